From an optimization exercise on the open Yosys and OpenROAD flow, aimed at small area; shortcuts taken in it are not production practice. Function was checked by simulation only, so behaviour that the tests miss may differ from the original. Runs are listed by start time; runs that overlapped did not see each other's results, and the first one shown may already differ from the original design. The series may have gaps, and a smaller design here may also do less where the tests do not look. No activity file was given, so power comes from the tool's default toggle rates. The clock port is modelled as an ideal driver; clocking choices that lean on that would not hold on a real chip.

File: flow/run.sh
#!/bin/bash
# synth_recipe.tcl (not shown) runs the flow's synth.tcl, then flattens the netlist and writes it again
# the make line also repeats each setting of config.mk as NAME=value (left out here)
make -C /OpenROAD-flow-scripts/flow DESIGN_CONFIG=/design/flow/config.mk WORK_HOME=/design/flow/orfs CLKGATE_MAP_FILE= SYNTH_SCRIPT=/design/flow/synth_recipe.tcl finish
File: flow/config.mk
export PLATFORM = sky130hd
export DESIGN_NAME = nodeReturnPath
export DESIGN_NICKNAME = nodeReturnPath
export VERILOG_FILES = /design/flow/design.v
export SDC_FILE = /design/flow/constraint.sdc
export NUM_CORES = 4
export LEC_CHECK = 0
export CAP_MARGIN = 20
export CORE_MARGIN = 2
export CORE_UTILIZATION = 45
export PLACE_DENSITY = 0.6
export SLEW_MARGIN = 20
File: flow/constraint.sdc
create_clock -name core_clock -period 4.5 [get_ports {EXTCLK}]
set_input_delay 0.9000 -clock core_clock [delete_from_list [all_inputs] [get_ports {EXTCLK}]]
set_output_delay 0.9000 -clock core_clock [all_outputs]
set_load 0.01 [all_outputs]
File: flow/design.v
package nodeReturnPkg;
	localparam int DataWidth = 64;
	localparam int TagWidth = 8;
	localparam int SizeWidth = 3;
	typedef struct packed {
		logic [SizeWidth-1:0] size;
		logic [TagWidth-1:0] tag;
		logic [DataWidth-1:0] data;
	} returnWord_t;
	localparam int WordWidth = SizeWidth + TagWidth + DataWidth;
	typedef enum logic [1:0] {
		srcNone = 2'd0,
		srcLocal = 2'd1,
		srcStream = 2'd2,
		srcNet = 2'd3
	} returnSource_e;
endpackage
`timescale 1ns/10ps
module nodeControl #(
	parameter int TickScale = 20
) (
	input logic EXTCLK,
	input logic reset,
	input logic msgrResetReq,
	input logic contextResetReq,
	input logic intReq,
	input logic intAck,
	input logic intEnable,
	input logic coreEmpty,
	input logic msgBreakpoint,
	output logic sysReset,
	output logic tick,
	output logic coreStop,
	output logic msgIntReq
);
	localparam int CountWidth = (TickScale > 1) ? $clog2(TickScale) : 1;
	localparam logic [CountWidth-1:0] LastCount = CountWidth'(TickScale - 1);
	logic [CountWidth-1:0] tickCount;
	logic tickDue;
	logic intIssued;
	logic intLaunch;
	always_ff @(posedge EXTCLK)
	begin
		sysReset <= reset | msgrResetReq | contextResetReq;
	end
	assign tickDue = (tickCount == LastCount);
	always_ff @(posedge EXTCLK)
	begin
		if (sysReset)
		begin
			tickCount <= '0;
			tick <= 1'b0;
		end
		else
		begin
			tickCount <= tickDue ? '0 : tickCount + 1'b1;
			tick <= tickDue;
		end
	end
	assign intLaunch = coreStop & coreEmpty & ~msgBreakpoint & ~intIssued;
	always_ff @(posedge EXTCLK)
	begin
		if (sysReset)
		begin
			coreStop <= 1'b0;
			msgIntReq <= 1'b0;
			intIssued <= 1'b0;
		end
		else
		begin
			coreStop <= (coreStop | intReq) & ~intAck & intEnable;
			msgIntReq <= intLaunch;
			intIssued <= (intIssued | intLaunch) & coreStop;
		end
	end
endmodule
`timescale 1ns/10ps
module returnFifo #(
	parameter int FifoDepth = 16
) (
	input logic EXTCLK,
	input logic sysReset,
	input logic write,
	input logic [nodeReturnPkg::WordWidth-1:0] writeWord,
	input logic read,
	output logic empty,
	output logic [nodeReturnPkg::WordWidth-1:0] head
);
	localparam int AddrWidth = (FifoDepth > 1) ? $clog2(FifoDepth) : 1;
	localparam logic [AddrWidth:0] FullCount = (AddrWidth + 1)'(FifoDepth);
	logic [nodeReturnPkg::WordWidth-1:0] storage [FifoDepth];
	logic [AddrWidth-1:0] wrPtr;
	logic [AddrWidth-1:0] rdPtr;
	logic [AddrWidth:0] fillCount;
	logic full;
	logic wrEn;
	logic rdEn;
	assign full = (fillCount == FullCount);
	assign empty = (fillCount == '0);
	assign wrEn = write & ~full;
	assign rdEn = read & ~empty;
	assign head = storage[rdPtr];
	always_ff @(posedge EXTCLK)
	begin
		if (wrEn)
		begin
			storage[wrPtr] <= writeWord;
		end
	end
	always_ff @(posedge EXTCLK)
	begin
		if (sysReset)
		begin
			wrPtr <= '0;
			rdPtr <= '0;
			fillCount <= '0;
		end
		else
		begin
			if (wrEn)
			begin
				wrPtr <= wrPtr + 1'b1;
			end
			if (rdEn)
			begin
				rdPtr <= rdPtr + 1'b1;
			end
			case ({wrEn, rdEn})
				2'b10: fillCount <= fillCount + 1'b1;
				2'b01: fillCount <= fillCount - 1'b1;
				default: fillCount <= fillCount;
			endcase
		end
	end
endmodule
`timescale 1ns/10ps
module returnArbiter (
	input logic EXTCLK,
	input logic sysReset,
	input logic netEmpty,
	input logic [nodeReturnPkg::WordWidth-1:0] netHead,
	output logic netRead,
	input logic streamEmpty,
	input logic [nodeReturnPkg::WordWidth-1:0] streamHead,
	output logic streamRead,
	input logic localReady,
	input logic [nodeReturnPkg::WordWidth-1:0] localWord,
	output logic localRead,
	output logic coreReady,
	output logic [nodeReturnPkg::WordWidth-1:0] coreWord
);
	nodeReturnPkg::returnSource_e grant;
	nodeReturnPkg::returnSource_e grantReg;
	logic [nodeReturnPkg::WordWidth-1:0] selectedWord;
	always_comb
	begin
		if (!netEmpty)
		begin
			grant = nodeReturnPkg::srcNet;
		end
		else if (!streamEmpty)
		begin
			grant = nodeReturnPkg::srcStream;
		end
		else if (localReady)
		begin
			grant = nodeReturnPkg::srcLocal;
		end
		else
		begin
			grant = nodeReturnPkg::srcNone;
		end
	end
	assign netRead = (grant == nodeReturnPkg::srcNet);
	assign streamRead = (grant == nodeReturnPkg::srcStream);
	assign localRead = (grant == nodeReturnPkg::srcLocal);
	always_comb
	begin
		case (grant)
			nodeReturnPkg::srcNet: selectedWord = netHead;
			nodeReturnPkg::srcStream: selectedWord = streamHead;
			default: selectedWord = localWord;
		endcase
	end
	always_ff @(posedge EXTCLK)
	begin
		if (sysReset)
		begin
			grantReg <= nodeReturnPkg::srcNone;
		end
		else
		begin
			grantReg <= grant;
		end
	end
	always_ff @(posedge EXTCLK)
	begin
		if (grant != nodeReturnPkg::srcNone)
		begin
			coreWord <= selectedWord;
		end
	end
	assign coreReady = (grantReg != nodeReturnPkg::srcNone);
endmodule
`timescale 1ns/10ps
module nodeReturnPath #(
	parameter int TickScale = 20,
	parameter int FifoDepth = 16
) (
	input logic EXTCLK,
	input logic reset,
	input logic msgrResetReq,
	input logic contextResetReq,
	input logic intReq,
	input logic intAck,
	input logic intEnable,
	input logic coreEmpty,
	input logic msgBreakpoint,
	input logic streamWrite,
	input logic [nodeReturnPkg::WordWidth-1:0] streamWord,
	input logic netWrite,
	input logic [nodeReturnPkg::WordWidth-1:0] netWord,
	input logic localReady,
	input logic [nodeReturnPkg::WordWidth-1:0] localWord,
	output logic localRead,
	output logic coreReady,
	output logic [nodeReturnPkg::WordWidth-1:0] coreWord,
	output logic tick,
	output logic coreStop,
	output logic msgIntReq
);
	logic sysReset;
	logic streamEmpty;
	logic streamRead;
	logic [nodeReturnPkg::WordWidth-1:0] streamHead;
	logic netEmpty;
	logic netRead;
	logic [nodeReturnPkg::WordWidth-1:0] netHead;
	nodeControl #(
		.TickScale(TickScale)
	) u_control (
		.EXTCLK(EXTCLK),
		.reset(reset),
		.msgrResetReq(msgrResetReq),
		.contextResetReq(contextResetReq),
		.intReq(intReq),
		.intAck(intAck),
		.intEnable(intEnable),
		.coreEmpty(coreEmpty),
		.msgBreakpoint(msgBreakpoint),
		.sysReset(sysReset),
		.tick(tick),
		.coreStop(coreStop),
		.msgIntReq(msgIntReq)
	);
	returnFifo #(
		.FifoDepth(FifoDepth)
	) u_streamFifo (
		.EXTCLK(EXTCLK),
		.sysReset(sysReset),
		.write(streamWrite),
		.writeWord(streamWord),
		.read(streamRead),
		.empty(streamEmpty),
		.head(streamHead)
	);
	returnFifo #(
		.FifoDepth(FifoDepth)
	) u_netFifo (
		.EXTCLK(EXTCLK),
		.sysReset(sysReset),
		.write(netWrite),
		.writeWord(netWord),
		.read(netRead),
		.empty(netEmpty),
		.head(netHead)
	);
	returnArbiter u_arbiter (
		.EXTCLK(EXTCLK),
		.sysReset(sysReset),
		.netEmpty(netEmpty),
		.netHead(netHead),
		.netRead(netRead),
		.streamEmpty(streamEmpty),
		.streamHead(streamHead),
		.streamRead(streamRead),
		.localReady(localReady),
		.localWord(localWord),
		.localRead(localRead),
		.coreReady(coreReady),
		.coreWord(coreWord)
	);
endmodule
==> flow_summary.json, run 1 <==
{
  "synth_cell_types": 57,
  "die_w_um": 468,
  "syn_inst": 4591,
  "tritoncts": "done",
  "coreArea_mm2": 0.214,
  "grt_pass1_vias": 48100,
  "cp_data_arrival_time_ps": 3250,
  "clkTransAtPathRegs_ps": 60,
  "drt-wirelength-per-cell_um": 29.6,
  "setup_viol": 0,
  "area_delta_synth_final_pct": 16.6,
  "total_leakage_power_nw": 34.0,
  "routed_wl_um": 240000,
  "grt_max_degree": 79,
  "r2r_setup_slack_ps": 910,
  "clk_latency_ps": 930,
  "grt_overflow": 0,
  "postRouteAntennaNets": 0,
  "status": "complete, no violations",
  "fin_hold_ws_ps": 422,
  "holdPathEnd": "u_control.msgIntReq$_SDFF_PP0_",
  "rsz0062_at_grt": "false",
  "ctsLongestPathBuffers": 4,
  "die_area_mm2": 0.219,
  "htree_levels": 5,
  "io_pins": 317,
  "placed_area_mm2": 0.105,
  "io_buffers": 316,
  "route.detailed.drc": 0,
  "hpwlAfterDp_um": 134000,
  "min_from": "u_control.intIssued$_SDFF_PP0_",
  "startpoint_type": "flip-flop",
  "avgSynthCellArea_um2": 21.1,
  "r2r-end": "u_arbiter.coreWord[74]$_DFFE_PP_",
  "fp-row-count": 170,
  "synthArstFlopShare": 0,
  "cp.required_ps": 3600,
  "cts_buffers": 279,
  "dr.first_iter.drc_count": 4410,
  "vdd_drop_max_mv": 0.409,
  "max_slew_margin": 0.218,
  "fin_crit_ps": 4150,
  "worst-setup-path-type": "reg2out",
  "synth_edf_count": 2475,
  "final_cell_area_mm2": 0.113,
  "nNetsFinal": 5326,
  "tightest_slew_ps": 1160,
  "fmax_mhz": 241,
  "power.density_mw_per_mm2": 432,
  "grt_usage": 0.218,
  "fillers": 16700,
  "cts_root_buffer": "clkbuf_16",
  "cap_violations": 0,
  "end_kind": "output port",
  "yosysWarnings": 3,
  "hp-class": "reg2reg",
  "grt_pass1_wl_um": 341000,
  "min_path_cells": 1,
  "clkSinkCount": 2521,
  "hold_viol": 0,
  "syn_area_mm2": 0.0970,
  "drv_slew": 0,
  "skew_ps": 38.1,
  "start_util": 0.452,
  "holdBufCountCts": 0,
  "fin_crit_sh": 0.922,
  "drive_gt1_frac": 0.217,
  "die_h_um": 468,
  "dr_total_vias": 47300,
  "drt-vias-per-instance": 5.83,
  "rr_worst_depth": 5,
  "antenna_found_initial": 48,
  "gp_congestion": 0.777,
  "crit_fanout": 33,
  "syn_nets": 4847,
  "seq_area_frac_synth": 0.776,
  "ys.flop_type": "edfxtp_1",
  "r2r_start": "u_netFifo.fillCount[0]$_SDFFE_PP0P_",
  "ys_ff_latch": 2521,
  "first_pass_iters": 5
}
[where the power goes]
| group | internal, mW | switching, mW | total [mW] | leakage (nW) |
|---|---|---|---|---|
| combinational | 0.627 | 0.911 | 1.54 | 7.11 |
| clock | 12.5 | 8.71 | 21.2 | 4.07 |
| sequential | 26.0 | 0.129 | 26.2 | 22.8 |
| total | 39.1 | 9.75 | 48.9 | 34.0 |
[worst max-delay path: stages, from the launching register on]
cell             delay (ps)
dfxtp_1                 390
or4_4                   550
nor2_2                  330
nand2_8                 260
nor2_1                  200
clkdlybuf4s50_1         560
[synth_stat cells (31+ instances only)]
cell type,number,share of area
edfxtp_1,2475,0.77
a22oi_1,63,0.0049
buf_2,93,0.0048
a21oi_1,48,0.0025
a31oi_1,45,0.0029
mux4_2,388,0.090
a221oi_1,31,0.0028
a22o_1,62,0.0056
nor3_2,31,0.0032
o22ai_1,116,0.0075
clkbuf_1,131,0.0051
mux2i_1,488,0.050
nor2_1,110,0.0043
a311oi_1,46,0.0042
mux2_2,133,0.015
nand2_1,66,0.0026
dfxtp_1,46,0.0095
[what timing repair did]
| action | in CTS | in global routing |
|---|---|---|
| endpoints found under the hold margin | 0 | 0 |
| setup buffers | 0 | 0 |
| setup endpoints to repair | 0 | 1 |
| resized for setup | 0 | 2 |
[state kept, by name, indices dropped and copies added, names as in the netlist, named ones only]
register                flops
u_netFifo.wrPtr             4
u_control.sysReset          1
u_netFifo.fillCount         5
u_control.msgIntReq         1
u_control.coreStop          1
u_control.tickCount         5
u_streamFifo.fillCount      5
u_netFifo.rdPtr             4
u_control.intIssued         1
u_arbiter.coreWord         75
u_streamFifo.storage     1200
u_arbiter.grantReg          2
u_netFifo.storage        1200
u_control.tick              1
u_streamFifo.wrPtr          4
u_streamFifo.rdPtr          4
[cells in the final DEF, fill, tap and decap left out, types with 7 or more instances in the layout]
master           count
nand2_1             65
buf_12              58
diode_2             14
dfxtp_1             37
a21oi_1             48
xor2_1              12
clkinv_2            28
a211oi_1            11
bufinv_16           13
a22oi_1             63
nand2b_1             7
a211oi_2            30
a31oi_1             45
mux4_2             388
a311oi_1            45
a22o_1              62
nor3_4               8
buf_4               92
clkbuf_16          289
clkinv_1            54
mux2_2             133
edfxtp_1          2475
ha_1                18
a221oi_1            31
inv_1               15
dfxtp_4              8
o21ai_0              7
mux2i_1            488
clkdlybuf4s50_1    316
xnor2_1              7
nor2_1              81
o22ai_1            116
nor2_4              29
clkbuf_1            69
nor3_2              31
[per-layer routing]
layer | vias up | GRT usage | routed length [µm]
met3 | 405 | 0.0560 | 19200
met2 | 1612 | 0.342 | 115000
met4 | 34 | 0.0709 | 6670
met1 | 25100 | 0.298 | 99100
li1 | 20200 | - | -
met5 | - | 0 | 214
[stage by stage]
stage | worst slack (ps) | power, mW | instances | utilization | setup TNS [ps]
5_1_grt | 169 | 50.3 | 8106 | 0.527 | 0
3_3_place_gp | 747 | 28.2 | 7627 | 0.488 | 0
2_1_floorplan | -758 | 27.1 | 4591 | - | -1565620
6_report | 350 | 48.9 | 8109 | 0.528 | 0
4_1_cts | 12.7 | 49.3 | 8095 | 0.527 | 0
3_5_place_dp | 753 | 28.2 | 7627 | 0.488 | 0
[worst max path at each step]
stage	from	end	slack (ps)
2_1_floorplan	netWrite	u_netFifo.storage[15][0]$_DFFE_PP_	-760
3_3_place_gp	netWrite	u_netFifo.fillCount[4]$_SDFFE_PP0P_	750
3_5_place_dp	netWrite	u_netFifo.fillCount[4]$_SDFFE_PP0P_	750
4_1_cts	u_streamFifo.fillCount[1]$_SDFFE_PP0P_	localRead	10
5_1_grt	u_streamFifo.fillCount[1]$_SDFFE_PP0P_	localRead	170
6_report	u_streamFifo.fillCount[2]$_SDFFE_PP0P_	localRead	350
[cell type report]
cell class              count  area (µm²)  share of cell area
flip-flops and latches   2521       75300               0.666
multi-input cells        1785       20800               0.184
clock buffers             361        7530              0.0666
repair buffers            466        5010              0.0443
well taps                2838        3550              0.0314
clock inverters           107         830             0.00733
inverters                  17        63.8            0.000564
diodes                     14        35.0            0.000310
[kinds of logic (layout without fill, tap and decap cells)]
| kind of cell | after synthesis | in the layout | synth area share |
|---|---|---|---|
| AOI/OAI and AO/OA | 471 | 471 | 0.0365 |
| xor gates and xnor gates | 19 | 19 | 0.00172 |
| adders and majority gates | 19 | 19 | 0.00253 |
| buffers and inverters | 285 | 951 | 0.0134 |
| DFF | 2521 | 2521 | 0.776 |
| muxes | 1009 | 1009 | 0.156 |
| other | 0 | 14 | 0 |
| and+or+nand+nor | 267 | 267 | 0.0141 |
==> inputs of run 2 (changes only) <==
--- a/flow/design.v
+++ b/flow/design.v
@@ -88,22 +88,20 @@
 );
 	localparam int AddrWidth = (FifoDepth > 1) ? $clog2(FifoDepth) : 1;
-	localparam logic [AddrWidth:0] FullCount = (AddrWidth + 1)'(FifoDepth);
 	logic [nodeReturnPkg::WordWidth-1:0] storage [FifoDepth];
-	logic [AddrWidth-1:0] wrPtr;
-	logic [AddrWidth-1:0] rdPtr;
-	logic [AddrWidth:0] fillCount;
+	logic [AddrWidth:0] wrPtr;
+	logic [AddrWidth:0] rdPtr;
 	logic full;
 	logic wrEn;
 	logic rdEn;
-	assign full = (fillCount == FullCount);
-	assign empty = (fillCount == '0);
+	assign empty = (wrPtr == rdPtr);
+	assign full = (wrPtr == {~rdPtr[AddrWidth], rdPtr[AddrWidth-1:0]});
 	assign wrEn = write & ~full;
 	assign rdEn = read & ~empty;
-	assign head = storage[rdPtr];
+	assign head = storage[rdPtr[AddrWidth-1:0]];
 	always_ff @(posedge EXTCLK)
 	begin
 		if (wrEn)
 		begin
-			storage[wrPtr] <= writeWord;
+			storage[wrPtr[AddrWidth-1:0]] <= writeWord;
 		end
 	end
@@ -114,5 +112,4 @@
 			wrPtr <= '0;
 			rdPtr <= '0;
-			fillCount <= '0;
 		end
 		else
@@ -126,9 +123,4 @@
 				rdPtr <= rdPtr + 1'b1;
 			end
-			case ({wrEn, rdEn})
-				2'b10: fillCount <= fillCount + 1'b1;
-				2'b01: fillCount <= fillCount - 1'b1;
-				default: fillCount <= fillCount;
-			endcase
 		end
 	end
@@ -138,7 +130,6 @@
 	input logic EXTCLK,
 	input logic sysReset,
-	input logic netEmpty,
+	input logic netValid,
 	input logic [nodeReturnPkg::WordWidth-1:0] netHead,
-	output logic netRead,
 	input logic streamEmpty,
 	input logic [nodeReturnPkg::WordWidth-1:0] streamHead,
@@ -150,56 +141,34 @@
 	output logic [nodeReturnPkg::WordWidth-1:0] coreWord
 );
-	nodeReturnPkg::returnSource_e grant;
-	nodeReturnPkg::returnSource_e grantReg;
-	logic [nodeReturnPkg::WordWidth-1:0] selectedWord;
-	always_comb
-	begin
-		if (!netEmpty)
-		begin
-			grant = nodeReturnPkg::srcNet;
+	logic anyGrant;
+	assign streamRead = ~netValid & ~streamEmpty;
+	assign localRead = ~netValid & streamEmpty & localReady;
+	assign anyGrant = netValid | ~streamEmpty | localReady;
+	always_ff @(posedge EXTCLK)
+	begin
+		if (sysReset)
+		begin
+			coreReady <= 1'b0;
+		end
+		else
+		begin
+			coreReady <= anyGrant;
+		end
+	end
+	always_ff @(posedge EXTCLK)
+	begin
+		if (netValid)
+		begin
+			coreWord <= netHead;
 		end
 		else if (!streamEmpty)
 		begin
-			grant = nodeReturnPkg::srcStream;
-		end
-		else if (localReady)
-		begin
-			grant = nodeReturnPkg::srcLocal;
-		end
-		else
-		begin
-			grant = nodeReturnPkg::srcNone;
-		end
-	end
-	assign netRead = (grant == nodeReturnPkg::srcNet);
-	assign streamRead = (grant == nodeReturnPkg::srcStream);
-	assign localRead = (grant == nodeReturnPkg::srcLocal);
-	always_comb
-	begin
-		case (grant)
-			nodeReturnPkg::srcNet: selectedWord = netHead;
-			nodeReturnPkg::srcStream: selectedWord = streamHead;
-			default: selectedWord = localWord;
-		endcase
-	end
-	always_ff @(posedge EXTCLK)
-	begin
-		if (sysReset)
-		begin
-			grantReg <= nodeReturnPkg::srcNone;
-		end
-		else
-		begin
-			grantReg <= grant;
-		end
-	end
-	always_ff @(posedge EXTCLK)
-	begin
-		if (grant != nodeReturnPkg::srcNone)
-		begin
-			coreWord <= selectedWord;
-		end
-	end
-	assign coreReady = (grantReg != nodeReturnPkg::srcNone);
+			coreWord <= streamHead;
+		end
+		else
+		begin
+			coreWord <= localWord;
+		end
+	end
 endmodule
 `timescale 1ns/10ps
@@ -234,6 +203,5 @@
 	logic streamRead;
 	logic [nodeReturnPkg::WordWidth-1:0] streamHead;
-	logic netEmpty;
-	logic netRead;
+	logic netValid;
 	logic [nodeReturnPkg::WordWidth-1:0] netHead;
 	nodeControl #(
@@ -265,21 +233,21 @@
 		.head(streamHead)
 	);
-	returnFifo #(
-		.FifoDepth(FifoDepth)
-	) u_netFifo (
-		.EXTCLK(EXTCLK),
-		.sysReset(sysReset),
-		.write(netWrite),
-		.writeWord(netWord),
-		.read(netRead),
-		.empty(netEmpty),
-		.head(netHead)
-	);
+	always_ff @(posedge EXTCLK)
+	begin
+		netHead <= netWord;
+		if (sysReset)
+		begin
+			netValid <= 1'b0;
+		end
+		else
+		begin
+			netValid <= netWrite;
+		end
+	end
 	returnArbiter u_arbiter (
 		.EXTCLK(EXTCLK),
 		.sysReset(sysReset),
-		.netEmpty(netEmpty),
+		.netValid(netValid),
 		.netHead(netHead),
-		.netRead(netRead),
 		.streamEmpty(streamEmpty),
 		.streamHead(streamHead),
==> run 2 against run 1 <==
  * Still clean on timing, DRC and antenna
  * Cell area is 46% lower
  * Sequential share of layout area is 1.9 points lower
  * Clock power is 45% lower
  * First-iteration DRC count is 52% lower
  * Critical path depth stayed put
  * Non-clock buffer count is 77 lower
  * Global-route usage is 2.5 points lower
  * Power is 46% lower
  * Critical endpoint unchanged
==> flow_summary.json, run 2 <==
{
  "fp-row-count": 123,
  "post_cts_resized": 0,
  "grt_pass1_vias": 26900,
  "area.sequential_mm2": 0.0396,
  "synth_most_common_cell": "edfxtp_1",
  "multiInputGateArea_mm2": 0.0110,
  "postCtsSetupBuffers": 0,
  "startpoint_type": "flip-flop",
  "cts_root_buffer": "clkbuf_16",
  "cts_buffers": 144,
  "antennaDiodeCount": 0,
  "clkTransAtPathRegs_ps": 60,
  "start_util": 0.455,
  "largest_register_ffs": 1200,
  "status": "complete, no violations",
  "syn_inst": 2583,
  "drt-wirelength-per-cell_um": 24.8,
  "syn_nets": 2826,
  "worstSetupPathDepth": 5,
  "synth_area_leader_cell": "edfxtp_1",
  "routed_wl_um": 113000,
  "path_buf_inv": 1,
  "dr_total_vias": 25600,
  "clk_latency_ps": 740,
  "synth_top_area_share": 0.702,
  "grt_pass1_wl_um": 168000,
  "end_kind": "output port",
  "post-route-util": 0.543,
  "final_common_cell": "edfxtp_1",
  "avgSynthCellArea_um2": 19.9,
  "max_slew_margin": 0.259,
  "rr_worst_depth": 6,
  "synthArstFlopShare": 0,
  "ctsLongestPathBuffers": 3,
  "clkSinkCount": 1376,
  "cp_slowest_cell": "dfxtp_1",
  "final_cell_area_mm2": 0.0612,
  "worst-setup-path-type": "reg2out",
  "io_pins": 317,
  "seq_area_frac_synth": 0.770,
  "dr.first_iter.drc_count": 2123,
  "grt_max_degree": 129,
  "fillers": 8712,
  "cp.required_ps": 3600,
  "grt_overflow": 0,
  "tightest_slew_ps": 1110,
  "vdd_drop_max_mv": 0.353,
  "setup_viol": 0,
  "skew_ps": 26.1,
  "grt_usage": 0.193,
  "mostFrequentLayoutCells": "edfxtp_1 (1,200), mux2i_1 (340), clkdlybuf4s50_1 (316), dfxtp_1 (171)",
  "ys.flop_type": "edfxtp_1",
  "crit_chain": "xor2_1, nor4_4, nand2_1, nor3_1, clkdlybuf4s50_1",
  "drt-vias-per-instance": 5.59,
  "gp_congestion": 0.749,
  "hpwlAfterDp_um": 64500,
  "max_stage_delay_ps": 710,
  "holdBufCountCts": 0,
  "endpoint": "localRead",
  "ys_ff_latch": 1376,
  "io_buffers": 316,
  "crit_fanout": 10,
  "fmax_mhz": 248,
  "die_w_um": 342,
  "crit_start": "u_streamFifo.wrPtr[3]$_SDFFE_PP0P_",
  "coreArea_mm2": 0.113,
  "hp-class": "reg2reg",
  "antenna_found_initial": 2,
  "fin_crit_ps": 4040,
  "synth_common_cells": "edfxtp_1 (1,200), mux2i_1 (340), dfxtp_1 (176)",
  "yosysWarnings": 4,
  "first_pass_iters": 5,
  "synth_cell_types": 38,
  "cp_data_arrival_time_ps": 3140,
  "yosys-top-cells-area": "edfxtp_1 (70%), dfxtp_1 (6.9%), mux2i_1 (6.6%), mux4_2 (6.6%), a22oi_1 (2.2%)",
  "r2r_start": "u_streamFifo.wrPtr[2]$_SDFFE_PP0P_",
  "placed_area_mm2": 0.0565,
  "fin_crit_sh": 0.897,
  "nNetsFinal": 3202,
  "crit_family": "simple AND/OR/NAND/NOR gates",
  "hold_viol": 0,
  "syn_area_mm2": 0.0514,
  "rsz0062_at_grt": "false",
  "drive_gt1_frac": 0.161,
  "r2r-end": "u_streamFifo.storage[1][50]$_DFFE_PP_",
  "tritoncts": "done",
  "postRouteAntennaNets": 0,
  "power.density_mw_per_mm2": 435,
  "r2r_setup_slack_ps": 1240,
  "fin_hold_ws_ps": 430,
  "route.detailed.drc": 0,
  "area_delta_synth_final_pct": 19.1,
  "htree_levels": 4,
  "drv_slew": 0,
  "synth_edf_count": 1200,
  "die_h_um": 342,
  "cap_violations": 0,
  "die_area_mm2": 0.117,
  "total_leakage_power_nw": 18.9
}
==> run 2: cell types whose count changed after synthesis, sizes merged, moves of 45 or more <==
cell / before / now
a211oi: 41 / 113
nor2: 111 / 32
a31oi: 45 / 0
a22oi: 63 / 151
o22ai: 116 / 0
a311oi: 46 / 0
a221o: 0 / 75
mux4: 388 / 150
edfxtp: 2475 / 1200
a22o: 62 / 0
dfxtp: 46 / 176
mux2: 133 / 1
clkbuf: 131 / 47
mux2i: 488 / 340
==> run 2: how the worst min path moves through the flow <==
stage / startpoint / endpoint / cells after the start
detailed placement: u_control.intIssued$_SDFF_PP0_ / u_control.msgIntReq$_SDFF_PP0_ / 1
global route: u_control.intIssued$_SDFF_PP0_ / u_control.msgIntReq$_SDFF_PP0_ / 1
floorplan: u_control.intIssued$_SDFF_PP0_ / u_control.msgIntReq$_SDFF_PP0_ / 1
finish: u_control.intIssued$_SDFF_PP0_ / u_control.msgIntReq$_SDFF_PP0_ / 1
global placement: u_control.intIssued$_SDFF_PP0_ / u_control.msgIntReq$_SDFF_PP0_ / 1
CTS: u_control.intIssued$_SDFF_PP0_ / u_control.msgIntReq$_SDFF_PP0_ / 1
==> run 2: final cells by class <==
cell class / instances / area share
Sequential cell: 1376 / 0.647
Clock buffer: 194 / 0.0660
Inverter: 10 / 0.000613
Multi-Input combinational cell: 1038 / 0.180
Clock inverter: 72 / 0.0112
Timing Repair Buffer: 389 / 0.0653
Tap cell: 1500 / 0.0307
==> run 2: logic make-up (layout without fill, tap and decap cells) <==
family	count (synthesis)	after routing	synth area share
DFF	1376	1376	0.770
muxes	491	491	0.132
AOI/OAI and AO/OA	389	389	0.0611
buffers and inverters	169	665	0.0193
and+or+nand+nor	140	140	0.0137
xor gates and xnor gates	12	12	0.00205
adders and majority gates	6	6	0.00146
==> run 2: stage by stage <==
stage	std cells	power [mW]	setup WS (ps)	setup TNS, ps
finish	4579	26.6	465	0
global route	4579	27.4	258	0
CTS	4579	26.9	404	0
detailed placement	4313	15.2	797	0
global placement	4313	15.2	788	0
floorplan	2583	14.6	-640	-599810
==> run 2: power breakdown <==
group	internal [mW]	switching, mW	leakage, nW	total [mW]
sequential	14.0	0.0516	12.3	14.1
clock	6.87	4.79	2.32	11.7
combinational	0.451	0.414	4.22	0.865
total	21.3	5.26	18.9	26.6
==> run 2: per-layer routing <==
layer | routed length (µm) | up-vias | track usage | part of all wire
li1 | - | 11400 | - | -
met5 | 11 | - | 0 | 0.000097
met2 | 55600 | 730 | 0.322 | 0.49
met1 | 48500 | 13300 | 0.261 | 0.43
met3 | 6610 | 175 | 0.0352 | 0.058
met4 | 2590 | 2 | 0.0584 | 0.023
==> inputs of run 3 (changes only) <==
--- a/flow/design.v
+++ b/flow/design.v
@@ -85,5 +85,5 @@
 	input logic read,
 	output logic empty,
-	output logic [nodeReturnPkg::WordWidth-1:0] head
+	output logic [nodeReturnPkg::WordWidth-1:0] readWord
 );
 	localparam int AddrWidth = (FifoDepth > 1) ? $clog2(FifoDepth) : 1;
@@ -98,5 +98,15 @@
 	assign wrEn = write & ~full;
 	assign rdEn = read & ~empty;
-	assign head = storage[rdPtr[AddrWidth-1:0]];
+	logic [FifoDepth-1:0] rdHot;
+	logic [FifoDepth-1:0] rdSel;
+	assign rdSel = rdHot & {FifoDepth{rdEn}};
+	always_comb
+	begin
+		readWord = '0;
+		for (int i = 0; i < FifoDepth; i++)
+		begin
+			readWord = readWord | ({nodeReturnPkg::WordWidth{rdSel[i]}} & storage[i]);
+		end
+	end
 	always_ff @(posedge EXTCLK)
 	begin
@@ -112,4 +122,5 @@
 			wrPtr <= '0;
 			rdPtr <= '0;
+			rdHot <= FifoDepth'(1);
 		end
 		else
@@ -122,4 +133,5 @@
 			begin
 				rdPtr <= rdPtr + 1'b1;
+				rdHot <= {rdHot[FifoDepth-2:0], rdHot[FifoDepth-1]};
 			end
 		end
@@ -142,6 +154,8 @@
 );
 	logic anyGrant;
+	logic localSel;
 	assign streamRead = ~netValid & ~streamEmpty;
 	assign localRead = ~netValid & streamEmpty & localReady;
+	assign localSel = ~netValid & streamEmpty;
 	assign anyGrant = netValid | ~streamEmpty | localReady;
 	always_ff @(posedge EXTCLK)
@@ -158,16 +172,7 @@
 	always_ff @(posedge EXTCLK)
 	begin
-		if (netValid)
-		begin
-			coreWord <= netHead;
-		end
-		else if (!streamEmpty)
-		begin
-			coreWord <= streamHead;
-		end
-		else
-		begin
-			coreWord <= localWord;
-		end
+		coreWord <= ({nodeReturnPkg::WordWidth{netValid}} & netHead)
+			| streamHead
+			| ({nodeReturnPkg::WordWidth{localSel}} & localWord);
 	end
 endmodule
@@ -231,5 +236,5 @@
 		.read(streamRead),
 		.empty(streamEmpty),
-		.head(streamHead)
+		.readWord(streamHead)
 	);
 	always_ff @(posedge EXTCLK)
==> run 3 against run 2 <==
  * Now fails the layout checks on antenna violations
  * Core utilization increased by 0.083 points
  * Critical path depth rose by 1
  * Global-route usage up 5.2 points
  * Cell count is 1.1% lower
  * Critical path type unchanged
  * Largest power group unchanged
  * Highest routed layer unchanged
==> flow_summary.json, run 3 <==
{
  "status": "failed layout checks",
  "so_faults": "antenna violations",
  "nNetsFinal": 3245,
  "grt_pass1_wl_um": 198000,
  "mostFrequentLayoutCells": "edfxtp_1 (1,200), a22oi_1 (317), clkdlybuf4s50_1 (316), dfxtp_1 (172), clkbuf_16 (152)",
  "fin_crit_sh": 0.901,
  "drt-vias-per-instance": 6.24,
  "vdd_drop_max_mv": 0.356,
  "startpoint_type": "flip-flop",
  "clkSinkCount": 1388,
  "die_w_um": 332,
  "grt_usage": 0.245,
  "ys.flop_type": "edfxtp_1",
  "min_path_cells": 2,
  "hp-class": "reg2reg",
  "area.sequential_mm2": 0.0399,
  "grt_overflow": 0,
  "setup_viol": 0,
  "syn_area_mm2": 0.0485,
  "placed_area_mm2": 0.0535,
  "cts_buffers": 143,
  "first_pass_iters": 5,
  "syn_inst": 2668,
  "post_cts_resized": 0,
  "syn_nets": 2911,
  "skew_ps": 22.9,
  "r2r_start": "u_streamFifo.wrPtr[2]$_SDFFE_PP0P_",
  "cp_data_arrival_time_ps": 3150,
  "gp_congestion": 0.768,
  "synth_comb_area_leader": "compound AO/OA/AOI/OAI gates",
  "max_slew_margin": 0.210,
  "ys_ff_latch": 1388,
  "worst-setup-path-type": "reg2out",
  "die_h_um": 332,
  "ctsLongestPathBuffers": 3,
  "drv_slew": 0,
  "synth-compound-area-share": 0.127,
  "fillers": 8273,
  "yosysWarnings": 4,
  "io_buffers": 316,
  "postCtsSetupBuffers": 0,
  "rsz0062_at_grt": "false",
  "postRouteAntennaNets": 1,
  "cap_violations": 0,
  "yosys-top-cells-area": "edfxtp_1 (74%), dfxtp_1 (7.8%), a22oi_1 (4.9%), a221oi_1 (1.7%), a22o_1 (1.7%)",
  "synth_cell_types": 47,
  "largest_register_ffs": 1200,
  "route.detailed.drc": 0,
  "synth-simple-area-share": 0.0291,
  "cts_root_buffer": "clkbuf_16",
  "fmax_mhz": 247,
  "total_leakage_power_nw": 18.2,
  "synth_area_leader_cell": "edfxtp_1",
  "drt-wirelength-per-cell_um": 30.3,
  "holdPathEnd": "u_arbiter.coreWord[58]$_DFF_P_",
  "synth_xor_area_frac": 0.00283,
  "synth_common_cells": "edfxtp_1 (1,200), a22oi_1 (317), dfxtp_1 (188)",
  "synthMuxAreaShare": 0.00165,
  "multiInputGateArea_mm2": 0.00807,
  "avgSynthCellArea_um2": 18.2,
  "dr_total_vias": 28200,
  "tritoncts": "done",
  "clk_latency_ps": 740,
  "dp_cells": 4259,
  "synthArstFlopShare": 0,
  "final_cell_area_mm2": 0.0582,
  "power.density_mw_per_mm2": 458,
  "crit_fanout": 11,
  "tightest_slew_ps": 1190,
  "hpwlAfterDp_um": 71400,
  "dr.first_iter.drc_count": 3618,
  "hold_viol": 0,
  "min_from": "netHead[58]$_DFF_P_",
  "fp-row-count": 120,
  "seq_area_frac_synth": 0.820,
  "die_area_mm2": 0.111,
  "synth_edf_count": 1200,
  "r2r_setup_slack_ps": 860,
  "stdcell_count": 4528,
  "area_delta_synth_final_pct": 19.8,
  "routed_wl_um": 137000,
  "grt_max_degree": 65,
  "r2r-end": "u_streamFifo.storage[3][13]$_DFFE_PP_",
  "synth_top_area_share": 0.742,
  "rr_worst_depth": 6,
  "grt_pass1_vias": 28700,
  "drive_gt1_frac": 0.101,
  "final_common_cell": "edfxtp_1",
  "end_kind": "output port",
  "cp.required_ps": 3600,
  "io_pins": 317,
  "fin_crit_ps": 4050,
  "synth_most_common_cell": "edfxtp_1",
  "coreArea_mm2": 0.107,
  "htree_levels": 4,
  "start_util": 0.453,
  "holdBufCountCts": 0,
  "antenna_found_initial": 6,
  "clkTransAtPathRegs_ps": 60,
  "synthAdderAreaFrac": 0.00155
}
## run 3: changes by cell type after synthesis, sizes merged, moves of 76 or more
cell,before,now
a211oi,113,2
a221oi,0,93
a222oi,0,76
a22o,0,92
a22oi,151,317
clkbuf,47,130
mux2i,340,8
mux4,150,0
## run 3: worst max-delay path: stages (launching register included)
cell and delay [ps]:
dfxtp_1 750, xnor2_2 220, nand4_4 260, nor2_1 170
buf_4 280, and3_1 190, clkdlybuf4s50_1 540
## run 3: cells by family (layout without fill, tap and decap cells)
| family | count (synthesis) | in the layout |
|---|---|---|
| flip-flops | 1388 | 1388 |
| AO/OA/AOI/OAI | 765 | 765 |
| AND/OR/NAND/NOR | 286 | 286 |
| buffers and inverters | 201 | 653 |
| XOR/XNOR | 14 | 14 |
| multiplexers | 8 | 8 |
| adder cells (fa/ha/maj) | 6 | 6 |
| other | 0 | 5 |
## run 3: routing by layer
metal / vias to the layer above / part of all wire / global-route usage
met5: - / 0.00022 / 0
met4: 4 / 0.020 / 0.0651
met3: 209 / 0.088 / 0.0461
met2: 1486 / 0.48 / 0.395
met1: 14700 / 0.41 / 0.344
li1: 11900 / - / -
## run 3: metrics by stage
step | TNS (ps) | util | hold WS, ps | worst slack, ps | power, mW
final | 0 | 0.543 | 427 | 446 | 26.6
after global routing | 0 | 0.543 | 449 | 281 | 27.4
after CTS | 0 | 0.543 | 433 | 409 | 26.8
after detailed placement | 0 | 0.500 | 417 | 924 | 15.3
after global placement | 0 | 0.500 | 408 | 1010 | 15.3
after floorplan | -413040 | - | 400 | -476 | 14.7
## run 3: area by class of cell
class | count | area share
sequential | 1388 | 0.685
multi-input combinational | 1079 | 0.139
clock buffer | 197 | 0.0700
timing repair buffer | 384 | 0.0654
tap | 1403 | 0.0302
clock inverter | 66 | 0.00981
inverter | 6 | 0.000430
antenna | 5 | 0.000215
## run 3: power by group
| part | switching (mW) | total, mW | internal, mW |
|---|---|---|---|
| Sequential | 0.0606 | 14.2 | 14.1 |
| Clock | 4.77 | 11.6 | 6.85 |
| Combinational | 0.436 | 0.839 | 0.403 |
| Total | 5.26 | 26.6 | 21.4 |
## run 3: worst max-delay path by stage
| stage | from | to | slack, ps | cells past startpoint |
|---|---|---|---|---|
| final | u_streamFifo.wrPtr[2]$_SDFFE_PP0P_ | localRead | 450 | 6 |
| after global routing | u_streamFifo.wrPtr[2]$_SDFFE_PP0P_ | localRead | 280 | 6 |
| after CTS | u_streamFifo.wrPtr[2]$_SDFFE_PP0P_ | localRead | 410 | 6 |
| after detailed placement | u_streamFifo.wrPtr[2]$_SDFFE_PP0P_ | u_streamFifo.storage[3][13]$_DFFE_PP_ | 920 | 6 |
| after global placement | u_streamFifo.wrPtr[2]$_SDFFE_PP0P_ | u_streamFifo.storage[3][10]$_DFFE_PP_ | 1010 | 6 |
| after floorplan | u_streamFifo.wrPtr[3]$_SDFFE_PP0P_ | u_streamFifo.storage[12][0]$_DFFE_PP_ | -480 | 7 |
==> inputs of run 4 (changes only) <==
--- a/flow/config.mk
+++ b/flow/config.mk
@@ -8,5 +8,6 @@
 export CAP_MARGIN = 20
 export CORE_MARGIN = 2
-export CORE_UTILIZATION = 45
-export PLACE_DENSITY = 0.6
+export CORE_UTILIZATION = 60
+export CTS_BUF_LIST = sky130_fd_sc_hd__clkbuf_4 sky130_fd_sc_hd__clkbuf_8
+export PLACE_DENSITY = 0.7
 export SLEW_MARGIN = 20
==> run 4 against run 3 <==
  * Now clean on timing, DRC and antenna
  * Combinational power fell by 1%
  * Sequential share of layout area rose by 1.0 points
  * Power down 4.7%
  * First-iteration DRC count up 15%
  * Critical path type unchanged
  * Largest cell class unchanged
  * Largest power group unchanged
==> flow_summary.json, run 4 <==
{
  "status": "complete, no violations",
  "dr.first_iter.drc_count": 4166,
  "synth_most_common_cell": "edfxtp_1",
  "rsz0062_at_grt": "false",
  "die_w_um": 288,
  "grt_overflow": 0,
  "mostFrequentLayoutCells": "edfxtp_1 (1,200), a22oi_1 (317), clkdlybuf4s50_1 (316), clkbuf_8 (231), dfxtp_1 (171)",
  "gp_congestion": 0.798,
  "max_slew_margin": 0.187,
  "tightest_slew_ps": 1220,
  "worst-setup-path-type": "reg2out",
  "drt-vias-per-instance": 6.71,
  "synthArstFlopShare": 0,
  "seq_area_frac_synth": 0.820,
  "antenna_found_initial": 7,
  "syn_inst": 2668,
  "fp-row-count": 104,
  "synth_cell_types": 47,
  "largest_register_ffs": 1200,
  "route.detailed.drc": 0,
  "total_leakage_power_nw": 18.2,
  "tritoncts": "done",
  "vdd_drop_max_mv": 0.272,
  "drv_slew": 0,
  "min_path_cells": 1,
  "p_seq_frac": 0.559,
  "hold_viol": 0,
  "stdcell_count": 4297,
  "post-route-util": 0.714,
  "p_clk_frac": 0.409,
  "skew_ps": 49.0,
  "path_buf_inv": 2,
  "dp_cells": 3910,
  "first_pass_iters": 9,
  "fin_crit_sh": 0.918,
  "avgSynthCellArea_um2": 18.2,
  "setup_ws_ps": 369,
  "cts_root_buffer": "clkbuf_8",
  "die_h_um": 288,
  "fmax_mhz": 242,
  "startpoint_type": "flip-flop",
  "fin_crit_ps": 4130,
  "crit_fanout": 11,
  "synth_common_cells": "edfxtp_1 (1,200), a22oi_1 (317), dfxtp_1 (188)",
  "ctsLongestPathBuffers": 3,
  "clkTransAtPathRegs_ps": 60,
  "drive_gt1_frac": 0.140,
  "cts_buffers": 208,
  "hpwlAfterDp_um": 66700,
  "coreArea_mm2": 0.0803,
  "fillers": 4955,
  "ys.flop_type": "edfxtp_1",
  "r2r-end": "u_streamFifo.storage[15][62]$_DFFE_PP_",
  "worstSetupPathDepth": 6,
  "netSwitchingFraction": 0.204,
  "rr_worst_depth": 6,
  "post-place-ws_ps": 1140,
  "holdBufCountCts": 0,
  "post_cts_resized": 0,
  "final_common_cell": "edfxtp_1",
  "max_stage_delay_ps": 740,
  "syn_nets": 2911,
  "r2r_setup_slack_ps": 1040,
  "postRouteAntennaNets": 0,
  "synth_edf_count": 1200,
  "cap_violations": 0,
  "synth_area_leader_cell": "edfxtp_1",
  "end_kind": "output port",
  "setup_viol": 0,
  "grt_max_degree": 74,
  "postCtsSetupBuffers": 0,
  "hp-class": "reg2reg",
  "yosys-top-cells-area": "edfxtp_1 (74%), dfxtp_1 (7.8%), a22oi_1 (4.9%), a221oi_1 (1.7%), a22o_1 (1.7%)",
  "min_from": "u_control.intIssued$_SDFF_PP0_",
  "clk_latency_ps": 870,
  "cp_slowest_cell": "dfxtp_1",
  "dr_total_vias": 28800,
  "grt_usage": 0.313,
  "grt_pass1_wl_um": 188000,
  "crit_family": "buffers and inverters",
  "crit_chain": "xnor2_2, nand4_4, nor2_1, buf_4, and3_1, clkdlybuf4s50_1",
  "p_comb_frac": 0.033,
  "die_area_mm2": 0.0832,
  "cp_data_arrival_time_ps": 3230,
  "synth_top_area_share": 0.742,
  "start_util": 0.605,
  "holdPathEnd": "u_control.msgIntReq$_SDFF_PP0_",
  "syn_area_mm2": 0.0485,
  "r2r_start": "u_streamFifo.wrPtr[2]$_SDFFE_PP0P_",
  "drt-wirelength-per-cell_um": 30.2,
  "area_delta_synth_final_pct": 18.0,
  "htree_levels": 4,
  "p_sw_mw": 5.18,
  "power.density_mw_per_mm2": 443,
  "cp.required_ps": 3600,
  "io_buffers": 316,
  "clkSinkCount": 1388,
  "nNetsFinal": 3303,
  "io_pins": 317,
  "routed_wl_um": 130000,
  "yosysWarnings": 4,
  "intPower_mw": 20.2,
  "ys_ff_latch": 1388,
  "grt_pass1_vias": 29200
}
-- run 4: cell counts after synthesis --
No cell type changed its count.
-- run 4: metrics by stage --
| stage | TNS, ps | area, µm² | hold WS (ps) | total power, mW |
|---|---|---|---|---|
| 2_1_floorplan | -413040 | 48600 | 400 | 14.7 |
| 3_3_place_gp | 0 | 53000 | 411 | 15.3 |
| 3_5_place_dp | 0 | 53000 | 424 | 15.3 |
| 4_1_cts | 0 | 57300 | 397 | 25.5 |
| 5_1_grt | 0 | 57300 | 442 | 26.1 |
| 6_report | 0 | 57300 | 428 | 25.4 |
-- run 4: cells by family after synthesis --
| group | Yosys count | share of synthesized area |
|---|---|---|
| muxes | 8 | 0.00165 |
| and+or+nand+nor | 286 | 0.0291 |
| xor gates and xnor gates | 14 | 0.00283 |
| DFF | 1388 | 0.820 |
| AOI/OAI and AO/OA | 765 | 0.127 |
| buffers and inverters | 201 | 0.0178 |
| adders and majority gates | 6 | 0.00155 |
-- run 4: per-layer routing --
layer  up-vias  wire (µm)  GRT usage  part of all wire
met5         -         40          0           0.00031
met4         6       3400      0.105             0.026
met3       259      14500     0.0669              0.11
met2      1944      62500      0.496              0.48
met1     14600      49500      0.437              0.38
li1      12000          -          -                 -
-- run 4: power by group through the flow --
stage                     logic [mW]  clock network [mW]  registers [mW]
after floorplan                0.210                   0            14.5
after global placement         0.809                   0            14.4
after detailed placement       0.830                   0            14.4
after CTS                      0.834                10.5            14.2
after global routing           0.891                11.0            14.2
final                          0.830                10.4            14.2
-- run 4: worst max path at each step --
stage                                       startpoint                                      to  slack (ps)
global placement                           streamWrite  u_streamFifo.storage[14][23]$_DFFE_PP_        1190
global route        u_streamFifo.wrPtr[2]$_SDFFE_PP0P_                               localRead         320
detailed placement  u_streamFifo.wrPtr[2]$_SDFFE_PP0P_   u_streamFifo.storage[15][3]$_DFFE_PP_        1140
CTS                 u_streamFifo.wrPtr[2]$_SDFFE_PP0P_                               localRead         350
finish              u_streamFifo.wrPtr[2]$_SDFFE_PP0P_                               localRead         370
floorplan           u_streamFifo.wrPtr[3]$_SDFFE_PP0P_   u_streamFifo.storage[12][0]$_DFFE_PP_        -480
-- run 4: layout make-up --
cell class	instances	area (µm²)	share of cell area
Sequential cell	1388	39900	0.696
Multi-Input combinational cell	1079	8070	0.141
Clock buffer	318	3830	0.0669
Timing Repair Buffer	377	3710	0.0647
Tap cell	1060	1330	0.0231
Clock inverter	66	467	0.00815
Inverter	6	23.8	0.000415
Antenna cell	3	7.51	0.000131
==> inputs of run 5 (changes only) <==
==> flow/flow/run.sh (new file) <==
#!/bin/bash
# The standard layout, with plain buf_1 cells as the port buffers in place of
# the delay buffers buffer_ports picks by itself.
set -euo pipefail
bash standard.sh "BUFFER_PORTS_ARGS=-buffer_cell sky130_fd_sc_hd__buf_1" finish > standard.log 2>&1
==> flow/standard.sh (new file) <==
#!/bin/bash
# synth_recipe.tcl (not shown) runs the flow's synth.tcl, then flattens the netlist and writes it again
# the make line also repeats each setting of config.mk as NAME=value (left out here)
make -C /OpenROAD-flow-scripts/flow DESIGN_CONFIG=/design/flow/config.mk WORK_HOME=/design/flow/orfs CLKGATE_MAP_FILE= SYNTH_SCRIPT=/design/flow/synth_recipe.tcl "${@:-finish}"
removed: flow/run.sh
==> run 5 against run 4 <==
  * Now fails the layout checks on antenna violations
  * Setup slack better by 190 ps
  * Global-route usage is 0.46 points lower
  * Synthesized cell count stayed put
  * Critical path depth is 1 higher
  * Sequential power hardly changed
  * Clock skew is 0.74 ps lower
  * Clock power hardly changed
  * Count of clock-buffer cells in the layout is 12 lower
  * Sequential cell count stayed put
  * Register-to-register slack better by 160 ps
  * Largest cell class unchanged
  * Largest power group unchanged
==> flow_summary.json, run 5 <==
{
  "routed_wl_um": 129000,
  "vdd_drop_max_mv": 0.325,
  "syn_nets": 2911,
  "hold_viol": 0,
  "synthAdderAreaFrac": 0.00155,
  "r2r_setup_slack_ps": 1200,
  "grt_usage": 0.308,
  "synth_cell_types": 47,
  "grt_pass1_vias": 28900,
  "cts_buffers": 207,
  "first_pass_iters": 12,
  "synth_area_leader_cell": "edfxtp_1",
  "cp.required_ps": 3600,
  "power.density_mw_per_mm2": 455,
  "io_pins": 317,
  "end_kind": "output port",
  "fp-row-count": 104,
  "total_leakage_power_nw": 17.3,
  "drt-vias-per-instance": 6.71,
  "cp_data_arrival_time_ps": 3040,
  "setup_ws_ps": 562,
  "clk_latency_ps": 870,
  "drv_slew": 0,
  "r2r-end": "u_streamFifo.storage[8][62]$_DFFE_PP_",
  "ctsLongestPathBuffers": 3,
  "post_cts_resized": 0,
  "yosysWarnings": 4,
  "antenna_found_initial": 6,
  "cp_slowest_cell": "dfxtp_1",
  "synth-simple-area-share": 0.0291,
  "p_seq_frac": 0.564,
  "placed_area_mm2": 0.0510,
  "netSwitchingFraction": 0.209,
  "clkTransAtPathRegs_ps": 60,
  "route.detailed.drc": 0,
  "seq_area_frac_synth": 0.820,
  "synth_top_area_share": 0.742,
  "multiInputGateArea_mm2": 0.00806,
  "drt-wirelength-per-cell_um": 30.0,
  "synth_edf_count": 1200,
  "grt_max_degree": 62,
  "cts_root_buffer": "clkbuf_8",
  "fmax_mhz": 254,
  "tritoncts": "done",
  "synth_comb_area_leader": "compound AO/OA/AOI/OAI gates",
  "synth_xor_area_frac": 0.00283,
  "tightest_slew_ps": 1130,
  "drive_gt1_frac": 0.140,
  "p_clk_frac": 0.412,
  "max_slew_margin": 0.246,
  "endpoint": "localRead",
  "area.sequential_mm2": 0.0399,
  "skew_ps": 48.2,
  "synth_most_common_cell": "edfxtp_1",
  "gp_congestion": 0.820,
  "worst-setup-path-type": "reg2out",
  "hp-class": "in2reg",
  "ys.flop_type": "edfxtp_1",
  "fin_crit_ps": 3940,
  "grt_overflow": 0,
  "min_path_cells": 1,
  "dr.first_iter.drc_count": 4272,
  "fillers": 5119,
  "final_common_cell": "edfxtp_1",
  "grt_pass1_wl_um": 186000,
  "die_h_um": 288,
  "rr_worst_depth": 6,
  "holdBufCountCts": 0,
  "die_area_mm2": 0.0832,
  "postRouteAntennaNets": 1,
  "crit_chain": "xnor2_2, nand4_4, buf_4, nor2_1, buf_4, and3_1, buf_1",
  "area_delta_synth_final_pct": 14.0,
  "nNetsFinal": 3306,
  "die_w_um": 288,
  "critPathMostFrequentCell": "buf_4",
  "synth_common_cells": "edfxtp_1 (1,200), a22oi_1 (317), dfxtp_1 (188)",
  "synth-compound-area-share": 0.127,
  "crit_fanout": 26,
  "cap_violations": 0,
  "so_faults": "antenna violations",
  "synthArstFlopShare": 0,
  "clkSinkCount": 1388,
  "avgSynthCellArea_um2": 18.2,
  "io_buffers": 316,
  "intPower_mw": 19.9,
  "synthMuxAreaShare": 0.00165,
  "largest_register_ffs": 1200,
  "mostFrequentLayoutCells": "edfxtp_1 (1,200), a22oi_1 (317), buf_1 (316), clkbuf_8 (223), dfxtp_1 (172)",
  "fin_crit_sh": 0.875,
  "start_util": 0.605,
  "rsz0062_at_grt": "false",
  "r2r_start": "u_streamFifo.wrPtr[2]$_SDFFE_PP0P_",
  "coreArea_mm2": 0.0803,
  "fin_hold_ws_ps": 123,
  "status": "failed layout checks",
  "yosys-top-cells-area": "edfxtp_1 (74%), dfxtp_1 (7.8%), a22oi_1 (4.9%), a221oi_1 (1.7%), a22o_1 (1.7%)",
  "startpoint_type": "flip-flop",
  "hpwlAfterDp_um": 67000,
  "p_sw_mw": 5.25,
  "post-place-ws_ps": 1250,
  "ys_ff_latch": 1388,
  "p_comb_frac": 0.024,
  "htree_levels": 4,
  "dr_total_vias": 28900,
  "setup_viol": 0,
  "max_stage_delay_ps": 730,
  "syn_area_mm2": 0.0485,
  "syn_inst": 2668,
  "final_cell_area_mm2": 0.0554,
  "crit_start": "u_streamFifo.wrPtr[2]$_SDFFE_PP0P_",
  "postCtsSetupBuffers": 0
}
[run 5: cell types whose count changed in the layout (fill, tap and decap cells not counted), moves of 5 or more]
cell,before,now
clkbuf_8,231,223
clkinv_2,14,22
clkdlybuf4s50_1,316,0
inv_12,1,6
buf_1,0,316
clkinv_1,36,48
[run 5: metrics by stage]
stage	utilization	instances	total power [mW]	setup TNS, ps
6_report	0.690	4314	25.2	0
5_1_grt	0.689	4309	25.9	0
4_1_cts	0.689	4307	25.3	0
3_5_place_dp	0.636	3914	15.1	0
3_3_place_gp	0.636	3914	15.0	0
2_1_floorplan	-	2668	14.7	-413040
[run 5: layout make-up]
cell class              count  share of cell area
clock inverters            87              0.0110
diodes                      7            0.000316
well taps                1060              0.0240
flip-flops and latches   1388               0.720
clock buffers             306              0.0667
inverters                   6            0.000429
multi-input cells        1079               0.146
repair buffers            381              0.0320
[run 5: routing by layer]
metal	up-vias	global-route usage	routed length, µm
li1	12000	-	-
met1	14600	0.425	48700
met2	2027	0.494	62300
met3	270	0.0660	14800
met4	4	0.105	3470
met5	-	0	27
[run 5: how the worst min path moves through the flow]
stage / start / to / slack, ps
3_3_place_gp: u_control.intIssued$_SDFF_PP0_ / u_control.msgIntReq$_SDFF_PP0_ / 410
6_report: netWord[27] / netHead[27]$_DFF_P_ / 120
2_1_floorplan: u_control.intIssued$_SDFF_PP0_ / u_control.msgIntReq$_SDFF_PP0_ / 400
3_5_place_dp: u_control.intIssued$_SDFF_PP0_ / u_control.msgIntReq$_SDFF_PP0_ / 410
5_1_grt: netWord[69] / netHead[69]$_DFF_P_ / 90
4_1_cts: netWord[69] / netHead[69]$_DFF_P_ / 60
[run 5: kinds of logic (layout without fill, tap and decap cells)]
family,Yosys count,in the layout
AO/OA/AOI/OAI,765,765
buffers and inverters,201,780
XOR/XNOR,14,14
flip-flops,1388,1388
AND/OR/NAND/NOR,286,286
adder cells (fa/ha/maj),6,6
other,0,7
multiplexers,8,8
[run 5: power by group through the flow]
stage / sequential, mW / combinational [mW] / clock, mW
finish: 14.2 / 0.611 / 10.4
global route: 14.2 / 0.665 / 11.0
CTS: 14.2 / 0.613 / 10.5
detailed placement: 14.4 / 0.611 / 0
global placement: 14.4 / 0.587 / 0
floorplan: 14.5 / 0.210 / 0
[run 5: worst max-delay path: cells and delay by family, from the launching register on]
| family | cells | cell delay, ps |
|---|---|---|
| XOR/XNOR | 1 | 230 |
| AND/OR/NAND/NOR | 3 | 510 |
| buffers and inverters | 3 | 730 |
| flip-flops | 1 | 730 |
==> inputs of run 6 (changes only) <==
--- a/flow/config.mk
+++ b/flow/config.mk
@@ -9,5 +9,7 @@
 export CORE_MARGIN = 2
 export CORE_UTILIZATION = 60
-export CTS_BUF_LIST = sky130_fd_sc_hd__clkbuf_4 sky130_fd_sc_hd__clkbuf_8
+export CTS_BUF_LIST = sky130_fd_sc_hd__clkbuf_8
+export CTS_CLUSTER_DIAMETER = 50
+export CTS_CLUSTER_SIZE = 20
 export PLACE_DENSITY = 0.7
 export SLEW_MARGIN = 20
==> run 6 against run 5 <==
  * The run now finishes clean
  * Clock power down 28%
  * Combinational power about the same
  * Synthesized cell count is the same
  * Non-clock buffer count unchanged
  * Global-route usage down 0.66 points
  * Count of clock-buffer cells in the layout shrank 193
  * Highest routed layer unchanged
==> flow_summary.json, run 6 <==
{
  "crit_fanout": 26,
  "vdd_drop_max_mv": 0.400,
  "ys.flop_type": "edfxtp_1",
  "fin_crit_sh": 0.868,
  "synthAdderAreaFrac": 0.00155,
  "area_delta_synth_final_pct": 10.4,
  "total_leakage_power_nw": 16.3,
  "min_from": "netWord[27]",
  "dr_total_vias": 28500,
  "fp-row-count": 104,
  "synth_common_cells": "edfxtp_1 (1,200), a22oi_1 (317), dfxtp_1 (188)",
  "routed_wl_um": 127000,
  "syn_inst": 2668,
  "stdcell_count": 4129,
  "synth_xor_area_frac": 0.00283,
  "drive_gt1_frac": 0.101,
  "synth-simple-area-share": 0.0291,
  "antenna_found_initial": 5,
  "r2r_start": "u_streamFifo.wrPtr[2]$_SDFFE_PP0P_",
  "die_h_um": 288,
  "cp_data_arrival_time_ps": 3010,
  "dp_cells": 3914,
  "nNetsFinal": 3212,
  "grt_max_degree": 62,
  "start_util": 0.605,
  "mostFrequentLayoutCells": "edfxtp_1 (1,200), a22oi_1 (317), buf_1 (316), dfxtp_1 (172), clkbuf_8 (113)",
  "hpwlAfterDp_um": 67000,
  "grt_usage": 0.301,
  "crit_chain": "xnor2_2, nand4_4, buf_4, nor2_1, buf_4, and3_1, buf_1",
  "holdBufCountCts": 0,
  "fmax_mhz": 256,
  "htree_levels": 3,
  "seq_area_frac_synth": 0.820,
  "end_kind": "output port",
  "hp-class": "in2reg",
  "cp.required_ps": 3600,
  "synth-compound-area-share": 0.127,
  "yosysWarnings": 4,
  "drt-wirelength-per-cell_um": 30.8,
  "post-place-ws_ps": 1250,
  "syn_area_mm2": 0.0485,
  "cap_violations": 0,
  "tightest_slew_ps": 1140,
  "clkTransAtPathRegs_ps": 100,
  "startpoint_type": "flip-flop",
  "rsz0062_at_grt": "false",
  "grt_pass1_wl_um": 182000,
  "synth_area_leader_cell": "edfxtp_1",
  "drt-vias-per-instance": 6.89,
  "die_area_mm2": 0.0832,
  "cts_root_buffer": "clkbuf_8",
  "largest_register_ffs": 1200,
  "yosys-top-cells-area": "edfxtp_1 (74%), dfxtp_1 (7.8%), a22oi_1 (4.9%), a221oi_1 (1.7%), a22o_1 (1.7%)",
  "ctsLongestPathBuffers": 3,
  "setup_viol": 0,
  "status": "complete, no violations",
  "synth_comb_area_leader": "compound AO/OA/AOI/OAI gates",
  "io_buffers": 316,
  "io_pins": 317,
  "synthArstFlopShare": 0,
  "max_slew_margin": 0.238,
  "drv_slew": 0,
  "coreArea_mm2": 0.0803,
  "avgSynthCellArea_um2": 18.2,
  "postRouteAntennaNets": 0,
  "tritoncts": "done",
  "synthMuxAreaShare": 0.00165,
  "gp_congestion": 0.820,
  "syn_nets": 2911,
  "worst-setup-path-type": "reg2out",
  "fin_crit_ps": 3910,
  "grt_pass1_vias": 27800,
  "synth_top_area_share": 0.742,
  "post_cts_resized": 0,
  "cp_slowest_cell": "dfxtp_1",
  "cts_buffers": 113,
  "clkSinkCount": 1388,
  "final_common_cell": "edfxtp_1",
  "first_pass_iters": 8,
  "dr.first_iter.drc_count": 4218,
  "synth_edf_count": 1200,
  "max_stage_delay_ps": 730,
  "critPathMostFrequentCell": "buf_4",
  "die_w_um": 288,
  "hold_viol": 0,
  "setup_ws_ps": 595,
  "clk_latency_ps": 780,
  "postCtsSetupBuffers": 0,
  "rr_worst_depth": 6,
  "crit_start": "u_streamFifo.wrPtr[2]$_SDFFE_PP0P_",
  "skew_ps": 39.3,
  "ys_ff_latch": 1388,
  "power.density_mw_per_mm2": 416,
  "synth_most_common_cell": "edfxtp_1",
  "synth_cell_types": 47,
  "grt_overflow": 0,
  "route.detailed.drc": 0,
  "min_path_cells": 1
}
==> run 6: cell families after synthesis <==
group / after synthesis
fa+ha+maj: 6
simple gates: 286
mux: 8
xor+xnor: 14
flops: 1388
compound gates: 765
buf+inv: 201
==> run 6: layout make-up <==
| class | count | area (µm²) |
|---|---|---|
| sequential | 1388 | 39900 |
| multi-input combinational | 1079 | 8060 |
| fill | 5290 | 26700 |
| inverter | 6 | 23.8 |
| timing repair buffer | 381 | 1770 |
| clock buffer | 113 | 1560 |
| antenna | 2 | 5.00 |
| clock inverter | 100 | 986 |
| tap | 1060 | 1330 |
==> run 6: where the power goes <==
group	leakage (nW)	total (mW)	switching [mW]	internal (mW)
registers	12.4	14.2	0.0587	14.1
logic	2.62	0.611	0.423	0.188
clock network	1.26	7.52	4.54	2.98
==> run 6: path summary, 6_finish.rpt <==
| kind | end | slack, ps |
|---|---|---|
| worst max-delay path | localRead | 590 |
| worst min-delay path | netHead[27]$_DFF_P_ | 200 |
| worst max register to register | u_streamFifo.storage[1][16]$_DFFE_PP_ | 1180 |
| worst min register to register | u_control.msgIntReq$_SDFF_PP0_ | 420 |
==> run 6: worst max-delay path, delay by kind of cell, from the launching register on <==
family / cells / cell delay [ps]
buf+inv: 3 / 730
xor+xnor: 1 / 230
simple gates: 3 / 510
flops: 1 / 730
==> run 6: routing by layer <==
metal  part of all wire  global-route usage  routed length (µm)  vias to the layer above
met5            0.00024                   0                  30                        -
met3               0.11              0.0493               14500                      268
met4              0.029              0.0900                3720                        4
li1                   -                   -                   -                    11800
met2               0.48               0.489               61100                     1961
met1               0.38               0.428               47900                    14500
==> run 6: stage by stage <==
stage	total power [mW]	hold WS, ps	cell area, µm²	setup TNS [ps]	util
5_1_grt	22.9	166	53600	0	0.667
6_report	22.3	202	53600	0	0.667
3_5_place_dp	15.1	414	51000	0	0.636
2_1_floorplan	14.7	400	48600	-413040	-
3_3_place_gp	15.0	410	51000	0	0.636
4_1_cts	22.4	151	53600	0	0.667
==> inputs of run 7 (changes only) <==
--- a/flow/config.mk
+++ b/flow/config.mk
@@ -9,7 +9,7 @@
 export CORE_MARGIN = 2
 export CORE_UTILIZATION = 60
-export CTS_BUF_LIST = sky130_fd_sc_hd__clkbuf_8
-export CTS_CLUSTER_DIAMETER = 50
-export CTS_CLUSTER_SIZE = 20
+export CTS_BUF_LIST = sky130_fd_sc_hd__clkbuf_16
+export CTS_CLUSTER_DIAMETER = 80
+export CTS_CLUSTER_SIZE = 30
 export PLACE_DENSITY = 0.7
 export SLEW_MARGIN = 20
==> run 7 against run 6 <==
  * Still clean
  * Worst hold slack improved by 120 ps
  * Area after synthesis did not move
  * Via count fell by 2.0%
  * Sequential power barely moved
  * Clock skew fell by 16 ps
  * Count of clock-buffer cells in the layout fell by 57
  * Sequential share of layout area rose by 1.3 points
  * Largest cell class unchanged
==> flow_summary.json, run 7 <==
{
  "status": "complete, no violations",
  "syn_area_mm2": 0.0485,
  "setup_viol": 0,
  "holdBufCountCts": 0,
  "critPathMostFrequentCell": "buf_4",
  "die_area_mm2": 0.0832,
  "fp-row-count": 104,
  "clkTransAtPathRegs_ps": 110,
  "crit_start": "u_streamFifo.wrPtr[2]$_SDFFE_PP0P_",
  "io_buffers": 316,
  "rsz0062_at_grt": "false",
  "seq_area_frac_synth": 0.820,
  "yosysWarnings": 4,
  "power_mw": 20.8,
  "nNetsFinal": 3152,
  "avgSynthCellArea_um2": 18.2,
  "clk_latency_ps": 660,
  "cts_buffers": 53,
  "htree_levels": 2,
  "die_h_um": 288,
  "cp.required_ps": 3600,
  "synth_edf_count": 1200,
  "postCtsSetupBuffers": 0,
  "stdcell_count": 4014,
  "tritoncts": "done",
  "route.detailed.drc": 0,
  "hp-class": "in2reg",
  "largest_register_ffs": 1200,
  "drv_slew": 0,
  "cap_violations": 0,
  "synth_cell_types": 47,
  "crit_fanout": 26,
  "r2r_start": "u_streamFifo.wrPtr[2]$_SDFFE_PP0P_",
  "antenna_found_initial": 4,
  "fin_crit_ps": 3800,
  "final_common_cell": "edfxtp_1",
  "max_slew_margin": 0.238,
  "cts_root_buffer": "clkbuf_16",
  "synth_area_leader_cell": "edfxtp_1",
  "dr.first_iter.drc_count": 3979,
  "cp_data_arrival_time_ps": 2900,
  "crit_chain": "xnor2_2, nand4_4, buf_4, nor2_1, buf_4, and3_1, buf_1",
  "multiInputGateArea_mm2": 0.00806,
  "routed_wl_um": 126000,
  "hold_viol": 0,
  "gp_congestion": 0.820,
  "grt_pass1_vias": 27300,
  "drt-vias-per-instance": 6.95,
  "antennaDiodeCount": 0,
  "max_stage_delay_ps": 750,
  "io_pins": 317,
  "area.sequential_mm2": 0.0399,
  "synth_common_cells": "edfxtp_1 (1,200), a22oi_1 (317), dfxtp_1 (188)",
  "drive_gt1_frac": 0.0586,
  "die_w_um": 288,
  "grt_pass1_wl_um": 180000,
  "postRouteAntennaNets": 0,
  "min_from": "netWord[60]",
  "skew_ps": 23.3,
  "ctsLongestPathBuffers": 3,
  "coreArea_mm2": 0.0803,
  "syn_inst": 2668,
  "setup_ws_ps": 697,
  "tightest_slew_ps": 1140,
  "first_pass_iters": 7,
  "grt_overflow": 0,
  "finalSetupTns_ps": 0,
  "area_delta_synth_final_pct": 8.53,
  "synth_most_common_cell": "edfxtp_1",
  "total_leakage_power_nw": 16.0,
  "startpoint_type": "flip-flop",
  "grt_usage": 0.297,
  "start_util": 0.605,
  "grt_max_degree": 62,
  "dp_cells": 3914,
  "worst-setup-path-type": "reg2out",
  "fmax_mhz": 263,
  "synth_top_area_share": 0.742,
  "clkSinkCount": 1388,
  "power.density_mw_per_mm2": 395,
  "yosys-top-cells-area": "edfxtp_1 (74%), dfxtp_1 (7.8%), a22oi_1 (4.9%), a221oi_1 (1.7%), a22o_1 (1.7%)",
  "fillers": 5357,
  "ys.flop_type": "edfxtp_1",
  "post-place-ws_ps": 1250,
  "mostFrequentLayoutCells": "edfxtp_1 (1,200), a22oi_1 (317), buf_1 (316), dfxtp_1 (172), a221oi_1 (93)",
  "ys_ff_latch": 1388,
  "syn_nets": 2911,
  "end_kind": "output port",
  "post_cts_resized": 0,
  "hpwlAfterDp_um": 67000,
  "synthArstFlopShare": 0,
  "cp_slowest_cell": "dfxtp_1",
  "vdd_drop_max_mv": 0.369,
  "dr_total_vias": 27900,
  "fin_crit_sh": 0.845,
  "drt-wirelength-per-cell_um": 31.4
}
## run 7: cell count changes in the layout (fill, tap and decap cells not counted), moves of 15 or more
cell        delta
inv_6         -22
inv_8         -15
clkbuf_16     +56
inv_1         +28
clkinvlp_4    -15
clkbuf_8     -113
## run 7: layout make-up
cell class	instances	area share
well taps	1060	0.0252
inverters	6	0.000451
repair buffers	381	0.0337
clock inverters	44	0.00465
flip-flops and latches	1388	0.756
clock buffers	56	0.0266
multi-input cells	1079	0.153
## run 7: logic make-up after synthesis
family	count (synthesis)	synth area share
AOI/OAI and AO/OA	765	0.127
xor gates and xnor gates	14	0.00283
adders and majority gates	6	0.00155
buffers and inverters	201	0.0178
DFF	1388	0.820
muxes	8	0.00165
and+or+nand+nor	286	0.0291
## run 7: worst paths after layout
path	endpoint	slack, ps	cells past startpoint
setup / recovery	localRead	700	7
hold / removal	netHead[60]$_DFF_P_	320	1
setup reg to reg	u_streamFifo.storage[1][29]$_DFFE_PP_	1170	6
hold reg to reg	u_control.msgIntReq$_SDFF_PP0_	430	1
## run 7: worst max-delay path: cells and delay by family (launching register included)
kind / cells / cell delay, ps
flip-flops: 1 / 750
buffers and inverters: 3 / 730
AND/OR/NAND/NOR: 3 / 520
XOR/XNOR: 1 / 230
## run 7: per-layer routing
metal / vias up / wire length [µm] / track usage
met5: - / 23 / 0
met2: 1882 / 60400 / 0.485
met4: 4 / 3620 / 0.0799
li1: 11600 / - / -
met1: 14200 / 48100 / 0.424
met3: 241 / 13700 / 0.0462
## run 7: power breakdown
part	internal (mW)	switching [mW]	total, mW
clock	2.42	3.65	6.07
sequential	14.1	0.0581	14.2
combinational	0.188	0.422	0.610
## run 7: through the flow
step,util,area (µm²),hold slack [ps]
detailed placement,0.636,51000,414
CTS,0.656,52700,289
finish,0.656,52700,319
floorplan,-,48600,400
global route,0.656,52700,296
global placement,0.636,51000,410
==> inputs of run 8 (changes only) <==
--- a/flow/design.v
+++ b/flow/design.v
@@ -87,18 +87,15 @@
 	output logic [nodeReturnPkg::WordWidth-1:0] readWord
 );
-	localparam int AddrWidth = (FifoDepth > 1) ? $clog2(FifoDepth) : 1;
 	logic [nodeReturnPkg::WordWidth-1:0] storage [FifoDepth];
-	logic [AddrWidth:0] wrPtr;
-	logic [AddrWidth:0] rdPtr;
+	logic [FifoDepth:0] fill;
 	logic full;
 	logic wrEn;
 	logic rdEn;
-	assign empty = (wrPtr == rdPtr);
-	assign full = (wrPtr == {~rdPtr[AddrWidth], rdPtr[AddrWidth-1:0]});
+	logic [FifoDepth-1:0] rdSel;
+	assign empty = fill[0];
+	assign full = fill[FifoDepth];
 	assign wrEn = write & ~full;
 	assign rdEn = read & ~empty;
-	logic [FifoDepth-1:0] rdHot;
-	logic [FifoDepth-1:0] rdSel;
-	assign rdSel = rdHot & {FifoDepth{rdEn}};
+	assign rdSel = fill[FifoDepth:1] & {FifoDepth{rdEn}};
 	always_comb
 	begin
@@ -113,26 +110,24 @@
 		if (wrEn)
 		begin
-			storage[wrPtr[AddrWidth-1:0]] <= writeWord;
-		end
-	end
-	always_ff @(posedge EXTCLK)
-	begin
-		if (sysReset)
-		begin
-			wrPtr <= '0;
-			rdPtr <= '0;
-			rdHot <= FifoDepth'(1);
-		end
-		else
-		begin
-			if (wrEn)
+			storage[0] <= writeWord;
+			for (int i = 1; i < FifoDepth; i++)
 			begin
-				wrPtr <= wrPtr + 1'b1;
+				storage[i] <= storage[i-1];
 			end
-			if (rdEn)
-			begin
-				rdPtr <= rdPtr + 1'b1;
-				rdHot <= {rdHot[FifoDepth-2:0], rdHot[FifoDepth-1]};
-			end
+		end
+	end
+	always_ff @(posedge EXTCLK)
+	begin
+		if (sysReset)
+		begin
+			fill <= (FifoDepth + 1)'(1);
+		end
+		else
+		begin
+			case ({wrEn, rdEn})
+				2'b10: fill <= {fill[FifoDepth-1:0], 1'b0};
+				2'b01: fill <= {1'b0, fill[FifoDepth:1]};
+				default: fill <= fill;
+			endcase
 		end
 	end
==> run 8 against run 7 <==
  * Still clean on timing, DRC and antenna
  * Routed wire length down 12%
  * Cell count up 0.47%
  * Count of clock-buffer cells in the layout down 2
  * Combinational power down 7.7%
  * Power up 3.7%
  * Sequential cell count down 9
  * Non-clock buffer count down 25
  * Synthesized cell count up 1.4%
  * Critical path type unchanged
  * Critical endpoint unchanged
  * Largest cell class unchanged
  * Largest power group unchanged
==> flow_summary.json, run 8 <==
{
  "yosysWarnings": 5,
  "path_buf_inv": 2,
  "postRouteAntennaNets": 0,
  "power.density_mw_per_mm2": 421,
  "grt_max_degree": 207,
  "dr.first_iter.drc_count": 4110,
  "stdcell_count": 4033,
  "synth_edf_count": 1200,
  "max_stage_delay_ps": 470,
  "max_slew_margin": 0.228,
  "skew_ps": 26.8,
  "die_h_um": 286,
  "post-place-ws_ps": 1270,
  "fin_hold_ws_ps": 324,
  "intPower_mw": 17.1,
  "syn_inst": 2706,
  "p_sw_mw": 4.48,
  "start_util": 0.604,
  "rsz0062_at_grt": "false",
  "synth_cell_types": 38,
  "crit_chain": "clkinv_2, nand2_4, nor2_1, buf_1",
  "die_w_um": 286,
  "fillers": 5412,
  "fin_crit_sh": 0.691,
  "coreArea_mm2": 0.0789,
  "multiInputGateArea_mm2": 0.00725,
  "dp_cells": 3936,
  "synth_top_area_share": 0.756,
  "syn_area_mm2": 0.0477,
  "hp-class": "in2reg",
  "avgSynthCellArea_um2": 17.6,
  "drt-vias-per-instance": 6.70,
  "holdBufCountCts": 0,
  "cap_violations": 0,
  "synth_common_cells": "edfxtp_1 (1,200), a22oi_1 (451), dfxtp_1 (179)",
  "total_leakage_power_nw": 17.3,
  "status": "complete, no violations",
  "largest_register_ffs": 1200,
  "io_pins": 317,
  "mostFrequentLayoutCells": "edfxtp_1 (1,200), a22oi_1 (451), buf_1 (316), dfxtp_1 (163), a21oi_1 (162)",
  "routed_wl_um": 111000,
  "setup_ws_ps": 1390,
  "die_area_mm2": 0.0817,
  "startpoint_type": "flip-flop",
  "antenna_found_initial": 0,
  "final_common_cell": "edfxtp_1",
  "crit_fanout": 26,
  "first_pass_iters": 7,
  "grt_pass1_wl_um": 164000,
  "cp.required_ps": 3600,
  "worst-setup-path-type": "reg2out",
  "ys.flop_type": "edfxtp_1",
  "antennaDiodeCount": 0,
  "p_clk_frac": 0.272,
  "crit_family": "buffers and inverters",
  "grt_usage": 0.266,
  "post_cts_resized": 0,
  "grt_overflow": 0,
  "tightest_slew_ps": 1160,
  "dr_total_vias": 27000,
  "syn_nets": 2945,
  "cp_data_arrival_time_ps": 2210,
  "cts_buffers": 53,
  "ctsLongestPathBuffers": 3,
  "drive_gt1_frac": 0.0419,
  "area_delta_synth_final_pct": 7.83,
  "r2r_setup_slack_ps": 1580,
  "fmax_mhz": 321,
  "clk_latency_ps": 650,
  "area.sequential_mm2": 0.0397,
  "hpwlAfterDp_um": 60400,
  "power_mw": 21.6,
  "route.detailed.drc": 0,
  "setup_viol": 0,
  "seq_area_frac_synth": 0.831,
  "hold_viol": 0,
  "fin_crit_ps": 3110,
  "p_seq_frac": 0.702,
  "fp-row-count": 103,
  "grt_pass1_vias": 26200,
  "vdd_drop_max_mv": 0.350,
  "ys_ff_latch": 1379,
  "htree_levels": 2,
  "yosys-top-cells-area": "edfxtp_1 (76%), dfxtp_1 (7.5%), a22oi_1 (7.1%), a21oi_1 (1.7%), a222oi_1 (1.6%)",
  "drv_slew": 0,
  "synthArstFlopShare": 0,
  "cp_slowest_cell": "nand2_4",
  "netSwitchingFraction": 0.207,
  "tritoncts": "done",
  "synth_area_leader_cell": "edfxtp_1",
  "end_kind": "output port",
  "synth_most_common_cell": "edfxtp_1",
  "p_comb_frac": 0.026,
  "postCtsSetupBuffers": 0,
  "clkSinkCount": 1379,
  "finalSetupTns_ps": 0,
  "gp_congestion": 0.831,
  "clkTransAtPathRegs_ps": 110,
  "nNetsFinal": 3180,
  "io_buffers": 316,
  "drt-wirelength-per-cell_um": 27.6,
  "cts_root_buffer": "clkbuf_16"
}
## run 8: changes by cell type in the layout (fill, tap and decap cells not counted), sizes merged, moves of 43 or more
cell / delta
nand3: +43
o22ai: +73
nand2: +69
and3: -44
a22oi: +134
a21oi: +125
nor3: +51
a22o: -91
a221oi: -92
## run 8: metal layers
metal / up-vias / routed length (µm) / GRT usage / share of wire
met5: - / 0 / 0 / 0
met3: 153 / 10600 / 0.0366 / 0.095
met1: 13800 / 44600 / 0.390 / 0.40
li1: 11400 / - / - / -
met4: 0 / 2380 / 0.0648 / 0.021
met2: 1663 / 53600 / 0.431 / 0.48
## run 8: kinds of logic (layout without fill, tap and decap cells)
| logic type | after synthesis | after routing | share of synthesized area |
|---|---|---|---|
| mux | 16 | 16 | 0.00336 |
| compound gates | 769 | 769 | 0.115 |
| xor+xnor | 2 | 2 | 0.000368 |
| flops | 1379 | 1379 | 0.831 |
| buf+inv | 183 | 460 | 0.0170 |
| fa+ha+maj | 2 | 2 | 0.000525 |
| simple gates | 355 | 355 | 0.0329 |
## run 8: worst paths after layout
check                                              from                                     to  cells past startpoint
setup / recovery                    netValid$_SDFF_PP0_                              localRead                      4
hold / removal                              netWord[67]                    netHead[67]$_DFF_P_                      1
setup reg to reg     u_streamFifo.fill[16]$_SDFFE_PP0P_  u_streamFifo.storage[11][7]$_DFFE_PP_                      4
hold reg to reg   u_streamFifo.storage[8][66]$_DFFE_PP_  u_streamFifo.storage[9][66]$_DFFE_PP_                      0
## run 8: power groups by stage
stage / Combinational, mW / Sequential (mW) / Clock (mW)
global route: 0.621 / 15.2 / 6.42
floorplan: 0.286 / 15.6 / 0
detailed placement: 0.571 / 15.4 / 0
CTS: 0.572 / 15.1 / 6.02
global placement: 0.551 / 15.4 / 0
finish: 0.563 / 15.2 / 5.88
## run 8: worst register-to-register path, delay by kind of cell (launching register included)
family	cells	cell delay, ps
buffers and inverters	3	1690
flip-flops	1	520
AND/OR/NAND/NOR	1	280
## run 8: metrics by stage
stage                util  area, µm²
floorplan               -      47700
global placement    0.632      49800
detailed placement  0.632      49800
CTS                 0.652      51400
global route        0.652      51400
finish              0.652      51400
## run 8: cell type report
| type | count | area share |
|---|---|---|
| Clock buffer | 54 | 0.0263 |
| Clock inverter | 43 | 0.00390 |
| Inverter | 7 | 0.000609 |
| Multi-Input combinational cell | 1144 | 0.141 |
| Sequential cell | 1379 | 0.772 |
| Tap cell | 1050 | 0.0256 |
| Timing Repair Buffer | 356 | 0.0306 |
==> inputs of run 9 (changes only) <==
--- a/flow/config.mk
+++ b/flow/config.mk
@@ -6,5 +6,5 @@
 export NUM_CORES = 4
 export LEC_CHECK = 0
-export CAP_MARGIN = 20
+export CAP_MARGIN = 0
 export CORE_MARGIN = 2
 export CORE_UTILIZATION = 60
@@ -13,3 +13,3 @@
 export CTS_CLUSTER_SIZE = 30
 export PLACE_DENSITY = 0.7
-export SLEW_MARGIN = 20
+export SLEW_MARGIN = 0
==> run 9 against run 8 <==
  * Still clean
  * Worst hold slack did not move
  * Setup slack did not move
  * Routed wire length did not move
  * Cell count did not move
  * Register-to-register slack barely moved
  * Via count did not move
  * Non-clock buffer count did not move
  * Clock power barely moved
  * Critical endpoint unchanged
  * Largest cell class unchanged
  * Largest power group unchanged
==> flow_summary.json, run 9 <==
{
  "status": "complete, no violations",
  "start_util": 0.604,
  "avgSynthCellArea_um2": 17.6,
  "yosysWarnings": 5,
  "p_comb_frac": 0.026,
  "crit_fanout": 26,
  "skew_ps": 26.8,
  "worst-setup-path-type": "reg2out",
  "largest_register_ffs": 1200,
  "hpwlAfterDp_um": 60400,
  "max_slew_margin": 0.228,
  "area_delta_synth_final_pct": 7.83,
  "fp-row-count": 103,
  "seq_area_frac_synth": 0.831,
  "gp_congestion": 0.831,
  "netSwitchingFraction": 0.207,
  "drv_slew": 0,
  "cp_data_arrival_time_ps": 2210,
  "postRouteAntennaNets": 0,
  "p_sw_mw": 4.48,
  "grt_max_degree": 207,
  "syn_area_mm2": 0.0477,
  "power.density_mw_per_mm2": 421,
  "first_pass_iters": 7,
  "grt_usage": 0.266,
  "die_w_um": 286,
  "p_clk_frac": 0.272,
  "power_mw": 21.6,
  "holdBufCountCts": 0,
  "mostFrequentLayoutCells": "edfxtp_1 (1,200), a22oi_1 (451), buf_1 (316), dfxtp_1 (163), a21oi_1 (162)",
  "grt_pass1_vias": 26200,
  "end_kind": "output port",
  "fillers": 5412,
  "die_area_mm2": 0.0817,
  "total_leakage_power_nw": 17.3,
  "setup_viol": 0,
  "cap_violations": 0,
  "grt_overflow": 0,
  "drive_gt1_frac": 0.0419,
  "fin_crit_ps": 3110,
  "clk_latency_ps": 650,
  "antenna_found_initial": 0,
  "rr_worst_depth": 4,
  "post_cts_resized": 0,
  "synth_edf_count": 1200,
  "syn_inst": 2706,
  "synth_most_common_cell": "edfxtp_1",
  "route.detailed.drc": 0,
  "fmax_mhz": 321,
  "synth-simple-area-share": 0.0329,
  "synthAdderAreaFrac": 0.000525,
  "synth_area_leader_cell": "edfxtp_1",
  "min_path_cells": 1,
  "coreArea_mm2": 0.0789,
  "rsz0062_at_grt": "false",
  "htree_levels": 2,
  "ys_ff_latch": 1379,
  "tritoncts": "done",
  "p_seq_frac": 0.702,
  "syn_nets": 2945,
  "finalSetupTns_ps": 0,
  "ys.flop_type": "edfxtp_1",
  "clkSinkCount": 1379,
  "startpoint_type": "flip-flop",
  "synth-compound-area-share": 0.115,
  "postCtsSetupBuffers": 0,
  "clkTransAtPathRegs_ps": 110,
  "intPower_mw": 17.1,
  "io_buffers": 316,
  "synth_common_cells": "edfxtp_1 (1,200), a22oi_1 (451), dfxtp_1 (179)",
  "final_common_cell": "edfxtp_1",
  "synthMuxAreaShare": 0.00336,
  "synth_comb_area_leader": "compound AO/OA/AOI/OAI gates",
  "synthArstFlopShare": 0,
  "yosys-top-cells-area": "edfxtp_1 (76%), dfxtp_1 (7.5%), a22oi_1 (7.1%), a21oi_1 (1.7%), a222oi_1 (1.6%)",
  "cp.required_ps": 3600,
  "vdd_drop_max_mv": 0.350,
  "hold_viol": 0,
  "die_h_um": 286,
  "tightest_slew_ps": 1160,
  "nNetsFinal": 3180,
  "drt-vias-per-instance": 6.70,
  "io_pins": 317,
  "fin_hold_ws_ps": 324,
  "cts_root_buffer": "clkbuf_16",
  "routed_wl_um": 111000,
  "fin_crit_sh": 0.691,
  "antennaDiodeCount": 0,
  "drt-wirelength-per-cell_um": 27.6,
  "hp-class": "in2reg",
  "dr_total_vias": 27000,
  "grt_pass1_wl_um": 164000,
  "synth_cell_types": 38,
  "ctsLongestPathBuffers": 3,
  "synth_top_area_share": 0.756,
  "synth_xor_area_frac": 0.000368,
  "cts_buffers": 53,
  "dr.first_iter.drc_count": 4110
}
[run 9: worst max-delay path, cell delays in order (launching register included)]
cell and delay [ps]:
dfxtp_1 440, clkinv_2 420, nand2_4 470, nor2_1 90
buf_1 140
[run 9: cell families (layout without fill, tap and decap cells)]
family	count (synthesis)	in the layout
mux	16	16
compound gates	769	769
flops	1379	1379
fa+ha+maj	2	2
buf+inv	183	460
simple gates	355	355
xor+xnor	2	2
[run 9: path summary, 6_finish.rpt]
check / startpoint / endpoint / slack [ps]
hold / removal: netWord[67] / netHead[67]$_DFF_P_ / 320
setup / recovery: netValid$_SDFF_PP0_ / localRead / 1390
setup reg to reg: u_streamFifo.fill[16]$_SDFFE_PP0P_ / u_streamFifo.storage[11][7]$_DFFE_PP_ / 1580
hold reg to reg: u_streamFifo.storage[8][66]$_DFFE_PP_ / u_streamFifo.storage[9][66]$_DFFE_PP_ / 440
[run 9: cell type report]
type                            count  area [µm²]  area share
Sequential cell                  1379       39700       0.772
Clock inverter                     43         200     0.00390
Inverter                            7        31.3    0.000609
Clock buffer                       54        1350      0.0263
Multi-Input combinational cell   1144        7250       0.141
Tap cell                         1050        1310      0.0256
Timing Repair Buffer              356        1570      0.0306
[run 9: per-stage QoR]
| step | instances | worst slack [ps] | instance area (µm²) | utilization |
|---|---|---|---|---|
| final | 4033 | 1390 | 51400 | 0.652 |
| after global routing | 4033 | 1200 | 51400 | 0.652 |
| after CTS | 4033 | 1290 | 51400 | 0.652 |
| after detailed placement | 3936 | 1270 | 49800 | 0.632 |
| after global placement | 3936 | 1390 | 49800 | 0.632 |
| after floorplan | 2706 | -14970 | 47700 | - |
[run 9: per-layer routing]
metal / routed length, µm / track usage / part of all wire
met1: 44600 / 0.390 / 0.40
met4: 2380 / 0.0648 / 0.021
met2: 53600 / 0.431 / 0.48
met5: 0 / 0 / 0
met3: 10600 / 0.0366 / 0.095
[run 9: power by group through the flow]
stage	Sequential (mW)	Clock [mW]	Combinational [mW]
after floorplan	15.6	0	0.286
after global placement	15.4	0	0.551
after detailed placement	15.4	0	0.571
after CTS	15.1	6.02	0.572
after global routing	15.2	6.42	0.621
final	15.2	5.88	0.563
==> inputs of run 10 (changes only) <==
--- a/flow/config.mk
+++ b/flow/config.mk
@@ -6,10 +6,10 @@
 export NUM_CORES = 4
 export LEC_CHECK = 0
-export CAP_MARGIN = 0
+export CAP_MARGIN = 20
 export CORE_MARGIN = 2
 export CORE_UTILIZATION = 60
 export CTS_BUF_LIST = sky130_fd_sc_hd__clkbuf_16
-export CTS_CLUSTER_DIAMETER = 80
-export CTS_CLUSTER_SIZE = 30
+export CTS_CLUSTER_DIAMETER = 60
+export CTS_CLUSTER_SIZE = 40
 export PLACE_DENSITY = 0.7
-export SLEW_MARGIN = 0
+export SLEW_MARGIN = 20
==> run 10 against run 9 <==
  * Highest routed layer unchanged
  * Count of clock-buffer cells in the layout increased by 34
  * Critical path type unchanged
  * Via count increased by 1.0%
  * Still clean
  * Die area unchanged
  * Power increased by 13%
  * Synthesized cell count unchanged
  * Sequential cell count unchanged
  * Setup slack improved by 13 ps
  * Cell count increased by 1.4%
  * Combinational power about the same
  * Sequential power about the same
  * First-iteration DRC count decreased by 0.39%
  * Area after synthesis unchanged
==> flow_summary.json, run 10 <==
{
  "cp_data_arrival_time_ps": 2200,
  "status": "complete, no violations",
  "stdcell_count": 4088,
  "grt_pass1_wl_um": 166000,
  "fin_crit_sh": 0.689,
  "routed_wl_um": 113000,
  "startpoint_type": "flip-flop",
  "r2r-end": "u_streamFifo.storage[6][8]$_DFFE_PP_",
  "drt-vias-per-instance": 6.67,
  "gp_congestion": 0.831,
  "r2r_setup_slack_ps": 1550,
  "worst-setup-path-type": "reg2out",
  "nNetsFinal": 3209,
  "clkSinkCount": 1379,
  "htree_levels": 3,
  "start_util": 0.604,
  "grt_overflow": 0,
  "cts_buffers": 82,
  "postRouteAntennaNets": 0,
  "synthArstFlopShare": 0,
  "multiInputGateArea_mm2": 0.00725,
  "syn_nets": 2945,
  "hp-class": "in2reg",
  "crit_fanout": 26,
  "grt_pass1_vias": 26700,
  "setup_viol": 0,
  "avgSynthCellArea_um2": 17.6,
  "rr_worst_depth": 4,
  "hpwlAfterDp_um": 60400,
  "cap_violations": 0,
  "grt_usage": 0.271,
  "grt_max_degree": 207,
  "fin_crit_ps": 3100,
  "holdBufCountCts": 0,
  "max_stage_delay_ps": 470,
  "final_common_cell": "edfxtp_1",
  "area_delta_synth_final_pct": 11.0,
  "rsz0062_at_grt": "false",
  "clk_latency_ps": 660,
  "min_path_cells": 1,
  "power.density_mw_per_mm2": 462,
  "ys.flop_type": "edfxtp_1",
  "coreArea_mm2": 0.0789,
  "io_buffers": 316,
  "holdPathEnd": "netHead[1]$_DFF_P_",
  "dr_total_vias": 27300,
  "synth_top_area_share": 0.756,
  "drv_slew": 0,
  "antenna_found_initial": 0,
  "ctsLongestPathBuffers": 3,
  "synth_area_leader_cell": "edfxtp_1",
  "first_pass_iters": 8,
  "dp_cells": 3936,
  "crit_chain": "clkinv_2, nand2_4, nor2_1, buf_1",
  "fmax_mhz": 323,
  "post_cts_resized": 0,
  "drt-wirelength-per-cell_um": 27.6,
  "cp_slowest_cell": "nand2_4",
  "r2r_start": "u_streamFifo.fill[16]$_SDFFE_PP0P_",
  "die_w_um": 286,
  "final_cell_area_mm2": 0.0529,
  "seq_area_frac_synth": 0.831,
  "fp-row-count": 103,
  "area.sequential_mm2": 0.0397,
  "skew_ps": 28.8,
  "die_area_mm2": 0.0817,
  "drive_gt1_frac": 0.0688,
  "die_h_um": 286,
  "ys_ff_latch": 1379,
  "largest_register_ffs": 1200,
  "end_kind": "output port",
  "tightest_slew_ps": 1190,
  "hold_viol": 0,
  "io_pins": 317,
  "placed_area_mm2": 0.0498,
  "synth_most_common_cell": "edfxtp_1",
  "yosys-top-cells-area": "edfxtp_1 (76%), dfxtp_1 (7.5%), a22oi_1 (7.1%), a21oi_1 (1.7%), a222oi_1 (1.6%)",
  "total_leakage_power_nw": 17.9,
  "synth_edf_count": 1200,
  "finalSetupTns_ps": 0,
  "max_slew_margin": 0.210,
  "synth_common_cells": "edfxtp_1 (1,200), a22oi_1 (451), dfxtp_1 (179)",
  "min_from": "netWord[1]",
  "clkTransAtPathRegs_ps": 110,
  "power_mw": 24.4,
  "syn_inst": 2706,
  "tritoncts": "done",
  "route.detailed.drc": 0,
  "mostFrequentLayoutCells": "edfxtp_1 (1,200), a22oi_1 (451), buf_1 (316), dfxtp_1 (163), a21oi_1 (162)",
  "antennaDiodeCount": 0,
  "yosysWarnings": 5,
  "dr.first_iter.drc_count": 4094,
  "vdd_drop_max_mv": 0.336,
  "cts_root_buffer": "clkbuf_16",
  "synth_cell_types": 38,
  "postCtsSetupBuffers": 0,
  "fillers": 5261,
  "cp.required_ps": 3600,
  "syn_area_mm2": 0.0477
}
run 10: area by class of cell:
cell class                 count  area share
sequential                  1379       0.750
multi-input combinational   1144       0.137
inverter                       7    0.000591
tap                         1050      0.0248
timing repair buffer         356      0.0298
clock buffer                  88      0.0416
clock inverter                64      0.0160
run 10: worst max-delay path by stage:
stage / startpoint / depth (start not counted) / to
global route: netValid$_SDFF_PP0_ / 4 / localRead
global placement: streamWrite / 5 / u_streamFifo.storage[10][7]$_DFFE_PP_
detailed placement: streamWrite / 5 / u_streamFifo.storage[11][7]$_DFFE_PP_
CTS: netValid$_SDFF_PP0_ / 4 / localRead
floorplan: streamWrite / 2 / u_streamFifo.storage[0][0]$_DFFE_PP_
finish: netValid$_SDFF_PP0_ / 4 / localRead
run 10: logic make-up after synthesis:
group | share of synthesized area
mux | 0.00336
flops | 0.831
fa+ha+maj | 0.000525
buf+inv | 0.0170
simple gates | 0.0329
compound gates | 0.115
xor+xnor | 0.000368
run 10: report_power, final:
| part | leakage, nW | switching [mW] | total, mW | internal, mW |
|---|---|---|---|---|
| Clock | 1.49 | 4.65 | 8.71 | 4.06 |
| Combinational | 3.19 | 0.405 | 0.564 | 0.160 |
| Sequential | 13.3 | 0.432 | 15.2 | 14.7 |
| Total | 17.9 | 5.49 | 24.4 | 19.0 |
run 10: per-layer routing:
metal / track usage / up-vias / share of wire
met5: 0 / - / 0
met4: 0.0762 / 0 / 0.026
met3: 0.0409 / 210 / 0.098
met2: 0.434 / 1727 / 0.48
met1: 0.395 / 13800 / 0.40
li1: - / 11500 / -
run 10: per-stage QoR:
| stage | hold slack [ps] | setup slack, ps | util |
|---|---|---|---|
| after global placement | 412 | 1390 | 0.632 |
| after floorplan | 400 | -14970 | - |
| after detailed placement | 432 | 1270 | 0.632 |
| after global routing | 291 | 1210 | 0.671 |
| after CTS | 278 | 1290 | 0.671 |
| final | 314 | 1400 | 0.671 |
run 10: critical path, delay by kind of cell (launching register included):
family | cells | cell delay, ps
flip-flops | 1 | 440
AND/OR/NAND/NOR | 2 | 560
buffers and inverters | 2 | 550
==> inputs of run 11 (changes only) <==
--- a/flow/config.mk
+++ b/flow/config.mk
@@ -8,8 +8,8 @@
 export CAP_MARGIN = 20
 export CORE_MARGIN = 2
-export CORE_UTILIZATION = 60
+export CORE_UTILIZATION = 75
 export CTS_BUF_LIST = sky130_fd_sc_hd__clkbuf_16
-export CTS_CLUSTER_DIAMETER = 60
-export CTS_CLUSTER_SIZE = 40
-export PLACE_DENSITY = 0.7
+export CTS_CLUSTER_DIAMETER = 80
+export CTS_CLUSTER_SIZE = 30
+export PLACE_DENSITY = 0.85
 export SLEW_MARGIN = 20
==> run 11 against run 10 <==
  * Global-route usage increased by 6.9 points
  * Setup slack got worse by 320 ps
  * Clock power decreased by 34%
  * Sequential share of layout area increased by 2.7 points
  * Maximum frequency decreased by 9.4%
  * Critical path type unchanged
  * Synthesized cell count unchanged
==> flow_summary.json, run 11 <==
{
  "rsz0062_at_grt": "false",
  "htree_levels": 2,
  "synth_common_cells": "edfxtp_1 (1,200), a22oi_1 (451), dfxtp_1 (179)",
  "syn_inst": 2706,
  "clkTransAtPathRegs_ps": 110,
  "route.detailed.drc": 0,
  "grt_pass1_wl_um": 167000,
  "synth_xor_area_frac": 0.000368,
  "total_leakage_power_nw": 17.3,
  "min_path_cells": 1,
  "ctsLongestPathBuffers": 3,
  "rr_worst_depth": 6,
  "synth-simple-area-share": 0.0329,
  "coreArea_mm2": 0.0630,
  "mostFrequentLayoutCells": "edfxtp_1 (1,200), a22oi_1 (451), buf_1 (316), dfxtp_1 (163), a21oi_1 (162)",
  "vdd_drop_max_mv": 0.513,
  "synthAdderAreaFrac": 0.000525,
  "drive_gt1_frac": 0.0400,
  "hpwlAfterDp_um": 62600,
  "antennaDiodeCount": 0,
  "netSwitchingFraction": 0.206,
  "hp-class": "in2reg",
  "seq_area_frac_synth": 0.831,
  "grt_overflow": 0,
  "drv_slew": 0,
  "cp.required_ps": 3600,
  "p_sw_mw": 4.44,
  "ys_ff_latch": 1379,
  "synth_top_area_share": 0.756,
  "cts_buffers": 52,
  "tritoncts": "done",
  "skew_ps": 23.5,
  "fp-row-count": 92,
  "routed_wl_um": 113000,
  "end_kind": "output port",
  "cp_slowest_cell": "inv_2",
  "drt-vias-per-instance": 7.28,
  "synth_most_common_cell": "edfxtp_1",
  "ys.flop_type": "edfxtp_1",
  "setup_viol": 0,
  "fmax_mhz": 293,
  "finalSetupTns_ps": 0,
  "clk_latency_ps": 650,
  "syn_nets": 2945,
  "die_w_um": 256,
  "p_comb_frac": 0.027,
  "grt_max_degree": 180,
  "tightest_slew_ps": 1220,
  "gp_congestion": 0.852,
  "fin_hold_ws_ps": 332,
  "cts_root_buffer": "clkbuf_16",
  "yosysWarnings": 5,
  "die_area_mm2": 0.0656,
  "hold_viol": 0,
  "intPower_mw": 17.1,
  "dr_total_vias": 27800,
  "die_h_um": 256,
  "p_seq_frac": 0.706,
  "synth_edf_count": 1200,
  "io_buffers": 316,
  "holdBufCountCts": 0,
  "synth_comb_area_leader": "compound AO/OA/AOI/OAI gates",
  "final_common_cell": "edfxtp_1",
  "cp_data_arrival_time_ps": 2520,
  "startpoint_type": "flip-flop",
  "synthArstFlopShare": 0,
  "crit_fanout": 35,
  "worst-setup-path-type": "reg2out",
  "p_clk_frac": 0.267,
  "synthMuxAreaShare": 0.00336,
  "postCtsSetupBuffers": 0,
  "area_delta_synth_final_pct": 7.18,
  "dr.first_iter.drc_count": 4555,
  "synth_cell_types": 38,
  "post_cts_resized": 0,
  "io_pins": 317,
  "max_slew_margin": 0.186,
  "drt-wirelength-per-cell_um": 29.6,
  "grt_pass1_vias": 27500,
  "synth-compound-area-share": 0.115,
  "antenna_found_initial": 1,
  "start_util": 0.757,
  "syn_area_mm2": 0.0477,
  "avgSynthCellArea_um2": 17.6,
  "first_pass_iters": 10,
  "postRouteAntennaNets": 0,
  "max_stage_delay_ps": 630,
  "nNetsFinal": 3179,
  "clkSinkCount": 1379,
  "fin_crit_ps": 3420,
  "power.density_mw_per_mm2": 421,
  "grt_usage": 0.340,
  "synth_area_leader_cell": "edfxtp_1",
  "largest_register_ffs": 1200,
  "fin_crit_sh": 0.760,
  "status": "complete, no violations",
  "cap_violations": 0,
  "crit_chain": "inv_2, nand2_4, nor2_1, buf_1",
  "yosys-top-cells-area": "edfxtp_1 (76%), dfxtp_1 (7.5%), a22oi_1 (7.1%), a21oi_1 (1.7%), a222oi_1 (1.6%)"
}
==> run 11: cell types whose count changed in the layout (fill, tap and decap cells not counted), sizes merged <==
cell,change
clkbuf,-35
clkinv,-25
inv,+6
bufinv,-3
clkinvlp,-3
==> run 11: worst max-delay path, delay by kind of cell (launching register included) <==
kind	cells	cell delay [ps]
and+or+nand+nor	2	680
buffers and inverters	2	800
DFF	1	390
==> run 11: stage by stage <==
step	instance area [µm²]	util	setup WS [ps]	cells	total power [mW]
global route	51100	0.811	974	3824	22.1
global placement	49600	0.788	1330	3732	15.9
CTS	51100	0.811	1030	3824	21.5
detailed placement	49600	0.788	1270	3732	16.0
finish	51100	0.811	1080	3824	21.5
floorplan	47700	-	-14970	2706	15.9
==> run 11: path summary, 6_finish.rpt <==
check / startpoint / end / slack (ps)
max: netValid$_SDFF_PP0_ / localRead / 1080
min: netWord[3] / netHead[3]$_DFF_P_ / 330
max reg2reg: u_streamFifo.fill[0]$_SDFFE_PP1P_ / u_streamFifo.fill[14]$_SDFFE_PP0P_ / 1540
min reg2reg: u_streamFifo.storage[10][65]$_DFFE_PP_ / u_streamFifo.storage[11][65]$_DFFE_PP_ / 450
==> run 11: layout make-up <==
class | instances | area (µm²)
clock buffers | 53 | 1330
clock inverters | 39 | 173
fillers | 3022 | 11900
inverters | 7 | 30.0
multi-input cells | 1144 | 7250
flip-flops and latches | 1379 | 39700
well taps | 846 | 1060
repair buffers | 356 | 1570
==> run 11: cells by family after synthesis <==
family / after synthesis
buffers and inverters: 183
muxes: 16
adders and majority gates: 2
DFF: 1379
xor gates and xnor gates: 2
and+or+nand+nor: 355
AOI/OAI and AO/OA: 769
==> run 11: metal layers <==
layer | share of wire | track usage | vias up | wire length [µm]
li1 | - | - | 11400 | -
met1 | 0.35 | 0.476 | 13700 | 39100
met2 | 0.49 | 0.543 | 2423 | 54900
met3 | 0.13 | 0.0689 | 292 | 14900
met4 | 0.038 | 0.128 | 2 | 4250
met5 | 0.000088 | 0 | - | 10
==> run 11: power by group through the flow <==
stage / logic [mW] / registers, mW / clock network (mW)
after global placement: 0.551 / 15.4 / 0
after detailed placement: 0.577 / 15.4 / 0
after global routing: 0.632 / 15.2 / 6.18
after CTS: 0.580 / 15.2 / 5.77
final: 0.581 / 15.2 / 5.75
after floorplan: 0.286 / 15.6 / 0
==> inputs of run 12 (changes only) <==
--- a/flow/design.v
+++ b/flow/design.v
@@ -85,5 +85,6 @@
 	input logic read,
 	output logic empty,
-	output logic [nodeReturnPkg::WordWidth-1:0] readWord
+	output logic [FifoDepth*nodeReturnPkg::WordWidth-1:0] slots,
+	output logic [FifoDepth-1:0] rdSel
 );
 	logic [nodeReturnPkg::WordWidth-1:0] storage [FifoDepth];
@@ -92,5 +93,4 @@
 	logic wrEn;
 	logic rdEn;
-	logic [FifoDepth-1:0] rdSel;
 	assign empty = fill[0];
 	assign full = fill[FifoDepth];
@@ -100,8 +100,7 @@
 	always_comb
 	begin
-		readWord = '0;
 		for (int i = 0; i < FifoDepth; i++)
 		begin
-			readWord = readWord | ({nodeReturnPkg::WordWidth{rdSel[i]}} & storage[i]);
+			slots[i*nodeReturnPkg::WordWidth +: nodeReturnPkg::WordWidth] = storage[i];
 		end
 	end
@@ -140,5 +139,6 @@
 	input logic [nodeReturnPkg::WordWidth-1:0] netHead,
 	input logic streamEmpty,
-	input logic [nodeReturnPkg::WordWidth-1:0] streamHead,
+	input logic [16*nodeReturnPkg::WordWidth-1:0] streamSlots,
+	input logic [15:0] streamSel,
 	output logic streamRead,
 	input logic localReady,
@@ -150,8 +150,30 @@
 	logic anyGrant;
 	logic localSel;
+	logic [17:0] termSel;
+	logic [nodeReturnPkg::WordWidth-1:0] termWord [18];
+	logic [nodeReturnPkg::WordWidth-1:0] groupWord [6];
+	logic [nodeReturnPkg::WordWidth-1:0] nextWord;
 	assign streamRead = ~netValid & ~streamEmpty;
 	assign localRead = ~netValid & streamEmpty & localReady;
 	assign localSel = ~netValid & streamEmpty;
 	assign anyGrant = netValid | ~streamEmpty | localReady;
+	assign termSel = {localSel, netValid, streamSel};
+	always_comb
+	begin
+		for (int i = 0; i < 16; i++)
+		begin
+			termWord[i] = streamSlots[i*nodeReturnPkg::WordWidth +: nodeReturnPkg::WordWidth];
+		end
+		termWord[16] = netHead;
+		termWord[17] = localWord;
+		for (int g = 0; g < 6; g++)
+		begin
+			groupWord[g] = ({nodeReturnPkg::WordWidth{termSel[3*g]}} & termWord[3*g])
+				| ({nodeReturnPkg::WordWidth{termSel[3*g+1]}} & termWord[3*g+1])
+				| ({nodeReturnPkg::WordWidth{termSel[3*g+2]}} & termWord[3*g+2]);
+		end
+		nextWord = (groupWord[0] | groupWord[1] | groupWord[2])
+			| (groupWord[3] | groupWord[4] | groupWord[5]);
+	end
 	always_ff @(posedge EXTCLK)
 	begin
@@ -167,7 +189,5 @@
 	always_ff @(posedge EXTCLK)
 	begin
-		coreWord <= ({nodeReturnPkg::WordWidth{netValid}} & netHead)
-			| streamHead
-			| ({nodeReturnPkg::WordWidth{localSel}} & localWord);
+		coreWord <= nextWord;
 	end
 endmodule
@@ -202,5 +222,6 @@
 	logic streamEmpty;
 	logic streamRead;
-	logic [nodeReturnPkg::WordWidth-1:0] streamHead;
+	logic [FifoDepth*nodeReturnPkg::WordWidth-1:0] streamSlots;
+	logic [FifoDepth-1:0] streamSel;
 	logic netValid;
 	logic [nodeReturnPkg::WordWidth-1:0] netHead;
@@ -231,5 +252,6 @@
 		.read(streamRead),
 		.empty(streamEmpty),
-		.readWord(streamHead)
+		.slots(streamSlots),
+		.rdSel(streamSel)
 	);
 	always_ff @(posedge EXTCLK)
@@ -251,5 +273,6 @@
 		.netHead(netHead),
 		.streamEmpty(streamEmpty),
-		.streamHead(streamHead),
+		.streamSlots(streamSlots),
+		.streamSel(streamSel),
 		.streamRead(streamRead),
 		.localReady(localReady),
==> flow/flow/run.sh (replaced) <==
#!/bin/bash
# The standard layout with two changes:
#  - synthesis maps the logic with flow/area.abc, an area-first ABC script,
#    in place of ORFS's delay-first abc_speed.script (everything else in the
#    synthesis script, registers included, is the standard flow's own synth_recipe.tcl);
#  - port buffers are plain buf_1 cells in place of the delay buffers
#    buffer_ports picks by itself.
set -euo pipefail
work=$(pwd)
{
	head -n 1 synth_recipe.tcl
	echo 'proc abc {args} {'
	echo '	set i [lsearch -exact $args -script]'
	echo "	if {\$i >= 0} { lset args [expr {\$i + 1}] $work/flow/area.abc }"
	echo '	yosys abc {*}$args'
	echo '}'
	tail -n +2 synth_recipe.tcl
} > area_synth.tcl
bash standard.sh "SYNTH_SCRIPT=$work/area_synth.tcl" \
	"BUFFER_PORTS_ARGS=-buffer_cell sky130_fd_sc_hd__buf_1" finish > standard.log 2>&1
==> flow/flow/area.abc (new file) <==
&get -n
&st
&nf -R 1000 -p
&put
--- a/flow/config.mk
+++ b/flow/config.mk
@@ -8,8 +8,8 @@
 export CAP_MARGIN = 20
 export CORE_MARGIN = 2
-export CORE_UTILIZATION = 75
+export CORE_UTILIZATION = 60
 export CTS_BUF_LIST = sky130_fd_sc_hd__clkbuf_16
 export CTS_CLUSTER_DIAMETER = 80
 export CTS_CLUSTER_SIZE = 30
-export PLACE_DENSITY = 0.85
+export PLACE_DENSITY = 0.7
 export SLEW_MARGIN = 20
==> run 12 against run 11 <==
  * Core utilization is 15 points lower
  * Routed wire length is 6.7% lower
  * Cell area is 1.6% lower
  * Via count is 11% lower
  * Still clean on timing, DRC and antenna
  * Global-route usage is 7.7 points lower
  * Clock skew is 2.6 ps higher
  * Largest cell class unchanged
  * Die area is 20% higher
  * Synthesized cell count is 23% lower
  * Worst hold slack worse by 11 ps
  * Setup slack better by 590 ps
  * Sequential power hardly changed
==> flow_summary.json, run 12 <==
{
  "skew_ps": 26.1,
  "area_delta_synth_final_pct": 9.99,
  "r2r_start": "netValid$_SDFF_PP0_",
  "drive_gt1_frac": 0.0487,
  "clkTransAtPathRegs_ps": 110,
  "power_mw": 21.7,
  "cp.required_ps": 5010,
  "synth-simple-area-share": 0.0281,
  "rr_worst_depth": 7,
  "drv_slew": 0,
  "synthMuxAreaShare": 0.00328,
  "drt-vias-per-instance": 7.06,
  "synth_common_cells": "edfxtp_1 (1,200), a222oi_1 (450), dfxtp_1 (179)",
  "die_w_um": 280,
  "synth_xor_area_frac": 0.000575,
  "hp-class": "in2reg",
  "routed_wl_um": 106000,
  "die_area_mm2": 0.0784,
  "gp_congestion": 0.758,
  "critPathMostFrequentCell": "buf_4",
  "tightest_slew_ps": 1060,
  "cts_root_buffer": "clkbuf_16",
  "io_buffers": 316,
  "setup_viol": 0,
  "ctsLongestPathBuffers": 3,
  "io_pins": 317,
  "rsz0062_at_grt": "false",
  "synth_top_area_share": 0.788,
  "crit_chain": "nor2_1, buf_4, and2_4, buf_4, a222oi_1, and3_1, nand4_1",
  "fp-row-count": 101,
  "largest_register_ffs": 1200,
  "fin_crit_ps": 2830,
  "hpwlAfterDp_um": 59100,
  "grt_pass1_vias": 24300,
  "synth_comb_area_leader": "compound AO/OA/AOI/OAI gates",
  "tritoncts": "done",
  "fmax_mhz": 353,
  "cts_buffers": 53,
  "yosys-top-cells-area": "edfxtp_1 (79%), a222oi_1 (9.9%), dfxtp_1 (7.8%), and3_1 (1.0%), nand4_1 (1.0%)",
  "syn_nets": 2332,
  "avgSynthCellArea_um2": 21.8,
  "final_common_cell": "edfxtp_1",
  "grt_max_degree": 203,
  "synth-compound-area-share": 0.101,
  "synthAdderAreaFrac": 0.000547,
  "holdPathEnd": "netHead[28]$_DFF_P_",
  "synth_area_leader_cell": "edfxtp_1",
  "antenna_found_initial": 3,
  "max_slew_margin": 0.291,
  "hold_viol": 0,
  "mostFrequentLayoutCells": "edfxtp_1 (1,200), a222oi_1 (450), buf_1 (316), dfxtp_1 (178)",
  "ys.flop_type": "edfxtp_1",
  "fin_crit_sh": 0.630,
  "first_pass_iters": 9,
  "clkSinkCount": 1379,
  "synthArstFlopShare": 0,
  "area.sequential_mm2": 0.0396,
  "die_h_um": 280,
  "multiInputGateArea_mm2": 0.00614,
  "cp_data_arrival_time_ps": 3340,
  "cap_violations": 0,
  "max_stage_delay_ps": 810,
  "htree_levels": 2,
  "min_path_cells": 1,
  "dr.first_iter.drc_count": 5501,
  "status": "complete, no violations",
  "holdBufCountCts": 0,
  "total_leakage_power_nw": 16.1,
  "grt_overflow": 0,
  "start_util": 0.604,
  "syn_inst": 2093,
  "cp_slowest_cell": "dfxtp_4",
  "fillers": 5004,
  "postRouteAntennaNets": 0,
  "r2r_setup_slack_ps": 1670,
  "grt_pass1_wl_um": 154000,
  "end_kind": "flip-flop",
  "min_from": "netWord[28]",
  "worst-setup-path-type": "reg2reg",
  "drt-wirelength-per-cell_um": 29.9,
  "post-place-ws_ps": 1390,
  "coreArea_mm2": 0.0757,
  "setup_ws_ps": 1670,
  "postCtsSetupBuffers": 0,
  "yosysWarnings": 7,
  "antennaDiodeCount": 0,
  "synth_cell_types": 23,
  "grt_usage": 0.263,
  "route.detailed.drc": 0,
  "nNetsFinal": 2745,
  "synth_most_common_cell": "edfxtp_1",
  "dr_total_vias": 24900,
  "ys_ff_latch": 1379,
  "vdd_drop_max_mv": 0.319,
  "synth_edf_count": 1200,
  "post_cts_resized": 0,
  "clk_latency_ps": 660,
  "startpoint_type": "flip-flop",
  "crit_fanout": 55,
  "syn_area_mm2": 0.0457,
  "seq_area_frac_synth": 0.867,
  "r2r-end": "u_arbiter.coreWord[18]$_DFF_P_",
  "power.density_mw_per_mm2": 431
}
run 12: cell types whose count changed after synthesis, sizes merged, moves of 73 or more:
cell,before,now
a222oi,74,450
nand2,149,2
a21oi,162,17
clkbuf,83,0
and3,1,75
buf,93,0
a22oi,451,0
o22ai,73,0
run 12: final cells by class:
| class | instances | share of cell area |
|---|---|---|
| Clock buffer | 54 | 0.0269 |
| Clock inverter | 42 | 0.00425 |
| Inverter | 2 | 0.000672 |
| Multi-Input combinational cell | 712 | 0.122 |
| Sequential cell | 1379 | 0.788 |
| Tap cell | 978 | 0.0243 |
| Timing Repair Buffer | 358 | 0.0338 |
run 12: logic make-up after synthesis:
kind of cell               after synthesis
AOI/OAI and AO/OA                      469
xor gates and xnor gates                 3
adders and majority gates                2
buffers and inverters                    2
DFF                                   1379
muxes                                   15
and+or+nand+nor                        223
run 12: critical path: cells and delay by family, from the launching register on:
kind | cells | cell delay, ps
and+or+nand+nor | 4 | 870
AOI/OAI and AO/OA | 1 | 360
buffers and inverters | 2 | 570
DFF | 1 | 810
run 12: per-layer routing:
metal / track usage / routed length [µm]
met1: 0.388 / 41800
met2: 0.409 / 49900
met3: 0.0541 / 11500
met4: 0.0642 / 2310
met5: 0 / 13
run 12: power breakdown:
group / total [mW] / leakage, nW / internal (mW) / switching (mW)
registers: 15.1 / 13.2 / 14.7 / 0.407
logic: 0.582 / 2.01 / 0.169 / 0.413
clock network: 5.95 / 0.876 / 2.29 / 3.67
run 12: worst max-delay path by stage:
stage / depth (start not counted) / slack, ps / startpoint / to
CTS: 3 / 1660 / netValid$_SDFF_PP0_ / localRead
detailed placement: 4 / 1390 / streamWrite / u_streamFifo.storage[1][13]$_DFFE_PP_
finish: 7 / 1670 / netValid$_SDFF_PP0_ / u_arbiter.coreWord[18]$_DFF_P_
global placement: 4 / 1440 / streamWrite / u_streamFifo.storage[8][72]$_DFFE_PP_
global route: 7 / 1580 / netValid$_SDFF_PP0_ / u_arbiter.coreWord[8]$_DFF_P_
floorplan: 2 / -350 / netValid$_SDFF_PP0_ / localRead
run 12: per-stage QoR:
stage	hold WS [ps]	cells	area, µm²	util	TNS [ps]
2_1_floorplan	392	2093	45700	-	-350
3_3_place_gp	398	3429	48700	0.644	0
3_5_place_dp	418	3429	48700	0.644	0
4_1_cts	295	3525	50300	0.664	0
5_1_grt	300	3525	50300	0.664	0
6_report	320	3525	50300	0.664	0
==> inputs of run 13 (changes only) <==
--- a/flow/config.mk
+++ b/flow/config.mk
@@ -9,5 +9,5 @@
 export CORE_MARGIN = 2
 export CORE_UTILIZATION = 60
-export CTS_BUF_LIST = sky130_fd_sc_hd__clkbuf_16
+export CTS_BUF_LIST = sky130_fd_sc_hd__clkbuf_8 sky130_fd_sc_hd__clkbuf_16
 export CTS_CLUSTER_DIAMETER = 80
 export CTS_CLUSTER_SIZE = 30
==> run 13 against run 12 <==
  * Critical path type unchanged
  * Via count up 0.47%
  * Highest routed layer unchanged
  * Largest cell class unchanged
  * Count of clock-buffer cells in the layout up 4
  * Global-route usage about the same
  * Synthesized cell count unchanged
  * Setup slack worse by 16 ps
  * Maximum frequency down 0.55%
  * Combinational power about the same
==> flow_summary.json, run 13 <==
{
  "nNetsFinal": 2745,
  "cts_root_buffer": "clkbuf_16",
  "ys_ff_latch": 1379,
  "crit_family": "simple AND/OR/NAND/NOR gates",
  "end_kind": "flip-flop",
  "grt_overflow": 0,
  "io_pins": 317,
  "seq_area_frac_synth": 0.867,
  "postCtsSetupBuffers": 0,
  "fillers": 4999,
  "fin_crit_ps": 2850,
  "synth_common_cells": "edfxtp_1 (1,200), a222oi_1 (450), dfxtp_1 (179)",
  "vdd_drop_max_mv": 0.314,
  "grt_usage": 0.263,
  "die_w_um": 280,
  "dp_cells": 3429,
  "final_common_cell": "edfxtp_1",
  "p_seq_frac": 0.696,
  "synth-simple-area-share": 0.0281,
  "drt-vias-per-instance": 7.10,
  "largest_register_ffs": 1200,
  "grt_pass1_vias": 24300,
  "route.detailed.drc": 0,
  "area.sequential_mm2": 0.0396,
  "coreArea_mm2": 0.0757,
  "cap_violations": 0,
  "cp_data_arrival_time_ps": 3360,
  "placed_area_mm2": 0.0487,
  "mostFrequentLayoutCells": "edfxtp_1 (1,200), a222oi_1 (450), buf_1 (316), dfxtp_1 (178)",
  "clkTransAtPathRegs_ps": 110,
  "syn_inst": 2093,
  "max_stage_delay_ps": 810,
  "p_sw_mw": 4.49,
  "routed_wl_um": 106000,
  "synth_cell_types": 23,
  "multiInputGateArea_mm2": 0.00614,
  "die_area_mm2": 0.0784,
  "syn_area_mm2": 0.0457,
  "drive_gt1_frac": 0.0499,
  "postRouteAntennaNets": 0,
  "syn_nets": 2332,
  "cp_slowest_cell": "dfxtp_4",
  "htree_levels": 2,
  "die_h_um": 280,
  "fp-row-count": 101,
  "setup_ws_ps": 1650,
  "synth_most_common_cell": "edfxtp_1",
  "hpwlAfterDp_um": 59100,
  "tritoncts": "done",
  "status": "complete, no violations",
  "synthMuxAreaShare": 0.00328,
  "ys.flop_type": "edfxtp_1",
  "avgSynthCellArea_um2": 21.8,
  "startpoint_type": "flip-flop",
  "power.density_mw_per_mm2": 432,
  "final_cell_area_mm2": 0.0503,
  "holdBufCountCts": 0,
  "start_util": 0.604,
  "p_clk_frac": 0.277,
  "p_comb_frac": 0.027,
  "drt-wirelength-per-cell_um": 30.0,
  "synth_xor_area_frac": 0.000575,
  "ctsLongestPathBuffers": 3,
  "io_buffers": 316,
  "clk_latency_ps": 660,
  "crit_chain": "nor2_1, buf_4, and2_4, buf_4, a222oi_1, and3_1, nand4_1",
  "hp-class": "in2reg",
  "grt_pass1_wl_um": 154000,
  "synth_edf_count": 1200,
  "synth_area_leader_cell": "edfxtp_1",
  "fmax_mhz": 351,
  "stdcell_count": 3525,
  "tightest_slew_ps": 1020,
  "antennaDiodeCount": 0,
  "path_buf_inv": 2,
  "grt_max_degree": 203,
  "synthArstFlopShare": 0,
  "intPower_mw": 17.3,
  "synthAdderAreaFrac": 0.000547,
  "dr_total_vias": 25000,
  "synth-compound-area-share": 0.101,
  "hold_viol": 0,
  "synth_comb_area_leader": "compound AO/OA/AOI/OAI gates",
  "dr.first_iter.drc_count": 5338,
  "cp.required_ps": 5010,
  "cts_buffers": 53,
  "area_delta_synth_final_pct": 10.1,
  "gp_congestion": 0.758,
  "post_cts_resized": 0,
  "rsz0062_at_grt": "false",
  "skew_ps": 23.8,
  "worst-setup-path-type": "reg2reg",
  "synth_top_area_share": 0.788,
  "first_pass_iters": 10,
  "yosys-top-cells-area": "edfxtp_1 (79%), a222oi_1 (9.9%), dfxtp_1 (7.8%), and3_1 (1.0%), nand4_1 (1.0%)",
  "max_slew_margin": 0.319,
  "drv_slew": 0,
  "setup_viol": 0,
  "yosysWarnings": 7,
  "crit_fanout": 55,
  "netSwitchingFraction": 0.206,
  "critPathMostFrequentCell": "buf_4",
  "fin_crit_sh": 0.633,
  "post-place-ws_ps": 1390,
  "antenna_found_initial": 3,
  "clkSinkCount": 1379,
  "power_mw": 21.7,
  "total_leakage_power_nw": 16.2
}
## run 13: layout make-up
cell class | instances | area share
tap | 978 | 0.0243
multi-input combinational | 712 | 0.122
clock buffer | 58 | 0.0279
timing repair buffer | 358 | 0.0338
sequential | 1379 | 0.787
inverter | 2 | 0.000671
clock inverter | 38 | 0.00395
## run 13: worst register-to-register path, delay by kind of cell, from the launching register on
family,cells,cell delay (ps)
AND/OR/NAND/NOR,4,890
AO/OA/AOI/OAI,1,370
buffers and inverters,2,620
flip-flops,1,810
## run 13: path summary, 6_finish.rpt
kind / cells after the start / endpoint / startpoint / slack, ps
worst max-delay path: 7 / u_arbiter.coreWord[18]$_DFF_P_ / netValid$_SDFF_PP0_ / 1650
worst max register to register: 7 / u_arbiter.coreWord[18]$_DFF_P_ / netValid$_SDFF_PP0_ / 1650
worst min-delay path: 1 / netHead[28]$_DFF_P_ / netWord[28] / 320
worst min register to register: 1 / u_control.msgIntReq$_SDFF_PP0_ / u_control.intIssued$_SDFF_PP0_ / 430
## run 13: stage by stage
step                      utilization  hold WS, ps  setup TNS (ps)
final                           0.665          323               0
after global routing            0.665          300               0
after CTS                       0.665          295               0
after detailed placement        0.644          418               0
after global placement          0.644          398               0
after floorplan                     -          392            -350
## run 13: layer usage
| layer | global-route usage | vias up | wire length (µm) |
|---|---|---|---|
| met1 | 0.388 | 12800 | 41400 |
| li1 | - | 10500 | - |
| met5 | 0 | - | 13 |
| met3 | 0.0558 | 136 | 12100 |
| met2 | 0.408 | 1647 | 50000 |
| met4 | 0.0642 | 2 | 2250 |
## run 13: power by group through the flow
stage	clock [mW]	sequential [mW]	combinational, mW
detailed placement	0	15.4	0.581
CTS	6.15	15.1	0.585
global placement	0	15.4	0.563
global route	6.54	15.2	0.632
finish	6.02	15.1	0.582
floorplan	0	15.3	0.274
## run 13: cell families (layout without fill, tap and decap cells)
logic type,Yosys count,in the layout
simple gates,223,223
mux,15,15
buf+inv,2,456
fa+ha+maj,2,2
xor+xnor,3,3
flops,1379,1379
compound gates,469,469
==> inputs of run 14 (changes only) <==
==> flow/config.mk (replaced) <==
export PLATFORM = sky130hd
export DESIGN_NAME = nodeReturnPath
export DESIGN_NICKNAME = nodeReturnPath
export VERILOG_FILES = /design/flow/design.v
export SDC_FILE = /design/flow/constraint.sdc
export NUM_CORES = 4
export LEC_CHECK = 0
export CAP_MARGIN = 20
export CORE_MARGIN = 2
export CORE_UTILIZATION = 70
export CTS_BUF_LIST = sky130_fd_sc_hd__clkbuf_16
export CTS_CLUSTER_DIAMETER = 70
export CTS_CLUSTER_SIZE = 32
export PLACE_DENSITY = 0.8
export SLEW_MARGIN = 20
==> run 14 against run 13 <==
  * Still clean on timing, DRC and antenna
  * Die area fell by 14%
  * Clock skew rose by 5.9 ps
  * Non-clock buffer count rose by 2
  * Area after synthesis did not move
  * Combinational power barely moved
  * Count of clock-buffer cells in the layout fell by 3
  * Maximum frequency fell by 15%
  * Setup slack got worse by 500 ps
  * Via count rose by 1.3%
==> flow_summary.json, run 14 <==
{
  "status": "complete, no violations",
  "dr_total_vias": 25300,
  "grt_usage": 0.304,
  "startpoint_type": "flip-flop",
  "drive_gt1_frac": 0.0526,
  "setup_ws_ps": 1150,
  "fin_crit_ps": 3350,
  "synth_top_area_share": 0.788,
  "synthAdderAreaFrac": 0.000547,
  "die_h_um": 260,
  "grt_pass1_vias": 24800,
  "die_w_um": 260,
  "r2r-end": "u_arbiter.coreWord[49]$_DFF_P_",
  "cp_data_arrival_time_ps": 2450,
  "syn_nets": 2332,
  "finalSetupTns_ps": 0,
  "hold_viol": 0,
  "cp.required_ps": 3600,
  "route.detailed.drc": 0,
  "synthArstFlopShare": 0,
  "ys.flop_type": "edfxtp_1",
  "yosysWarnings": 7,
  "htree_levels": 2,
  "end_kind": "output port",
  "clkTransAtPathRegs_ps": 120,
  "fin_hold_ws_ps": 323,
  "start_util": 0.709,
  "io_buffers": 316,
  "clkSinkCount": 1379,
  "clk_latency_ps": 650,
  "placed_area_mm2": 0.0486,
  "final_common_cell": "edfxtp_1",
  "first_pass_iters": 11,
  "hp-class": "in2reg",
  "grt_overflow": 0,
  "routed_wl_um": 105000,
  "vdd_drop_max_mv": 0.441,
  "met1_length_um": 37500,
  "skew_ps": 29.7,
  "postRouteAntennaNets": 0,
  "drv_slew": 0,
  "synthMuxAreaShare": 0.00328,
  "power.density_mw_per_mm2": 435,
  "yosys-top-cells-area": "edfxtp_1 (79%), a222oi_1 (9.9%), dfxtp_1 (7.8%), and3_1 (1.0%), nand4_1 (1.0%)",
  "syn_area_mm2": 0.0457,
  "synth_edf_count": 1200,
  "postCtsSetupBuffers": 0,
  "area_delta_synth_final_pct": 10.1,
  "drt-wirelength-per-cell_um": 30.7,
  "tightest_slew_ps": 968,
  "r2r_start": "netValid$_SDFF_PP0_",
  "rr_worst_depth": 6,
  "tritoncts": "done",
  "met3_wirelength_um": 12500,
  "cts_root_buffer": "clkbuf_16",
  "synth_xor_area_frac": 0.000575,
  "crit_fanout": 41,
  "largest_register_ffs": 1200,
  "avgSynthCellArea_um2": 21.8,
  "antenna_found_initial": 3,
  "synth-compound-area-share": 0.101,
  "mostFrequentLayoutCells": "edfxtp_1 (1,200), a222oi_1 (450), buf_1 (316), dfxtp_1 (178)",
  "met2_length_um": 51300,
  "ctsLongestPathBuffers": 3,
  "total_leakage_power_nw": 16.2,
  "top_layer_used": "met5",
  "setup_viol": 0,
  "cap_violations": 0,
  "fp-row-count": 93,
  "synth_cell_types": 23,
  "hpwlAfterDp_um": 58800,
  "ys_ff_latch": 1379,
  "synth_comb_area_leader": "compound AO/OA/AOI/OAI gates",
  "coreArea_mm2": 0.0645,
  "fin_crit_sh": 0.744,
  "r2r_setup_slack_ps": 1580,
  "grt_max_degree": 172,
  "endpoint": "localRead",
  "synth-simple-area-share": 0.0281,
  "seq_area_frac_synth": 0.867,
  "synth_common_cells": "edfxtp_1 (1,200), a222oi_1 (450), dfxtp_1 (179)",
  "rsz0062_at_grt": "false",
  "syn_inst": 2093,
  "synth_area_leader_cell": "edfxtp_1",
  "drt-vias-per-instance": 7.44,
  "max_slew_margin": 0.355,
  "grt_pass1_wl_um": 152000,
  "cts_buffers": 52,
  "io_pins": 317,
  "post_cts_resized": 0,
  "worst-setup-path-type": "reg2out",
  "die_area_mm2": 0.0674,
  "crit_start": "netValid$_SDFF_PP0_",
  "fmax_mhz": 299,
  "final_cell_area_mm2": 0.0503,
  "holdBufCountCts": 0,
  "gp_congestion": 0.831,
  "synth_most_common_cell": "edfxtp_1",
  "post-place-ws_ps": 1320,
  "dr.first_iter.drc_count": 5436,
  "nNetsFinal": 2746
}
[run 14: changes by cell type in the layout (fill, tap and decap cells not counted), sizes merged]
cell / before / now
bufinv: 1 / 3
diode: 0 / 1
clkinv: 4 / 12
clkbuf: 58 / 55
buf: 358 / 360
clkinvlp: 1 / 2
inv: 34 / 26
[run 14: where the power goes]
group	internal (mW)	switching, mW	leakage [nW]
combinational	0.175	0.410	2.04
sequential	14.7	0.414	13.2
clock	2.47	3.69	0.897
total	17.4	4.51	16.2
[run 14: layer usage]
metal  vias to the layer above  global-route usage
li1                      10500                   -
met1                     12800               0.431
met2                      1877               0.487
met3                       216              0.0551
met4                         4               0.105
met5                         -                   0
[run 14: how the worst min path moves through the flow]
stage | start | endpoint | depth (start not counted)
CTS | netWord[44] | netHead[44]$_DFF_P_ | 1
global placement | u_control.intIssued$_SDFF_PP0_ | u_control.msgIntReq$_SDFF_PP0_ | 1
global route | netWord[4] | netHead[4]$_DFF_P_ | 1
finish | netWord[44] | netHead[44]$_DFF_P_ | 1
floorplan | u_control.intIssued$_SDFF_PP0_ | u_control.msgIntReq$_SDFF_PP0_ | 1
detailed placement | u_control.intIssued$_SDFF_PP0_ | u_control.msgIntReq$_SDFF_PP0_ | 1
[run 14: cell type report]
type,count,area [µm²]
Clock inverter,41,305
Antenna cell,1,2.50
Clock buffer,55,1380
Tap cell,855,1070
Timing Repair Buffer,360,1770
Sequential cell,1379,39600
Inverter,2,33.8
Multi-Input combinational cell,712,6140
Fill cell,3336,14100
[run 14: kinds of logic (layout without fill, tap and decap cells)]
| family | Yosys count | after routing |
|---|---|---|
| adder cells (fa/ha/maj) | 2 | 2 |
| XOR/XNOR | 3 | 3 |
| other | 0 | 1 |
| buffers and inverters | 2 | 458 |
| flip-flops | 1379 | 1379 |
| AO/OA/AOI/OAI | 469 | 469 |
| AND/OR/NAND/NOR | 223 | 223 |
| multiplexers | 15 | 15 |
[run 14: critical path, stage by stage (launching register included)]
cell,delay (ps)
dfxtp_4,560
nor2b_4,360
buf_4,510
and2_0,190
buf_1,150
[run 14: through the flow]
stage | utilization | total power, mW | instances
after floorplan | - | 15.6 | 2093
after global placement | 0.754 | 15.9 | 3308
after detailed placement | 0.754 | 16.0 | 3308
after CTS | 0.780 | 21.9 | 3404
after global routing | 0.781 | 22.4 | 3405
final | 0.781 | 21.9 | 3405
==> inputs of run 15 (changes only) <==
--- a/flow/flow/run.sh
+++ b/flow/flow/run.sh
@@ -5,5 +5,6 @@
 #    synthesis script, registers included, is the standard flow's own synth_recipe.tcl);
 #  - port buffers are plain buf_1 cells in place of the delay buffers
-#    buffer_ports picks by itself.
+#    buffer_ports picks by itself;
+#  - clock tree synthesis adds no dummy loads.
 set -euo pipefail
 work=$(pwd)
@@ -18,3 +19,5 @@
 } > area_synth.tcl
 bash standard.sh "SYNTH_SCRIPT=$work/area_synth.tcl" \
-	"BUFFER_PORTS_ARGS=-buffer_cell sky130_fd_sc_hd__buf_1" finish > standard.log 2>&1
+	"BUFFER_PORTS_ARGS=-buffer_cell sky130_fd_sc_hd__buf_1" \
+	"CTS_ARGS=-sink_clustering_enable -repair_clock_nets -sink_clustering_size 30 -sink_clustering_max_diameter 80 -buf_list sky130_fd_sc_hd__clkbuf_16 -dont_use_dummy_load" \
+	finish > standard.log 2>&1
--- a/flow/config.mk
+++ b/flow/config.mk
@@ -8,8 +8,8 @@
 export CAP_MARGIN = 20
 export CORE_MARGIN = 2
-export CORE_UTILIZATION = 70
+export CORE_UTILIZATION = 60
 export CTS_BUF_LIST = sky130_fd_sc_hd__clkbuf_16
-export CTS_CLUSTER_DIAMETER = 70
-export CTS_CLUSTER_SIZE = 32
-export PLACE_DENSITY = 0.8
+export CTS_CLUSTER_DIAMETER = 80
+export CTS_CLUSTER_SIZE = 30
+export PLACE_DENSITY = 0.7
 export SLEW_MARGIN = 20
==> run 15 against run 14 <==
  * Global-route usage fell by 4.1 points
  * Cell count is 2.3% higher
  * Critical path type is now reg2reg
  * Critical endpoint is now u_arbiter.coreWord[8]$_DFF_P_
  * Core utilization is 12 points lower
  * Sequential share of layout area is 0.42 points higher
  * Combinational power shrank 0.9%
  * Setup slack improved by 480 ps
==> flow_summary.json, run 15 <==
{
  "cap_violations": 0,
  "dr_total_vias": 24900,
  "drt-wirelength-per-cell_um": 30.2,
  "max_slew_margin": 0.250,
  "die_h_um": 280,
  "clk_latency_ps": 670,
  "cts_root_buffer": "clkbuf_16",
  "htree_levels": 2,
  "post-route-util": 0.661,
  "fp-row-count": 101,
  "hp-class": "in2reg",
  "vdd_drop_max_mv": 0.313,
  "holdBufCountCts": 0,
  "grt_pass1_vias": 24300,
  "total_leakage_power_nw": 15.9,
  "grt_usage": 0.263,
  "yosysWarnings": 7,
  "synth_area_leader_cell": "edfxtp_1",
  "fin_hold_ws_ps": 315,
  "post_cts_resized": 0,
  "drt-vias-per-instance": 7.14,
  "postCtsSetupBuffers": 0,
  "nNetsFinal": 2745,
  "rsz0062_at_grt": "false",
  "hpwlAfterDp_um": 59100,
  "power.density_mw_per_mm2": 427,
  "grt_overflow": 0,
  "synth_top_area_share": 0.788,
  "synth_edf_count": 1200,
  "synth_most_common_cell": "edfxtp_1",
  "synth_common_cells": "edfxtp_1 (1,200), a222oi_1 (450), dfxtp_1 (179)",
  "tightest_slew_ps": 1120,
  "cp.required_ps": 5000,
  "fin_crit_ps": 2870,
  "drive_gt1_frac": 0.0455,
  "fin_crit_sh": 0.638,
  "synth_cell_types": 23,
  "ctsLongestPathBuffers": 3,
  "routed_wl_um": 105000,
  "r2r-end": "u_arbiter.coreWord[8]$_DFF_P_",
  "tritoncts": "done",
  "syn_inst": 2093,
  "cp_data_arrival_time_ps": 3370,
  "start_util": 0.604,
  "clkTransAtPathRegs_ps": 110,
  "skew_ps": 37.5,
  "rr_worst_depth": 7,
  "mostFrequentLayoutCells": "edfxtp_1 (1,200), a222oi_1 (450), buf_1 (316), dfxtp_1 (178)",
  "seq_area_frac_synth": 0.867,
  "coreArea_mm2": 0.0757,
  "antenna_found_initial": 3,
  "drv_slew": 0,
  "gp_congestion": 0.758,
  "final_common_cell": "edfxtp_1",
  "avgSynthCellArea_um2": 21.8,
  "cts_buffers": 53,
  "ys.flop_type": "edfxtp_1",
  "syn_nets": 2332,
  "die_area_mm2": 0.0784,
  "crit_fanout": 55,
  "postRouteAntennaNets": 0,
  "synthArstFlopShare": 0,
  "grt_pass1_wl_um": 154000,
  "status": "complete, no violations",
  "area_delta_synth_final_pct": 9.48,
  "setup_viol": 0,
  "endpoint": "u_arbiter.coreWord[8]$_DFF_P_",
  "io_pins": 317,
  "die_w_um": 280,
  "worst-setup-path-type": "reg2reg",
  "dr.first_iter.drc_count": 5290,
  "end_kind": "flip-flop",
  "yosys-top-cells-area": "edfxtp_1 (79%), a222oi_1 (9.9%), dfxtp_1 (7.8%), and3_1 (1.0%), nand4_1 (1.0%)",
  "syn_area_mm2": 0.0457,
  "r2r_start": "netValid$_SDFF_PP0_",
  "io_buffers": 316,
  "largest_register_ffs": 1200,
  "ys_ff_latch": 1379,
  "route.detailed.drc": 0,
  "fillers": 5010,
  "hold_viol": 0,
  "crit_start": "netValid$_SDFF_PP0_",
  "clkSinkCount": 1379,
  "grt_max_degree": 203,
  "first_pass_iters": 10,
  "r2r_setup_slack_ps": 1630,
  "fmax_mhz": 348,
  "startpoint_type": "flip-flop"
}
==> run 15: cell counts after synthesis <==
Identical to the previous run, type by type.
==> run 15: cell families after synthesis <==
| kind of cell | count (synthesis) | share of synthesized area |
|---|---|---|
| AO/OA/AOI/OAI | 469 | 0.101 |
| flip-flops | 1379 | 0.867 |
| AND/OR/NAND/NOR | 223 | 0.0281 |
| adder cells (fa/ha/maj) | 2 | 0.000547 |
| XOR/XNOR | 3 | 0.000575 |
| buffers and inverters | 2 | 0.000164 |
| multiplexers | 15 | 0.00328 |
==> run 15: layer usage <==
layer  up-vias  part of all wire  global-route usage
met5         -           0.00012                   0
met4         2             0.021              0.0650
met3       122              0.11              0.0543
met2      1618              0.47               0.409
met1     12700              0.39               0.387
li1      10400                 -                   -
==> run 15: power breakdown <==
part | leakage (nW) | internal, mW | switching (mW)
logic | 2.01 | 0.169 | 0.410
registers | 13.2 | 14.7 | 0.407
clock network | 0.653 | 2.12 | 3.53
==> run 15: area by class of cell <==
cell class	instances	area (µm²)	area share
repair buffers	358	1700	0.0340
multi-input cells	712	6140	0.123
diodes	1	2.50	0.0000500
well taps	978	1220	0.0245
clock buffers	53	1330	0.0265
flip-flops and latches	1379	39600	0.792
inverters	2	33.8	0.000675
==> run 15: worst min path at each step <==
stage | from | endpoint | slack (ps) | cells past startpoint
after global placement | u_control.intIssued$_SDFF_PP0_ | u_control.msgIntReq$_SDFF_PP0_ | 400 | 1
after global routing | netWord[67] | netHead[67]$_DFF_P_ | 300 | 1
after CTS | netWord[32] | netHead[32]$_DFF_P_ | 300 | 1
after floorplan | u_control.intIssued$_SDFF_PP0_ | u_control.msgIntReq$_SDFF_PP0_ | 390 | 1
after detailed placement | u_control.intIssued$_SDFF_PP0_ | u_control.msgIntReq$_SDFF_PP0_ | 420 | 1
final | netWord[28] | netHead[28]$_DFF_P_ | 320 | 1
==> run 15: stage by stage <==
stage	power, mW	instances	cell area, µm²	TNS [ps]	worst slack, ps
final	21.4	3483	50000	0	1630
after global routing	22.0	3482	50000	0	1580
after CTS	21.5	3482	50000	0	1670
after detailed placement	16.0	3429	48700	0	1390
after global placement	15.9	3429	48700	0	1440
after floorplan	15.6	2093	45700	-350	-350
==> run 15: worst max-delay path: stages, from the launching register on <==
cell      delay [ps]
dfxtp_4          800
nor2_1            80
buf_4            220
and2_4           460
buf_4            370
a222oi_1         360
and3_1           220
nand4_1          150
==> inputs of run 16 (changes only) <==
--- a/flow/flow/run.sh
+++ b/flow/flow/run.sh
@@ -1,4 +1,4 @@
 #!/bin/bash
-# The standard layout with two changes:
+# The standard layout with three changes:
 #  - synthesis maps the logic with flow/area.abc, an area-first ABC script,
 #    in place of ORFS's delay-first abc_speed.script (everything else in the
==> run 16 against run 15 <==
  * Cell area unchanged
  * Combinational power hardly changed
  * Clock skew unchanged
  * Core utilization is the same
  * Count of clock-buffer cells in the layout unchanged
  * Non-clock buffer count is the same
  * Worst hold slack is the same
  * Cell count unchanged
  * Via count is the same
  * Routed wire length stayed put
  * Highest routed layer unchanged
==> flow_summary.json, run 16 <==
{
  "drive_gt1_frac": 0.0455,
  "cp_data_arrival_time_ps": 3370,
  "synth_top_area_share": 0.788,
  "ys_ff_latch": 1379,
  "status": "complete, no violations",
  "postRouteAntennaNets": 0,
  "synth_most_common_cell": "edfxtp_1",
  "cts_root_buffer": "clkbuf_16",
  "end_kind": "flip-flop",
  "ys.flop_type": "edfxtp_1",
  "drt-wirelength-per-cell_um": 30.2,
  "die_area_mm2": 0.0784,
  "synth_cell_types": 23,
  "fin_crit_ps": 2870,
  "setup_viol": 0,
  "clkSinkCount": 1379,
  "placed_area_mm2": 0.0487,
  "ctsLongestPathBuffers": 3,
  "cp.required_ps": 5000,
  "fin_crit_sh": 0.638,
  "holdBufCountCts": 0,
  "grt_pass1_vias": 24300,
  "start_util": 0.604,
  "drv_slew": 0,
  "grt_max_degree": 203,
  "mostFrequentLayoutCells": "edfxtp_1 (1,200), a222oi_1 (450), buf_1 (316), dfxtp_1 (178)",
  "io_pins": 317,
  "path_buf_inv": 2,
  "hpwlAfterDp_um": 59100,
  "syn_area_mm2": 0.0457,
  "gp_congestion": 0.758,
  "grt_pass1_wl_um": 154000,
  "route.detailed.drc": 0,
  "synth_common_cells": "edfxtp_1 (1,200), a222oi_1 (450), dfxtp_1 (179)",
  "cap_violations": 0,
  "max_stage_delay_ps": 800,
  "hold_viol": 0,
  "cts_buffers": 53,
  "vdd_drop_max_mv": 0.313,
  "drt-vias-per-instance": 7.14,
  "largest_register_ffs": 1200,
  "cp_slowest_cell": "dfxtp_4",
  "post-route-util": 0.661,
  "final_cell_area_mm2": 0.0500,
  "clk_latency_ps": 670,
  "avgSynthCellArea_um2": 21.8,
  "fp-row-count": 101,
  "fmax_mhz": 348,
  "crit_chain": "nor2_1, buf_4, and2_4, buf_4, a222oi_1, and3_1, nand4_1",
  "hp-class": "in2reg",
  "dr.first_iter.drc_count": 5290,
  "seq_area_frac_synth": 0.867,
  "nNetsFinal": 2745,
  "synth_edf_count": 1200,
  "worst-setup-path-type": "reg2reg",
  "synthArstFlopShare": 0,
  "synth_area_leader_cell": "edfxtp_1",
  "rsz0062_at_grt": "false",
  "dr_total_vias": 24900,
  "total_leakage_power_nw": 15.9,
  "crit_fanout": 55,
  "fillers": 5010,
  "clkTransAtPathRegs_ps": 110,
  "routed_wl_um": 105000,
  "skew_ps": 37.5,
  "grt_usage": 0.263,
  "syn_nets": 2332,
  "power.density_mw_per_mm2": 427,
  "startpoint_type": "flip-flop",
  "postCtsSetupBuffers": 0,
  "htree_levels": 2,
  "crit_family": "simple AND/OR/NAND/NOR gates",
  "yosys-top-cells-area": "edfxtp_1 (79%), a222oi_1 (9.9%), dfxtp_1 (7.8%), and3_1 (1.0%), nand4_1 (1.0%)",
  "final_common_cell": "edfxtp_1",
  "die_w_um": 280,
  "die_h_um": 280,
  "critPathMostFrequentCell": "buf_4",
  "yosysWarnings": 7,
  "tritoncts": "done",
  "area_delta_synth_final_pct": 9.48,
  "first_pass_iters": 10,
  "io_buffers": 316,
  "coreArea_mm2": 0.0757,
  "syn_inst": 2093,
  "grt_overflow": 0,
  "post_cts_resized": 0,
  "max_slew_margin": 0.250,
  "tightest_slew_ps": 1120,
  "antenna_found_initial": 3
}
[run 16: cells by family (layout without fill, tap and decap cells)]
group                      Yosys count  in the layout  synth area share
AOI/OAI and AO/OA                  469            469             0.101
xor gates and xnor gates             3              3          0.000575
adders and majority gates            2              2          0.000547
buffers and inverters                2            413          0.000164
DFF                               1379           1379             0.867
muxes                               15             15           0.00328
other                                0              1                 0
and+or+nand+nor                    223            223            0.0281
[run 16: final timing paths]
kind | from | endpoint | cells past startpoint | slack [ps]
worst max-delay path | netValid$_SDFF_PP0_ | u_arbiter.coreWord[8]$_DFF_P_ | 7 | 1630
worst min-delay path | netWord[28] | netHead[28]$_DFF_P_ | 1 | 320
worst max register to register | netValid$_SDFF_PP0_ | u_arbiter.coreWord[8]$_DFF_P_ | 7 | 1630
worst min register to register | u_control.intIssued$_SDFF_PP0_ | u_control.msgIntReq$_SDFF_PP0_ | 1 | 420
[run 16: cell type report]
cell class | count | area, µm² | share of cell area
flip-flops and latches | 1379 | 39600 | 0.792
diodes | 1 | 2.50 | 0.0000500
inverters | 2 | 33.8 | 0.000675
clock buffers | 53 | 1330 | 0.0265
repair buffers | 358 | 1700 | 0.0340
well taps | 978 | 1220 | 0.0245
multi-input cells | 712 | 6140 | 0.123
[run 16: per-stage QoR]
| step | setup TNS (ps) | instances | power (mW) | hold slack, ps | setup slack (ps) |
|---|---|---|---|---|---|
| after global routing | 0 | 3482 | 22.0 | 300 | 1580 |
| after detailed placement | 0 | 3429 | 16.0 | 418 | 1390 |
| after global placement | 0 | 3429 | 15.9 | 398 | 1440 |
| final | 0 | 3483 | 21.4 | 315 | 1630 |
| after CTS | 0 | 3482 | 21.5 | 297 | 1670 |
| after floorplan | -350 | 2093 | 15.6 | 392 | -350 |
[run 16: layer usage]
metal  track usage  part of all wire  vias up
met4        0.0650             0.021        2
met3        0.0543              0.11      122
met1         0.387              0.39    12700
met5             0           0.00012        -
met2         0.409              0.47     1618
li1              -                 -    10400
[run 16: where the power goes]
group | leakage, nW | switching [mW] | internal (mW)
Sequential | 13.2 | 0.407 | 14.7
Combinational | 2.01 | 0.410 | 0.169
Clock | 0.653 | 3.53 | 2.12
Total | 15.9 | 4.35 | 17.0
[run 16: worst reg2reg max path: cells and delay by family, from the launching register on]
family	cells	cell delay (ps)
compound gates	1	370
simple gates	4	920
flops	1	800
buf+inv	2	610
==> inputs of run 17 (changes only) <==
--- a/flow/design.v
+++ b/flow/design.v
@@ -89,13 +89,20 @@
 );
 	logic [nodeReturnPkg::WordWidth-1:0] storage [FifoDepth];
-	logic [FifoDepth:0] fill;
+	localparam int CountWidth = $clog2(FifoDepth + 1);
+	logic [CountWidth-1:0] fill;
 	logic full;
 	logic wrEn;
 	logic rdEn;
-	assign empty = fill[0];
-	assign full = fill[FifoDepth];
+	assign empty = (fill == '0);
+	assign full = (fill == CountWidth'(FifoDepth));
 	assign wrEn = write & ~full;
 	assign rdEn = read & ~empty;
-	assign rdSel = fill[FifoDepth:1] & {FifoDepth{rdEn}};
+	always_comb
+	begin
+		for (int i = 0; i < FifoDepth; i++)
+		begin
+			rdSel[i] = rdEn & (fill == CountWidth'(i + 1));
+		end
+	end
 	always_comb
 	begin
@@ -120,11 +127,11 @@
 		if (sysReset)
 		begin
-			fill <= (FifoDepth + 1)'(1);
+			fill <= '0;
 		end
 		else
 		begin
 			case ({wrEn, rdEn})
-				2'b10: fill <= {fill[FifoDepth-1:0], 1'b0};
-				2'b01: fill <= {1'b0, fill[FifoDepth:1]};
+				2'b10: fill <= fill + 1'b1;
+				2'b01: fill <= fill - 1'b1;
 				default: fill <= fill;
 			endcase
==> run 17 against run 16 <==
  * Maximum frequency shrank 21%
  * Worst hold slack lost 1.1 ps
  * Routed wire length shrank 1.9%
  * Count of clock-buffer cells in the layout shrank 1
  * Largest power group unchanged
  * Sequential share of layout area shrank 0.36 points
==> flow_summary.json, run 17 <==
{
  "crit_fanout": 25,
  "startpoint_type": "flip-flop",
  "synth_area_leader_cell": "edfxtp_1",
  "tightest_slew_ps": 1080,
  "die_w_um": 279,
  "io_buffers": 316,
  "grt_pass1_wl_um": 152000,
  "synthArstFlopShare": 0,
  "area_delta_synth_final_pct": 10.0,
  "multiInputGateArea_mm2": 0.00624,
  "stdcell_count": 3454,
  "drive_gt1_frac": 0.0491,
  "vdd_drop_max_mv": 0.330,
  "tritoncts": "done",
  "rr_worst_depth": 7,
  "r2r-end": "u_arbiter.coreWord[35]$_DFF_P_",
  "cp.required_ps": 4990,
  "synth_edf_count": 1200,
  "grt_usage": 0.259,
  "synth_common_cells": "edfxtp_1 (1,200), a222oi_1 (450), dfxtp_1 (167)",
  "clkSinkCount": 1367,
  "hold_viol": 0,
  "ys.flop_type": "edfxtp_1",
  "grt_pass1_vias": 24100,
  "dr.first_iter.drc_count": 5230,
  "avgSynthCellArea_um2": 22.0,
  "start_util": 0.608,
  "postCtsSetupBuffers": 0,
  "clk_latency_ps": 670,
  "end_kind": "flip-flop",
  "synth_cell_types": 21,
  "crit_family": "compound AO/OA/AOI/OAI gates",
  "r2r_start": "u_streamFifo.fill[2]$_SDFFE_PP0P_",
  "gp_congestion": 0.817,
  "antenna_found_initial": 1,
  "fillers": 4847,
  "power.density_mw_per_mm2": 422,
  "largest_register_ffs": 1200,
  "skew_ps": 44.5,
  "clkTransAtPathRegs_ps": 110,
  "nNetsFinal": 2731,
  "drt-wirelength-per-cell_um": 29.9,
  "seq_area_frac_synth": 0.867,
  "fin_crit_sh": 0.808,
  "path_buf_inv": 1,
  "postRouteAntennaNets": 0,
  "r2r_setup_slack_ps": 860,
  "post_cts_resized": 0,
  "setup_ws_ps": 864,
  "fp-row-count": 100,
  "max_stage_delay_ps": 850,
  "dp_cells": 3401,
  "cts_buffers": 52,
  "setup_viol": 0,
  "syn_inst": 2066,
  "grt_overflow": 0,
  "max_slew_margin": 0.279,
  "fmax_mhz": 275,
  "cap_violations": 0,
  "drv_slew": 0,
  "die_h_um": 279,
  "routed_wl_um": 103000,
  "min_from": "netWord[52]",
  "fin_crit_ps": 3640,
  "io_pins": 317,
  "ctsLongestPathBuffers": 3,
  "final_common_cell": "edfxtp_1",
  "dr_total_vias": 24400,
  "cts_root_buffer": "clkbuf_16",
  "synth_most_common_cell": "edfxtp_1",
  "coreArea_mm2": 0.0747,
  "rsz0062_at_grt": "false",
  "yosys-top-cells-area": "edfxtp_1 (79%), a222oi_1 (9.9%), dfxtp_1 (7.4%), and3_1 (1.0%), nand4_1 (1.0%)",
  "min_path_cells": 1,
  "area.sequential_mm2": 0.0394,
  "holdBufCountCts": 0,
  "yosysWarnings": 7,
  "holdPathEnd": "netHead[52]$_DFF_P_",
  "power_mw": 21.1,
  "hp-class": "in2reg",
  "first_pass_iters": 8,
  "syn_area_mm2": 0.0454,
  "hpwlAfterDp_um": 57400,
  "htree_levels": 2,
  "syn_nets": 2311,
  "total_leakage_power_nw": 15.7,
  "ys_ff_latch": 1367,
  "post-place-ws_ps": 960,
  "worst-setup-path-type": "reg2reg",
  "synth_top_area_share": 0.793,
  "grt_max_degree": 225,
  "die_area_mm2": 0.0779,
  "crit_chain": "nor2_1, nand2_1, o21bai_4, nor2_4, buf_4, a222oi_1, nand4_1",
  "cp_slowest_cell": "o21bai_4",
  "mostFrequentLayoutCells": "edfxtp_1 (1,200), a222oi_1 (450), buf_1 (316), dfxtp_1 (166), and3_1 (76)",
  "post-route-util": 0.669,
  "status": "complete, no violations",
  "drt-vias-per-instance": 7.08,
  "cp_data_arrival_time_ps": 4120,
  "route.detailed.drc": 0
}
## run 17: changes by cell type in the layout (fill, tap and decap cells not counted), sizes merged, moves of 4 or more
cell,change
nor2,-19
and2,-17
mux2i,-15
dfxtp,-12
a21oi,-9
buf,+8
nor3,+8
nor4b,+8
ha,+6
nand2,+5
nand3,+5
clkinv,+4
xor2,+4
## run 17: worst max-delay path by stage
stage                                     endpoint  slack, ps                               from  cells past startpoint
finish              u_arbiter.coreWord[35]$_DFF_P_        860  u_streamFifo.fill[2]$_SDFFE_PP0P_                      7
global route        u_arbiter.coreWord[35]$_DFF_P_        730  u_streamFifo.fill[2]$_SDFFE_PP0P_                      7
CTS                 u_arbiter.coreWord[35]$_DFF_P_        940  u_streamFifo.fill[2]$_SDFFE_PP0P_                      7
detailed placement  u_arbiter.coreWord[35]$_DFF_P_        960  u_streamFifo.fill[2]$_SDFFE_PP0P_                      7
global placement    u_arbiter.coreWord[39]$_DFF_P_       1120  u_streamFifo.fill[0]$_SDFFE_PP0P_                      9
floorplan            u_arbiter.coreWord[0]$_DFF_P_      -1070                netValid$_SDFF_PP0_                      3
## run 17: per-stage QoR
step / cell area, µm² / TNS, ps / hold WS, ps
2_1_floorplan: 45500 / -81430 / 392
3_3_place_gp: 48700 / 0 / 401
3_5_place_dp: 48700 / 0 / 432
4_1_cts: 50000 / 0 / 284
5_1_grt: 50000 / 0 / 288
6_report: 50000 / 0 / 314
## run 17: cells by family after synthesis
| family | Yosys count | synth area share |
|---|---|---|
| buffers and inverters | 6 | 0.000496 |
| adders and majority gates | 8 | 0.00220 |
| xor gates and xnor gates | 10 | 0.00193 |
| DFF | 1367 | 0.867 |
| and+or+nand+nor | 215 | 0.0280 |
| AOI/OAI and AO/OA | 460 | 0.100 |
## run 17: final cells by class
cell class                 instances  share of cell area
antenna                            1           0.0000501
inverter                           6            0.000977
tap                              969              0.0243
clock buffer                      52              0.0260
timing repair buffer             366              0.0358
multi-input combinational        693               0.125
sequential                      1367               0.788
## run 17: worst reg2reg max path: cells and delay by family, from the launching register on
family / cells / cell delay (ps)
buf+inv: 1 / 350
simple gates: 4 / 1090
compound gates: 2 / 1590
flops: 1 / 450
## run 17: metal layers
metal	share of wire	vias to the layer above	GRT usage
li1	-	10300	-
met1	0.39	12500	0.376
met2	0.48	1437	0.410
met3	0.11	126	0.0523
met4	0.024	0	0.0685
met5	0	-	0
## run 17: report_power, final
group	leakage [nW]	internal [mW]	total, mW	switching [mW]
clock network	0.641	2.08	5.53	3.45
registers	13.1	14.6	15.0	0.386
logic	1.91	0.167	0.583	0.416
==> inputs of run 18 (changes only) <==
--- a/flow/flow/run.sh
+++ b/flow/flow/run.sh
@@ -20,4 +20,4 @@
 bash standard.sh "SYNTH_SCRIPT=$work/area_synth.tcl" \
 	"BUFFER_PORTS_ARGS=-buffer_cell sky130_fd_sc_hd__buf_1" \
-	"CTS_ARGS=-sink_clustering_enable -repair_clock_nets -sink_clustering_size 30 -sink_clustering_max_diameter 80 -buf_list sky130_fd_sc_hd__clkbuf_16 -dont_use_dummy_load" \
+	"CTS_ARGS=-sink_clustering_enable -repair_clock_nets -sink_clustering_size 19 -sink_clustering_max_diameter 70 -buf_list sky130_fd_sc_hd__clkbuf_8 -dont_use_dummy_load" \
 	finish > standard.log 2>&1
==> run 18 against run 17 <==
  * Still clean
  * Count of clock-buffer cells in the layout grew 30
  * Maximum frequency shrank 0.19%
  * Synthesized cell count is the same
  * Sequential cell count is the same
  * Routed wire length grew 0.61%
  * Area after synthesis is the same
  * Sequential power is essentially flat
  * Global-route usage grew 0.27 points
  * Die area is the same
  * Core utilization shrank 0.23 points
  * Register-to-register slack is essentially flat
  * Critical endpoint unchanged
==> flow_summary.json, run 18 <==
{
  "status": "complete, no violations",
  "fmax_mhz": 275,
  "route.detailed.drc": 0,
  "power_mw": 20.7,
  "hold_viol": 0,
  "clkSinkCount": 1367,
  "cp.required_ps": 5000,
  "synth_top_area_share": 0.793,
  "grt_usage": 0.262,
  "hp-class": "in2reg",
  "ys_ff_latch": 1367,
  "postCtsSetupBuffers": 0,
  "max_slew_margin": 0.287,
  "ys.flop_type": "edfxtp_1",
  "skew_ps": 49.3,
  "syn_inst": 2066,
  "dr_total_vias": 24700,
  "postRouteAntennaNets": 0,
  "cts_buffers": 82,
  "synthMuxAreaShare": 0,
  "nNetsFinal": 2761,
  "grt_overflow": 0,
  "coreArea_mm2": 0.0747,
  "hpwlAfterDp_um": 57400,
  "r2r-end": "u_arbiter.coreWord[35]$_DFF_P_",
  "worst-setup-path-type": "reg2reg",
  "drt-wirelength-per-cell_um": 29.8,
  "synth-compound-area-share": 0.100,
  "synth_common_cells": "edfxtp_1 (1,200), a222oi_1 (450), dfxtp_1 (167)",
  "io_buffers": 316,
  "rr_worst_depth": 7,
  "synth_comb_area_leader": "compound AO/OA/AOI/OAI gates",
  "setup_viol": 0,
  "antenna_found_initial": 2,
  "fin_crit_sh": 0.810,
  "die_w_um": 279,
  "crit_fanout": 25,
  "dr.first_iter.drc_count": 4958,
  "synthArstFlopShare": 0,
  "synthAdderAreaFrac": 0.00220,
  "io_pins": 317,
  "tritoncts": "done",
  "syn_area_mm2": 0.0454,
  "htree_levels": 3,
  "grt_max_degree": 225,
  "end_kind": "flip-flop",
  "die_h_um": 279,
  "synth_cell_types": 21,
  "cap_violations": 0,
  "start_util": 0.608,
  "holdPathEnd": "netHead[64]$_DFF_P_",
  "placed_area_mm2": 0.0487,
  "drive_gt1_frac": 0.0605,
  "total_leakage_power_nw": 15.7,
  "first_pass_iters": 7,
  "cp_data_arrival_time_ps": 4140,
  "rsz0062_at_grt": "false",
  "post-place-ws_ps": 960,
  "clk_latency_ps": 720,
  "tightest_slew_ps": 1070,
  "largest_register_ffs": 1200,
  "fp-row-count": 100,
  "mostFrequentLayoutCells": "edfxtp_1 (1,200), a222oi_1 (450), buf_1 (316), dfxtp_1 (166), clkbuf_8 (82)",
  "r2r_start": "u_streamFifo.fill[2]$_SDFFE_PP0P_",
  "ctsLongestPathBuffers": 3,
  "synth_edf_count": 1200,
  "startpoint_type": "flip-flop",
  "synth_xor_area_frac": 0.00193,
  "gp_congestion": 0.817,
  "finalSetupTns_ps": 0,
  "synth_most_common_cell": "edfxtp_1",
  "power.density_mw_per_mm2": 416,
  "min_from": "netWord[64]",
  "clkTransAtPathRegs_ps": 110,
  "die_area_mm2": 0.0779,
  "drv_slew": 0,
  "post-route-util": 0.667,
  "area_delta_synth_final_pct": 9.65,
  "stdcell_count": 3485,
  "min_path_cells": 1,
  "synth_area_leader_cell": "edfxtp_1",
  "dp_cells": 3401,
  "fin_crit_ps": 3640,
  "final_cell_area_mm2": 0.0498,
  "grt_pass1_vias": 24400,
  "synth-simple-area-share": 0.0280,
  "final_common_cell": "edfxtp_1",
  "yosys-top-cells-area": "edfxtp_1 (79%), a222oi_1 (9.9%), dfxtp_1 (7.4%), and3_1 (1.0%), nand4_1 (1.0%)",
  "cts_root_buffer": "clkbuf_8",
  "avgSynthCellArea_um2": 22.0,
  "vdd_drop_max_mv": 0.280,
  "r2r_setup_slack_ps": 860,
  "syn_nets": 2311,
  "seq_area_frac_synth": 0.867,
  "grt_pass1_wl_um": 154000,
  "routed_wl_um": 104000,
  "fin_hold_ws_ps": 267,
  "drt-vias-per-instance": 7.10,
  "holdBufCountCts": 0,
  "setup_ws_ps": 857,
  "post_cts_resized": 0,
  "yosysWarnings": 7
}
run 18: cell count changes in the layout (fill, tap and decap cells not counted):
| cell | before | now |
|---|---|---|
| clkbuf_16 | 52 | 0 |
| diode_2 | 1 | 2 |
| clkbuf_8 | 0 | 82 |
run 18: power by group:
part	switching (mW)	total [mW]	internal, mW
registers	0.385	15.0	14.6
logic	0.416	0.583	0.167
clock network	3.50	5.15	1.65
run 18: final cells by class:
class	count	area, µm²
Timing Repair Buffer	366	1790
Antenna cell	2	5.00
Tap cell	969	1210
Multi-Input combinational cell	693	6240
Sequential cell	1367	39400
Fill cell	4872	24900
Clock buffer	82	1130
Inverter	6	48.8
run 18: how the worst max path moves through the flow:
stage | from | endpoint | slack, ps | cells after the start
CTS | u_streamFifo.fill[2]$_SDFFE_PP0P_ | u_arbiter.coreWord[35]$_DFF_P_ | 940 | 7
global placement | u_streamFifo.fill[0]$_SDFFE_PP0P_ | u_arbiter.coreWord[39]$_DFF_P_ | 1120 | 9
detailed placement | u_streamFifo.fill[2]$_SDFFE_PP0P_ | u_arbiter.coreWord[35]$_DFF_P_ | 960 | 7
finish | u_streamFifo.fill[2]$_SDFFE_PP0P_ | u_arbiter.coreWord[35]$_DFF_P_ | 860 | 7
global route | u_streamFifo.fill[2]$_SDFFE_PP0P_ | u_arbiter.coreWord[35]$_DFF_P_ | 730 | 7
floorplan | netValid$_SDFF_PP0_ | u_arbiter.coreWord[0]$_DFF_P_ | -1070 | 3
run 18: logic make-up (layout without fill, tap and decap cells):
group / count (synthesis) / in the layout
other cells: 0 / 2
flops: 1367 / 1367
buf+inv: 6 / 454
xor+xnor: 10 / 10
compound gates: 460 / 460
fa+ha+maj: 8 / 8
simple gates: 215 / 215
run 18: routing by layer:
| layer | track usage | share of wire | wire (µm) |
|---|---|---|---|
| met1 | 0.384 | 0.39 | 40500 |
| met2 | 0.411 | 0.48 | 49700 |
| met3 | 0.0479 | 0.11 | 11300 |
| met4 | 0.0760 | 0.024 | 2460 |
| met5 | 0 | 0 | 0 |
run 18: critical path, cell delays in order (launching register included):
cell	delay, ps
dfxtp_1	440
nor2_1	370
nand2_1	220
o21bai_4	860
nor2_4	320
buf_4	340
a222oi_1	750
nand4_1	170

-- re-timing with driven ports --
No port has a modelled driver above. Below, the same layouts with a new extraction and two added sets of constraints. Step 1: set_driving_cell puts a clkbuf_16 on EXTCLK and a buf_2 on each other input, an assumption about the parent block. Step 2 times the ports against the registers' clock, not the clock port: input delays grow and output delays shrink by t, the midpoint of the rising clock arrivals with the driver on. a / b / c = ideal / step 1 / step 2; a / b = the first two.
run	t (ns)	setup WS [ns]	clock arrival spread, ns
run 1	1.002	0.350 / 0.255 / 0.743	0.041 / 0.041
run 2	0.790	0.465 / 0.397 / 0.709	0.027 / 0.026
run 3	0.802	0.446 / 0.374 / 0.858	0.023 / 0.024
run 4	0.915	0.369 / 0.302 / 0.947	0.052 / 0.053
run 5	0.909	0.562 / 0.494 / 1.201	0.050 / 0.050
run 6	0.830	0.595 / 0.529 / 1.178	0.039 / 0.040
run 7	0.716	0.697 / 0.632 / 1.166	0.030 / 0.029
run 8	0.714	1.389 / 1.317 / 1.228	0.026 / 0.027
run 9	0.714	1.389 / 1.317 / 1.228	0.026 / 0.027
run 10	0.719	1.402 / 1.331 / 1.205	0.040 / 0.040
run 11	0.706	1.081 / 1.016 / 1.225	0.028 / 0.029
run 12	0.710	1.667 / 1.635 / 1.280	0.034 / 0.035
run 13	0.713	1.651 / 1.631 / 1.273	0.030 / 0.030
run 14	0.705	1.153 / 1.091 / 1.427	0.037 / 0.036
run 15	0.716	1.629 / 1.625 / 1.212	0.041 / 0.041
run 16	0.716	1.629 / 1.625 / 1.212	0.041 / 0.041
run 17	0.708	0.864 / 0.864 / 0.864	0.066 / 0.065
run 18	0.752	0.857 / 0.857 / 0.857	0.051 / 0.051
